Background: an optimization exercise with open tools, aiming at small area, a short achievable clock period and few clock cycles per item. Do not read the settings as production practice. Where RTL was checked, it was by simulation tests only, not by an equivalence proof against the original. The runs stand in the order in which they began. Some may have run side by side, so a run need not build on the results above it, and the first need not be the original design. Not every run is shown, and edits may drop behaviour that the tests do not exercise. For runs 3 to 5, only the layout was checked, not whether the RTL still works.

**config.mk**
```make
export PLATFORM = sky130hd
export DESIGN_NAME = muldiv_iter
export DESIGN_NICKNAME = muldiv_iter
export VERILOG_FILES = /design/flow/design.v
export SDC_FILE = /design/flow/constraint.sdc
export NUM_CORES = 4
export LEC_CHECK = 0
export CAP_MARGIN = 20
export CORE_MARGIN = 2
export CORE_UTILIZATION = 40
export SLEW_MARGIN = 20
```
**constraint.sdc**
```tcl
create_clock -name core_clock -period 13.5 [get_ports {clk_i}]
set_input_delay 2.7000 -clock core_clock [delete_from_list [all_inputs] [get_ports {clk_i}]]
set_output_delay 2.7000 -clock core_clock [all_outputs]
set_load 0.01 [all_outputs]
```
**design.v**
```verilog
module muldiv_iter #(
  parameter int unsigned XLEN          = 32,
  parameter int unsigned MUL_ITERATIVE = 0
) (
  input  logic            clk_i,
  input  logic            rst_ni,
  input  logic            valid_i,
  output logic            ready_o,
  input  logic [2:0]      op_i,
  input  logic [XLEN-1:0] a_i,
  input  logic [XLEN-1:0] b_i,
  input  logic            kill_i,
  output logic            valid_o,
  input  logic            ready_i,
  output logic [XLEN-1:0] result_o,
  output logic            busy_o
);
  localparam int unsigned CW = $clog2(XLEN);
  localparam logic [2:0] OP_MUL    = 3'b000;
  localparam logic [2:0] OP_MULH   = 3'b001;
  localparam logic [2:0] OP_MULHSU = 3'b010;
  localparam logic [2:0] OP_DIV    = 3'b100;
  localparam logic [2:0] OP_REM    = 3'b110;
  localparam logic [XLEN-1:0] MIN_INT = {1'b1, {(XLEN-1){1'b0}}};
  typedef enum logic [1:0] {
    S_IDLE,
    S_MUL,
    S_DIV,
    S_DONE
  } state_e;
  state_e          state_q, state_d;
  logic [2:0]      op_q, op_d;
  logic            sa_q, sa_d;
  logic            sb_q, sb_d;
  logic [XLEN-1:0] bm_q, bm_d;
  logic [XLEN-1:0] hi_q, hi_d;
  logic [XLEN-1:0] lo_q, lo_d;
  logic [CW-1:0]   cnt_q, cnt_d;
  logic [XLEN-1:0] result_q, result_d;
  logic            a_neg_in, b_neg_in;
  logic [XLEN-1:0] a_mag_in, b_mag_in;
  logic            b_zero_in, ovf_in;
  logic [2*XLEN-1:0] prod_fast;
  logic [2*XLEN-1:0] prod_fast_fin;
  logic [XLEN:0]     mul_sum;
  logic [XLEN-1:0]   mul_hi, mul_lo;
  logic [2*XLEN-1:0] mul_fin;
  logic [XLEN:0]   div_shift;
  logic            div_ge;
  logic [XLEN-1:0] div_diff;
  logic [XLEN-1:0] div_hi, div_lo;
  logic [XLEN-1:0] quo_fin, rem_fin;
  function automatic logic [XLEN-1:0] pick_half(input logic [2:0] op,
                                                input logic [2*XLEN-1:0] p);
    pick_half = (op == OP_MUL) ? p[XLEN-1:0] : p[2*XLEN-1:XLEN];
  endfunction
  always_comb begin
    a_neg_in  = a_i[XLEN-1] & ((op_i == OP_MULH) | (op_i == OP_MULHSU) |
                               (op_i == OP_DIV)  | (op_i == OP_REM));
    b_neg_in  = b_i[XLEN-1] & ((op_i == OP_MULH) | (op_i == OP_DIV) |
                               (op_i == OP_REM));
    a_mag_in  = a_neg_in ? (~a_i + 1'b1) : a_i;
    b_mag_in  = b_neg_in ? (~b_i + 1'b1) : b_i;
    b_zero_in = (b_i == '0);
    ovf_in    = ((op_i == OP_DIV) | (op_i == OP_REM)) &
                (a_i == MIN_INT) & (b_i == {XLEN{1'b1}});
  end
  generate
    if (MUL_ITERATIVE == 0) begin : g_fast_mul
      assign prod_fast = {{XLEN{1'b0}}, a_mag_in} * {{XLEN{1'b0}}, b_mag_in};
    end else begin : g_no_fast_mul
      assign prod_fast = '0;
    end
  endgenerate
  assign prod_fast_fin = (a_neg_in ^ b_neg_in) ? (~prod_fast + 1'b1) : prod_fast;
  always_comb begin
    mul_sum = {1'b0, hi_q} + {1'b0, (lo_q[0] ? bm_q : {XLEN{1'b0}})};
    mul_hi  = mul_sum[XLEN:1];
    mul_lo  = {mul_sum[0], lo_q[XLEN-1:1]};
    mul_fin = (sa_q ^ sb_q) ? (~{mul_hi, mul_lo} + 1'b1) : {mul_hi, mul_lo};
    div_shift = {hi_q, lo_q[XLEN-1]};
    div_ge    = (div_shift >= {1'b0, bm_q});
    div_diff  = div_shift[XLEN-1:0] - bm_q;
    div_hi    = div_ge ? div_diff : div_shift[XLEN-1:0];
    div_lo    = {lo_q[XLEN-2:0], div_ge};
    quo_fin   = (sa_q ^ sb_q) ? (~div_lo + 1'b1) : div_lo;
    rem_fin   = sa_q ? (~div_hi + 1'b1) : div_hi;
  end
  always_comb begin
    state_d  = state_q;
    op_d     = op_q;
    sa_d     = sa_q;
    sb_d     = sb_q;
    bm_d     = bm_q;
    hi_d     = hi_q;
    lo_d     = lo_q;
    cnt_d    = cnt_q;
    result_d = result_q;
    case (state_q)
      S_IDLE: begin
        if (valid_i) begin
          op_d = op_i;
          sa_d = a_neg_in;
          sb_d = b_neg_in;
          bm_d = b_mag_in;
          hi_d = '0;
          lo_d = a_mag_in;
          if (!op_i[2]) begin
            if (MUL_ITERATIVE != 0) begin
              state_d = S_MUL;
              cnt_d   = CW'(XLEN - 1);
            end else begin
              result_d = pick_half(op_i, prod_fast_fin);
              state_d  = S_DONE;
            end
          end else if (b_zero_in) begin
            result_d = op_i[1] ? a_i : {XLEN{1'b1}};
            state_d  = S_DONE;
          end else if (ovf_in) begin
            result_d = op_i[1] ? {XLEN{1'b0}} : MIN_INT;
            state_d  = S_DONE;
          end else begin
            state_d = S_DIV;
            cnt_d   = CW'(XLEN - 1);
          end
        end
      end
      S_MUL: begin
        hi_d = mul_hi;
        lo_d = mul_lo;
        if (cnt_q == '0) begin
          result_d = pick_half(op_q, mul_fin);
          state_d  = S_DONE;
        end else begin
          cnt_d = cnt_q - 1'b1;
        end
      end
      S_DIV: begin
        hi_d = div_hi;
        lo_d = div_lo;
        if (cnt_q == '0) begin
          result_d = op_q[1] ? rem_fin : quo_fin;
          state_d  = S_DONE;
        end else begin
          cnt_d = cnt_q - 1'b1;
        end
      end
      S_DONE: begin
        if (ready_i) begin
          state_d = S_IDLE;
        end
      end
      default: begin
        state_d = S_IDLE;
      end
    endcase
    if (kill_i) begin
      state_d  = S_IDLE;
      cnt_d    = '0;
      result_d = '0;
    end
  end
  always_ff @(posedge clk_i) begin
    if (!rst_ni) begin
      state_q  <= S_IDLE;
      op_q     <= '0;
      sa_q     <= 1'b0;
      sb_q     <= 1'b0;
      bm_q     <= '0;
      hi_q     <= '0;
      lo_q     <= '0;
      cnt_q    <= '0;
      result_q <= '0;
    end else begin
      state_q  <= state_d;
      op_q     <= op_d;
      sa_q     <= sa_d;
      sb_q     <= sb_d;
      bm_q     <= bm_d;
      hi_q     <= hi_d;
      lo_q     <= lo_d;
      cnt_q    <= cnt_d;
      result_q <= result_d;
    end
  end
  assign ready_o  = (state_q == S_IDLE) & rst_ni;
  assign busy_o   = (state_q != S_IDLE);
  assign valid_o  = (state_q == S_DONE);
  assign result_o = result_q;
endmodule
```
**run.sh**
```bash
#!/bin/bash
# synth_recipe.tcl (not shown) runs the flow's synth.tcl, then flattens the netlist and writes it again
# the make line also repeats each setting of config.mk as NAME=value (left out here)
make -C /OpenROAD-flow-scripts/flow DESIGN_CONFIG=/design/flow/config.mk WORK_HOME=/design/flow/orfs CLKGATE_MAP_FILE= SYNTH_SCRIPT=/design/flow/synth_recipe.tcl finish
```
==> reports/summary.txt, run 1 <==
Antenna violation net count after detailed routing: 0
Via Count: 50.93k
Initial core utilization: 0.4014
Syn Std Cell Area: 51780 um2
CORE AREA: 129000 um2
Area Overhead vs Synth: 19.85%
Worst R2R End: result_q[30]
Synth Instances: 6567
Slowest stage delay, CP: 0.59 ns
Predominant post-synthesis flop cell: dfxtp_1
Clock tree buffer depth: 2
Min cycle time layout: 13.22 ns
Max cap viols: 0
Max H-tree Level: 4
Syn_area_per_cell: 7.884 um2
Dpl cells: 8876
Most frequent cells in the layout: inv_1 (961), fa_1 (898), nand2_1 (860)
Final Max Slew Viols: 0
Drt wl/cell: 25.68 um
Share of cells above drive strength 1: 0.1546
Dpl hpwl: 193900 um
CP Data Arrival Time: 13.64 ns
Finished Layout Cells: 8917
Largest net degree at the start of global routing: 104
Global route overflow: 0
Netlist cell types: 113
First-pass GRT wire length: 337800 um
Clock Latency Late Sink: 0.49 ns
Final clock period utilization by the worst path: 0.9796
Reg-to-reg slack, setup: 7.32 ns
Synth top area cells: fa_1 (35%), ha_1 (8.3%), inv_1 (7.0%)
Vias in the first global route: 51.20k
Share of the synthesized area in the top cell type: 0.3472
CP max stage cell: fa_1
Clock-pin slew on the worst setup and hold paths: 0.08 ns
Maximum clock rate: 75.61 MHz
Post-synth EDFFs: 0
Starting DRT DRC Count: 4956
Routed met2 length: 104700 um
Net count, final: 8472
Row count: 132
Slew @ Worst Pin: 1.120 ns
Initial antenna violation count: 6
Worst hold endpoint: result_q[2]
Die ar.: 132300 um2
All-layer global routing usage: 0.3455
CTS Sinks: 140
WP data required: 13.92 ns
Vias per cell: 5.712
Syn Nets: 7879
Buffers on Ports: 106
WL final: 229000 um
Slew headroom: 0.2488
Drt pass-1 iters: 6
Die Ht: 363.8 um
Met1 WL: 89820 um
Dpl ws: -0.7154 ns
Drt drc: 0
Warnings, synthesis: 1
CTS tree: done
Most used cell, CP: fa_1
Final Setup Violations: 0
Final hold violations: 0
Status: complete, no violations
Most common cell after layout, fill and taps aside: inv_1
Hold Crit Start: result_q[2]
Die width: 363.8 um
RR Startpoint: bm_q[8]
Global placer's final weighted congestion: 1.022
Metal3 WL: 17630 um
Cts bufs inserted: 17
Critical path endpoint category: flip-flop
Startpoint Class: input pin
Asr flop ratio synth: 0
Layout Skew: 0.02115 ns
Final setup margin: 0.2751 ns
CTS Root Cell: clkbuf_16
FF-to-FF path depth: 20
Highest routed metal layer: met5
WHS Path Cells: 2
Sequential area share after synthesis: 0.05413
Boundary Pins: 107
Synth area leader: fa_1
HP Class: reg2reg
Critical path class: in2reg
#FFs+latches synth: 140
Critical path peak fanout: 5
how the worst max path moves through the flow:
stage                 start            to  slack, ns  depth (start not counted)
finish              a_i[11]  result_q[27]       0.28                         36
global route         a_i[1]  result_q[26]      -0.06                         43
CTS                  b_i[0]  result_q[30]      0.003                         43
detailed placement   a_i[7]  result_q[30]      -0.72                         39
global placement     a_i[7]  result_q[22]      -0.61                         39
floorplan            a_i[6]  result_q[22]       0.15                         39
worst max-delay path: cells and delay by family:
family	cells	cell delay [ns]
simple gates	8	2.17
xor+xnor	2	0.66
buf+inv	9	1.81
compound gates	8	1.84
fa+ha+maj	9	4.43
metrics by stage:
stage	hold slack [ns]	instance area, um2	TNS, ns	utilization
final	0.4650	62060	0	0.4811
after global routing	0.4712	62060	-0.2542	0.4811
after CTS	0.4601	61740	0	0.4787
after detailed placement	0.4468	61090	-15.01	0.4736
after global placement	0.4461	61090	-12.99	0.4736
after floorplan	0.4435	51780	0	-
flip-flops by register name, indices dropped and copies added (netlist names), 2 cells and up:
register	count
bm_q	32
hi_q	32
lo_q	32
result_q	32
cnt_q	5
op_q	3
state_q	2
routing by layer:
metal,GRT usage,vias up
met1,0.4385,25420
met3,0.04883,606
met2,0.5579,2493
met4,0.2103,6
met5,0,-
li1,-,22410
cell usage after synthesis, drive strengths merged, types with 74 or more instances:
| library cell | count |
|---|---|
| a22oi | 74 |
| xnor2 | 203 |
| dfxtp | 140 |
| fa | 898 |
| o211ai | 83 |
| inv | 962 |
| xor2 | 155 |
| nand2 | 867 |
| a21oi | 261 |
| clkbuf | 352 |
| nor3 | 81 |
| ha | 342 |
| nor2 | 821 |
| o21ai | 260 |
logic make-up after synthesis:
family | Yosys count | share of synthesized area
xor gates and xnor gates | 358 | 0.06070
and+or+nand+nor | 2247 | 0.1931
AOI/OAI and AO/OA | 1182 | 0.1548
DFF | 140 | 0.05413
buffers and inverters | 1362 | 0.09990
muxes | 38 | 0.007467
adders and majority gates | 1240 | 0.4298
timing repair:
action | in CTS | in global routing
setup buffers | 2 | 5
endpoints found under the hold margin | 0 | 0
setup endpoints to repair | 16 | 32
pin swaps | 6 | 15
resized for setup | 21 | 67
hold buffers | 0 | 0
final cells by class:
cell class,instances,area [um2]
Timing Repair Buffer,972,8160
Antenna cell,2,5.005
Multi-Input combinational cell,5065,44710
Clock buffer,19,452.9
Fill cell,12680,66930
Inverter,964,3618
Clock inverter,13,123.9
Sequential cell,140,2803
Tap cell,1742,2180
Testbench counts, summed over its fixed seeds: cycles 143,968, items 8,000.
Power of run 1 is not shown: default switching activity piles up to over one toggle a cycle in this logic, so the estimate is an artifact.
==> inputs of run 2 (changes only) <==
==> design.v (replaced) <==
module muldiv_iter #(
  parameter int unsigned XLEN          = 32,
  parameter int unsigned MUL_ITERATIVE = 0
) (
  input  logic            clk_i,
  input  logic            rst_ni,
  input  logic            valid_i,
  output logic            ready_o,
  input  logic [2:0]      op_i,
  input  logic [XLEN-1:0] a_i,
  input  logic [XLEN-1:0] b_i,
  input  logic            kill_i,
  output logic            valid_o,
  input  logic            ready_i,
  output logic [XLEN-1:0] result_o,
  output logic            busy_o
);
  localparam logic [1:0] S_IDLE = 2'd0;
  localparam logic [1:0] S_PREP = 2'd1;
  localparam logic [1:0] S_ITER = 2'd2;
  localparam logic [1:0] S_FIN  = 2'd3;
  logic [1:0]  st_q, st_d;
  logic        rv_q, rv_d;
  logic [2:0]  op_q;
  logic [34:0] acc_q, acc_d;
  logic [31:0] lo_q, lo_d;
  logic [33:0] bm_q, bm_d;
  logic [4:0]  cnt_q, cnt_d;
  logic [1:0]  cls_q, cls_d;
  logic        bp_q, bp_d;
  logic        aneg_q, bneg_q, negq_q, b0_q;
  logic [31:0] res_q, res_d;
  function automatic logic [5:0] lzc32(input logic [31:0] x);
    logic [5:0] n;
    n = 6'd32;
    for (int i = 0; i < 32; i++) begin
      if (x[i]) n = 6'(31 - i);
    end
    lzc32 = n;
  endfunction
  logic ld;           
  logic take;         
  logic fin_go;
  assign fin_go = (st_q == S_FIN) & ~rv_q;
  assign ld     = (st_q == S_IDLE) | fin_go;
  assign take   = ld & valid_i & ~kill_i;
  logic       sgn_a_in, sgn_b_in, ext_a, ext_b;
  logic [1:0] ca, cb, cmin;
  logic       sel_a;
  function automatic logic [1:0] mclass(input logic [31:0] x, input logic e);
    if (x[31:7] == {25{e}})       mclass = 2'd0;
    else if (x[31:15] == {17{e}}) mclass = 2'd1;
    else if (x[31] == e)          mclass = 2'd2;
    else                          mclass = 2'd3;
  endfunction
  always_comb begin
    sgn_a_in = (op_i != 3'd3) & (op_i != 3'd5) & (op_i != 3'd7);
    sgn_b_in = (op_i == 3'd0) | (op_i == 3'd1) | (op_i == 3'd4) | (op_i == 3'd6);
    ext_a    = sgn_a_in & a_i[31];
    ext_b    = sgn_b_in & b_i[31];
    ca       = mclass(a_i, ext_a);
    cb       = mclass(b_i, ext_b);
    sel_a    = op_i[2] | (ca < cb);
    cmin     = (ca < cb) ? ca : cb;
  end
  logic        sdiv;
  logic        aneg_p, bneg_p;
  logic [5:0]  la, lb;
  logic [6:0]  sh;
  logic        b0_p, qz_p;
  always_comb begin
    sdiv   = ~op_q[0];
    aneg_p = sdiv & lo_q[31];
    bneg_p = sdiv & bm_q[31];
    la     = lzc32(lo_q ^ {32{aneg_p}});
    lb     = lzc32(bm_q[31:0] ^ {32{bneg_p}});
    if (bneg_p && lb == 6'd32) lb = 6'd31;
    b0_p   = (bm_q[31:0] == 32'd0);
    sh     = {1'b0, lb} + {6'd0, aneg_p} - {1'b0, la};
    qz_p   = sh[6];
  end
  logic        xen, inv;
  logic [34:0] ysel, sum;
  logic [2:0]  bt;
  logic        last;
  assign last = (cnt_q == 5'd0);
  always_comb begin
    xen  = 1'b1;
    inv  = 1'b0;
    ysel = '0;
    bt   = {lo_q[1:0], bp_q};
    case (st_q)
      S_PREP: begin
        ysel = {{3{aneg_p}}, lo_q};
        inv  = aneg_p;
      end
      S_ITER: begin
        if (op_q[2]) begin
          ysel = {bm_q[33], bm_q};
          inv  = ~bneg_q;
        end else begin
          if (cls_q == 2'd3 && last) bt = 3'b001;
          case (bt)
            3'b001, 3'b010, 3'b101, 3'b110: ysel = {bm_q[33], bm_q};
            3'b011, 3'b100:                 ysel = {bm_q, 1'b0};
            default:                        ysel = '0;
          endcase
          inv = bt[2];
        end
      end
      S_FIN: begin
        xen = 1'b0;
        if (op_q[2]) begin
          if (op_q[1]) begin ysel = acc_q;           inv = aneg_q; end
          else         begin ysel = {3'b000, lo_q};  inv = negq_q; end
        end else begin
          if (op_q == 3'd0) ysel = {3'b000, lo_q};
          else              ysel = acc_q;
        end
      end
      default: ;
    endcase
    sum = (acc_q & {35{xen}}) + (ysel ^ {35{inv}}) + {34'd0, inv};
  end
  always_comb begin
    res_d = sum[31:0];
    if (!op_q[2]) begin
      if (op_q == 3'd0) begin
        case (cls_q)
          2'd0:    res_d = {acc_q[23:0], lo_q[31:24]};
          2'd1:    res_d = {acc_q[15:0], lo_q[31:16]};
          default: res_d = sum[31:0];
        endcase
      end else begin
        case (cls_q)
          2'd0:    res_d = {{21{acc_q[34]}}, acc_q[34:24]};
          2'd1:    res_d = {{13{acc_q[34]}}, acc_q[34:16]};
          2'd2:    res_d = sum[31:0];
          default: res_d = {acc_q[29:0], lo_q[31:30]};
        endcase
      end
    end
  end
  always_comb begin
    acc_d = acc_q;
    lo_d  = lo_q;
    bm_d  = bm_q;
    cnt_d = cnt_q;
    cls_d = cls_q;
    bp_d  = bp_q;
    st_d  = st_q;
    case (st_q)
      S_PREP: begin
        acc_d = sum;
        lo_d  = {32{b0_p}};
        bm_d  = bm_q << sh[4:0];
        cnt_d = sh[4:0];
        st_d  = (b0_p | qz_p) ? S_FIN : S_ITER;
      end
      S_ITER: begin
        cnt_d = cnt_q - 5'd1;
        if (last) st_d = S_FIN;
        if (op_q[2]) begin
          if (!sum[34]) acc_d = sum;
          lo_d = {lo_q[30:0], ~sum[34]};
          bm_d = {bm_q[33], bm_q[33:1]};
        end else begin
          acc_d = {sum[34], sum[34], sum[34:2]};
          lo_d  = {sum[1:0], lo_q[31:2]};
          bp_d  = lo_q[1];
        end
      end
      default: ;
    endcase
    if (ld) begin
      acc_d = '0;
      lo_d  = sel_a ? a_i : b_i;
      bm_d  = sel_a ? {{2{ext_b}}, b_i} : {{2{ext_a}}, a_i};
      bp_d  = 1'b0;
      cls_d = cmin;
      case (cmin)
        2'd0:    cnt_d = 5'd3;
        2'd1:    cnt_d = 5'd7;
        2'd2:    cnt_d = 5'd15;
        default: cnt_d = 5'd16;
      endcase
      if (st_q == S_FIN) st_d = S_IDLE;
      if (valid_i) st_d = op_i[2] ? S_PREP : S_ITER;
    end
    if (kill_i) st_d = S_IDLE;
  end
  always_comb begin
    rv_d = rv_q;
    if (ready_i) rv_d = 1'b0;
    if (fin_go)  rv_d = 1'b1;
    if (kill_i)  rv_d = 1'b0;
  end
  always_ff @(posedge clk_i) begin
    if (!rst_ni) begin
      st_q <= S_IDLE;
      rv_q <= 1'b0;
    end else begin
      st_q <= st_d;
      rv_q <= rv_d;
    end
  end
  always_ff @(posedge clk_i) begin
    acc_q <= acc_d;
    lo_q  <= lo_d;
    bm_q  <= bm_d;
    cnt_q <= cnt_d;
    cls_q <= cls_d;
    bp_q  <= bp_d;
    if (ld) op_q <= op_i;
    if (st_q == S_PREP) begin
      aneg_q <= aneg_p;
      bneg_q <= bneg_p;
      negq_q <= (aneg_p ^ bneg_p) & ~b0_p;
      b0_q   <= b0_p;
    end
    if (fin_go) res_q <= res_d;
  end
  assign ready_o  = ld;
  assign valid_o  = rv_q;
  assign busy_o   = (st_q != S_IDLE) | rv_q;
  assign result_o = res_q;
endmodule
==> reports/summary.txt, run 2 <==
Status: complete, no violations (unchanged)
Critical path peak fanout: 43 (was 5)
Global placer's final weighted congestion: 0.9801 (was 1.022)
CTS Root Cell: clkbuf_16 (unchanged)
CTS tree: done (unchanged)
XOR/XNOR share of the synthesized area: 0.04027 (was 0.06070)
Drt drc: 0 (unchanged)
# fillers: 4175 (was 12.68k)
Vias per cell: 6.555 (was 5.712)
Syn Std Cell Area: 16900 um2 (was 51780 um2)
Final Max Slew Viols: 0 (unchanged)
Cts bufs inserted: 17 (unchanged)
Clock Latency Late Sink: 0.50 ns (was 0.49 ns)
Final Setup Violations: 0 (unchanged)
Asr flop ratio synth: 0 (unchanged)
Critical path endpoint category: flip-flop (unchanged)
Number of flip-flops in the largest register: 35
CORE AREA: 41850 um2 (was 129000 um2)
Warnings, synthesis: 1 (unchanged)
#FFs+latches synth: 150 (was 140)
Initial core utilization: 0.4039 (was 0.4014)
Adder-cell area share of the yosys netlist: 0.04456 (was 0.4298)
Clock tree buffer depth: 2 (unchanged)
Die width: 209.6 um (was 363.8 um)
# hold bufs at CTS: 0 (unchanged)
Post_cts resized: 0 (was 21)
WP data required: 13.71 ns (was 13.92 ns)
Syn_area_per_cell: 7.736 um2 (was 7.884 um2)
Simple-gate share of the synthesized area: 0.2024 (was 0.1931)
Layout Skew: 0.02090 ns (was 0.02115 ns)
Most flops, register: acc_q
Global route overflow: 0 (unchanged)
Most common cell after layout, fill and taps aside: nand2_1 (was inv_1)
Sequential area share after synthesis: 0.2434 (was 0.05413)
Dpl hpwl: 49790 um (was 193900 um)
Share of the synthesized area in the top cell type: 0.1972 (was 0.3472)
Maximum clock rate: 132.3 MHz (was 75.61 MHz)
CTS Sinks: 150 (was 140)
HP Class: reg2reg (unchanged)
CP max stage cell: clkinv_1 (was fa_1)
Largest net degree at the start of global routing: 84 (was 104)
Mux contribution to synthesized area: 0.1267 (was 0.007467)
Total negative slack: 0 ns (unchanged)
Drt wl/cell: 25.78 um (was 25.68 um)
Max H-tree Level: 4 (unchanged)
Max cap viols: 0 (unchanged)
Drt pass-1 iters: 12 (was 6)
Sequential Area: 4114 um2 (was 2803 um2)
Area Overhead vs Synth: 11.26% (was 19.85%)
Synth top area cells: edfxtp_1 (20%), mux2i_1 (9.0%), nand2_1 (5.8%) (was fa_1 (35%), ha_1 (8.3%), inv_1 (7.0%))
RSZ-0062 raised after global routing: no
Critical path class: reg2reg (was in2reg)
# diodes: 0 (was 2)
Antenna violation net count after detailed routing: 0 (unchanged)
Row count: 75 (was 132)
Via Count: 17.60k (was 50.93k)
Final clock period utilization by the worst path: 0.5600 (was 0.9796)
Regs by FF count: acc_q (35), bm_q (34)
Slew @ Worst Pin: 1.205 ns (was 1.120 ns)
Predominant post-synthesis flop cell: edfxtp_1 (was dfxtp_1)
Largest family of logic cells by synthesized area: compound AO/OA/AOI/OAI gates (was adder cells)
Die ar.: 43920 um2 (was 132300 um2)
Multi-input logic area: 11850 um2 (was 44710 um2)
Startpoint Class: flip-flop (was input pin)
Syn Nets: 2316 (was 7879)
All-layer global routing usage: 0.3129 (was 0.3455)
First-pass GRT wire length: 103500 um (was 337800 um)
Most frequent cell after synthesis: nand2_1 (was inv_1)
Netlist cell types: 98 (was 113)
Final hold violations: 0 (unchanged)
Post-synth top cells: nand2_1 (259), a21oi_1 (188), nor2_1 (185), o21ai_0 (183), clkbuf_1 (174) (was inv_1 (961), fa_1 (898), nand2_1 (864), nor2_1 (818), clkbuf_1 (350))
Net count, final: 2264 (was 8472)
Initial antenna violation count: 1 (was 6)
Starting DRT DRC Count: 2750 (was 4956)
Vias in the first global route: 16.09k (was 51.20k)
Slew headroom: 0.1916 (was 0.2488)
Buffers on Ports: 106 (unchanged)
Synth Instances: 2185 (was 6567)
Most frequent cells in the layout: nand2_1 (259), a21oi_1 (187), o21ai_0 (181) (was inv_1 (961), fa_1 (898), nand2_1 (860))
Post-synth EDFFs: 111 (was 0)
Share of cells above drive strength 1: 0.06897 (was 0.1546)
CP Data Arrival Time: 7.77 ns (was 13.64 ns)
Post-CTS setup buffer count: 0 (was 2)
Die Ht: 209.6 um (was 363.8 um)
Clock-pin slew on the worst setup and hold paths: 0.08 ns (about the same)
Crit-path cells: nand2b_1 -> clkinv_1 -> a211o_1 -> a32oi_1 -> o21ai_0 -> a311oi_1 -> o31ai_1 -> a211oi_1 -> a221oi_1 -> o22ai_1 -> o211ai_1 -> ha_1 -> inv_1 -> ha_1 -> fa_2 -> buf_4 -> mux2_2 -> o21ai_0 -> o21ai_0 -> nor2_1 -> a21oi_1 -> a211o_1 -> a21oi_1 -> a21oi_1
Slowest stage delay, CP: 0.76 ns (was 0.59 ns)
WL final: 69220 um (was 229000 um)
Synth area leader: edfxtp_1 (was fa_1)
Post-synthesis compound-gate area fraction: 0.2810 (was 0.1548)
Boundary Pins: 107 (unchanged)
Min cycle time layout: 7.560 ns (was 13.22 ns)
-- run 2: cell count changes in the layout (fill, tap and decap cells not counted), moves of 86 or more --
cell	before	now
nand2_1	860	259
inv_1	961	46
nor2_1	815	180
edfxtp_1	0	111
xor2_1	127	41
dfxtp_1	140	39
buf_4	812	32
xnor2_1	154	29
fa_1	898	1
ha_1	336	56
mux2i_1	32	152
-- run 2: cell families after synthesis --
logic type,count (synthesis)
and+or+nand+nor,732
AOI/OAI and AO/OA,720
buffers and inverters,261
muxes,187
DFF,150
xor gates and xnor gates,76
adders and majority gates,59
-- run 2: through the flow --
stage / utilization / cell area [um2] / setup WS (ns) / cells / hold slack (ns)
6_report: 0.4493 / 18810 / 5.940 / 2685 / 0.4666
5_1_grt: 0.4493 / 18810 / 5.472 / 2685 / 0.4786
4_1_cts: 0.4488 / 18790 / 6.099 / 2684 / 0.4626
3_5_place_dp: 0.4333 / 18130 / 6.133 / 2652 / 0.4478
3_3_place_gp: 0.4332 / 18130 / 6.164 / 2652 / 0.4393
2_1_floorplan: - / 16900 / 7.406 / 2185 / 0.4312
-- run 2: cell type report --
class,instances,area share
Timing Repair Buffer,139,0.07026
Tap cell,539,0.03586
Multi-Input combinational cell,1774,0.6303
Clock buffer,27,0.03254
Inverter,51,0.01025
Sequential cell,150,0.2188
Clock inverter,5,0.002063
-- run 2: metal layers --
layer	up-vias	track usage	wire length (um)
met5	-	0	0
met3	163	0.06165	6321
met1	8449	0.4315	29810
li1	8020	-	-
met2	969	0.4853	30630
met4	0	0.1164	2461
-- run 2: critical path: cells and delay by family (launching register included) --
kind                     cells  cell delay, ns
AO/OA/AOI/OAI               15            3.27
adder cells (fa/ha/maj)      3            1.12
buffers and inverters        3            1.29
flip-flops                   1            0.63
multiplexers                 1            0.39
AND/OR/NAND/NOR              2            0.55
-- run 2: final timing paths --
check,startpoint,endpoint,slack [ns],depth (start not counted)
setup / recovery,lo_q[31],bm_q[31],5.94,24
hold / removal,bp_q,bp_q,0.47,2
setup reg to reg,lo_q[31],bm_q[31],5.94,24
hold reg to reg,bp_q,bp_q,0.47,2
Testbench counts for the RTL of run 2, summed over its fixed seeds: cycles 73,489, items 8,000.
Power of run 2 is not shown: the default activity estimate is doubtful for this run.
==> inputs of run 3 (changes only) <==
--- a/design.v
+++ b/design.v
@@ -28,22 +28,42 @@
   logic [4:0]  cnt_q, cnt_d;
   logic [1:0]  cls_q, cls_d;
   logic        bp_q, bp_d;
-  logic        aneg_q, bneg_q, negq_q, b0_q;
+  logic        aneg_q, bneg_q, negq_q;
   logic [31:0] res_q, res_d;
   function automatic logic [5:0] lzc32(input logic [31:0] x);
-    logic [5:0] n;
-    n = 6'd32;
-    for (int i = 0; i < 32; i++) begin
-      if (x[i]) n = 6'(31 - i);
-    end
-    lzc32 = n;
+    logic [7:0]  z4;
+    logic [15:0] c4;
+    logic [3:0]  z8;
+    logic [11:0] c8;
+    logic [1:0]  z16;
+    logic [7:0]  c16;
+    logic        z32;
+    logic [4:0]  c32;
+    for (int i = 0; i < 8; i++) begin
+      z4[i] = (x[4*i+3 -: 4] == 4'd0);
+      c4[2*i +: 2] = x[4*i+3] ? 2'd0 : x[4*i+2] ? 2'd1 : x[4*i+1] ? 2'd2 : 2'd3;
+    end
+    for (int i = 0; i < 4; i++) begin
+      z8[i] = z4[2*i+1] & z4[2*i];
+      c8[3*i +: 3] = z4[2*i+1] ? {1'b1, c4[4*i +: 2]} : {1'b0, c4[4*i+2 +: 2]};
+    end
+    for (int i = 0; i < 2; i++) begin
+      z16[i] = z8[2*i+1] & z8[2*i];
+      c16[4*i +: 4] = z8[2*i+1] ? {1'b1, c8[6*i +: 3]} : {1'b0, c8[6*i+3 +: 3]};
+    end
+    z32 = z16[1] & z16[0];
+    c32 = z16[1] ? {1'b1, c16[3:0]} : {1'b0, c16[7:4]};
+    lzc32 = z32 ? 6'd32 : {1'b0, c32};
   endfunction
+  logic last;         
+  logic fin_go;       
+  logic dir_go;       
   logic ld;           
-  logic take;         
-  logic fin_go;
+  logic dfin_q;       
+  assign last   = (cnt_q == 5'd0);
   assign fin_go = (st_q == S_FIN) & ~rv_q;
-  assign ld     = (st_q == S_IDLE) | fin_go;
-  assign take   = ld & valid_i & ~kill_i;
+  assign dir_go = (st_q == S_ITER) & last & ~rv_q & ~dfin_q;
+  assign ld     = (st_q == S_IDLE) | fin_go | dir_go;
   logic       sgn_a_in, sgn_b_in, ext_a, ext_b;
   logic [1:0] ca, cb, cmin;
   logic       sel_a;
@@ -82,8 +102,8 @@
   logic        xen, inv;
   logic [34:0] ysel, sum;
   logic [2:0]  bt;
-  logic        last;
-  assign last = (cnt_q == 5'd0);
+  logic        k17;
+  assign k17 = (cls_q == 2'd3) & last;
   always_comb begin
     xen  = 1'b1;
     inv  = 1'b0;
@@ -99,7 +119,7 @@
           ysel = {bm_q[33], bm_q};
           inv  = ~bneg_q;
         end else begin
-          if (cls_q == 2'd3 && last) bt = 3'b001;
+          if (k17) bt = 3'b001;
           case (bt)
             3'b001, 3'b010, 3'b101, 3'b110: ysel = {bm_q[33], bm_q};
             3'b011, 3'b100:                 ysel = {bm_q, 1'b0};
@@ -110,13 +130,8 @@
       end
       S_FIN: begin
         xen = 1'b0;
-        if (op_q[2]) begin
-          if (op_q[1]) begin ysel = acc_q;           inv = aneg_q; end
-          else         begin ysel = {3'b000, lo_q};  inv = negq_q; end
-        end else begin
-          if (op_q == 3'd0) ysel = {3'b000, lo_q};
-          else              ysel = acc_q;
-        end
+        if (op_q[1]) begin ysel = acc_q;          inv = aneg_q; end
+        else         begin ysel = {3'b000, lo_q}; inv = negq_q; end
       end
       default: ;
     endcase
@@ -124,23 +139,29 @@
   end
   always_comb begin
     res_d = sum[31:0];
-    if (!op_q[2]) begin
-      if (op_q == 3'd0) begin
+    if (st_q == S_ITER) begin
+      if (op_q[2]) begin
+        if (!op_q[1])     res_d = {lo_q[30:0], ~sum[34]};
+        else if (sum[34]) res_d = acc_q[31:0];
+        else              res_d = sum[31:0];
+      end else if (op_q == 3'd0) begin
         case (cls_q)
-          2'd0:    res_d = {acc_q[23:0], lo_q[31:24]};
-          2'd1:    res_d = {acc_q[15:0], lo_q[31:16]};
-          default: res_d = sum[31:0];
+          2'd0:    res_d = {sum[25:0], lo_q[31:26]};
+          2'd1:    res_d = {sum[17:0], lo_q[31:18]};
+          default: res_d = {sum[1:0],  lo_q[31:2]};
         endcase
       end else begin
         case (cls_q)
-          2'd0:    res_d = {{21{acc_q[34]}}, acc_q[34:24]};
-          2'd1:    res_d = {{13{acc_q[34]}}, acc_q[34:16]};
-          2'd2:    res_d = sum[31:0];
-          default: res_d = {acc_q[29:0], lo_q[31:30]};
+          2'd0:    res_d = {{23{sum[34]}}, sum[34:26]};
+          2'd1:    res_d = {{15{sum[34]}}, sum[34:18]};
+          2'd2:    res_d = sum[33:2];
+          default: res_d = sum[31:0];
         endcase
       end
     end
   end
+  logic stall;
+  assign stall = (st_q == S_ITER) & last & rv_q & ~dfin_q;
   always_comb begin
     acc_d = acc_q;
     lo_d  = lo_q;
@@ -158,17 +179,22 @@
         st_d  = (b0_p | qz_p) ? S_FIN : S_ITER;
       end
       S_ITER: begin
-        cnt_d = cnt_q - 5'd1;
-        if (last) st_d = S_FIN;
-        if (op_q[2]) begin
-          if (!sum[34]) acc_d = sum;
-          lo_d = {lo_q[30:0], ~sum[34]};
-          bm_d = {bm_q[33], bm_q[33:1]};
-        end else begin
-          acc_d = {sum[34], sum[34], sum[34:2]};
-          lo_d  = {sum[1:0], lo_q[31:2]};
-          bp_d  = lo_q[1];
+        if (!stall) begin
+          cnt_d = cnt_q - 5'd1;
+          if (last) st_d = dfin_q ? S_FIN : S_IDLE;
+          if (op_q[2]) begin
+            if (!sum[34]) acc_d = sum;
+            lo_d = {lo_q[30:0], ~sum[34]};
+            bm_d = {bm_q[33], bm_q[33:1]};
+          end else begin
+            acc_d = {sum[34], sum[34], sum[34:2]};
+            lo_d  = {sum[1:0], lo_q[31:2]};
+            bp_d  = lo_q[1];
+          end
         end
+      end
+      S_FIN: begin
+        if (!rv_q) st_d = S_IDLE;
       end
       default: ;
     endcase
@@ -184,16 +210,15 @@
         2'd2:    cnt_d = 5'd15;
         default: cnt_d = 5'd16;
       endcase
-      if (st_q == S_FIN) st_d = S_IDLE;
-      if (valid_i) st_d = op_i[2] ? S_PREP : S_ITER;
+      st_d = (valid_i & ~kill_i) ? (op_i[2] ? S_PREP : S_ITER) : S_IDLE;
     end
     if (kill_i) st_d = S_IDLE;
   end
   always_comb begin
     rv_d = rv_q;
-    if (ready_i) rv_d = 1'b0;
-    if (fin_go)  rv_d = 1'b1;
-    if (kill_i)  rv_d = 1'b0;
+    if (ready_i)         rv_d = 1'b0;
+    if (fin_go | dir_go) rv_d = 1'b1;
+    if (kill_i)          rv_d = 1'b0;
   end
   always_ff @(posedge clk_i) begin
     if (!rst_ni) begin
@@ -211,14 +236,17 @@
     cnt_q <= cnt_d;
     cls_q <= cls_d;
     bp_q  <= bp_d;
-    if (ld) op_q <= op_i;
+    if (ld) begin
+      op_q   <= op_i;
+      dfin_q <= 1'b0;
+    end
     if (st_q == S_PREP) begin
       aneg_q <= aneg_p;
       bneg_q <= bneg_p;
       negq_q <= (aneg_p ^ bneg_p) & ~b0_p;
-      b0_q   <= b0_p;
-    end
-    if (fin_go) res_q <= res_d;
+      dfin_q <= op_q[1] ? aneg_p : ((aneg_p ^ bneg_p) & ~b0_p);
+    end
+    if (fin_go | dir_go) res_q <= res_d;
   end
   assign ready_o  = ld;
   assign valid_o  = rv_q;
==> reports/summary.txt, run 3 <==
Reg-to-reg slack, setup: 5.95 ns (was 5.94 ns)
Most frequent cells in the layout: nor2_1 (216), nand2_1 (213), a21oi_1 (208) (was nand2_1 (259), a21oi_1 (187), o21ai_0 (181))
Cts bufs inserted: 17 (unchanged)
Worst R2R End: bm_q[31] (unchanged)
Sequential area share after synthesis: 0.2406 (was 0.2434)
Netlist cell types: 93 (was 98)
Syn_area_per_cell: 7.666 um2 (was 7.736 um2)
Sequential Area: 4144 um2 (was 4114 um2)
Global placer's final weighted congestion: 1.013 (was 0.9801)
Initial core utilization: 0.4025 (was 0.4039)
Vias in the first global route: 17.79k (was 16.09k)
Slew @ Worst Pin: 1.139 ns (was 1.205 ns)
Worst hold endpoint: acc_q[21] (was bp_q)
Final Setup Violations: 0 (unchanged)
FF-to-FF path depth: 23 (was 24)
Clock tree buffer depth: 2 (unchanged)
Syn Std Cell Area: 17230 um2 (was 16900 um2)
Regs by FF count: acc_q (35), bm_q (34) (unchanged)
Most common cell after layout, fill and taps aside: nor2_1 (was nand2_1)
Drt wl/cell: 29.57 um (was 25.78 um)
Post-synth top cells: nor2_1 (219), nand2_1 (213), a21oi_1 (210), clkbuf_1 (173), o21ai_0 (164) (was nand2_1 (259), a21oi_1 (188), nor2_1 (185), o21ai_0 (183), clkbuf_1 (174))
Hold Crit Start: acc_q[21] (was bp_q)
WHS Path Cells: 2 (unchanged)
Predominant post-synthesis flop cell: edfxtp_1 (unchanged)
Asr flop ratio synth: 0 (unchanged)
Area Overhead vs Synth: 12.31% (was 11.26%)
CTS Root Cell: clkbuf_16 (unchanged)
Critical path endpoint category: flip-flop (unchanged)
Vias per cell: 6.863 (was 6.555)
Drt pass-1 iters: 9 (was 12)
# hold bufs at CTS: 0 (unchanged)
WL final: 82390 um (was 69220 um)
Share of the synthesized area in the top cell type: 0.1952 (was 0.1972)
Layout Skew: 0.01468 ns (was 0.02090 ns)
Max cap viols: 0 (unchanged)
Status: complete, no violations (unchanged)
Critical path class: reg2reg (unchanged)
Slew headroom: 0.2395 (was 0.1916)
#FFs+latches synth: 151 (was 150)
Initial antenna violation count: 1 (unchanged)
Critical path peak fanout: 32 (was 43)
CP top delay family: compound AO/OA/AOI/OAI gates (unchanged)
WP data required: 13.83 ns (was 13.71 ns)
Startpoint Class: flip-flop (unchanged)
Crit path buf inv count: 4 (was 3)
Most used cell, CP: o21ai_0
Final clock period utilization by the worst path: 0.5590 (was 0.5600)
First-pass GRT wire length: 119600 um (was 103500 um)
Die width: 211.5 um (was 209.6 um)
All-layer global routing usage: 0.3643 (was 0.3129)
RSZ-0062 raised after global routing: no (unchanged)
Most flops, register: acc_q (unchanged)
RR Startpoint: lo_q[31] (unchanged)
Clock-pin slew on the worst setup and hold paths: 0.07 ns (was 0.08 ns)
Via Count: 19.12k (was 17.60k)
Synth Instances: 2247 (was 2185)
Net count, final: 2352 (was 2264)
Final hold violations: 0 (unchanged)
CTS Sinks: 151 (was 150)
Min cycle time layout: 7.547 ns (was 7.560 ns)
Share of cells above drive strength 1: 0.08408 (was 0.06897)
HP Class: reg2reg (unchanged)
Drt drc: 0 (unchanged)
Multi-input logic area: 12210 um2 (was 11850 um2)
Global route overflow: 0 (unchanged)
# fillers: 4383 (was 4175)
Buffers on Ports: 106 (unchanged)
Largest net degree at the start of global routing: 74 (was 84)
Boundary Pins: 107 (unchanged)
Syn Nets: 2376 (was 2316)
Crit-path cells: nand2b_1 -> inv_1 -> o31ai_1 -> o21ai_0 -> a21o_1 -> a21oi_1 -> or4_1 -> o21ai_0 -> ha_1 -> inv_1 -> ha_1 -> fa_1 -> buf_4 -> inv_2 -> nand2_1 -> nand2_1 -> o21ai_0 -> nor2_1 -> a21oi_1 -> nand2_1 -> o311ai_0 -> o21ai_0 -> a21oi_1 (was nand2b_1 -> clkinv_1 -> a211o_1 -> a32oi_1 -> o21ai_0 -> a311oi_1 -> o31ai_1 -> a211oi_1 -> a221oi_1 -> o22ai_1 -> o211ai_1 -> ha_1 -> inv_1 -> ha_1 -> fa_2 -> buf_4 -> mux2_2 -> o21ai_0 -> o21ai_0 -> nor2_1 -> a21oi_1 -> a211o_1 -> a21oi_1 -> a21oi_1)
Synth top area cells: edfxtp_1 (20%), mux2i_1 (8.3%), a21oi_1 (6.1%) (was edfxtp_1 (20%), mux2i_1 (9.0%), nand2_1 (5.8%))
Die ar.: 44740 um2 (was 43920 um2)
Post_cts resized: 0 (unchanged)
Post-synth EDFFs: 112 (was 111)
Die Ht: 211.5 um (was 209.6 um)
Total negative slack: 0 ns (unchanged)
Synth area leader: edfxtp_1 (unchanged)
Most frequent cell after synthesis: nor2_1 (was nand2_1)
Max H-tree Level: 4 (unchanged)
CTS tree: done (unchanged)
Final Max Slew Viols: 0 (unchanged)
Row count: 76 (was 75)
Starting DRT DRC Count: 2813 (was 2750)
Clock Latency Late Sink: 0.50 ns (about the same)
Warnings, synthesis: 1 (unchanged)
Number of flip-flops in the largest register: 35 (unchanged)
Maximum clock rate: 132.5 MHz (was 132.3 MHz)
CORE AREA: 42790 um2 (was 41850 um2)
Post-CTS setup buffer count: 0 (unchanged)
Dpl hpwl: 59190 um (was 49790 um)
Antenna violation net count after detailed routing: 0 (unchanged)
Slowest stage delay, CP: 0.93 ns (was 0.76 ns)
CP max stage cell: inv_1 (was clkinv_1)
CP Data Arrival Time: 7.88 ns (was 7.77 ns)
[run 3: through the flow]
step | worst slack (ns) | cell area, um2 | hold WS (ns) | util | cells
2_1_floorplan | 6.226 | 17230 | 0.4446 | - | 2247
3_3_place_gp | 6.044 | 18740 | 0.4665 | 0.4380 | 2748
3_5_place_dp | 6.215 | 18770 | 0.4654 | 0.4387 | 2749
4_1_cts | 6.152 | 19320 | 0.4739 | 0.4514 | 2781
5_1_grt | 5.535 | 19340 | 0.4917 | 0.4519 | 2782
6_report | 5.953 | 19350 | 0.4752 | 0.4521 | 2786
[run 3: how the worst max path moves through the flow]
| stage | from | endpoint | depth (start not counted) |
|---|---|---|---|
| floorplan | cnt_q[0] | bm_q[32] | 11 |
| finish | lo_q[31] | bm_q[31] | 23 |
| global placement | lo_q[31] | bm_q[31] | 23 |
| CTS | lo_q[31] | bm_q[31] | 23 |
| detailed placement | lo_q[31] | bm_q[31] | 23 |
| global route | lo_q[31] | bm_q[31] | 23 |
[run 3: worst min-delay path: cells and delay by family (launching register included)]
family             cells  cell delay (ns)
and+or+nand+nor        1             0.06
AOI/OAI and AO/OA      1             0.05
DFF                    1             0.32
[run 3: routing by layer]
metal | wire [um] | up-vias | global-route usage
met5 | 0 | - | 0
met4 | 6014 | 0 | 0.2414
met3 | 8842 | 310 | 0.08767
met2 | 36300 | 1317 | 0.5654
met1 | 31240 | 9051 | 0.4498
li1 | - | 8441 | -
[run 3: cell families (layout without fill, tap and decap cells)]
group                      Yosys count  after routing  share of synthesized area
muxes                              177            177                     0.1056
DFF                                151            151                     0.2406
other                                0              4                          0
AOI/OAI and AO/OA                  787            787                     0.3086
xor gates and xnor gates            83             83                    0.04460
and+or+nand+nor                    732            732                     0.1998
adders and majority gates           57             57                    0.04228
buffers and inverters              260            249                    0.05855
[run 3: area by class of cell]
cell class | instances | share of cell area
clock inverters | 15 | 0.006209
well taps | 546 | 0.03531
repair buffers | 172 | 0.08214
diodes | 4 | 0.0005174
flip-flops and latches | 151 | 0.2142
clock buffers | 17 | 0.02199
inverters | 45 | 0.008731
multi-input cells | 1836 | 0.6309
Power of run 3 is not shown: the default activity estimate is doubtful for this run.
==> inputs of run 4 (changes only) <==
==> design.v (replaced) <==
module muldiv_iter #(
  parameter int unsigned XLEN          = 32,
  parameter int unsigned MUL_ITERATIVE = 0
) (
  input  logic            clk_i,
  input  logic            rst_ni,
  input  logic            valid_i,
  output logic            ready_o,
  input  logic [2:0]      op_i,
  input  logic [XLEN-1:0] a_i,
  input  logic [XLEN-1:0] b_i,
  input  logic            kill_i,
  output logic            valid_o,
  input  logic            ready_i,
  output logic [XLEN-1:0] result_o,
  output logic            busy_o
);
  localparam logic [1:0] S_IDLE = 2'd0;
  localparam logic [1:0] S_PREP = 2'd1;
  localparam logic [1:0] S_ITER = 2'd2;
  localparam logic [1:0] S_FIN  = 2'd3;
  logic [1:0]  st_q, st_d;
  logic        rv_q, rv_d;
  logic [2:0]  op_q;
  logic [34:0] acc_q, acc_d;
  logic [31:0] lo_q, lo_d;
  logic [33:0] bm_q, bm_d;
  logic [4:0]  cnt_q, cnt_d;
  logic [1:0]  cls_q, cls_d;
  logic        bp_q, bp_d;
  logic        aneg_q, bneg_q, negq_q;
  logic [31:0] res_q, res_d;
  logic [5:0]  la_q, lb_q;
  logic        last_q, last_d;
  logic        ld_q, ld_d, busy_q, busy_d;
  logic        dfin_q, dfin_d;
  function automatic logic [5:0] lzc32(input logic [31:0] x);
    logic [7:0]  z4;
    logic [15:0] c4;
    logic [3:0]  z8;
    logic [11:0] c8;
    logic [1:0]  z16;
    logic [7:0]  c16;
    logic        z32;
    logic [4:0]  c32;
    for (int i = 0; i < 8; i++) begin
      z4[i] = (x[4*i+3 -: 4] == 4'd0);
      c4[2*i +: 2] = x[4*i+3] ? 2'd0 : x[4*i+2] ? 2'd1 : x[4*i+1] ? 2'd2 : 2'd3;
    end
    for (int i = 0; i < 4; i++) begin
      z8[i] = z4[2*i+1] & z4[2*i];
      c8[3*i +: 3] = z4[2*i+1] ? {1'b1, c4[4*i +: 2]} : {1'b0, c4[4*i+2 +: 2]};
    end
    for (int i = 0; i < 2; i++) begin
      z16[i] = z8[2*i+1] & z8[2*i];
      c16[4*i +: 4] = z8[2*i+1] ? {1'b1, c8[6*i +: 3]} : {1'b0, c8[6*i+3 +: 3]};
    end
    z32 = z16[1] & z16[0];
    c32 = z16[1] ? {1'b1, c16[3:0]} : {1'b0, c16[7:4]};
    lzc32 = z32 ? 6'd32 : {1'b0, c32};
  endfunction
  logic last;         
  logic fin_go;       
  logic dir_go;       
  logic ld;           
  assign last   = last_q;
  assign fin_go = (st_q == S_FIN) & ~rv_q;
  assign dir_go = (st_q == S_ITER) & last & ~rv_q & ~dfin_q;
  assign ld     = ld_q;     
  logic       sgn_a_in, sgn_b_in, ext_a, ext_b;
  logic       a8, a16, a32, b8, b16, b32, a_nar;
  logic [1:0] cmin;
  logic       sel_a;
  logic       aneg_in, bneg_in;
  logic [5:0] la_in, lb_in;
  always_comb begin
    sgn_a_in = (op_i != 3'd3) & (op_i != 3'd5) & (op_i != 3'd7);
    sgn_b_in = (op_i == 3'd0) | (op_i == 3'd1) | (op_i == 3'd4) | (op_i == 3'd6);
    ext_a    = sgn_a_in & a_i[31];
    ext_b    = sgn_b_in & b_i[31];
    a8  = ext_a ? (&a_i[31:7])  : ~(|a_i[31:7]);
    a16 = ext_a ? (&a_i[31:15]) : ~(|a_i[31:15]);
    a32 = ext_a | ~a_i[31];
    b8  = ext_b ? (&b_i[31:7])  : ~(|b_i[31:7]);
    b16 = ext_b ? (&b_i[31:15]) : ~(|b_i[31:15]);
    b32 = ext_b | ~b_i[31];
    a_nar = (a8 & ~b8) | (a16 & ~b16) | (a32 & ~b32);
    sel_a = op_i[2] | a_nar;
    if (a_nar) cmin = a8 ? 2'd0 : a16 ? 2'd1 : 2'd2;
    else       cmin = b8 ? 2'd0 : b16 ? 2'd1 : b32 ? 2'd2 : 2'd3;
    aneg_in = ~op_i[0] & a_i[31];
    bneg_in = ~op_i[0] & b_i[31];
    la_in   = lzc32(a_i ^ {32{aneg_in}});
    lb_in   = lzc32(b_i ^ {32{bneg_in}});
    if (lb_in[5] && bneg_in) lb_in = 6'd31;
  end
  logic        sdiv;
  logic        aneg_p, bneg_p;
  logic [6:0]  sh;
  logic        b0_p, qz_p;
  always_comb begin
    sdiv   = ~op_q[0];
    aneg_p = sdiv & lo_q[31];
    bneg_p = sdiv & bm_q[31];
    b0_p   = lb_q[5];
    sh     = {1'b0, lb_q} + {6'd0, aneg_p} - {1'b0, la_q};
    qz_p   = sh[6];
  end
  logic        xen, inv0, inv1;
  logic [34:0] y0, y1;
  logic [37:0] r0, r1, r2, cs_s, cs_c, full;
  logic [34:0] sum;
  logic [2:0]  bt0, bt1;
  logic        k17;
  assign k17 = (cls_q == 2'd3) & last;
  function automatic logic [34:0] booth_sel(input logic [2:0] t, input logic [33:0] m);
    case (t)
      3'b001, 3'b010, 3'b101, 3'b110: booth_sel = {m[33], m};
      3'b011, 3'b100:                 booth_sel = {m, 1'b0};
      default:                        booth_sel = '0;
    endcase
  endfunction
  always_comb begin
    xen  = 1'b1;
    inv0 = 1'b0;
    inv1 = 1'b0;
    y0   = '0;
    y1   = '0;
    bt0  = {lo_q[1:0], bp_q};
    bt1  = lo_q[3:1];
    case (st_q)
      S_PREP: begin
        y0   = {{3{aneg_p}}, lo_q};
        inv0 = aneg_p;
      end
      S_ITER: begin
        if (op_q[2]) begin
          y0   = {bm_q[33], bm_q};
          inv0 = ~bneg_q;
        end else begin
          if (k17) begin
            bt0 = 3'b001;
            bt1 = 3'b000;
          end
          y0   = booth_sel(bt0, bm_q);
          inv0 = bt0[2];
          y1   = booth_sel(bt1, bm_q);
          inv1 = bt1[2];
        end
      end
      S_FIN: begin
        xen = 1'b0;
        if (op_q[1]) begin y0 = acc_q;          inv0 = aneg_q; end
        else         begin y0 = {3'b000, lo_q}; inv0 = negq_q; end
      end
      default: ;
    endcase
    r0   = {{3{acc_q[34] & xen}}, acc_q & {35{xen}}};
    r1   = {{3{y0[34] ^ inv0}}, y0 ^ {35{inv0}}};
    r2   = {y1[34] ^ inv1, y1 ^ {35{inv1}}, inv1, inv0};
    cs_s = r0 ^ r1 ^ r2;
    cs_c = (r0 & r1) | (r0 & r2) | (r1 & r2);
    full = cs_s + {cs_c[36:0], inv1} + {37'd0, inv1};
    sum  = full[34:0];
  end
  always_comb begin
    res_d = sum[31:0];
    if (st_q == S_ITER) begin
      if (op_q[2]) begin
        if (!op_q[1])     res_d = {lo_q[30:0], ~sum[34]};
        else if (sum[34]) res_d = acc_q[31:0];
        else              res_d = sum[31:0];
      end else if (op_q == 3'd0) begin
        case (cls_q)
          2'd0:    res_d = {full[27:0], lo_q[31:28]};
          2'd1:    res_d = {full[19:0], lo_q[31:20]};
          default: res_d = {full[3:0],  lo_q[31:4]};
        endcase
      end else begin
        case (cls_q)
          2'd0:    res_d = {{22{full[37]}}, full[37:28]};
          2'd1:    res_d = {{14{full[37]}}, full[37:20]};
          2'd2:    res_d = full[35:4];
          default: res_d = sum[31:0];
        endcase
      end
    end
  end
  logic stall;
  assign stall = (st_q == S_ITER) & last & rv_q & ~dfin_q;
  always_comb begin
    acc_d = acc_q;
    lo_d  = lo_q;
    bm_d  = bm_q;
    cnt_d = cnt_q;
    cls_d = cls_q;
    bp_d  = bp_q;
    st_d  = st_q;
    last_d = last_q;
    dfin_d = dfin_q;
    case (st_q)
      S_PREP: begin
        acc_d = sum;
        lo_d  = {32{b0_p}};
        bm_d  = bm_q << sh[4:0];
        cnt_d = sh[4:0];
        last_d = (sh[4:0] == 5'd0);
        dfin_d = op_q[1] ? aneg_p : ((aneg_p ^ bneg_p) & ~b0_p);
        st_d  = (b0_p | qz_p) ? S_FIN : S_ITER;
      end
      S_ITER: begin
        if (!stall) begin
          cnt_d = cnt_q - 5'd1;
          last_d = (cnt_q == 5'd1);
          if (last) st_d = dfin_q ? S_FIN : S_IDLE;
          if (op_q[2]) begin
            if (!sum[34]) acc_d = sum;
            lo_d = {lo_q[30:0], ~sum[34]};
            bm_d = {bm_q[33], bm_q[33:1]};
          end else if (k17) begin
            acc_d = sum;
          end else begin
            acc_d = {full[37], full[37:4]};
            lo_d  = {full[3:0], lo_q[31:4]};
            bp_d  = lo_q[3];
          end
        end
      end
      S_FIN: begin
        if (!rv_q) st_d = S_IDLE;
      end
      default: ;
    endcase
    if (ld) begin
      acc_d = '0;
      lo_d  = sel_a ? a_i : b_i;
      bm_d  = sel_a ? {{2{ext_b}}, b_i} : {{2{ext_a}}, a_i};
      bp_d  = 1'b0;
      last_d = 1'b0;
      dfin_d = 1'b0;
      cls_d = cmin;
      case (cmin)
        2'd0:    cnt_d = 5'd1;
        2'd1:    cnt_d = 5'd3;
        2'd2:    cnt_d = 5'd7;
        default: cnt_d = 5'd8;
      endcase
      st_d = (valid_i & ~kill_i) ? (op_i[2] ? S_PREP : S_ITER) : S_IDLE;
    end
    if (kill_i) st_d = S_IDLE;
  end
  always_comb begin
    rv_d = rv_q;
    if (ready_i)         rv_d = 1'b0;
    if (fin_go | dir_go) rv_d = 1'b1;
    if (kill_i)          rv_d = 1'b0;
    ld_d   = (st_d == S_IDLE) | ((st_d == S_FIN) & ~rv_d) |
             ((st_d == S_ITER) & last_d & ~rv_d & ~dfin_d);
    busy_d = (st_d != S_IDLE) | rv_d;
  end
  always_ff @(posedge clk_i) begin
    if (!rst_ni) begin
      st_q   <= S_IDLE;
      rv_q   <= 1'b0;
      ld_q   <= 1'b1;
      busy_q <= 1'b0;
    end else begin
      st_q   <= st_d;
      rv_q   <= rv_d;
      ld_q   <= ld_d;
      busy_q <= busy_d;
    end
  end
  always_ff @(posedge clk_i) begin
    acc_q <= acc_d;
    lo_q  <= lo_d;
    bm_q  <= bm_d;
    cnt_q <= cnt_d;
    cls_q <= cls_d;
    bp_q  <= bp_d;
    last_q <= last_d;
    dfin_q <= dfin_d;
    if (ld) begin
      op_q <= op_i;
      la_q <= la_in;
      lb_q <= lb_in;
    end
    if (st_q == S_PREP) begin
      aneg_q <= aneg_p;
      bneg_q <= bneg_p;
      negq_q <= (aneg_p ^ bneg_p) & ~b0_p;
    end
    if (fin_go | dir_go) res_q <= res_d;
  end
  assign ready_o  = ld_q;
  assign valid_o  = rv_q;
  assign busy_o   = busy_q;
  assign result_o = res_q;
endmodule
==> reports/summary.txt, run 4 <==
Synth Instances: 2651 (was 2247)
Post-synth EDFFs: 123 (was 112)
Initial antenna violation count: 1 (unchanged)
Synth top area cells: edfxtp_1 (19%), nand2_1 (7.3%), mux2i_1 (6.7%) (was edfxtp_1 (20%), mux2i_1 (8.3%), a21oi_1 (6.1%))
WP data required: 13.63 ns (was 13.83 ns)
Largest net degree at the start of global routing: 86 (was 74)
Final clock period utilization by the worst path: 0.5804 (was 0.5590)
Most frequent cell after synthesis: nand2_1 (was nor2_1)
Die Ht: 227.0 um (was 211.5 um)
Drt drc: 0 (unchanged)
Hold Crit Start: bp_q (was acc_q[21])
WL final: 91970 um (was 82390 um)
Warnings, synthesis: 1 (unchanged)
Drt pass-1 iters: 11 (was 9)
Synth area leader: edfxtp_1 (unchanged)
All-layer global routing usage: 0.3530 (was 0.3643)
Dpl hpwl: 69890 um (was 59190 um)
Total negative slack: 0 ns (unchanged)
Critical path endpoint category: flip-flop (unchanged)
Startpoint Class: flip-flop (unchanged)
Antenna violation net count after detailed routing: 0 (unchanged)
Reg-to-reg slack, setup: 5.66 ns (was 5.95 ns)
Net count, final: 2783 (was 2352)
Global placer's final weighted congestion: 1.051 (was 1.013)
Predominant post-synthesis flop cell: edfxtp_1 (unchanged)
First-pass GRT wire length: 134100 um (was 119600 um)
Cts bufs inserted: 17 (unchanged)
CP Data Arrival Time: 7.96 ns (was 7.88 ns)
Vias per cell: 6.550 (was 6.863)
Die ar.: 51510 um2 (was 44740 um2)
# hold bufs at CTS: 0 (unchanged)
Die width: 227.0 um (was 211.5 um)
Final hold violations: 0 (unchanged)
Clock tree buffer depth: 2 (unchanged)
Initial core utilization: 0.4054 (was 0.4025)
# diodes: 0 (was 4)
Max H-tree Level: 4 (unchanged)
Max cap viols: 0 (unchanged)
CORE AREA: 49050 um2 (was 42790 um2)
Clock Latency Late Sink: 0.47 ns (was 0.50 ns)
Most frequent cells in the layout: nand2_1 (387), nor2_1 (264), a21oi_1 (221) (was nor2_1 (216), nand2_1 (213), a21oi_1 (208))
Regs by FF count: acc_q (35), bm_q (34) (unchanged)
Maximum clock rate: 127.6 MHz (was 132.5 MHz)
Buffers on Ports: 106 (unchanged)
Syn Std Cell Area: 19890 um2 (was 17230 um2)
FF-to-FF path depth: 26 (was 23)
CP max stage cell: and3_1 (was inv_1)
#FFs+latches synth: 166 (was 151)
CTS Sinks: 166 (was 151)
Worst R2R End: res_q[1] (was bm_q[31])
WHS Path Cells: 2 (unchanged)
Post-synth top cells: nand2_1 (389), nor2_1 (272), a21oi_1 (221), clkbuf_1 (177), o21ai_0 (160) (was nor2_1 (219), nand2_1 (213), a21oi_1 (210), clkbuf_1 (173), o21ai_0 (164))
Row count: 81 (was 76)
Syn Nets: 2819 (was 2376)
Asr flop ratio synth: 0 (unchanged)
Number of flip-flops in the largest register: 35 (unchanged)
Post-CTS setup buffer count: 0 (unchanged)
Slew headroom: 0.2481 (was 0.2395)
Slew @ Worst Pin: 1.128 ns (was 1.139 ns)
Syn_area_per_cell: 7.501 um2 (was 7.666 um2)
Share of the synthesized area in the top cell type: 0.1857 (was 0.1952)
Slowest stage delay, CP: 0.55 ns (was 0.93 ns)
Most flops, register: acc_q (unchanged)
Status: complete, no violations (unchanged)
Netlist cell types: 89 (was 93)
Sequential area share after synthesis: 0.2290 (was 0.2406)
Vias in the first global route: 20.13k (was 17.79k)
Clock-pin slew on the worst setup and hold paths: 0.06 ns (was 0.07 ns)
Final setup margin: 5.665 ns (was 5.953 ns)
Dpl ws: 5.893 ns (was 6.215 ns)
RR Startpoint: cls_q[1] (was lo_q[31])
Worst hold endpoint: bp_q (was acc_q[21])
Area Overhead vs Synth: 10.94% (was 12.31%)
RSZ-0062 raised after global routing: no (unchanged)
Starting DRT DRC Count: 3394 (was 2813)
Post_cts resized: 0 (unchanged)
Share of cells above drive strength 1: 0.06811 (was 0.08408)
Drt wl/cell: 27.94 um (was 29.57 um)
CTS tree: done (unchanged)
HP Class: reg2reg (unchanged)
Critical path class: reg2reg (unchanged)
Boundary Pins: 107 (unchanged)
Via Count: 21.56k (was 19.12k)
Critical path peak fanout: 60 (was 32)
Global route overflow: 0 (unchanged)
Min cycle time layout: 7.835 ns (was 7.547 ns)
Final Setup Violations: 0 (unchanged)
CTS Root Cell: clkbuf_16 (unchanged)
Most common cell after layout, fill and taps aside: nand2_1 (was nor2_1)
Final core utilization: 0.4497 (was 0.4521)
Final Max Slew Viols: 0 (unchanged)
Layout Skew: 0.01841 ns (was 0.01468 ns)
## run 4: changes by cell type after synthesis, sizes merged, moves of 35 or more
| cell | before | now |
|---|---|---|
| a22o | 37 | 1 |
| fa | 2 | 37 |
| inv | 43 | 135 |
| nand2 | 213 | 389 |
| nor2 | 221 | 273 |
| nor2b | 61 | 20 |
## run 4: worst max path at each step
stage	cells after the start	from	slack, ns	end
2_1_floorplan	24	st_q[1]	7.52	res_q[20]
3_3_place_gp	26	cls_q[1]	5.94	res_q[1]
3_5_place_dp	25	cls_q[1]	5.89	acc_q[32]
4_1_cts	25	cls_q[1]	5.87	acc_q[32]
5_1_grt	25	cls_q[1]	5.15	res_q[2]
6_report	26	cls_q[1]	5.66	res_q[1]
## run 4: area by class of cell
class / instances / area (um2)
fill: 5046 / 26990
multi-input combinational: 2132 / 14060
sequential: 166 / 4558
timing repair buffer: 162 / 1481
tap: 664 / 830.8
clock buffer: 27 / 563.0
inverter: 136 / 510.5
clock inverter: 5 / 52.55
## run 4: worst max-delay path, delay by kind of cell, from the launching register on
kind | cells | cell delay (ns)
AO/OA/AOI/OAI | 6 | 1.41
XOR/XNOR | 1 | 0.12
adder cells (fa/ha/maj) | 3 | 1.11
buffers and inverters | 5 | 1.51
flip-flops | 1 | 0.32
multiplexers | 2 | 0.50
AND/OR/NAND/NOR | 9 | 2.46
## run 4: metal layers
| metal | GRT usage | part of all wire |
|---|---|---|
| met1 | 0.4658 | 0.40 |
| met4 | 0.2292 | 0.072 |
| met2 | 0.5365 | 0.43 |
| met5 | 0 | 0 |
| met3 | 0.05601 | 0.092 |
## run 4: cell families after synthesis
family / share of synthesized area
AND/OR/NAND/NOR: 0.2007
AO/OA/AOI/OAI: 0.2839
buffers and inverters: 0.06984
multiplexers: 0.08847
flip-flops: 0.2290
XOR/XNOR: 0.05373
adder cells (fa/ha/maj): 0.07437
## run 4: metrics by stage
stage | area [um2] | std cells | hold slack [ns]
2_1_floorplan | 19890 | 2651 | 0.4367
3_3_place_gp | 21430 | 3260 | 0.4503
3_5_place_dp | 21430 | 3260 | 0.4558
4_1_cts | 22050 | 3292 | 0.4651
5_1_grt | 22060 | 3292 | 0.5145
6_report | 22060 | 3292 | 0.4774
Power of run 4 is not shown: the default activity estimate is doubtful for this run.
==> inputs of run 5 (changes only) <==
==> design.v (replaced) <==
module muldiv_iter #(
  parameter int unsigned XLEN          = 32,
  parameter int unsigned MUL_ITERATIVE = 0
) (
  input  logic            clk_i,
  input  logic            rst_ni,
  input  logic            valid_i,
  output logic            ready_o,
  input  logic [2:0]      op_i,
  input  logic [XLEN-1:0] a_i,
  input  logic [XLEN-1:0] b_i,
  input  logic            kill_i,
  output logic            valid_o,
  input  logic            ready_i,
  output logic [XLEN-1:0] result_o,
  output logic            busy_o
);
  localparam logic [1:0] S_IDLE = 2'd0;
  localparam logic [1:0] S_PREP = 2'd1;
  localparam logic [1:0] S_ITER = 2'd2;
  localparam logic [1:0] S_FIN  = 2'd3;
  logic [1:0]  st_q, st_d;
  logic        rv_q, rv_d;
  logic        ld_q, ld_d;        
  logic        busy_q, busy_d;
  logic [2:0]  op_q;
  logic [34:0] acc_q, acc_d;
  logic [31:0] lo_q, lo_d;
  logic [33:0] bm_q, bm_d;
  logic [4:0]  cnt_q, cnt_d;
  logic        last_q, last_d;    
  logic [1:0]  cls_q, cls_d;      
  logic        k17_q, k17_d;      
  logic [5:0]  bo_q, bo_d;        
  logic        dfin_q, dfin_d;    
  logic        aneg_q, bneg_q, negq_q;
  logic [5:0]  la_q, lb_q;
  logic [31:0] res_q, res_d;
  logic        c_xen_q, c_xinv_q, c_kc_q, c_m_q, c_2m_q, c_lo_q, c_sx_q;
  logic        c_inv0_q, c_dyn_q, c_fix_q, c_one1_q, c_two1_q, c_neg1_q;
  logic        c_xen, c_xinv, c_kc, c_m, c_2m, c_lo, c_sx;
  logic        c_inv0, c_dyn, c_fix, c_one1, c_two1, c_neg1;
  function automatic logic [5:0] lzc32(input logic [31:0] x);
    logic [7:0]  z4;
    logic [15:0] c4;
    logic [3:0]  z8;
    logic [11:0] c8;
    logic [1:0]  z16;
    logic [7:0]  c16;
    logic        z32;
    logic [4:0]  c32;
    for (int i = 0; i < 8; i++) begin
      z4[i] = (x[4*i+3 -: 4] == 4'd0);
      c4[2*i +: 2] = x[4*i+3] ? 2'd0 : x[4*i+2] ? 2'd1 : x[4*i+1] ? 2'd2 : 2'd3;
    end
    for (int i = 0; i < 4; i++) begin
      z8[i] = z4[2*i+1] & z4[2*i];
      c8[3*i +: 3] = z4[2*i+1] ? {1'b1, c4[4*i +: 2]} : {1'b0, c4[4*i+2 +: 2]};
    end
    for (int i = 0; i < 2; i++) begin
      z16[i] = z8[2*i+1] & z8[2*i];
      c16[4*i +: 4] = z8[2*i+1] ? {1'b1, c8[6*i +: 3]} : {1'b0, c8[6*i+3 +: 3]};
    end
    z32 = z16[1] & z16[0];
    c32 = z16[1] ? {1'b1, c16[3:0]} : {1'b0, c16[7:4]};
    lzc32 = z32 ? 6'd32 : {1'b0, c32};
  endfunction
  function automatic logic [2:0] bdec(input logic [2:0] t);
    bdec[0] = t[1] ^ t[0];
    bdec[1] = (t[2] & ~t[1] & ~t[0]) | (~t[2] & t[1] & t[0]);
    bdec[2] = t[2];
  endfunction
  logic fin_go;       
  logic dir_go;       
  logic stall;        
  logic ld;
  assign fin_go = (st_q == S_FIN) & ~rv_q;
  assign dir_go = (st_q == S_ITER) & last_q & ~rv_q & ~dfin_q;
  assign stall  = (st_q == S_ITER) & last_q & rv_q & ~dfin_q;
  assign ld     = ld_q;     
  logic        sgn_a_in, sgn_b_in, ext_a, ext_b;
  logic        a8, a16, a32, b8, b16, b32, a_nar;
  logic [1:0]  cmin;
  logic        sel_a;
  logic [31:0] lo_in;
  logic [5:0]  bo_a, bo_b;
  logic        aneg_in, bneg_in;
  logic [5:0]  la_in, lb_in;
  always_comb begin
    sgn_a_in = (op_i != 3'd3) & (op_i != 3'd5) & (op_i != 3'd7);
    sgn_b_in = (op_i == 3'd0) | (op_i == 3'd1) | (op_i == 3'd4) | (op_i == 3'd6);
    ext_a    = sgn_a_in & a_i[31];
    ext_b    = sgn_b_in & b_i[31];
    a8  = ext_a ? (&a_i[31:7])  : ~(|a_i[31:7]);
    a16 = ext_a ? (&a_i[31:15]) : ~(|a_i[31:15]);
    a32 = ext_a | ~a_i[31];
    b8  = ext_b ? (&b_i[31:7])  : ~(|b_i[31:7]);
    b16 = ext_b ? (&b_i[31:15]) : ~(|b_i[31:15]);
    b32 = ext_b | ~b_i[31];
    a_nar = (a8 & ~b8) | (a16 & ~b16) | (a32 & ~b32);
    sel_a = op_i[2] | a_nar;
    if (a_nar) cmin = a8 ? 2'd0 : a16 ? 2'd1 : 2'd2;
    else       cmin = b8 ? 2'd0 : b16 ? 2'd1 : b32 ? 2'd2 : 2'd3;
    lo_in = sel_a ? a_i : b_i;
    bo_a  = {bdec(a_i[3:1]), bdec({a_i[1:0], 1'b0})};
    bo_b  = {bdec(b_i[3:1]), bdec({b_i[1:0], 1'b0})};
    aneg_in = ~op_i[0] & a_i[31];
    bneg_in = ~op_i[0] & b_i[31];
    la_in   = lzc32(a_i ^ {32{aneg_in}});
    lb_in   = lzc32(b_i ^ {32{bneg_in}});
    if (lb_in[5] && bneg_in) lb_in = 6'd31;
  end
  logic        sdiv;
  logic        aneg_p, bneg_p;
  logic [6:0]  sh;
  logic        b0_p, qz_p;
  always_comb begin
    sdiv   = ~op_q[0];
    aneg_p = sdiv & lo_q[31];
    bneg_p = sdiv & bm_q[31];
    b0_p   = lb_q[5];
    sh     = {1'b0, lb_q} + {6'd0, aneg_p} - {1'b0, la_q};
    qz_p   = sh[6];
  end
  logic        inv0, inv1, k0, k1, kc, kcin;
  logic [34:0] x, y0, y1, bmx;
  logic [37:0] r0, r1, r2, cs_s, cs_c;
  logic [38:0] fsum;
  logic [37:0] full;
  logic [34:0] sum;
  assign bmx = {bm_q[33], bm_q};
  always_comb begin
    y0   = ({35{c_m_q | (c_fix_q & acc_q[34])}} & bmx) |
           ({35{c_2m_q}} & {bm_q, 1'b0}) |
           ({35{c_lo_q}} & {{3{c_sx_q & lo_q[31]}}, lo_q});
    inv0 = c_inv0_q ^ (c_dyn_q & acc_q[34]);
    y1   = ({35{c_one1_q}} & bmx) | ({35{c_two1_q}} & {bm_q, 1'b0});
    inv1 = c_neg1_q;
    k0   = inv0;
    k1   = inv1;
    kcin = inv1;
    kc   = c_kc_q;
    x    = (acc_q & {35{c_xen_q}}) ^ {35{c_xinv_q}};
    r0   = {{3{x[34]}}, x};
    r1   = {{3{y0[34] ^ inv0}}, y0 ^ {35{inv0}}};
    r2   = {y1[34] ^ inv1, y1 ^ {35{inv1}}, k1, k0};
    cs_s = r0 ^ r1 ^ r2;
    cs_c = (r0 & r1) | (r0 & r2) | (r1 & r2);
    fsum = {cs_s, 1'b1} + {cs_c[36:0], kc, kcin};
    full = fsum[38:1];
    sum  = full[34:0];
  end
  always_comb begin
    res_d = sum[31:0];
    if (st_q == S_ITER && !k17_q) begin
      if (op_q[2]) begin
        res_d = {lo_q[30:0], ~sum[34]};
      end else if (op_q == 3'd0) begin
        case (cls_q)
          2'd0:    res_d = {full[27:0], lo_q[31:28]};
          2'd1:    res_d = {full[19:0], lo_q[31:20]};
          default: res_d = {full[3:0],  lo_q[31:4]};
        endcase
      end else begin
        case (cls_q)
          2'd0:    res_d = {{22{full[37]}}, full[37:28]};
          2'd1:    res_d = {{14{full[37]}}, full[37:20]};
          default: res_d = full[35:4];
        endcase
      end
    end
  end
  always_comb begin
    acc_d  = acc_q;
    lo_d   = lo_q;
    bm_d   = bm_q;
    cnt_d  = cnt_q;
    cls_d  = cls_q;
    st_d   = st_q;
    last_d = last_q;
    k17_d  = k17_q;
    bo_d   = bo_q;
    dfin_d = dfin_q;
    case (st_q)
      S_PREP: begin
        acc_d  = sum;
        lo_d   = {32{b0_p}};
        bm_d   = bm_q << sh[4:0];
        cnt_d  = sh[4:0];
        last_d = (sh[4:0] == 5'd0);
        dfin_d = op_q[1] | ((aneg_p ^ bneg_p) & ~b0_p);
        st_d   = (b0_p | qz_p) ? S_FIN : S_ITER;
      end
      S_ITER: begin
        if (!stall) begin
          cnt_d  = cnt_q - 5'd1;
          last_d = (cnt_q == 5'd1);
          if (last_q) st_d = dfin_q ? S_FIN : S_IDLE;
          if (op_q[2]) begin
            acc_d = sum;
            lo_d  = {lo_q[30:0], ~sum[34]};
            if (!last_q) bm_d = {bm_q[33], bm_q[33:1]};
          end else if (k17_q) begin
            acc_d = sum;
          end else begin
            acc_d = {full[37], full[37:4]};
            lo_d  = {full[3:0], lo_q[31:4]};
            if (cls_q == 2'd3 && cnt_q == 5'd1) begin
              k17_d = 1'b1;
              bo_d  = 6'b000_001;
            end else begin
              bo_d  = {bdec(lo_q[7:5]), bdec(lo_q[5:3])};
            end
          end
        end
      end
      S_FIN: begin
        if (!rv_q) st_d = S_IDLE;
      end
      default: ;
    endcase
    if (ld) begin
      acc_d  = '0;
      lo_d   = lo_in;
      bm_d   = sel_a ? {{2{ext_b}}, b_i} : {{2{ext_a}}, a_i};
      bo_d   = sel_a ? bo_a : bo_b;
      last_d = 1'b0;
      k17_d  = 1'b0;
      dfin_d = 1'b0;
      cls_d  = cmin;
      case (cmin)
        2'd0:    cnt_d = 5'd1;
        2'd1:    cnt_d = 5'd3;
        2'd2:    cnt_d = 5'd7;
        default: cnt_d = 5'd8;
      endcase
      st_d = (valid_i & ~kill_i) ? (op_i[2] ? S_PREP : S_ITER) : S_IDLE;
    end
    if (kill_i) st_d = S_IDLE;
  end
  logic [2:0] op_n;
  logic       aneg_n, bneg_n, negq_n;
  always_comb begin
    op_n   = ld ? op_i : op_q;
    aneg_n = (st_q == S_PREP) ? aneg_p : aneg_q;
    bneg_n = (st_q == S_PREP) ? bneg_p : bneg_q;
    negq_n = (st_q == S_PREP) ? ((aneg_p ^ bneg_p) & ~b0_p) : negq_q;
    c_xen  = 1'b0;
    c_xinv = 1'b0;
    c_kc   = 1'b0;
    c_m    = 1'b0;
    c_2m   = 1'b0;
    c_lo   = 1'b0;
    c_sx   = 1'b0;
    c_inv0 = 1'b0;
    c_dyn  = 1'b0;
    c_fix  = 1'b0;
    c_one1 = 1'b0;
    c_two1 = 1'b0;
    c_neg1 = 1'b0;
    case (st_d)
      S_PREP: begin
        c_lo   = 1'b1;
        c_sx   = aneg_in;
        c_inv0 = aneg_in;
      end
      S_ITER: begin
        c_xen = 1'b1;
        if (op_n[2]) begin
          c_m    = 1'b1;
          c_inv0 = ~bneg_n;
          c_dyn  = 1'b1;
        end else begin
          c_m    = bo_d[0];
          c_2m   = bo_d[1];
          c_inv0 = bo_d[2];
          c_one1 = bo_d[3];
          c_two1 = bo_d[4];
          c_neg1 = bo_d[5];
          c_kc   = bo_d[5];
        end
      end
      S_FIN: begin
        if (op_n[1]) begin
          c_xen  = 1'b1;
          c_xinv = aneg_n;
          c_kc   = aneg_n;
          c_fix  = 1'b1;
          c_dyn  = aneg_n ^ bneg_n;
        end else begin
          c_lo   = 1'b1;
          c_inv0 = negq_n;
        end
      end
      default: ;
    endcase
  end
  always_comb begin
    rv_d = rv_q;
    if (ready_i)         rv_d = 1'b0;
    if (fin_go | dir_go) rv_d = 1'b1;
    if (kill_i)          rv_d = 1'b0;
    ld_d   = (st_d == S_IDLE) | ((st_d == S_FIN) & ~rv_d) |
             ((st_d == S_ITER) & last_d & ~rv_d & ~dfin_d);
    busy_d = (st_d != S_IDLE) | rv_d;
  end
  always_ff @(posedge clk_i) begin
    if (!rst_ni) begin
      st_q   <= S_IDLE;
      rv_q   <= 1'b0;
      ld_q   <= 1'b1;
      busy_q <= 1'b0;
    end else begin
      st_q   <= st_d;
      rv_q   <= rv_d;
      ld_q   <= ld_d;
      busy_q <= busy_d;
    end
  end
  always_ff @(posedge clk_i) begin
    acc_q  <= acc_d;
    lo_q   <= lo_d;
    bm_q   <= bm_d;
    cnt_q  <= cnt_d;
    cls_q  <= cls_d;
    last_q <= last_d;
    k17_q  <= k17_d;
    bo_q   <= bo_d;
    dfin_q <= dfin_d;
    c_xen_q  <= c_xen;
    c_xinv_q <= c_xinv;
    c_kc_q   <= c_kc;
    c_m_q    <= c_m;
    c_2m_q   <= c_2m;
    c_lo_q   <= c_lo;
    c_sx_q   <= c_sx;
    c_inv0_q <= c_inv0;
    c_dyn_q  <= c_dyn;
    c_fix_q  <= c_fix;
    c_one1_q <= c_one1;
    c_two1_q <= c_two1;
    c_neg1_q <= c_neg1;
    if (ld) begin
      op_q <= op_i;
      la_q <= la_in;
      lb_q <= lb_in;
    end
    if (st_q == S_PREP) begin
      aneg_q <= aneg_p;
      bneg_q <= bneg_p;
      negq_q <= (aneg_p ^ bneg_p) & ~b0_p;
    end
    if (fin_go | dir_go) res_q <= res_d;
  end
  assign ready_o  = ld_q;
  assign valid_o  = rv_q;
  assign busy_o   = busy_q;
  assign result_o = res_q;
endmodule
--- a/config.mk
+++ b/config.mk
@@ -5,7 +5,7 @@
 export SDC_FILE = /design/flow/constraint.sdc
 export NUM_CORES = 4
 export LEC_CHECK = 0
-export CAP_MARGIN = 20
+export CAP_MARGIN = 40
 export CORE_MARGIN = 2
 export CORE_UTILIZATION = 40
-export SLEW_MARGIN = 20
+export SLEW_MARGIN = 40
==> reports/summary.txt, run 5 <==
Status: complete, no violations (unchanged)
Min cycle time layout: 6.229 ns (was 7.835 ns)
Cts bufs inserted: 17 (unchanged)
Via Count: 20.16k (was 21.56k)
Predominant post-synthesis flop cell: edfxtp_1 (unchanged)
Syn_area_per_cell: 7.959 um2 (was 7.501 um2)
Clock Latency Late Sink: 0.48 ns (was 0.47 ns)
WHS Path Cells: 2 (unchanged)
RR Startpoint: acc_q[34] (was cls_q[1])
Die width: 223.9 um (was 227.0 um)
Clock tree buffer depth: 2 (unchanged)
Hold slack: 0.4698 ns (was 0.4774 ns)
Worst setup endpoint: bm_q[7] (was res_q[1])
Critical path class: in2reg (was reg2reg)
Dpl ws: 6.545 ns (was 5.893 ns)
Syn Nets: 2597 (was 2819)
Drt drc: 0 (unchanged)
Largest net degree at the start of global routing: 75 (was 86)
Synth top area cells: edfxtp_1 (18%), dfxtp_1 (6.9%), nand2_1 (6.2%) (was edfxtp_1 (19%), nand2_1 (7.3%), mux2i_1 (6.7%))
Finished Layout Cells: 3029 (was 3292)
Critical path endpoint category: flip-flop (unchanged)
Share of cells above drive strength 1: 0.09163 (was 0.06811)
Final hold violations: 0 (unchanged)
CTS Sinks: 185 (was 166)
Initial antenna violation count: 1 (unchanged)
Critical path peak fanout: 74 (was 60)
#FFs+latches synth: 185 (was 166)
Crit-path cells: clkdlybuf4s50_1 -> o21ai_0 -> nor4b_1 -> a32o_1 -> a32oi_1 -> o21ai_4 -> buf_6 -> mux2_2 -> a222oi_1 -> inv_1
Total negative slack: 0 ns (unchanged)
Reg-to-reg slack, setup: 7.43 ns (was 5.66 ns)
HP Class: reg2reg (unchanged)
Share of the synthesized area in the top cell type: 0.1832 (was 0.1857)
# hold bufs at CTS: 0 (unchanged)
First-pass GRT wire length: 124100 um (was 134100 um)
Final setup margin: 7.271 ns (was 5.665 ns)
Final clock period utilization by the worst path: 0.4614 (was 0.5804)
Boundary Pins: 107 (unchanged)
Synth Instances: 2430 (was 2651)
Drt pass-1 iters: 9 (was 11)
Initial core utilization: 0.4051 (was 0.4054)
Global route overflow: 0 (unchanged)
Dpl hpwl: 62620 um (was 69890 um)
Die ar.: 50130 um2 (was 51510 um2)
Final Setup Violations: 0 (unchanged)
Post-synth EDFFs: 118 (was 123)
Dpl cells: 2994 (was 3260)
Layout Skew: 0.01582 ns (was 0.01841 ns)
Max cap viols: 0 (unchanged)
Die Ht: 223.9 um (was 227.0 um)
Sequential area share after synthesis: 0.2526 (was 0.2290)
Vias per cell: 6.657 (was 6.550)
Final Max Slew Viols: 0 (unchanged)
Startpoint Class: input pin (was flip-flop)
CP Depth: 10 (was 26)
Warnings, synthesis: 1 (unchanged)
Area Overhead vs Synth: 11.65% (was 10.94%)
Starting DRT DRC Count: 3180 (was 3394)
Setup crit start: op_i[2] (was cls_q[1])
Buffers on Ports: 106 (unchanged)
CP Data Arrival Time: 6.45 ns (was 7.96 ns)
Syn Std Cell Area: 19340 um2 (was 19890 um2)
Maximum clock rate: 160.5 MHz (was 127.6 MHz)
Global placer's final weighted congestion: 0.9906 (was 1.051)
Net count, final: 2566 (was 2783)
Synth area leader: edfxtp_1 (unchanged)
Post-CTS setup buffer count: 0 (unchanged)
WL final: 84710 um (was 91970 um)
RSZ-0062 raised after global routing: no (unchanged)
Antenna violation net count after detailed routing: 0 (unchanged)
CTS tree: done (unchanged)
Most flops, register: acc_q (unchanged)
Asr flop ratio synth: 0 (unchanged)
CP max stage cell: clkdlybuf4s50_1 (was and3_1)
Regs by FF count: acc_q (35), bm_q (34) (unchanged)
Netlist cell types: 82 (was 89)
Slew @ Worst Pin: 0.9889 ns (was 1.128 ns)
Number of flip-flops in the largest register: 35 (unchanged)
CORE AREA: 47750 um2 (was 49050 um2)
Post_cts resized: 0 (unchanged)
Most frequent cells in the layout: nand2_1 (317), nor2_1 (207), o21ai_0 (151) (was nand2_1 (387), nor2_1 (264), a21oi_1 (221))
Slowest stage delay, CP: 0.58 ns (was 0.55 ns)
Row count: 80 (was 81)
Most common cell after layout, fill and taps aside: nand2_1 (unchanged)
Drt wl/cell: 27.97 um (was 27.94 um)
Slew headroom: 0.3338 (was 0.2481)
Worst R2R End: res_q[4] (was res_q[1])
Clock-pin slew on the worst setup and hold paths: 0.08 ns (was 0.06 ns)
Most frequent cell after synthesis: nand2_1 (unchanged)
CP top delay family: compound AO/OA/AOI/OAI gates (was simple AND/OR/NAND/NOR gates)
Crit path buf inv count: 3 (was 5)
Vias in the first global route: 18.83k (was 20.13k)
Max H-tree Level: 4 (unchanged)
CTS Root Cell: clkbuf_16 (unchanged)
FF-to-FF path depth: 16 (was 26)
Post-synth top cells: nand2_1 (318), nor2_1 (210), clkbuf_1 (189), o21ai_0 (152), a21oi_1 (147) (was nand2_1 (389), nor2_1 (272), a21oi_1 (221), clkbuf_1 (177), o21ai_0 (160))
WP data required: 13.72 ns (was 13.63 ns)
# fillers: 4689 (was 5046)
All-layer global routing usage: 0.3316 (was 0.3530)
## run 5: cell types whose count changed in the layout (fill, tap and decap cells not counted), sizes merged, moves of 18 or more
cell / before / now
dfxtp: 43 / 67
a221o: 6 / 40
a211oi: 62 / 40
a21o: 32 / 11
xnor2: 74 / 98
nor2: 273 / 210
mux2: 30 / 61
mux4: 4 / 24
nand2: 389 / 318
mux2i: 133 / 42
inv: 137 / 155
a21oi: 224 / 147
## run 5: cell families after synthesis
kind of cell    synth area share
compound gates            0.2637
xor+xnor                 0.06967
fa+ha+maj                0.07621
buf+inv                  0.07265
flops                     0.2526
mux                      0.08617
simple gates              0.1791
## run 5: layout make-up
| class | count | area [um2] | share of cell area |
|---|---|---|---|
| Sequential cell | 185 | 4891 | 0.2265 |
| Antenna cell | 2 | 5.005 | 0.0002318 |
| Timing Repair Buffer | 168 | 1534 | 0.07104 |
| Tap cell | 615 | 769.5 | 0.03563 |
| Clock inverter | 13 | 143.9 | 0.006663 |
| Clock buffer | 19 | 464.2 | 0.02150 |
| Inverter | 148 | 555.5 | 0.02573 |
| Multi-Input combinational cell | 1879 | 13230 | 0.6127 |
## run 5: how the worst min path moves through the flow
| stage | from | end |
|---|---|---|
| global placement | acc_q[23] | acc_q[23] |
| CTS | acc_q[23] | acc_q[23] |
| global route | acc_q[23] | acc_q[23] |
| floorplan | acc_q[23] | acc_q[23] |
| finish | acc_q[23] | acc_q[23] |
| detailed placement | acc_q[23] | acc_q[23] |
## run 5: metrics by stage
step           utilization  area, um2
2_1_floorplan            -      19340
3_3_place_gp        0.4377      20900
3_5_place_dp        0.4389      20960
4_1_cts             0.4517      21570
5_1_grt             0.4522      21590
6_report            0.4523      21590
## run 5: worst min-delay path, stage by stage, from the launching register on
cell and delay [ns]:
dfxtp_1 0.32, nand2_1 0.05, a21oi_1 0.05
## run 5: per-layer routing
metal / global-route usage / wire, um / up-vias
met3: 0.07503 / 9362 / 234
met5: 0 / 0 / -
li1: - / - / 8862
met4: 0.1854 / 5265 / 0
met1: 0.4395 / 33640 / 9641
met2: 0.4989 / 36450 / 1426
Power of run 5 is not shown: the default activity estimate is doubtful for this run.
==> inputs of run 6 (changes only) <==
--- a/design.v
+++ b/design.v
@@ -36,10 +36,11 @@
   logic        aneg_q, bneg_q, negq_q;
   logic [5:0]  la_q, lb_q;
   logic [31:0] res_q, res_d;
-  logic        c_xen_q, c_xinv_q, c_kc_q, c_m_q, c_2m_q, c_lo_q, c_sx_q;
-  logic        c_inv0_q, c_dyn_q, c_fix_q, c_one1_q, c_two1_q, c_neg1_q;
-  logic        c_xen, c_xinv, c_kc, c_m, c_2m, c_lo, c_sx;
-  logic        c_inv0, c_dyn, c_fix, c_one1, c_two1, c_neg1;
+  logic        c_xen_q, c_xinv_q, c_kc_q, c_m_q, c_2m_q, c_lo_q, c_2lo_q, c_sx_q;
+  logic        c_inv0_q, c_one1_q, c_two1_q, c_lo1_q, c_2lo1_q, c_neg1_q;
+  logic        swp_q, swp_d;      
+  logic        c_xen, c_xinv, c_kc, c_m, c_2m, c_lo, c_2lo, c_sx;
+  logic        c_inv0, c_one1, c_two1, c_lo1, c_2lo1, c_neg1;
   function automatic logic [5:0] lzc32(input logic [31:0] x);
     logic [7:0]  z4;
     logic [15:0] c4;
@@ -82,7 +83,7 @@
   logic        a8, a16, a32, b8, b16, b32, a_nar;
   logic [1:0]  cmin;
   logic        sel_a;
-  logic [31:0] lo_in;
+  logic        swp;
   logic [5:0]  bo_a, bo_b;
   logic        aneg_in, bneg_in;
   logic [5:0]  la_in, lb_in;
@@ -91,17 +92,17 @@
     sgn_b_in = (op_i == 3'd0) | (op_i == 3'd1) | (op_i == 3'd4) | (op_i == 3'd6);
     ext_a    = sgn_a_in & a_i[31];
     ext_b    = sgn_b_in & b_i[31];
-    a8  = ext_a ? (&a_i[31:7])  : ~(|a_i[31:7]);
-    a16 = ext_a ? (&a_i[31:15]) : ~(|a_i[31:15]);
-    a32 = ext_a | ~a_i[31];
-    b8  = ext_b ? (&b_i[31:7])  : ~(|b_i[31:7]);
-    b16 = ext_b ? (&b_i[31:15]) : ~(|b_i[31:15]);
-    b32 = ext_b | ~b_i[31];
+    a8  = (sgn_a_in & (&a_i[31:7]))  | ~(|a_i[31:7]);
+    a16 = (sgn_a_in & (&a_i[31:15])) | ~(|a_i[31:15]);
+    a32 = sgn_a_in | ~a_i[31];
+    b8  = (sgn_b_in & (&b_i[31:7]))  | ~(|b_i[31:7]);
+    b16 = (sgn_b_in & (&b_i[31:15])) | ~(|b_i[31:15]);
+    b32 = sgn_b_in | ~b_i[31];
     a_nar = (a8 & ~b8) | (a16 & ~b16) | (a32 & ~b32);
     sel_a = op_i[2] | a_nar;
+    swp   = ld & ~sel_a;
     if (a_nar) cmin = a8 ? 2'd0 : a16 ? 2'd1 : 2'd2;
     else       cmin = b8 ? 2'd0 : b16 ? 2'd1 : b32 ? 2'd2 : 2'd3;
-    lo_in = sel_a ? a_i : b_i;
     bo_a  = {bdec(a_i[3:1]), bdec({a_i[1:0], 1'b0})};
     bo_b  = {bdec(b_i[3:1]), bdec({b_i[1:0], 1'b0})};
     aneg_in = ~op_i[0] & a_i[31];
@@ -123,31 +124,34 @@
     qz_p   = sh[6];
   end
   logic        inv0, inv1, k0, k1, kc, kcin;
-  logic [34:0] x, y0, y1, bmx;
-  logic [37:0] r0, r1, r2, cs_s, cs_c;
-  logic [38:0] fsum;
-  logic [37:0] full;
+  logic [34:0] x, y0, y1, bmx, lox;
+  logic [36:0] r0, r1, r2, cs_s, cs_c;
+  logic [37:0] fsum;
+  logic [36:0] full;
   logic [34:0] sum;
   assign bmx = {bm_q[33], bm_q};
+  assign lox = {{3{c_sx_q & lo_q[31]}}, lo_q};
   always_comb begin
-    y0   = ({35{c_m_q | (c_fix_q & acc_q[34])}} & bmx) |
+    y0   = ({35{c_m_q}} & bmx) |
            ({35{c_2m_q}} & {bm_q, 1'b0}) |
-           ({35{c_lo_q}} & {{3{c_sx_q & lo_q[31]}}, lo_q});
-    inv0 = c_inv0_q ^ (c_dyn_q & acc_q[34]);
-    y1   = ({35{c_one1_q}} & bmx) | ({35{c_two1_q}} & {bm_q, 1'b0});
+           ({35{c_lo_q}} & lox) |
+           ({35{c_2lo_q}} & {lox[33:0], 1'b0});
+    inv0 = c_inv0_q;
+    y1   = ({35{c_one1_q}} & bmx) | ({35{c_two1_q}} & {bm_q, 1'b0}) |
+           ({35{c_lo1_q}} & lox) | ({35{c_2lo1_q}} & {lox[33:0], 1'b0});
     inv1 = c_neg1_q;
     k0   = inv0;
     k1   = inv1;
     kcin = inv1;
     kc   = c_kc_q;
     x    = (acc_q & {35{c_xen_q}}) ^ {35{c_xinv_q}};
-    r0   = {{3{x[34]}}, x};
-    r1   = {{3{y0[34] ^ inv0}}, y0 ^ {35{inv0}}};
-    r2   = {y1[34] ^ inv1, y1 ^ {35{inv1}}, k1, k0};
+    r0   = {{2{x[34]}}, x};
+    r1   = {{2{y0[34] ^ inv0}}, y0 ^ {35{inv0}}};
+    r2   = {y1[34:0] ^ {35{inv1}}, k1, k0};
     cs_s = r0 ^ r1 ^ r2;
     cs_c = (r0 & r1) | (r0 & r2) | (r1 & r2);
-    fsum = {cs_s, 1'b1} + {cs_c[36:0], kc, kcin};
-    full = fsum[38:1];
+    fsum = {cs_s, 1'b1} + {cs_c[35:0], kc, kcin};
+    full = fsum[37:1];
     sum  = full[34:0];
   end
   always_comb begin
@@ -163,8 +167,8 @@
         endcase
       end else begin
         case (cls_q)
-          2'd0:    res_d = {{22{full[37]}}, full[37:28]};
-          2'd1:    res_d = {{14{full[37]}}, full[37:20]};
+          2'd0:    res_d = {{23{full[36]}}, full[36:28]};
+          2'd1:    res_d = {{15{full[36]}}, full[36:20]};
           default: res_d = full[35:4];
         endcase
       end
@@ -180,6 +184,7 @@
     last_d = last_q;
     k17_d  = k17_q;
     bo_d   = bo_q;
+    swp_d  = 1'b0;
     dfin_d = dfin_q;
     case (st_q)
       S_PREP: begin
@@ -202,8 +207,13 @@
             if (!last_q) bm_d = {bm_q[33], bm_q[33:1]};
           end else if (k17_q) begin
             acc_d = sum;
+          end else if (swp_q) begin
+            acc_d = {{2{full[36]}}, full[36:4]};
+            lo_d  = {full[3:0], bm_q[31:4]};
+            bm_d  = lox[33:0];
+            bo_d  = {bdec(bm_q[7:5]), bdec(bm_q[5:3])};
           end else begin
-            acc_d = {full[37], full[37:4]};
+            acc_d = {{2{full[36]}}, full[36:4]};
             lo_d  = {full[3:0], lo_q[31:4]};
             if (cls_q == 2'd3 && cnt_q == 5'd1) begin
               k17_d = 1'b1;
@@ -221,9 +231,10 @@
     endcase
     if (ld) begin
       acc_d  = '0;
-      lo_d   = lo_in;
-      bm_d   = sel_a ? {{2{ext_b}}, b_i} : {{2{ext_a}}, a_i};
-      bo_d   = sel_a ? bo_a : bo_b;
+      lo_d   = a_i;
+      bm_d   = {{2{ext_b}}, b_i};
+      bo_d   = bo_a;
+      swp_d  = ~sel_a;
       last_d = 1'b0;
       k17_d  = 1'b0;
       dfin_d = 1'b0;
@@ -251,10 +262,11 @@
     c_m    = 1'b0;
     c_2m   = 1'b0;
     c_lo   = 1'b0;
+    c_2lo  = 1'b0;
+    c_lo1  = 1'b0;
+    c_2lo1 = 1'b0;
     c_sx   = 1'b0;
     c_inv0 = 1'b0;
-    c_dyn  = 1'b0;
-    c_fix  = 1'b0;
     c_one1 = 1'b0;
     c_two1 = 1'b0;
     c_neg1 = 1'b0;
@@ -268,16 +280,26 @@
         c_xen = 1'b1;
         if (op_n[2]) begin
           c_m    = 1'b1;
-          c_inv0 = ~bneg_n;
-          c_dyn  = 1'b1;
+          c_inv0 = ~bneg_n ^ ((st_q == S_ITER) & sum[34]);
         end else begin
-          c_m    = bo_d[0];
-          c_2m   = bo_d[1];
-          c_inv0 = bo_d[2];
-          c_one1 = bo_d[3];
-          c_two1 = bo_d[4];
-          c_neg1 = bo_d[5];
-          c_kc   = bo_d[5];
+          if (swp) begin
+            c_lo   = bo_b[0];
+            c_2lo  = bo_b[1];
+            c_inv0 = bo_b[2];
+            c_lo1  = bo_b[3];
+            c_2lo1 = bo_b[4];
+            c_neg1 = bo_b[5];
+            c_kc   = bo_b[5];
+            c_sx   = sgn_a_in;
+          end else begin
+            c_m    = bo_d[0];
+            c_2m   = bo_d[1];
+            c_inv0 = bo_d[2];
+            c_one1 = bo_d[3];
+            c_two1 = bo_d[4];
+            c_neg1 = bo_d[5];
+            c_kc   = bo_d[5];
+          end
         end
       end
       S_FIN: begin
@@ -285,8 +307,8 @@
           c_xen  = 1'b1;
           c_xinv = aneg_n;
           c_kc   = aneg_n;
-          c_fix  = 1'b1;
-          c_dyn  = aneg_n ^ bneg_n;
+          c_m    = (st_q == S_ITER) & sum[34];
+          c_inv0 = (st_q == S_ITER) & sum[34] & (aneg_n ^ bneg_n);
         end else begin
           c_lo   = 1'b1;
           c_inv0 = negq_n;
@@ -294,6 +316,22 @@
       end
       default: ;
     endcase
+    if (stall || (st_q == S_FIN && rv_q)) begin
+      c_xen  = c_xen_q;
+      c_xinv = c_xinv_q;
+      c_kc   = c_kc_q;
+      c_m    = c_m_q;
+      c_2m   = c_2m_q;
+      c_lo   = c_lo_q;
+      c_2lo  = c_2lo_q;
+      c_lo1  = c_lo1_q;
+      c_2lo1 = c_2lo1_q;
+      c_sx   = c_sx_q;
+      c_inv0 = c_inv0_q;
+      c_one1 = c_one1_q;
+      c_two1 = c_two1_q;
+      c_neg1 = c_neg1_q;
+    end
   end
   always_comb begin
     rv_d = rv_q;
@@ -321,6 +359,7 @@
     acc_q  <= acc_d;
     lo_q   <= lo_d;
     bm_q   <= bm_d;
+    swp_q  <= swp_d;
     cnt_q  <= cnt_d;
     cls_q  <= cls_d;
     last_q <= last_d;
@@ -333,10 +372,11 @@
     c_m_q    <= c_m;
     c_2m_q   <= c_2m;
     c_lo_q   <= c_lo;
+    c_2lo_q  <= c_2lo;
+    c_lo1_q  <= c_lo1;
+    c_2lo1_q <= c_2lo1;
     c_sx_q   <= c_sx;
     c_inv0_q <= c_inv0;
-    c_dyn_q  <= c_dyn;
-    c_fix_q  <= c_fix;
     c_one1_q <= c_one1;
     c_two1_q <= c_two1;
     c_neg1_q <= c_neg1;
==> reports/summary.txt, run 6 <==
Final Max Slew Viols: 0 (unchanged)
Clock Latency Late Sink: 0.51 ns (was 0.48 ns)
Min cycle time layout: 6.078 ns (was 6.229 ns)
Most common cell after layout, fill and taps aside: nand2_1 (unchanged)
Starting DRT DRC Count: 3043 (was 3180)
WP data required: 13.71 ns (was 13.72 ns)
Area Overhead vs Synth: 10.28% (was 11.65%)
Predominant post-synthesis flop cell: edfxtp_1 (unchanged)
Initial core utilization: 0.4027 (was 0.4051)
Global placer's final weighted congestion: 0.9908 (was 0.9906)
Asr flop ratio synth: 0 (unchanged)
Startpoint Class: flip-flop (was input pin)
Critical path class: reg2reg (was in2reg)
CP max stage cell: edfxtp_1 (was clkdlybuf4s50_1)
Slowest stage delay, CP: 0.71 ns (was 0.58 ns)
Vias in the first global route: 20.26k (was 18.83k)
HP Class: reg2reg (unchanged)
Critical path peak fanout: 21 (was 74)
Row count: 83 (was 80)
Net count, final: 2733 (was 2566)
Slew @ Worst Pin: 0.9105 ns (was 0.9889 ns)
Post_cts resized: 0 (unchanged)
Synth area leader: edfxtp_1 (unchanged)
Dpl hpwl: 65380 um (was 62620 um)
Synth top area cells: edfxtp_1 (19%), dfxtp_1 (5.4%), a21oi_1 (5.2%) (was edfxtp_1 (18%), dfxtp_1 (6.9%), nand2_1 (6.2%))
Initial antenna violation count: 1 (unchanged)
Post-synth top cells: nand2_1 (264), nor2_1 (238), clkbuf_1 (216), a21oi_1 (213), o21ai_0 (166) (was nand2_1 (318), nor2_1 (210), clkbuf_1 (189), o21ai_0 (152), a21oi_1 (147))
Total negative slack: 0 ns (unchanged)
Final clock period utilization by the worst path: 0.4502 (was 0.4614)
All-layer global routing usage: 0.3330 (was 0.3316)
CTS Root Cell: clkbuf_16 (unchanged)
Clock-pin slew on the worst setup and hold paths: 0.08 ns (about the same)
Post-synth EDFFs: 132 (was 118)
First-pass GRT wire length: 131900 um (was 124100 um)
Slew headroom: 0.3886 (was 0.3338)
Maximum clock rate: 164.5 MHz (was 160.5 MHz)
Die ar.: 53170 um2 (was 50130 um2)
Number of flip-flops in the largest register: 35 (unchanged)
Clock tree buffer depth: 2 (unchanged)
Final hold violations: 0 (unchanged)
Critical path endpoint category: flip-flop (unchanged)
Share of cells above drive strength 1: 0.06835 (was 0.09163)
Layout Skew: 0.01511 ns (was 0.01582 ns)
Final Setup Violations: 0 (unchanged)
Crit-path cells: clkinv_1 -> buf_4 -> xnor2_1 -> fa_1 -> inv_1 -> ha_1 -> a21o_1 -> a21oi_1 -> a21oi_1 -> o31a_1 -> nor2_1 -> xor2_1 -> buf_4 -> o21ai_0 -> a221oi_1 -> o31ai_1 (was clkdlybuf4s50_1 -> o21ai_0 -> nor4b_1 -> a32o_1 -> a32oi_1 -> o21ai_4 -> buf_6 -> mux2_2 -> a222oi_1 -> inv_1)
Post-CTS setup buffer count: 0 (unchanged)
Most flops, register: acc_q (unchanged)
Drt pass-1 iters: 8 (was 9)
Max H-tree Level: 4 (unchanged)
Max cap viols: 0 (unchanged)
WL final: 90240 um (was 84710 um)
Drt wl/cell: 27.70 um (was 27.97 um)
Boundary Pins: 107 (unchanged)
Vias per cell: 6.572 (was 6.657)
Netlist cell types: 93 (was 82)
Antenna violation net count after detailed routing: 0 (unchanged)
CTS tree: done (unchanged)
Synth Instances: 2639 (was 2430)
Share of the synthesized area in the top cell type: 0.1930 (was 0.1832)
Largest net degree at the start of global routing: 91 (was 75)
Die width: 230.6 um (was 223.9 um)
Hold slack: 0.4580 ns (was 0.4698 ns)
Buffers on Ports: 106 (unchanged)
CP Data Arrival Time: 6.29 ns (was 6.45 ns)
RSZ-0062 raised after global routing: no (unchanged)
# hold bufs at CTS: 0 (unchanged)
Placed Instance Area: 22020 um2 (was 20960 um2)
Most frequent cell after synthesis: nand2_1 (unchanged)
Regs by FF count: acc_q (35), bm_q (34) (unchanged)
Syn Std Cell Area: 20540 um2 (was 19340 um2)
Syn Nets: 2810 (was 2597)
#FFs+latches synth: 187 (was 185)
Cts bufs inserted: 17 (unchanged)
Status: complete, no violations (unchanged)
Die Ht: 230.6 um (was 223.9 um)
Warnings, synthesis: 1 (unchanged)
Sequential area share after synthesis: 0.2466 (was 0.2526)
Post-route cell area: 22650 um2 (was 21590 um2)
Drt drc: 0 (unchanged)
CTS Sinks: 187 (was 185)
CORE AREA: 50990 um2 (was 47750 um2)
Global route overflow: 0 (unchanged)
Most frequent cells in the layout: nand2_1 (264), nor2_1 (233), a21oi_1 (213) (was nand2_1 (317), nor2_1 (207), o21ai_0 (151))
Via Count: 21.41k (was 20.16k)
Syn_area_per_cell: 7.782 um2 (was 7.959 um2)
run 6: kinds of logic after synthesis:
group / after synthesis / share of synthesized area
XOR/XNOR: 150 / 0.06397
multiplexers: 132 / 0.07074
flip-flops: 187 / 0.2466
adder cells (fa/ha/maj): 99 / 0.07384
AND/OR/NAND/NOR: 797 / 0.1784
buffers and inverters: 401 / 0.07464
AO/OA/AOI/OAI: 873 / 0.2918
run 6: worst max-delay path, delay by kind of cell, from the launching register on:
family          cells  cell delay [ns]
buf+inv             4             1.37
flops               1             0.71
simple gates        1             0.12
fa+ha+maj           2             0.90
compound gates      7             2.15
xor+xnor            2             0.50
run 6: worst paths after layout:
| path | start | end | slack, ns | depth (start not counted) |
|---|---|---|---|---|
| min reg2reg | acc_q[16] | acc_q[16] | 0.46 | 2 |
| min | acc_q[16] | acc_q[16] | 0.46 | 2 |
| max | c_neg1_q | res_q[4] | 7.42 | 16 |
| max reg2reg | c_neg1_q | res_q[4] | 7.42 | 16 |
run 6: final cells by class:
type | instances | area [um2]
timing repair buffer | 166 | 1515
sequential | 187 | 5071
multi-input combinational | 2051 | 14080
inverter | 139 | 521.8
antenna | 3 | 7.507
clock buffer | 21 | 503.0
clock inverter | 11 | 92.59
fill | 5157 | 28340
tap | 680 | 850.8
run 6: per-stage QoR:
stage	worst slack, ns	util	instances
after global routing	7.292	0.4440	3255
after CTS	7.671	0.4436	3254
after global placement	7.507	0.4304	3222
final	7.422	0.4441	3258
after floorplan	8.058	-	2639
after detailed placement	7.527	0.4319	3222
run 6: routing by layer:
layer | up-vias | share of wire | global-route usage
li1 | 9553 | - | -
met1 | 10260 | 0.39 | 0.4175
met2 | 1304 | 0.44 | 0.5065
met3 | 297 | 0.092 | 0.07189
met4 | 0 | 0.079 | 0.2395
met5 | - | 0 | 0
Testbench counts for the RTL of run 6, summed over its fixed seeds: cycles 49,800, items 8,000.
Power of run 6 is not shown: the default activity estimate is doubtful for this run.
==> inputs of run 7 (changes only) <==
--- a/design.v
+++ b/design.v
@@ -36,11 +36,10 @@
   logic        aneg_q, bneg_q, negq_q;
   logic [5:0]  la_q, lb_q;
   logic [31:0] res_q, res_d;
-  logic        c_xen_q, c_xinv_q, c_kc_q, c_m_q, c_2m_q, c_lo_q, c_2lo_q, c_sx_q;
-  logic        c_inv0_q, c_one1_q, c_two1_q, c_lo1_q, c_2lo1_q, c_neg1_q;
-  logic        swp_q, swp_d;      
-  logic        c_xen, c_xinv, c_kc, c_m, c_2m, c_lo, c_2lo, c_sx;
-  logic        c_inv0, c_one1, c_two1, c_lo1, c_2lo1, c_neg1;
+  logic        c_xen_q, c_xinv_q, c_kc_q, c_m_q, c_2m_q, c_lo_q, c_sx_q;
+  logic        c_inv0_q, c_one1_q, c_two1_q, c_neg1_q;
+  logic        c_xen, c_xinv, c_kc, c_m, c_2m, c_lo, c_sx;
+  logic        c_inv0, c_one1, c_two1, c_neg1;
   function automatic logic [5:0] lzc32(input logic [31:0] x);
     logic [7:0]  z4;
     logic [15:0] c4;
@@ -124,21 +123,18 @@
     qz_p   = sh[6];
   end
   logic        inv0, inv1, k0, k1, kc, kcin;
-  logic [34:0] x, y0, y1, bmx, lox;
+  logic [34:0] x, y0, y1, bmx;
   logic [36:0] r0, r1, r2, cs_s, cs_c;
   logic [37:0] fsum;
   logic [36:0] full;
   logic [34:0] sum;
   assign bmx = {bm_q[33], bm_q};
-  assign lox = {{3{c_sx_q & lo_q[31]}}, lo_q};
   always_comb begin
     y0   = ({35{c_m_q}} & bmx) |
            ({35{c_2m_q}} & {bm_q, 1'b0}) |
-           ({35{c_lo_q}} & lox) |
-           ({35{c_2lo_q}} & {lox[33:0], 1'b0});
+           ({35{c_lo_q}} & {{3{c_sx_q & lo_q[31]}}, lo_q});
     inv0 = c_inv0_q;
-    y1   = ({35{c_one1_q}} & bmx) | ({35{c_two1_q}} & {bm_q, 1'b0}) |
-           ({35{c_lo1_q}} & lox) | ({35{c_2lo1_q}} & {lox[33:0], 1'b0});
+    y1   = ({35{c_one1_q}} & bmx) | ({35{c_two1_q}} & {bm_q, 1'b0});
     inv1 = c_neg1_q;
     k0   = inv0;
     k1   = inv1;
@@ -184,7 +180,6 @@
     last_d = last_q;
     k17_d  = k17_q;
     bo_d   = bo_q;
-    swp_d  = 1'b0;
     dfin_d = dfin_q;
     case (st_q)
       S_PREP: begin
@@ -207,11 +202,6 @@
             if (!last_q) bm_d = {bm_q[33], bm_q[33:1]};
           end else if (k17_q) begin
             acc_d = sum;
-          end else if (swp_q) begin
-            acc_d = {{2{full[36]}}, full[36:4]};
-            lo_d  = {full[3:0], bm_q[31:4]};
-            bm_d  = lox[33:0];
-            bo_d  = {bdec(bm_q[7:5]), bdec(bm_q[5:3])};
           end else begin
             acc_d = {{2{full[36]}}, full[36:4]};
             lo_d  = {full[3:0], lo_q[31:4]};
@@ -234,7 +224,6 @@
       lo_d   = a_i;
       bm_d   = {{2{ext_b}}, b_i};
       bo_d   = bo_a;
-      swp_d  = ~sel_a;
       last_d = 1'b0;
       k17_d  = 1'b0;
       dfin_d = 1'b0;
@@ -250,9 +239,11 @@
     if (kill_i) st_d = S_IDLE;
   end
   logic [2:0] op_n;
+  logic [5:0] bo_n;
   logic       aneg_n, bneg_n, negq_n;
   always_comb begin
     op_n   = ld ? op_i : op_q;
+    bo_n   = swp ? bo_b : bo_d;
     aneg_n = (st_q == S_PREP) ? aneg_p : aneg_q;
     bneg_n = (st_q == S_PREP) ? bneg_p : bneg_q;
     negq_n = (st_q == S_PREP) ? ((aneg_p ^ bneg_p) & ~b0_p) : negq_q;
@@ -262,9 +253,6 @@
     c_m    = 1'b0;
     c_2m   = 1'b0;
     c_lo   = 1'b0;
-    c_2lo  = 1'b0;
-    c_lo1  = 1'b0;
-    c_2lo1 = 1'b0;
     c_sx   = 1'b0;
     c_inv0 = 1'b0;
     c_one1 = 1'b0;
@@ -282,24 +270,13 @@
           c_m    = 1'b1;
           c_inv0 = ~bneg_n ^ ((st_q == S_ITER) & sum[34]);
         end else begin
-          if (swp) begin
-            c_lo   = bo_b[0];
-            c_2lo  = bo_b[1];
-            c_inv0 = bo_b[2];
-            c_lo1  = bo_b[3];
-            c_2lo1 = bo_b[4];
-            c_neg1 = bo_b[5];
-            c_kc   = bo_b[5];
-            c_sx   = sgn_a_in;
-          end else begin
-            c_m    = bo_d[0];
-            c_2m   = bo_d[1];
-            c_inv0 = bo_d[2];
-            c_one1 = bo_d[3];
-            c_two1 = bo_d[4];
-            c_neg1 = bo_d[5];
-            c_kc   = bo_d[5];
-          end
+          c_m    = bo_n[0];
+          c_2m   = bo_n[1];
+          c_inv0 = bo_n[2];
+          c_one1 = bo_n[3];
+          c_two1 = bo_n[4];
+          c_neg1 = bo_n[5];
+          c_kc   = bo_n[5];
         end
       end
       S_FIN: begin
@@ -323,9 +300,6 @@
       c_m    = c_m_q;
       c_2m   = c_2m_q;
       c_lo   = c_lo_q;
-      c_2lo  = c_2lo_q;
-      c_lo1  = c_lo1_q;
-      c_2lo1 = c_2lo1_q;
       c_sx   = c_sx_q;
       c_inv0 = c_inv0_q;
       c_one1 = c_one1_q;
@@ -357,14 +331,13 @@
   end
   always_ff @(posedge clk_i) begin
     acc_q  <= acc_d;
-    lo_q   <= lo_d;
-    bm_q   <= bm_d;
-    swp_q  <= swp_d;
+    lo_q   <= swp ? b_i : lo_d;
+    bm_q   <= swp ? {{2{ext_a}}, a_i} : bm_d;
     cnt_q  <= cnt_d;
     cls_q  <= cls_d;
     last_q <= last_d;
     k17_q  <= k17_d;
-    bo_q   <= bo_d;
+    bo_q   <= bo_n;
     dfin_q <= dfin_d;
     c_xen_q  <= c_xen;
     c_xinv_q <= c_xinv;
@@ -372,9 +345,6 @@
     c_m_q    <= c_m;
     c_2m_q   <= c_2m;
     c_lo_q   <= c_lo;
-    c_2lo_q  <= c_2lo;
-    c_lo1_q  <= c_lo1;
-    c_2lo1_q <= c_2lo1;
     c_sx_q   <= c_sx;
     c_inv0_q <= c_inv0;
     c_one1_q <= c_one1;
==> flow/run.sh (new file) <==
#!/bin/bash
set -euo pipefail
export SETUP_SLACK_MARGIN=8.7
bash standard.sh > standard.log 2>&1
==> standard.sh (new file) <==
#!/bin/bash
# synth_recipe.tcl (not shown) runs the flow's synth.tcl, then flattens the netlist and writes it again
# the make line also repeats each setting of config.mk as NAME=value (left out here)
make -C /OpenROAD-flow-scripts/flow DESIGN_CONFIG=/design/flow/config.mk WORK_HOME=/design/flow/orfs CLKGATE_MAP_FILE= SYNTH_SCRIPT=/design/flow/synth_recipe.tcl "${@:-finish}"
removed: run.sh
==> reports/summary.txt, run 7 <==
Status: complete, no violations (unchanged)
Critical path peak fanout: 61 (was 21)
Final setup margin: 8.673 ns (was 7.422 ns)
Predominant post-synthesis flop cell: edfxtp_1 (unchanged)
Boundary Pins: 107 (unchanged)
CTS Sinks: 183 (was 187)
WP data required: 13.73 ns (was 13.71 ns)
Antenna violation net count after detailed routing: 0 (unchanged)
WL final: 90950 um (was 90240 um)
Clock-pin slew on the worst setup and hold paths: 0.08 ns (about the same)
Sequential area share after synthesis: 0.2568 (was 0.2466)
Synth Instances: 2468 (was 2639)
Syn Nets: 2634 (was 2810)
Reg-to-reg slack, setup: 8.70 ns (was 7.42 ns)
Max H-tree Level: 4 (unchanged)
Share of the synthesized area in the top cell type: 0.2008 (was 0.1930)
Asr flop ratio synth: 0 (unchanged)
Total negative slack: 0 ns (unchanged)
# fillers: 4708 (was 5157)
Regs by FF count: acc_q (35), bm_q (34) (unchanged)
Worst hold endpoint: acc_q[13] (was acc_q[16])
Via Count: 21.08k (was 21.41k)
Die Ht: 223.6 um (was 230.6 um)
Critical path class: in2reg (was reg2reg)
Most common cell after layout, fill and taps aside: nand2_1 (unchanged)
Final hold violations: 0 (unchanged)
CORE AREA: 47650 um2 (was 50990 um2)
Most frequent cells in the layout: nand2_1 (307), nor2_1 (258), a21oi_1 (138) (was nand2_1 (264), nor2_1 (233), a21oi_1 (213))
Die ar.: 50010 um2 (was 53170 um2)
Synth area leader: edfxtp_1 (unchanged)
Net count, final: 2664 (was 2733)
Share of cells above drive strength 1: 0.1561 (was 0.06835)
HP Class: reg2reg (unchanged)
Max cap viols: 0 (unchanged)
Min cycle time layout: 4.827 ns (was 6.078 ns)
Buffers on Ports: 106 (unchanged)
Global route overflow: 0 (unchanged)
Synth top area cells: edfxtp_1 (20%), nand2_1 (6.0%), dfxtp_1 (5.6%) (was edfxtp_1 (19%), dfxtp_1 (5.4%), a21oi_1 (5.2%))
Syn Std Cell Area: 19290 um2 (was 20540 um2)
RSZ-0062 raised after global routing: yes (was no)
Final core utilization: 0.4775 (was 0.4441)
Post-synth EDFFs: 129 (was 132)
Cts bufs inserted: 17 (unchanged)
#FFs+latches synth: 183 (was 187)
Clock Latency Late Sink: 0.49 ns (was 0.51 ns)
# hold bufs at CTS: 0 (unchanged)
All-layer global routing usage: 0.3537 (was 0.3330)
Vias in the first global route: 19.41k (was 20.26k)
Critical path endpoint category: flip-flop (unchanged)
Clock tree buffer depth: 2 (unchanged)
Netlist cell types: 92 (was 93)
Row count: 80 (was 83)
Worst R2R End: res_q[23] (was res_q[4])
Global placer's final weighted congestion: 1.040 (was 0.9908)
Initial core utilization: 0.4050 (was 0.4027)
Drt drc: 0 (unchanged)
Drt pass-1 iters: 7 (was 8)
Starting DRT DRC Count: 3328 (was 3043)
Final Max Slew Viols: 0 (unchanged)
Placed Instance Area: 20870 um2 (was 22020 um2)
CTS Root Cell: clkbuf_16 (unchanged)
Hold Crit Start: acc_q[13] (was acc_q[16])
Post-route cell area: 22750 um2 (was 22650 um2)
Dpl ws: 7.144 ns (was 7.527 ns)
WHS Path Cells: 2 (unchanged)
Maximum clock rate: 207.2 MHz (was 164.5 MHz)
CP Data Arrival Time: 5.06 ns (was 6.29 ns)
Dpl hpwl: 66090 um (was 65380 um)
Crit-path cells: buf_6 -> o21ai_2 -> nand2_2 -> or3_4 -> nor4_4 -> a21oi_4 -> o221ai_4 -> buf_12 -> o211ai_1 -> o21a_1 (was clkinv_1 -> buf_4 -> xnor2_1 -> fa_1 -> inv_1 -> ha_1 -> a21o_1 -> a21oi_1 -> a21oi_1 -> o31a_1 -> nor2_1 -> xor2_1 -> buf_4 -> o21ai_0 -> a221oi_1 -> o31ai_1)
Most flops, register: acc_q (unchanged)
Most frequent cell after synthesis: nand2_1 (unchanged)
Drt wl/cell: 29.08 um (was 27.70 um)
Slew headroom: 0.3695 (was 0.3886)
Final Setup Violations: 0 (unchanged)
Die width: 223.6 um (was 230.6 um)
Warnings, synthesis: 1 (unchanged)
Post-synth top cells: nand2_1 (310), nor2_1 (274), clkbuf_1 (176), a21oi_1 (155), o21ai_0 (137) (was nand2_1 (264), nor2_1 (238), clkbuf_1 (216), a21oi_1 (213), o21ai_0 (166))
First-pass GRT wire length: 131000 um (was 131900 um)
Final clock period utilization by the worst path: 0.3575 (was 0.4502)
RR Startpoint: c_m_q (was c_neg1_q)
CP max stage cell: or3_4 (was edfxtp_1)
Largest net degree at the start of global routing: 154 (was 91)
Initial antenna violation count: 1 (unchanged)
Number of flip-flops in the largest register: 35 (unchanged)
Startpoint Class: input pin (was flip-flop)
Layout Skew: 0.01916 ns (was 0.01511 ns)
FF-to-FF path depth: 15 (was 16)
CTS tree: done (unchanged)
Slowest stage delay, CP: 0.38 ns (was 0.71 ns)
Vias per cell: 6.742 (was 6.572)
Area Overhead vs Synth: 17.90% (was 10.28%)
Syn_area_per_cell: 7.818 um2 (was 7.782 um2)
Slew @ Worst Pin: 0.9423 ns (was 0.9105 ns)
run 7: cell count changes after synthesis, moves of 21 or more:
cell | previous run | this run
a22oi_1 | 6 | 53
a31oi_1 | 30 | 70
a21oi_1 | 213 | 155
a21o_1 | 41 | 20
o21ai_0 | 166 | 137
nor2_1 | 238 | 274
a221oi_1 | 112 | 60
nand2_1 | 264 | 310
clkbuf_1 | 216 | 176
mux2i_1 | 99 | 60
a22o_1 | 62 | 3
a222oi_1 | 5 | 39
run 7: routing by layer:
layer  GRT usage  vias to the layer above  part of all wire
met5           0                        -           0.00014
met4      0.1886                        2             0.063
met3     0.07280                      275              0.12
met2      0.5252                     1485              0.42
met1      0.4833                    10150              0.40
li1            -                     9172                 -
run 7: cell families (layout without fill, tap and decap cells):
group	count (synthesis)	count (layout)	share of synthesized area
compound gates	767	767	0.2753
xor+xnor	151	151	0.06854
fa+ha+maj	94	94	0.07535
buf+inv	338	381	0.06848
flops	183	183	0.2568
mux	92	92	0.06050
other cells	0	1	0
simple gates	843	843	0.1951
run 7: layout make-up:
cell class	instances	area, um2	share of cell area
Antenna cell	1	2.502	0.0001100
Clock buffer	17	425.4	0.01870
Clock inverter	15	197.7	0.008690
Inverter	119	457.9	0.02013
Multi-Input combinational cell	1947	13890	0.6108
Sequential cell	183	4959	0.2180
Tap cell	615	769.5	0.03382
Timing Repair Buffer	230	2043	0.08981
run 7: critical path, delay by kind of cell:
kind            cells  cell delay, ns
compound gates      5            1.12
buf+inv             2            0.44
simple gates        3            0.77
run 7: timing repair:
item / CTS / global route
endpoints found under the setup margin: 143 / 95
setup buffers: 38 / 30
cloned: 2 / 0
resized for setup: 175 / 178
pin swaps: 20 / 40
run 7: metrics by stage:
step           cells  hold WS (ns)
2_1_floorplan   2468        0.4322
3_3_place_gp    3021        0.4414
3_5_place_dp    3024        0.4568
4_1_cts         3096        0.4693
5_1_grt         3126        0.5134
6_report        3127        0.4654
run 7: worst max path at each step:
stage / from / end / slack [ns] / cells past startpoint
final: op_i[2] / bm_q[18] / 8.67 / 10
after global routing: c_m_q / res_q[23] / 8.55 / 15
after CTS: a_i[29] / c_kc_q / 8.63 / 10
after detailed placement: op_i[2] / c_kc_q / 7.14 / 11
after global placement: a_i[31] / c_kc_q / 7.14 / 11
after floorplan: a_i[20] / c_kc_q / 8.53 / 8
Testbench counts for the RTL of run 7, summed over its fixed seeds: cycles 49,800, items 8,000.
Power of run 7 is not shown: the default activity estimate is doubtful for this run.
==> inputs of run 8 (changes only) <==
==> design.v: back to that of run 6 <==
==> flow/run.sh (replaced) <==
#!/bin/bash
set -euo pipefail
export SETUP_SLACK_MARGIN=9.0
bash standard.sh > standard.log 2>&1
==> reports/summary.txt, run 8 <==
Status: complete, no violations (unchanged)
Crit-path cells: buf_6 -> a22o_1 -> a221oi_2 -> xnor2_2 -> fa_1 -> ha_4 -> nand4_1 -> or2_4 -> a21o_4 -> and3_4 -> o311ai_4 -> nand4_1 -> nand3_1 -> a21oi_1 -> o21ai_0 (was buf_6 -> o21ai_2 -> nand2_2 -> or3_4 -> nor4_4 -> a21oi_4 -> o221ai_4 -> buf_12 -> o211ai_1 -> o21a_1)
Critical path class: reg2reg (was in2reg)
#FFs+latches synth: 187 (was 183)
Vias per cell: 6.691 (was 6.742)
CP top delay family: compound AO/OA/AOI/OAI gates (unchanged)
Maximum clock rate: 212.3 MHz (was 207.2 MHz)
Final clock period utilization by the worst path: 0.3489 (was 0.3575)
Starting DRT DRC Count: 2865 (was 3328)
RR Startpoint: lo_q[7] (was c_m_q)
Die width: 230.6 um (was 223.6 um)
CTS tree: done (unchanged)
Buffers on Ports: 106 (unchanged)
Clock tree buffer depth: 2 (unchanged)
Initial antenna violation count: 0 (was 1)
Final hold violations: 0 (unchanged)
Largest family of logic cells by synthesized area: compound AO/OA/AOI/OAI gates (unchanged)
CP max stage cell: edfxtp_1 (was or3_4)
Warnings, synthesis: 1 (unchanged)
Synth Instances: 2639 (was 2468)
Clock-pin slew on the worst setup and hold paths: 0.07 ns (was 0.08 ns)
HP Class: reg2reg (unchanged)
Die ar.: 53170 um2 (was 50010 um2)
WL final: 98690 um (was 90950 um)
Most frequent cell after synthesis: nand2_1 (unchanged)
Most common cell after layout, fill and taps aside: nand2_1 (unchanged)
Global route overflow: 0 (unchanged)
Global placer's final weighted congestion: 0.9779 (was 1.040)
Post-synth top cells: nand2_1 (264), nor2_1 (238), clkbuf_1 (216), a21oi_1 (213), o21ai_0 (166) (was nand2_1 (310), nor2_1 (274), clkbuf_1 (176), a21oi_1 (155), o21ai_0 (137))
CP Depth: 15 (was 10)
# diodes: 0 (was 1)
CTS Sinks: 187 (was 183)
Total negative slack: 0 ns (unchanged)
Die Ht: 230.6 um (was 223.6 um)
Drt drc: 0 (unchanged)
Max H-tree Level: 4 (unchanged)
Slew @ Worst Pin: 1.112 ns (was 0.9423 ns)
Hold slack: 0.4713 ns (was 0.4654 ns)
Drt pass-1 iters: 7 (unchanged)
RSZ-0062 raised after global routing: yes (unchanged)
Most used cell, CP: nand4_1
CTS Root Cell: clkbuf_16 (unchanged)
Syn_area_per_cell: 7.782 um2 (was 7.818 um2)
Syn Std Cell Area: 20540 um2 (was 19290 um2)
Share of the synthesized area in the top cell type: 0.1930 (was 0.2008)
Slew headroom: 0.2535 (was 0.3695)
Max cap viols: 0 (unchanged)
Most flops, register: acc_q (unchanged)
Simple-gate share of the synthesized area: 0.1784 (was 0.1951)
Largest net degree at the start of global routing: 91 (was 154)
CORE AREA: 50990 um2 (was 47650 um2)
XOR/XNOR share of the synthesized area: 0.06397 (was 0.06854)
Row count: 83 (was 80)
Reg-to-reg slack, setup: 8.79 ns (was 8.70 ns)
Worst hold endpoint: acc_q[16] (was acc_q[13])
Sequential area share after synthesis: 0.2466 (was 0.2568)
Most frequent cells in the layout: nand2_1 (255), nor2_1 (223), a21oi_1 (189) (was nand2_1 (307), nor2_1 (258), a21oi_1 (138))
Final Setup Violations: 0 (unchanged)
Asr flop ratio synth: 0 (unchanged)
Predominant post-synthesis flop cell: edfxtp_1 (unchanged)
Net count, final: 2875 (was 2664)
Clock Latency Late Sink: 0.52 ns (was 0.49 ns)
First-pass GRT wire length: 141000 um (was 131000 um)
# fillers: 4832 (was 4708)
FF-to-FF path depth: 15 (unchanged)
CP Data Arrival Time: 5.03 ns (was 5.06 ns)
Antenna violation net count after detailed routing: 0 (unchanged)
Initial core utilization: 0.4027 (was 0.4050)
Vias in the first global route: 21.27k (was 19.41k)
Startpoint Class: flip-flop (was input pin)
WHS Path Cells: 2 (unchanged)
Regs by FF count: acc_q (35), bm_q (34) (unchanged)
Netlist cell types: 93 (was 92)
Mux contribution to synthesized area: 0.07074 (was 0.06050)
Hold Crit Start: acc_q[16] (was acc_q[13])
WP data required: 13.82 ns (was 13.73 ns)
Synth top area cells: edfxtp_1 (19%), dfxtp_1 (5.4%), a21oi_1 (5.2%) (was edfxtp_1 (20%), nand2_1 (6.0%), dfxtp_1 (5.6%))
Cts bufs inserted: 17 (unchanged)
Layout Skew: 0.02169 ns (was 0.01916 ns)
Final Max Slew Viols: 0 (unchanged)
Slowest stage delay, CP: 0.53 ns (was 0.38 ns)
Via Count: 22.72k (was 21.08k)
Syn Nets: 2810 (was 2634)
Share of cells above drive strength 1: 0.2202 (was 0.1561)
Synth area leader: edfxtp_1 (unchanged)
Worst R2R End: res_q[16] (was res_q[23])
Area Overhead vs Synth: 25.87% (was 17.90%)
Drt wl/cell: 29.06 um (was 29.08 um)
Post-synth EDFFs: 132 (was 129)
Dpl hpwl: 66650 um (was 66090 um)
Critical path endpoint category: flip-flop (unchanged)
Min cycle time layout: 4.710 ns (was 4.827 ns)
Crit path buf inv count: 1 (was 2)
Critical path peak fanout: 6 (was 61)
Post-synthesis compound-gate area fraction: 0.2918 (was 0.2753)
Adder-cell area share of the yosys netlist: 0.07384 (was 0.07535)
All-layer global routing usage: 0.3574 (was 0.3537)
Boundary Pins: 107 (unchanged)
Number of flip-flops in the largest register: 35 (unchanged)
[run 8: cell count changes after synthesis, sizes merged, moves of 12 or more]
cell and delta:
a22o +59, a21oi +58, a221oi +54, a22oi -47
nand2 -47, clkbuf +42, a31oi -40, mux2i +39
nor2 -36, a222oi -34, o21ai +26, a21o +22
inv +16, a311oi +12
[run 8: routing by layer]
layer / vias up / routed length [um] / GRT usage
met5: - / 0 / 0
met4: 0 / 8581 / 0.2581
met3: 404 / 10330 / 0.07460
met2: 1563 / 42580 / 0.5468
met1: 10910 / 37200 / 0.4469
li1: 9851 / - / -
[run 8: worst min-delay path: stages (launching register included)]
cell     delay [ns]
dfxtp_1        0.32
nand2_1        0.05
a21oi_1        0.05
[run 8: kinds of logic (layout without fill, tap and decap cells)]
group / after synthesis / in the layout
AOI/OAI and AO/OA: 873 / 873
xor gates and xnor gates: 150 / 150
adders and majority gates: 99 / 99
buffers and inverters: 401 / 477
DFF: 187 / 187
muxes: 132 / 132
and+or+nand+nor: 797 / 798
[run 8: worst max-delay path by stage]
stage	from	end	slack (ns)
after detailed placement	op_i[0]	c_sx_q	7.60
after global placement	op_i[0]	c_sx_q	7.71
after floorplan	b_i[31]	c_inv0_q	9.00
final	lo_q[7]	res_q[16]	8.79
after CTS	c_2lo1_q	res_q[28]	8.98
after global routing	lo_q[7]	res_q[20]	8.77
[run 8: final cells by class]
type,instances,area (um2),share of cell area
clock buffer,18,429.2,0.01660
multi-input combinational,2052,16090,0.6226
sequential,187,5074,0.1963
tap,680,850.8,0.03292
clock inverter,13,141.4,0.005470
inverter,139,523.0,0.02023
timing repair buffer,307,2738,0.1059
[run 8: timing repair]
action / CTS / global route
resized for setup: 308 / 244
pin swaps: 66 / 115
setup buffers: 86 / 45
hold buffers: 0 / 0
setup endpoints to repair: 92 / 77
endpoints found under the hold margin: 0 / 0
gates cloned: 2 / 3
[run 8: through the flow]
step	worst slack, ns	cells	instance area [um2]	utilization
after floorplan	9.004	2639	20610	-
after global placement	7.706	3228	22050	0.4325
after detailed placement	7.603	3229	22120	0.4338
after CTS	8.978	3348	24530	0.4811
after global routing	8.765	3396	25850	0.5069
final	8.790	3396	25850	0.5069
Testbench counts for the RTL of run 8, summed over its fixed seeds: cycles 49,800, items 8,000.
Power of run 8 is not shown: the default activity estimate is doubtful for this run.
==> inputs of run 9 (changes only) <==
--- a/design.v
+++ b/design.v
@@ -31,16 +31,15 @@
   logic        last_q, last_d;    
   logic [1:0]  cls_q, cls_d;      
   logic        k17_q, k17_d;      
-  logic [5:0]  bo_q, bo_d;        
+  logic [5:0]  bo_d;              
   logic        dfin_q, dfin_d;    
   logic        aneg_q, bneg_q, negq_q;
   logic [5:0]  la_q, lb_q;
   logic [31:0] res_q, res_d;
-  logic        c_xen_q, c_xinv_q, c_kc_q, c_m_q, c_2m_q, c_lo_q, c_2lo_q, c_sx_q;
-  logic        c_inv0_q, c_one1_q, c_two1_q, c_lo1_q, c_2lo1_q, c_neg1_q;
-  logic        swp_q, swp_d;      
-  logic        c_xen, c_xinv, c_kc, c_m, c_2m, c_lo, c_2lo, c_sx;
-  logic        c_inv0, c_one1, c_two1, c_lo1, c_2lo1, c_neg1;
+  logic        c_xen_q, c_xinv_q, c_kc_q, c_m_q, c_2m_q, c_lo_q, c_sx_q;
+  logic        c_inv0_q, c_one1_q, c_two1_q, c_neg1_q;
+  logic        c_xen, c_xinv, c_kc, c_m, c_2m, c_lo, c_sx;
+  logic        c_inv0, c_one1, c_two1, c_neg1;
   function automatic logic [5:0] lzc32(input logic [31:0] x);
     logic [7:0]  z4;
     logic [15:0] c4;
@@ -124,21 +123,18 @@
     qz_p   = sh[6];
   end
   logic        inv0, inv1, k0, k1, kc, kcin;
-  logic [34:0] x, y0, y1, bmx, lox;
+  logic [34:0] x, y0, y1, bmx;
   logic [36:0] r0, r1, r2, cs_s, cs_c;
   logic [37:0] fsum;
   logic [36:0] full;
   logic [34:0] sum;
   assign bmx = {bm_q[33], bm_q};
-  assign lox = {{3{c_sx_q & lo_q[31]}}, lo_q};
   always_comb begin
     y0   = ({35{c_m_q}} & bmx) |
            ({35{c_2m_q}} & {bm_q, 1'b0}) |
-           ({35{c_lo_q}} & lox) |
-           ({35{c_2lo_q}} & {lox[33:0], 1'b0});
+           ({35{c_lo_q}} & {{3{c_sx_q & lo_q[31]}}, lo_q});
     inv0 = c_inv0_q;
-    y1   = ({35{c_one1_q}} & bmx) | ({35{c_two1_q}} & {bm_q, 1'b0}) |
-           ({35{c_lo1_q}} & lox) | ({35{c_2lo1_q}} & {lox[33:0], 1'b0});
+    y1   = ({35{c_one1_q}} & bmx) | ({35{c_two1_q}} & {bm_q, 1'b0});
     inv1 = c_neg1_q;
     k0   = inv0;
     k1   = inv1;
@@ -183,8 +179,7 @@
     st_d   = st_q;
     last_d = last_q;
     k17_d  = k17_q;
-    bo_d   = bo_q;
-    swp_d  = 1'b0;
+    bo_d   = '0;
     dfin_d = dfin_q;
     case (st_q)
       S_PREP: begin
@@ -207,11 +202,6 @@
             if (!last_q) bm_d = {bm_q[33], bm_q[33:1]};
           end else if (k17_q) begin
             acc_d = sum;
-          end else if (swp_q) begin
-            acc_d = {{2{full[36]}}, full[36:4]};
-            lo_d  = {full[3:0], bm_q[31:4]};
-            bm_d  = lox[33:0];
-            bo_d  = {bdec(bm_q[7:5]), bdec(bm_q[5:3])};
           end else begin
             acc_d = {{2{full[36]}}, full[36:4]};
             lo_d  = {full[3:0], lo_q[31:4]};
@@ -234,7 +224,6 @@
       lo_d   = a_i;
       bm_d   = {{2{ext_b}}, b_i};
       bo_d   = bo_a;
-      swp_d  = ~sel_a;
       last_d = 1'b0;
       k17_d  = 1'b0;
       dfin_d = 1'b0;
@@ -250,9 +239,11 @@
     if (kill_i) st_d = S_IDLE;
   end
   logic [2:0] op_n;
+  logic [5:0] bo_n;
   logic       aneg_n, bneg_n, negq_n;
   always_comb begin
     op_n   = ld ? op_i : op_q;
+    bo_n   = swp ? bo_b : bo_d;
     aneg_n = (st_q == S_PREP) ? aneg_p : aneg_q;
     bneg_n = (st_q == S_PREP) ? bneg_p : bneg_q;
     negq_n = (st_q == S_PREP) ? ((aneg_p ^ bneg_p) & ~b0_p) : negq_q;
@@ -262,9 +253,6 @@
     c_m    = 1'b0;
     c_2m   = 1'b0;
     c_lo   = 1'b0;
-    c_2lo  = 1'b0;
-    c_lo1  = 1'b0;
-    c_2lo1 = 1'b0;
     c_sx   = 1'b0;
     c_inv0 = 1'b0;
     c_one1 = 1'b0;
@@ -282,24 +270,13 @@
           c_m    = 1'b1;
           c_inv0 = ~bneg_n ^ ((st_q == S_ITER) & sum[34]);
         end else begin
-          if (swp) begin
-            c_lo   = bo_b[0];
-            c_2lo  = bo_b[1];
-            c_inv0 = bo_b[2];
-            c_lo1  = bo_b[3];
-            c_2lo1 = bo_b[4];
-            c_neg1 = bo_b[5];
-            c_kc   = bo_b[5];
-            c_sx   = sgn_a_in;
-          end else begin
-            c_m    = bo_d[0];
-            c_2m   = bo_d[1];
-            c_inv0 = bo_d[2];
-            c_one1 = bo_d[3];
-            c_two1 = bo_d[4];
-            c_neg1 = bo_d[5];
-            c_kc   = bo_d[5];
-          end
+          c_m    = bo_n[0];
+          c_2m   = bo_n[1];
+          c_inv0 = bo_n[2];
+          c_one1 = bo_n[3];
+          c_two1 = bo_n[4];
+          c_neg1 = bo_n[5];
+          c_kc   = bo_n[5];
         end
       end
       S_FIN: begin
@@ -323,9 +300,6 @@
       c_m    = c_m_q;
       c_2m   = c_2m_q;
       c_lo   = c_lo_q;
-      c_2lo  = c_2lo_q;
-      c_lo1  = c_lo1_q;
-      c_2lo1 = c_2lo1_q;
       c_sx   = c_sx_q;
       c_inv0 = c_inv0_q;
       c_one1 = c_one1_q;
@@ -357,14 +331,12 @@
   end
   always_ff @(posedge clk_i) begin
     acc_q  <= acc_d;
-    lo_q   <= lo_d;
-    bm_q   <= bm_d;
-    swp_q  <= swp_d;
+    lo_q   <= swp ? b_i : lo_d;
+    bm_q   <= swp ? {{2{ext_a}}, a_i} : bm_d;
     cnt_q  <= cnt_d;
     cls_q  <= cls_d;
     last_q <= last_d;
     k17_q  <= k17_d;
-    bo_q   <= bo_d;
     dfin_q <= dfin_d;
     c_xen_q  <= c_xen;
     c_xinv_q <= c_xinv;
@@ -372,9 +344,6 @@
     c_m_q    <= c_m;
     c_2m_q   <= c_2m;
     c_lo_q   <= c_lo;
-    c_2lo_q  <= c_2lo;
-    c_lo1_q  <= c_lo1;
-    c_2lo1_q <= c_2lo1;
     c_sx_q   <= c_sx;
     c_inv0_q <= c_inv0;
     c_one1_q <= c_one1;
==> flow/run.sh (replaced) <==
#!/bin/bash
set -euo pipefail
export SETUP_SLACK_MARGIN=8.9
bash standard.sh > standard.log 2>&1
==> reports/summary.txt, run 9 <==
Status: complete, no violations (unchanged)
CORE AREA: 45480 um2 (was 50990 um2)
CTS Root Cell: clkbuf_16 (unchanged)
Syn_area_per_cell: 7.815 um2 (was 7.782 um2)
Syn Nets: 2527 (was 2810)
Drt wl/cell: 28.27 um (was 29.06 um)
WHS Path Cells: 2 (unchanged)
Row count: 78 (was 83)
WL final: 87000 um (was 98690 um)
Starting DRT DRC Count: 3636 (was 2865)
Global route overflow: 0 (unchanged)
Share of cells above drive strength 1: 0.2200 (was 0.2202)
Regs by FF count: acc_q (35), bm_q (34) (unchanged)
WP data required: 13.80 ns (was 13.82 ns)
Largest net degree at the start of global routing: 74 (was 91)
Worst hold endpoint: acc_q[20] (was acc_q[16])
#FFs+latches synth: 177 (was 187)
Asr flop ratio synth: 0 (unchanged)
Synth top area cells: edfxtp_1 (21%), nand2_1 (5.2%), dfxtp_1 (5.2%) (was edfxtp_1 (19%), dfxtp_1 (5.4%), a21oi_1 (5.2%))
HP Class: reg2reg (unchanged)
Slew headroom: 0.3737 (was 0.2535)
Vias in the first global route: 19.06k (was 21.27k)
Max H-tree Level: 4 (unchanged)
Clock-pin slew on the worst setup and hold paths: 0.08 ns (was 0.07 ns)
FF-to-FF path depth: 17 (was 15)
Critical path endpoint category: flip-flop (unchanged)
Max cap viols: 0 (unchanged)
Reg-to-reg slack, setup: 8.62 ns (was 8.79 ns)
Final clock period utilization by the worst path: 0.3615 (was 0.3489)
Worst R2R End: c_inv0_q (was res_q[16])
Die Ht: 218.8 um (was 230.6 um)
Number of flip-flops in the largest register: 35 (unchanged)
Maximum clock rate: 204.9 MHz (was 212.3 MHz)
Most frequent cell after synthesis: nand2_1 (unchanged)
Area Overhead vs Synth: 29.28% (was 25.87%)
CP Data Arrival Time: 5.18 ns (was 5.03 ns)
Antenna violation net count after detailed routing: 0 (unchanged)
Cts bufs inserted: 17 (unchanged)
Layout Skew: 0.01841 ns (was 0.02169 ns)
Share of the synthesized area in the top cell type: 0.2100 (was 0.1930)
Net count, final: 2630 (was 2875)
Drt pass-1 iters: 10 (was 7)
Vias per cell: 6.726 (was 6.691)
Predominant post-synthesis flop cell: edfxtp_1 (unchanged)
Global placer's final weighted congestion: 0.9748 (was 0.9779)
Initial antenna violation count: 1 (was 0)
Sequential area share after synthesis: 0.2620 (was 0.2466)
Final Setup Violations: 0 (unchanged)
Via Count: 20.70k (was 22.72k)
CTS Sinks: 177 (was 187)
Min cycle time layout: 4.880 ns (was 4.710 ns)
Die width: 218.8 um (was 230.6 um)
Total negative slack: 0 ns (unchanged)
Buffers on Ports: 106 (unchanged)
Synth Instances: 2361 (was 2639)
Final hold violations: 0 (unchanged)
Most flops, register: acc_q (unchanged)
Critical path class: reg2reg (unchanged)
# diodes: 0 (unchanged)
First-pass GRT wire length: 123900 um (was 141000 um)
Clock Latency Late Sink: 0.49 ns (was 0.52 ns)
Syn Std Cell Area: 18450 um2 (was 20540 um2)
# fillers: 4238 (was 4832)
Dpl hpwl: 58830 um (was 66650 um)
RR Startpoint: c_m_q (was lo_q[7])
Netlist cell types: 81 (was 93)
All-layer global routing usage: 0.3491 (was 0.3574)
Synth area leader: edfxtp_1 (unchanged)
Hold Crit Start: acc_q[20] (was acc_q[16])
Startpoint Class: flip-flop (unchanged)
Initial core utilization: 0.4057 (was 0.4027)
Final Max Slew Viols: 0 (unchanged)
Drt drc: 0 (unchanged)
Clock tree buffer depth: 2 (unchanged)
RSZ-0062 raised after global routing: yes (unchanged)
Boundary Pins: 107 (unchanged)
Post-synth EDFFs: 129 (was 132)
Most frequent cells in the layout: nand2_1 (252), nor2_1 (191), a21oi_1 (138), buf_4 (138), edfxtp_1 (129) (was nand2_1 (255), nor2_1 (223), a21oi_1 (189))
Critical path peak fanout: 17 (was 6)
CTS tree: done (unchanged)
Die ar.: 47860 um2 (was 53170 um2)
Warnings, synthesis: 1 (unchanged)
Slew @ Worst Pin: 0.9328 ns (was 1.112 ns)
Post-synth top cells: nand2_1 (257), nor2_1 (246), clkbuf_1 (198), a21oi_1 (162), o21ai_0 (153) (was nand2_1 (264), nor2_1 (238), clkbuf_1 (216), a21oi_1 (213), o21ai_0 (166))
Most common cell after layout, fill and taps aside: nand2_1 (unchanged)
## run 9: kinds of logic (layout without fill, tap and decap cells)
family          after synthesis  count (layout)  synth area share
buf+inv                     339             452           0.07012
compound gates              759             762            0.2812
xor+xnor                    161             161           0.07643
simple gates                747             747            0.1798
mux                          84              84           0.05167
fa+ha+maj                    94              94           0.07880
flops                       177             177            0.2620
## run 9: routing by layer
metal  share of wire  wire length [um]  vias to the layer above  GRT usage
li1                -                 -                     8910          -
met1            0.38             32840                     9821     0.4602
met2            0.42             36250                     1576     0.5132
met3            0.13             10880                      387    0.08552
met4           0.081              7021                        2     0.2158
met5         0.00010                 9                        -          0
## run 9: worst max-delay path by stage
stage                end  depth (start not counted)    start
2_1_floorplan     c_kc_q                         10  a_i[27]
3_3_place_gp      c_kc_q                         10  op_i[2]
3_5_place_dp    c_inv0_q                         12  op_i[2]
4_1_cts         c_inv0_q                         17    c_m_q
5_1_grt        res_q[15]                         18    c_m_q
6_report        c_inv0_q                         17    c_m_q
## run 9: final cells by class
| cell class | instances | area [um2] | area share |
|---|---|---|---|
| Inverter | 122 | 461.7 | 0.01936 |
| Clock inverter | 15 | 160.2 | 0.006714 |
| Multi-Input combinational cell | 1848 | 14250 | 0.5974 |
| Timing Repair Buffer | 298 | 2968 | 0.1244 |
| Clock buffer | 17 | 425.4 | 0.01783 |
| Tap cell | 600 | 750.7 | 0.03147 |
| Sequential cell | 177 | 4838 | 0.2028 |
## run 9: through the flow
step	hold WS, ns	instances	setup WS [ns]	util	instance area (um2)
floorplan	0.4322	2361	8.765	-	18600
global placement	0.4425	2909	6.794	0.4404	20030
detailed placement	0.4452	2911	6.694	0.4432	20150
CTS	0.4532	3024	8.721	0.4969	22600
global route	0.4636	3077	8.466	0.5245	23850
finish	0.4544	3077	8.620	0.5245	23850
## run 9: worst max-delay path: stages (launching register included)
cell and delay, ns:
edfxtp_1 0.44, buf_4 0.20, bufbuf_16 0.30, a222oi_1 0.38
xnor2_1 0.17, fa_1 0.52, inv_1 0.06, ha_4 0.26
a21o_1 0.18, o21bai_1 0.19, or3_1 0.40, o21ba_4 0.26
a221o_1 0.37, a21oi_4 0.18, buf_12 0.18, nand2_2 0.07
o31a_1 0.28, a311oi_1 0.25
## run 9: repair_timing
item,CTS,global route
gates resized for setup,332,233
setup buffers,75,43
gates cloned,6,10
setup endpoints to repair,144,133
hold buffers,0,0
pin swaps,73,39
Testbench counts for the RTL of run 9, summed over its fixed seeds: cycles 49,800, items 8,000.
Power of run 9 is not shown: the default activity estimate is doubtful for this run.
==> inputs of run 10 (changes only) <==
==> flow/run.sh (replaced) <==
#!/bin/bash
set -euo pipefail
export SETUP_SLACK_MARGIN=8.5
bash standard.sh > standard.log 2>&1
==> reports/summary.txt, run 10 <==
Clock tree buffer depth: 2 (unchanged)
Final Max Slew Viols: 0 (unchanged)
Share of cells above drive strength 1: 0.1380 (was 0.2200)
Syn Nets: 2527 (unchanged)
Max cap viols: 0 (unchanged)
Share of the synthesized area in the top cell type: 0.2100 (unchanged)
Highest routed metal layer: met4 (was met5)
Die Ht: 218.8 um (unchanged)
Buffers on Ports: 106 (unchanged)
CP max stage cell: mux2i_1 (was fa_1)
Die width: 218.8 um (unchanged)
Synth area leader: edfxtp_1 (unchanged)
Warnings, synthesis: 1 (unchanged)
CTS Root Cell: clkbuf_16 (unchanged)
CP Data Arrival Time: 5.31 ns (was 5.18 ns)
Global route overflow: 0 (unchanged)
Crit-path cells: nand2b_1 -> ha_1 -> inv_1 -> ha_2 -> fa_1 -> buf_4 -> inv_2 -> mux2i_1 -> a21oi_1 -> a31oi_1 -> a221oi_1 -> a21oi_1 -> nand2_1 -> o21ai_0 (was buf_4 -> bufbuf_16 -> a222oi_1 -> xnor2_1 -> fa_1 -> inv_1 -> ha_4 -> a21o_1 -> o21bai_1 -> or3_1 -> o21ba_4 -> a221o_1 -> a21oi_4 -> buf_12 -> nand2_2 -> o31a_1 -> a311oi_1)
Met1 WL: 32940 um (was 32840 um)
Post-synth top cells: nand2_1 (257), nor2_1 (246), clkbuf_1 (198), a21oi_1 (162), o21ai_0 (153) (unchanged)
WL final: 82850 um (was 87000 um)
Layout Skew: 0.01871 ns (was 0.01841 ns)
Via Count: 19.93k (was 20.70k)
Most common cell after layout, fill and taps aside: nand2_1 (unchanged)
CTS tree: done (unchanged)
Antenna violation net count after detailed routing: 0 (unchanged)
HP Class: reg2reg (unchanged)
Largest net degree at the start of global routing: 70 (was 74)
Routed met2 length: 34940 um (was 36250 um)
Area Overhead vs Synth: 20.41% (was 29.28%)
Metal3 WL: 9220 um (was 10880 um)
Status: complete, no violations (unchanged)
Most frequent cell after synthesis: nand2_1 (unchanged)
Final hold violations: 0 (unchanged)
CTS Sinks: 177 (unchanged)
Row count: 78 (unchanged)
Critical path class: reg2reg (unchanged)
Net count, final: 2558 (was 2630)
Netlist cell types: 81 (unchanged)
Reg-to-reg slack, setup: 8.51 ns (was 8.62 ns)
Synth Instances: 2361 (unchanged)
#FFs+latches synth: 177 (unchanged)
# diodes: 0 (unchanged)
Synth top area cells: edfxtp_1 (21%), nand2_1 (5.2%), dfxtp_1 (5.2%) (unchanged)
Regs by FF count: acc_q (35), bm_q (34) (unchanged)
Final Setup Violations: 0 (unchanged)
Most flops, register: acc_q (unchanged)
Sequential area share after synthesis: 0.2620 (unchanged)
Post-synth EDFFs: 129 (unchanged)
Critical path endpoint category: flip-flop (unchanged)
WP data required: 13.82 ns (was 13.80 ns)
Initial antenna violation count: 0 (was 1)
Number of flip-flops in the largest register: 35 (unchanged)
Slew headroom: 0.4210 (was 0.3737)
Critical path peak fanout: 32 (was 17)
Die ar.: 47860 um2 (unchanged)
Drt drc: 0 (unchanged)
# hold bufs at CTS: 0 (unchanged)
Global placer's final weighted congestion: 0.9779 (was 0.9748)
Syn Std Cell Area: 18450 um2 (unchanged)
Clock-pin slew on the worst setup and hold paths: 0.08 ns (about the same)
Dpl hpwl: 59560 um (was 58830 um)
Initial core utilization: 0.4057 (unchanged)
Vias in the first global route: 18.17k (was 19.06k)
Max H-tree Level: 4 (unchanged)
Final clock period utilization by the worst path: 0.3694 (was 0.3615)
# fillers: 4441 (was 4238)
Most used cell, CP: a21oi_1
CORE AREA: 45480 um2 (unchanged)
Drt pass-1 iters: 9 (was 10)
RSZ-0062 raised after global routing: yes (unchanged)
Asr flop ratio synth: 0 (unchanged)
Min cycle time layout: 4.987 ns (was 4.880 ns)
Boundary Pins: 107 (unchanged)
Startpoint Class: flip-flop (unchanged)
Maximum clock rate: 200.5 MHz (was 204.9 MHz)
Slew @ Worst Pin: 0.8594 ns (was 0.9328 ns)
Total negative slack: 0 ns (unchanged)
Clock Latency Late Sink: 0.48 ns (was 0.49 ns)
Predominant post-synthesis flop cell: edfxtp_1 (unchanged)
Most frequent cells in the layout: nand2_1 (255), nor2_1 (238), a21oi_1 (154) (was nand2_1 (252), nor2_1 (191), a21oi_1 (138), buf_4 (138), edfxtp_1 (129))
Drt wl/cell: 27.57 um (was 28.27 um)
Syn_area_per_cell: 7.815 um2 (unchanged)
First-pass GRT wire length: 119800 um (was 123900 um)
Vias per cell: 6.632 (was 6.726)
Starting DRT DRC Count: 3368 (was 3636)
Slowest stage delay, CP: 0.63 ns (was 0.52 ns)
All-layer global routing usage: 0.3366 (was 0.3491)
Cts bufs inserted: 17 (unchanged)
-- run 10: kinds of logic (layout without fill, tap and decap cells) --
logic type,Yosys count,after routing,synth area share
and+or+nand+nor,747,747,0.1798
xor gates and xnor gates,161,161,0.07643
adders and majority gates,94,94,0.07880
buffers and inverters,339,381,0.07012
muxes,84,84,0.05167
DFF,177,177,0.2620
AOI/OAI and AO/OA,759,761,0.2812
-- run 10: area by class of cell --
cell class	count	area, um2	area share
multi-input combinational	1847	13310	0.5992
sequential	177	4838	0.2178
timing repair buffer	227	2266	0.1020
tap	600	750.7	0.03379
inverter	122	457.9	0.02061
clock buffer	17	425.4	0.01915
clock inverter	15	166.4	0.007491
-- run 10: critical path, delay by kind of cell, from the launching register on --
family                   cells  cell delay (ns)
AO/OA/AOI/OAI                5             1.39
adder cells (fa/ha/maj)      3             1.06
buffers and inverters        3             0.74
multiplexers                 1             0.63
flip-flops                   1             0.52
AND/OR/NAND/NOR              2             0.48
-- run 10: worst paths after layout --
| check | start | endpoint | depth (start not counted) |
|---|---|---|---|
| setup / recovery | op_q[0] | bm_q[11] | 14 |
| setup reg to reg | op_q[0] | bm_q[11] | 14 |
| hold / removal | acc_q[20] | acc_q[20] | 2 |
| hold reg to reg | acc_q[20] | acc_q[20] | 2 |
-- run 10: routing by layer --
metal	vias to the layer above	GRT usage
met1	9513	0.4580
met3	250	0.06681
li1	8774	-
met5	-	0
met4	0	0.1995
met2	1393	0.4934
-- run 10: what timing repair did --
action                                  4_1_cts  5_1_grt
pin swaps                                    23       53
gates resized for setup                     102      130
endpoints found under the setup margin      133      107
cloned                                        5        2
setup buffers                                30       26
-- run 10: per-stage QoR --
stage / worst slack (ns) / cells / utilization / hold WS, ns / instance area, um2
after CTS: 8.458 / 2977 / 0.4724 / 0.4602 / 21490
after global routing: 8.427 / 3005 / 0.4885 / 0.4905 / 22220
final: 8.513 / 3005 / 0.4885 / 0.4563 / 22220
after detailed placement: 6.713 / 2910 / 0.4423 / 0.4498 / 20120
after floorplan: 8.534 / 2361 / - / 0.4322 / 18450
after global placement: 6.575 / 2907 / 0.4383 / 0.4392 / 19930
Power of run 10 is not shown: the default activity estimate is doubtful for this run.
==> inputs of run 11 (changes only) <==
==> flow/run.sh (replaced) <==
#!/bin/bash
set -euo pipefail
export SETUP_SLACK_MARGIN=8.7
bash standard.sh > standard.log 2>&1
==> reports/summary.txt, run 11 <==
Status: complete, no violations (unchanged)
Syn Nets: 2527 (unchanged)
CORE AREA: 45480 um2 (unchanged)
Final hold violations: 0 (unchanged)
# hold bufs at CTS: 0 (unchanged)
Hold slack: 0.4617 ns (was 0.4563 ns)
Crit path buf inv count: 6 (was 3)
Synth area leader: edfxtp_1 (unchanged)
Total negative slack: 0 ns (unchanged)
Global route overflow: 0 (unchanged)
Worst setup endpoint: res_q[2] (was bm_q[11])
Critical path peak fanout: 8 (was 32)
Startpoint Class: flip-flop (unchanged)
RR Startpoint: c_m_q (was op_q[0])
Die width: 218.8 um (unchanged)
Predominant post-synthesis flop cell: edfxtp_1 (unchanged)
Slew @ Worst Pin: 0.9672 ns (was 0.8594 ns)
Row count: 78 (unchanged)
Asr flop ratio synth: 0 (unchanged)
Initial antenna violation count: 1 (was 0)
Post-synth top cells: nand2_1 (257), nor2_1 (246), clkbuf_1 (198), a21oi_1 (162), o21ai_0 (153) (unchanged)
Final setup margin: 8.495 ns (was 8.513 ns)
CP max stage cell: fa_1 (was mux2i_1)
Dpl ws: 6.624 ns (was 6.713 ns)
Synth top area cells: edfxtp_1 (21%), nand2_1 (5.2%), dfxtp_1 (5.2%) (unchanged)
Area Overhead vs Synth: 25.97% (was 20.41%)
Max H-tree Level: 4 (unchanged)
Vias per cell: 6.623 (was 6.632)
HP Class: reg2reg (unchanged)
CTS Root Cell: clkbuf_16 (unchanged)
RSZ-0062 raised after global routing: yes (unchanged)
Most frequent cells in the layout: nand2_1 (251), nor2_1 (237), a21oi_1 (144) (was nand2_1 (255), nor2_1 (238), a21oi_1 (154))
Drt pass-1 iters: 12 (was 9)
Final clock period utilization by the worst path: 0.3707 (was 0.3694)
Syn Std Cell Area: 18450 um2 (unchanged)
Syn_area_per_cell: 7.815 um2 (unchanged)
CTS Sinks: 177 (unchanged)
Slew headroom: 0.3506 (was 0.4210)
Netlist cell types: 81 (unchanged)
Antenna violation net count after detailed routing: 0 (unchanged)
Die ar.: 47860 um2 (unchanged)
CP Data Arrival Time: 5.32 ns (was 5.31 ns)
Crit-path cells: buf_6 -> buf_16 -> a222oi_1 -> xnor2_1 -> fa_1 -> inv_2 -> ha_4 -> and4_4 -> o211ai_1 -> buf_4 -> a2111oi_4 -> o21ba_4 -> a21boi_4 -> o31a_1 -> buf_12 -> xor2_4 -> buf_12 -> a21o_1 -> a21oi_2 (was nand2b_1 -> ha_1 -> inv_1 -> ha_2 -> fa_1 -> buf_4 -> inv_2 -> mux2i_1 -> a21oi_1 -> a31oi_1 -> a221oi_1 -> a21oi_1 -> nand2_1 -> o21ai_0)
All-layer global routing usage: 0.3456 (was 0.3366)
Most frequent cell after synthesis: nand2_1 (unchanged)
WP data required: 13.82 ns (about the same)
Initial core utilization: 0.4057 (unchanged)
Most used cell, CP: buf_12 (was a21oi_1)
Drt wl/cell: 27.77 um (was 27.57 um)
CTS tree: done (unchanged)
Reg-to-reg slack, setup: 8.50 ns (was 8.51 ns)
#FFs+latches synth: 177 (unchanged)
Final Max Slew Viols: 0 (unchanged)
Clock-pin slew on the worst setup and hold paths: 0.08 ns (about the same)
Min cycle time layout: 5.005 ns (was 4.987 ns)
Most flops, register: acc_q (unchanged)
Hold Crit Start: acc_q[16] (was acc_q[20])
Post-synth EDFFs: 129 (unchanged)
Boundary Pins: 107 (unchanged)
Vias in the first global route: 18.95k (was 18.17k)
Slowest stage delay, CP: 0.58 ns (was 0.63 ns)
Clock tree buffer depth: 2 (unchanged)
Regs by FF count: acc_q (35), bm_q (34) (unchanged)
Largest net degree at the start of global routing: 72 (was 70)
Clock Latency Late Sink: 0.49 ns (was 0.48 ns)
Setup crit start: c_m_q (was op_q[0])
Share of the synthesized area in the top cell type: 0.2100 (unchanged)
# fillers: 4420 (was 4441)
Cts bufs inserted: 17 (unchanged)
CP Depth: 19 (was 14)
Net count, final: 2621 (was 2558)
Final core utilization: 0.5111 (was 0.4885)
Buffers on Ports: 106 (unchanged)
Number of flip-flops in the largest register: 35 (unchanged)
WL final: 85220 um (was 82850 um)
CP top delay family: compound AO/OA/AOI/OAI gates (unchanged)
Worst R2R End: res_q[2] (was bm_q[11])
Maximum clock rate: 199.8 MHz (was 200.5 MHz)
Critical path class: reg2reg (unchanged)
Most common cell after layout, fill and taps aside: nand2_1 (unchanged)
Starting DRT DRC Count: 2977 (was 3368)
Synth Instances: 2361 (unchanged)
Sequential area share after synthesis: 0.2620 (unchanged)
FF-to-FF path depth: 19 (was 14)
Critical path endpoint category: flip-flop (unchanged)
Dpl hpwl: 59750 um (was 59560 um)
Global placer's final weighted congestion: 0.9896 (was 0.9779)
Final Setup Violations: 0 (unchanged)
Via Count: 20.33k (was 19.93k)
Warnings, synthesis: 1 (unchanged)
Die Ht: 218.8 um (unchanged)
Share of cells above drive strength 1: 0.1921 (was 0.1380)
Layout Skew: 0.01651 ns (was 0.01871 ns)
Max cap viols: 0 (unchanged)
Drt drc: 0 (unchanged)
First-pass GRT wire length: 123300 um (was 119800 um)
==> run 11: worst min path at each step <==
| stage | endpoint | cells after the start |
|---|---|---|
| floorplan | acc_q[13] | 2 |
| global placement | acc_q[16] | 2 |
| detailed placement | acc_q[16] | 2 |
| CTS | acc_q[16] | 2 |
| global route | acc_q[16] | 2 |
| finish | acc_q[16] | 2 |
==> run 11: logic make-up (layout without fill, tap and decap cells) <==
family                   count (synthesis)  count (layout)  synth area share
XOR/XNOR                               161             161           0.07643
multiplexers                            84              84           0.05167
AO/OA/AOI/OAI                          759             761            0.2812
other                                    0               1                 0
flip-flops                             177             177            0.2620
AND/OR/NAND/NOR                        747             747            0.1798
adder cells (fa/ha/maj)                 94              94           0.07880
buffers and inverters                  339             444           0.07012
==> run 11: layout make-up <==
type,count,area [um2],area share
sequential,177,4838,0.2082
tap,600,750.7,0.03230
multi-input combinational,1847,13760,0.5920
inverter,122,466.7,0.02008
clock buffer,17,425.4,0.01830
clock inverter,15,236.5,0.01017
timing repair buffer,290,2763,0.1189
antenna,1,2.502,0.0001077
==> run 11: routing by layer <==
metal  share of wire  vias up  global-route usage
met5               0        -                   0
met2            0.42     1437              0.5132
met1            0.39     9710              0.4659
li1                -     8898                   -
met4           0.076        0              0.2236
met3            0.11      282             0.05530
==> run 11: worst reg2reg max path, cell delays in order (launching register included) <==
cell	delay (ns)
edfxtp_1	0.38
buf_6	0.16
buf_16	0.16
a222oi_1	0.56
xnor2_1	0.18
fa_1	0.58
inv_2	0.05
ha_4	0.28
and4_4	0.22
o211ai_1	0.09
buf_4	0.17
a2111oi_4	0.44
o21ba_4	0.29
a21boi_4	0.09
o31a_1	0.34
buf_12	0.15
xor2_4	0.15
buf_12	0.14
a21o_1	0.20
a21oi_2	0.20
==> run 11: what timing repair did <==
| action | CTS | global route |
|---|---|---|
| gates resized for setup | 206 | 173 |
| pin swaps | 94 | 113 |
| setup buffers | 73 | 45 |
| hold endpoints to repair | 0 | 0 |
| setup endpoints to repair | 145 | 116 |
| gates cloned | 7 | 1 |
==> run 11: stage by stage <==
step	cells	area [um2]
global route	3068	23240
global placement	2908	19960
detailed placement	2910	20110
CTS	3022	22340
finish	3069	23240
floorplan	2361	18480
Power of run 11 is not shown: the default activity estimate is doubtful for this run.
==> inputs of run 12 (changes only) <==
==> flow/run.sh (replaced) <==
#!/bin/bash
set -euo pipefail
export SETUP_SLACK_MARGIN=8.6
bash standard.sh > standard.log 2>&1
==> reports/summary.txt, run 12 <==
Status: complete, no violations (unchanged)
CORE AREA: 45480 um2 (unchanged)
Slew headroom: 0.3642 (was 0.3506)
CP max stage cell: fa_1 (unchanged)
Max H-tree Level: 4 (unchanged)
Worst R2R End: res_q[11] (was res_q[2])
Synth area leader: edfxtp_1 (unchanged)
Slowest stage delay, CP: 0.51 ns (was 0.58 ns)
Final clock period utilization by the worst path: 0.3621 (was 0.3707)
CTS Sinks: 177 (unchanged)
Most used cell, CP: buf_4 (was buf_12)
Netlist cell types: 81 (unchanged)
Largest net degree at the start of global routing: 73 (was 72)
# hold bufs at CTS: 0 (unchanged)
Syn Std Cell Area: 18450 um2 (unchanged)
Total negative slack: 0 ns (unchanged)
Finished Layout Cells: 3017 (was 3069)
Post-synth top cells: nand2_1 (257), nor2_1 (246), clkbuf_1 (198), a21oi_1 (162), o21ai_0 (153) (unchanged)
Synth Instances: 2361 (unchanged)
# diodes: 0 (was 1)
CP Data Arrival Time: 5.07 ns (was 5.32 ns)
Drt drc: 0 (unchanged)
Critical path peak fanout: 6 (was 8)
Critical path class: reg2reg (unchanged)
WL final: 82350 um (was 85220 um)
Synth top area cells: edfxtp_1 (21%), nand2_1 (5.2%), dfxtp_1 (5.2%) (unchanged)
Global route overflow: 0 (unchanged)
All-layer global routing usage: 0.3357 (was 0.3456)
HP Class: reg2reg (unchanged)
Maximum clock rate: 204.6 MHz (was 199.8 MHz)
Boundary Pins: 107 (unchanged)
Clock Latency Late Sink: 0.48 ns (was 0.49 ns)
Clock-pin slew on the worst setup and hold paths: 0.08 ns (about the same)
Slew @ Worst Pin: 0.9537 ns (was 0.9672 ns)
Share of cells above drive strength 1: 0.1560 (was 0.1921)
Dpl hpwl: 57830 um (was 59750 um)
Regs by FF count: acc_q (35), bm_q (34) (unchanged)
Global placer's final weighted congestion: 1.026 (was 0.9896)
Most flops, register: acc_q (unchanged)
Vias in the first global route: 18.53k (was 18.95k)
Final hold violations: 0 (unchanged)
Initial antenna violation count: 2 (was 1)
Adder-cell area share of the yosys netlist: 0.07880 (unchanged)
Most frequent cells in the layout: nand2_1 (252), nor2_1 (238), a21oi_1 (154) (was nand2_1 (251), nor2_1 (237), a21oi_1 (144))
Worst hold endpoint: acc_q[16] (unchanged)
Share of the synthesized area in the top cell type: 0.2100 (unchanged)
Antenna violation net count after detailed routing: 0 (unchanged)
Die width: 218.8 um (unchanged)
Simple-gate share of the synthesized area: 0.1798 (unchanged)
Initial core utilization: 0.4057 (unchanged)
Final Max Slew Viols: 0 (unchanged)
Predominant post-synthesis flop cell: edfxtp_1 (unchanged)
Die Ht: 218.8 um (unchanged)
Min cycle time layout: 4.888 ns (was 5.005 ns)
WP data required: 13.68 ns (was 13.82 ns)
#FFs+latches synth: 177 (unchanged)
Layout Skew: 0.01662 ns (was 0.01651 ns)
Number of flip-flops in the largest register: 35 (unchanged)
Die ar.: 47860 um2 (unchanged)
Row count: 78 (unchanged)
WHS Path Cells: 2 (unchanged)
Hold Crit Start: acc_q[16] (unchanged)
Starting DRT DRC Count: 3474 (was 2977)
CTS Root Cell: clkbuf_16 (unchanged)
First-pass GRT wire length: 120000 um (was 123300 um)
Warnings, synthesis: 1 (unchanged)
Startpoint Class: flip-flop (unchanged)
Asr flop ratio synth: 0 (unchanged)
Buffers on Ports: 106 (unchanged)
RSZ-0062 raised after global routing: yes (unchanged)
Reg-to-reg slack, setup: 8.61 ns (was 8.50 ns)
Net count, final: 2570 (was 2621)
Max cap viols: 0 (unchanged)
Cts bufs inserted: 17 (unchanged)
Syn_area_per_cell: 7.815 um2 (unchanged)
Sequential area share after synthesis: 0.2620 (unchanged)
Final Setup Violations: 0 (unchanged)
Area Overhead vs Synth: 22.16% (was 25.97%)
Post-synth EDFFs: 129 (unchanged)
Vias per cell: 6.688 (was 6.623)
Mux contribution to synthesized area: 0.05168 (unchanged)
Post-synthesis compound-gate area fraction: 0.2812 (unchanged)
Clock tree buffer depth: 2 (unchanged)
Most frequent cell after synthesis: nand2_1 (unchanged)
Dpl cells: 2913 (was 2910)
Via Count: 20.18k (was 20.33k)
Crit-path cells: buf_6 -> buf_12 -> a222oi_1 -> xnor2_1 -> fa_1 -> inv_1 -> ha_4 -> a21o_1 -> buf_4 -> a21oi_4 -> buf_4 -> a211oi_4 -> o211ai_1 -> buf_4 -> a21oi_2 -> a311oi_2 -> buf_4 -> o21bai_1 -> xor2_1 -> buf_4 -> a221oi_2 -> o221ai_1 (was buf_6 -> buf_16 -> a222oi_1 -> xnor2_1 -> fa_1 -> inv_2 -> ha_4 -> and4_4 -> o211ai_1 -> buf_4 -> a2111oi_4 -> o21ba_4 -> a21boi_4 -> o31a_1 -> buf_12 -> xor2_4 -> buf_12 -> a21o_1 -> a21oi_2)
Largest family of logic cells by synthesized area: compound AO/OA/AOI/OAI gates (unchanged)
Drt wl/cell: 27.29 um (was 27.77 um)
CTS tree: done (unchanged)
Most common cell after layout, fill and taps aside: nand2_1 (unchanged)
RR Startpoint: c_m_q (unchanged)
FF-to-FF path depth: 22 (was 19)
XOR/XNOR share of the synthesized area: 0.07643 (unchanged)
Drt pass-1 iters: 10 (was 12)
Critical path endpoint category: flip-flop (unchanged)
Syn Nets: 2527 (unchanged)
run 12: changes by cell type in the layout (fill, tap and decap cells not counted), sizes merged:
cell           previous run  this run
buf                     181       129
dlymetal6s2s             12        20
dlygate4sd2              24        20
clkbuf                   37        34
inv                     127       129
bufbuf                    3         2
bufinv                    3         2
clkdlybuf4s50            48        49
clkinvlp                  2         1
diode                     1         0
run 12: kinds of logic after synthesis:
kind of cell / after synthesis
buffers and inverters: 339
XOR/XNOR: 161
AO/OA/AOI/OAI: 759
flip-flops: 177
AND/OR/NAND/NOR: 747
adder cells (fa/ha/maj): 94
multiplexers: 84
run 12: timing repair:
action / CTS / global route
setup buffers: 37 / 27
gates cloned: 5 / 3
setup endpoints to repair: 132 / 101
pin swaps: 45 / 94
gates resized for setup: 143 / 178
run 12: final cells by class:
cell class / count / area [um2]
fill: 4431 / 22940
multi-input combinational: 1847 / 13550
sequential: 177 / 4838
timing repair buffer: 239 / 2312
tap: 600 / 750.7
inverter: 122 / 457.9
clock buffer: 17 / 425.4
clock inverter: 15 / 207.7
run 12: layer usage:
| layer | vias to the layer above | GRT usage | wire [um] |
|---|---|---|---|
| li1 | 8795 | - | - |
| met1 | 9558 | 0.4384 | 31510 |
| met2 | 1504 | 0.5030 | 34980 |
| met3 | 320 | 0.07928 | 9645 |
| met4 | 2 | 0.2020 | 6193 |
| met5 | - | 0 | 12 |
run 12: worst max path at each step:
| stage | slack (ns) | cells after the start | startpoint | to |
|---|---|---|---|---|
| final | 8.61 | 22 | c_m_q | res_q[11] |
| after floorplan | 8.60 | 10 | a_i[25] | lo_q[0] |
| after global placement | 6.86 | 10 | op_i[0] | c_kc_q |
| after detailed placement | 6.79 | 12 | op_i[0] | c_inv0_q |
| after CTS | 8.53 | 17 | lo_q[31] | c_inv0_q |
| after global routing | 8.51 | 16 | c_m_q | res_q[25] |
run 12: metrics by stage:
step | setup slack (ns) | instance area [um2] | utilization | hold WS, ns
2_1_floorplan | 8.601 | 18470 | - | 0.4322
3_3_place_gp | 6.861 | 19980 | 0.4392 | 0.4423
3_5_place_dp | 6.789 | 20070 | 0.4413 | 0.4600
4_1_cts | 8.533 | 21640 | 0.4757 | 0.4692
5_1_grt | 8.505 | 22540 | 0.4956 | 0.4968
6_report | 8.612 | 22540 | 0.4956 | 0.4651
run 12: critical path, delay by kind of cell (launching register included):
family	cells	cell delay, ns
compound gates	10	1.90
xor+xnor	2	0.31
fa+ha+maj	2	0.78
buf+inv	8	1.22
flops	1	0.38
Power of run 12 is not shown: the default activity estimate is doubtful for this run.

port drivers added, routing unchanged:
No port has a modelled driver above. Below, the same layouts with a new extraction and two added sets of constraints.
Step 1 (the two cells are an assumption about what drives the block):
set clk [get_ports {clk_i}]
set_driving_cell -lib_cell sky130_fd_sc_hd__clkbuf_16 $clk
set_driving_cell -lib_cell sky130_fd_sc_hd__buf_2 [delete_from_list [all_inputs] $clk]
Step 2 also shifts input and output timing later by t, the mid clock arrival at the registers, as if the neighbouring blocks saw the same clock.
a / b / c = ideal ports / drivers / drivers and shift; a / b = the first two.
run	t (ns)	slack for setup (ns)	hold WS [ns]	worst register clock-pin slew, ns	worst slew at a driven data input, ns
run 1	0.544	0.275 / 0.299 / -0.244	0.465 / 0.465 / 0.465	0.08 / 0.08	0.09
run 2	0.542	5.940 / 5.940 / 5.940	0.467 / 0.467 / 0.467	0.08 / 0.08	0.08
run 3	0.548	5.953 / 5.953 / 5.953	0.475 / 0.475 / 0.475	0.07 / 0.07	0.06
run 4	0.526	5.665 / 5.665 / 5.665	0.477 / 0.477 / 0.477	0.08 / 0.08	0.05
run 5	0.537	7.271 / 7.306 / 6.769	0.470 / 0.470 / 0.470	0.09 / 0.09	0.05
run 6	0.561	7.422 / 7.422 / 7.422	0.458 / 0.458 / 0.458	0.08 / 0.08	0.04
run 7	0.532	8.673 / 8.694 / 8.163	0.465 / 0.465 / 0.465	0.10 / 0.10	0.06
run 8	0.564	8.790 / 8.790 / 8.512	0.471 / 0.471 / 0.471	0.08 / 0.08	0.05
run 9	0.536	8.620 / 8.620 / 8.093	0.454 / 0.454 / 0.454	0.09 / 0.09	0.19
run 10	0.522	8.513 / 8.513 / 8.027	0.456 / 0.456 / 0.456	0.09 / 0.09	0.05
run 11	0.540	8.495 / 8.495 / 8.205	0.462 / 0.462 / 0.462	0.09 / 0.09	0.04
run 12	0.524	8.612 / 8.612 / 8.123	0.465 / 0.465 / 0.465	0.08 / 0.08	0.04
With both steps, setup timing fails in run 1, where it was met with ideal ports. The setup slack of run 9, which loses most, moves by 0.000 ns with the drivers and by -0.527 ns with both steps.
